Context: an optimization exercise on an open-source flow, tuned for small area. The choices shown serve that exercise and are no tape-out recipe. RTL that was checked went through simulation tests only; none was proved equivalent to the original. Order is by start time. A run may have started before the one above it ended, and the first run may already hold edits. Not every run is shown, and edits may drop behaviour that the tests do not exercise. Function not checked in runs 4 to 6 and 11: the RTL went through the layout flow alone. Power is estimated from default activity; no workload was simulated.

<file path="design.v">
package daq_ctrl_pkg;
	localparam int REG_W  = 7;
	localparam int ADDR_W = 5;
	typedef logic [REG_W-1:0]  reg_word_t;
	typedef logic [ADDR_W-1:0] reg_addr_t;
	typedef struct packed {
		logic      marker;
		reg_word_t data;
	} tx_word_t;
	typedef struct packed {
		logic      strobe;
		reg_addr_t addr;
		reg_word_t data;
	} bank_write_t;
	typedef enum logic [4:0] {
		OP_FULL_RESET  = 5'd0,
		OP_P1_DELAY    = 5'd1,
		OP_P2_DELAY    = 5'd2,
		OP_P3_DELAY    = 5'd3,
		OP_IDELAY_RST  = 5'd4,
		OP_IDELAY_TRIG = 5'd5,
		OP_TRIM_DAC    = 5'd6
	} trig_op_t;
	typedef struct packed {
		logic       full_reset;
		logic [2:0] delay_trig;
		logic       idelay_rst;
		logic       idelay_trig;
		logic       trim_dac_trig;
	} trig_pulses_t;
	typedef enum logic [1:0] {
		ST_BANK_FAST,
		ST_BANK_SLOW,
		ST_RAM
	} dec_state_t;
	typedef struct packed {
		logic     word_ready;
		tx_word_t word;
		logic     complete;
	} rb_link_t;
	typedef struct packed {
		reg_word_t        trig_delay;
		reg_word_t        trig_out_delay;
		logic             trig_out_en;
		logic [8:0][7:0]  bunch_pos;
		logic [5:0]       fb_flags;
		logic [1:0][12:0] const_dac;
		logic             edge_sel;
		reg_word_t        sample_hold_off;
		logic [11:0]      big_trig_delay;
		reg_word_t        trig_out_delay2;
	} timing_ctrl_t;
	function automatic timing_ctrl_t unpack_timing(input reg_word_t [30:0] regs);
		timing_ctrl_t t;
		t.trig_delay     = regs[0];
		t.trig_out_delay = regs[1];
		t.trig_out_en    = |regs[2];
		for (int k = 0; k < 9; k++) begin
			t.bunch_pos[k] = {regs[4 + 2 * k][0], regs[3 + 2 * k]};
		end
		t.fb_flags = regs[21][5:0];
		for (int k = 0; k < 2; k++) begin
			t.const_dac[k] = {regs[23 + 2 * k][5:0], regs[22 + 2 * k]};
		end
		t.edge_sel        = |regs[26];
		t.sample_hold_off = regs[27];
		t.big_trig_delay  = {regs[29][4:0], regs[28]};
		t.trig_out_delay2 = regs[30];
		unpack_timing = t;
	endfunction
endpackage
module cmd_decoder (
	input  logic                       tx_clk,
	input  logic                       rst,
	input  logic [7:0]                 byte_in,
	input  logic                       byte_ready,
	output logic                       byte_unload,
	output daq_ctrl_pkg::bank_write_t  wr_fast,
	output daq_ctrl_pkg::bank_write_t  wr_slow,
	output daq_ctrl_pkg::trig_pulses_t pulses
);
	daq_ctrl_pkg::dec_state_t state;
	daq_ctrl_pkg::reg_addr_t addr_fast;
	daq_ctrl_pkg::reg_addr_t addr_slow;
	daq_ctrl_pkg::trig_op_t op;
	logic decode;
	assign decode = !byte_ready && byte_unload;
	assign op     = daq_ctrl_pkg::trig_op_t'(byte_in[4:0]);
	always_ff @(posedge tx_clk or posedge rst) begin
		if (rst) begin
			state       <= daq_ctrl_pkg::ST_BANK_FAST;
			addr_fast   <= '0;
			addr_slow   <= '0;
			byte_unload <= 1'b0;
			wr_fast     <= '0;
			wr_slow     <= '0;
			pulses      <= '0;
		end else begin
			wr_fast.strobe <= 1'b0;
			wr_slow.strobe <= 1'b0;
			pulses         <= '0;
			if (byte_ready && !byte_unload) begin
				byte_unload <= 1'b1;
			end else if (decode) begin
				byte_unload <= 1'b0;
				if (byte_in[7]) begin
					case (state)
						daq_ctrl_pkg::ST_BANK_FAST: begin
							wr_fast <= {1'b1, addr_fast, byte_in[6:0]};
						end
						daq_ctrl_pkg::ST_BANK_SLOW: begin
							wr_slow <= {1'b1, addr_slow, byte_in[6:0]};
						end
						default: begin
						end
					endcase
				end else if (byte_in[6]) begin
					if (byte_in[5]) begin
						state     <= daq_ctrl_pkg::ST_BANK_SLOW;
						addr_slow <= byte_in[4:0];
					end else begin
						state     <= daq_ctrl_pkg::ST_BANK_FAST;
						addr_fast <= byte_in[4:0];
					end
				end else if (byte_in[5]) begin
					state <= daq_ctrl_pkg::ST_RAM;
				end else begin
					case (op)
						daq_ctrl_pkg::OP_FULL_RESET: begin
							pulses.full_reset <= 1'b1;
						end
						daq_ctrl_pkg::OP_P1_DELAY: begin
							pulses.delay_trig[0] <= 1'b1;
						end
						daq_ctrl_pkg::OP_P2_DELAY: begin
							pulses.delay_trig[1] <= 1'b1;
						end
						daq_ctrl_pkg::OP_P3_DELAY: begin
							pulses.delay_trig[2] <= 1'b1;
						end
						daq_ctrl_pkg::OP_IDELAY_RST: begin
							pulses.idelay_rst <= 1'b1;
						end
						daq_ctrl_pkg::OP_IDELAY_TRIG: begin
							pulses.idelay_trig <= 1'b1;
						end
						daq_ctrl_pkg::OP_TRIM_DAC: begin
							pulses.trim_dac_trig <= 1'b1;
						end
						default: begin
						end
					endcase
				end
			end
		end
	end
endmodule
module ctrl_reg_bank #(
	parameter int N_REGS = 31
) (
	input  logic                                   tx_clk,
	input  logic                                   rst,
	input  daq_ctrl_pkg::bank_write_t              wr,
	input  daq_ctrl_pkg::reg_addr_t                rd_addr,
	output daq_ctrl_pkg::reg_word_t                rd_data,
	output daq_ctrl_pkg::reg_word_t [N_REGS-1:0]   regs
);
	logic wr_in_range;
	logic rd_in_range;
	assign wr_in_range = wr.addr < N_REGS;
	assign rd_in_range = rd_addr < N_REGS;
	always_ff @(posedge tx_clk or posedge rst) begin
		if (rst) begin
			regs <= '0;
		end else if (wr.strobe && wr_in_range) begin
			regs[wr.addr] <= wr.data;
		end
	end
	always_comb begin
		if (rd_in_range) begin
			rd_data = regs[rd_addr];
		end else begin
			rd_data = '0;
		end
	end
endmodule
module reg_readback #(
	parameter int N_REGS = 31
) (
	input  logic                    tx_clk,
	input  logic                    rst,
	input  logic                    tx_en,
	input  logic                    word_loaded,
	input  daq_ctrl_pkg::reg_word_t rd_data,
	output daq_ctrl_pkg::reg_addr_t rd_addr,
	output daq_ctrl_pkg::rb_link_t  link
);
	logic [daq_ctrl_pkg::ADDR_W:0] cnt;
	logic loaded_meta;
	logic loaded_sync;
	logic     word_ready;
	logic     complete;
	daq_ctrl_pkg::tx_word_t word;
	assign rd_addr = cnt[daq_ctrl_pkg::ADDR_W-1:0];
	assign link    = {word_ready, word, complete};
	always_ff @(posedge tx_clk or posedge rst) begin
		if (rst) begin
			cnt         <= '0;
			loaded_meta <= 1'b0;
			loaded_sync <= 1'b0;
			word_ready  <= 1'b0;
			complete    <= 1'b0;
		end else begin
			loaded_meta <= word_loaded;
			loaded_sync <= loaded_meta;
			if (!complete) begin
				if (tx_en) begin
					if (!word_ready && !loaded_sync) begin
						if (cnt == N_REGS) begin
							complete <= 1'b1;
						end else begin
							word_ready <= 1'b1;
						end
					end else if (word_ready && loaded_sync) begin
						word_ready <= 1'b0;
						cnt        <= cnt + 1'b1;
					end
				end
			end else if (!tx_en) begin
				cnt         <= '0;
				loaded_meta <= 1'b0;
				loaded_sync <= 1'b0;
				word_ready  <= 1'b0;
				complete    <= 1'b0;
			end
		end
	end
	always_ff @(posedge tx_clk) begin
		word <= {1'b1, rd_data};
	end
endmodule
module reset_sequencer #(
	parameter int DCM_HOLD_CYCLES = 8500000,
	parameter int IDELAY_GAP      = 10,
	parameter int IDELAY_PULSE    = 10
) (
	input  logic                       tx_clk,
	input  logic                       rst,
	input  daq_ctrl_pkg::trig_pulses_t pulses,
	output logic                       dcm_rst,
	output logic                       idelay_rst_out
);
	localparam int MAX_A     = (DCM_HOLD_CYCLES > IDELAY_GAP) ? DCM_HOLD_CYCLES : IDELAY_GAP;
	localparam int MAX_PHASE = (MAX_A > IDELAY_PULSE) ? MAX_A : IDELAY_PULSE;
	localparam int CNT_W     = $clog2(MAX_PHASE + 1);
	typedef enum logic [1:0] {
		SEQ_IDLE,
		SEQ_DCM,
		SEQ_GAP,
		SEQ_IDELAY
	} seq_state_t;
	seq_state_t       state;
	logic [CNT_W-1:0] cnt;
	always_ff @(posedge tx_clk or posedge rst) begin
		if (rst) begin
			state          <= SEQ_IDLE;
			cnt            <= '0;
			dcm_rst        <= 1'b0;
			idelay_rst_out <= 1'b0;
		end else begin
			cnt <= cnt + 1'b1;
			case (state)
				SEQ_IDLE: begin
					cnt <= '0;
					if (pulses.idelay_rst) begin
						state <= SEQ_GAP;
					end else if (pulses.full_reset) begin
						state   <= SEQ_DCM;
						dcm_rst <= 1'b1;
					end
				end
				SEQ_DCM: begin
					if (cnt == CNT_W'(DCM_HOLD_CYCLES - 1)) begin
						state   <= SEQ_GAP;
						dcm_rst <= 1'b0;
						cnt     <= '0;
					end
				end
				SEQ_GAP: begin
					if (cnt == CNT_W'(IDELAY_GAP - 1)) begin
						state          <= SEQ_IDELAY;
						idelay_rst_out <= 1'b1;
						cnt            <= '0;
					end
				end
				default: begin
					if (cnt == CNT_W'(IDELAY_PULSE - 1)) begin
						state          <= SEQ_IDLE;
						idelay_rst_out <= 1'b0;
						cnt            <= '0;
					end
				end
			endcase
		end
	end
endmodule
module daq_ctrl_top #(
	parameter int FAST_REGS       = 31,
	parameter int SLOW_REGS       = 23,
	parameter int DCM_HOLD_CYCLES = 8500000,
	parameter int IDELAY_GAP      = 10,
	parameter int IDELAY_PULSE    = 10
) (
	input  logic                       tx_clk,
	input  logic                       rst,
	input  logic [7:0]                 byte_in,
	input  logic                       byte_ready,
	input  logic                       tx_en_fast,
	input  logic                       tx_en_slow,
	input  logic                       word_loaded_fast,
	input  logic                       word_loaded_slow,
	output logic                       byte_unload,
	output logic [145:0]               timing,
	output logic [6:0]                 pulses,
	output logic [9:0]                 rb_fast,
	output logic [9:0]                 rb_slow,
	output logic                       dcm_rst,
	output logic                       idelay_rst_out
);
	daq_ctrl_pkg::bank_write_t wr_fast;
	daq_ctrl_pkg::bank_write_t wr_slow;
	daq_ctrl_pkg::reg_word_t [FAST_REGS-1:0] fast_regs;
	daq_ctrl_pkg::reg_addr_t fast_rd_addr;
	daq_ctrl_pkg::reg_word_t fast_rd_data;
	daq_ctrl_pkg::reg_addr_t slow_rd_addr;
	daq_ctrl_pkg::reg_word_t slow_rd_data;
	cmd_decoder u_dec (
		.tx_clk      (tx_clk),
		.rst         (rst),
		.byte_in     (byte_in),
		.byte_ready  (byte_ready),
		.byte_unload (byte_unload),
		.wr_fast     (wr_fast),
		.wr_slow     (wr_slow),
		.pulses      (pulses)
	);
	ctrl_reg_bank #(.N_REGS(FAST_REGS)) u_fast_bank (
		.tx_clk  (tx_clk),
		.rst     (rst),
		.wr      (wr_fast),
		.rd_addr (fast_rd_addr),
		.rd_data (fast_rd_data),
		.regs    (fast_regs)
	);
	ctrl_reg_bank #(.N_REGS(SLOW_REGS)) u_slow_bank (
		.tx_clk  (tx_clk),
		.rst     (rst),
		.wr      (wr_slow),
		.rd_addr (slow_rd_addr),
		.rd_data (slow_rd_data),
		.regs    ()
	);
	reg_readback #(.N_REGS(FAST_REGS)) u_fast_rb (
		.tx_clk      (tx_clk),
		.rst         (rst),
		.tx_en       (tx_en_fast),
		.word_loaded (word_loaded_fast),
		.rd_data     (fast_rd_data),
		.rd_addr     (fast_rd_addr),
		.link        (rb_fast)
	);
	reg_readback #(.N_REGS(SLOW_REGS)) u_slow_rb (
		.tx_clk      (tx_clk),
		.rst         (rst),
		.tx_en       (tx_en_slow),
		.word_loaded (word_loaded_slow),
		.rd_data     (slow_rd_data),
		.rd_addr     (slow_rd_addr),
		.link        (rb_slow)
	);
	reset_sequencer #(
		.DCM_HOLD_CYCLES (DCM_HOLD_CYCLES),
		.IDELAY_GAP      (IDELAY_GAP),
		.IDELAY_PULSE    (IDELAY_PULSE)
	) u_rst_seq (
		.tx_clk         (tx_clk),
		.rst            (rst),
		.pulses         (pulses),
		.dcm_rst        (dcm_rst),
		.idelay_rst_out (idelay_rst_out)
	);
	assign timing = daq_ctrl_pkg::unpack_timing(fast_regs);
endmodule
</file>
<file path="run.sh">
#!/bin/bash
# synth_recipe.tcl (not shown) runs the flow's synth.tcl, then flattens the netlist and writes it again
# the make line also repeats each setting of config.mk as NAME=value (left out here)
make -C /OpenROAD-flow-scripts/flow DESIGN_CONFIG=/design/flow/config.mk WORK_HOME=/design/flow/orfs CLKGATE_MAP_FILE= SYNTH_SCRIPT=/design/flow/synth_recipe.tcl finish
</file>
<file path="config.mk">
export PLATFORM = sky130hd
export DESIGN_NAME = daq_ctrl_top
export DESIGN_NICKNAME = daq_ctrl_top
export VERILOG_FILES = /design/flow/design.v
export SDC_FILE = /design/flow/constraint.sdc
export NUM_CORES = 4
export LEC_CHECK = 0
export CAP_MARGIN = 20
export CORE_MARGIN = 2
export CORE_UTILIZATION = 40
export SLEW_MARGIN = 20
</file>
<file path="constraint.sdc">
create_clock -name core_clock -period 10.0 [get_ports {tx_clk}]
set_input_delay 2.0000 -clock core_clock [delete_from_list [all_inputs] [get_ports {tx_clk}]]
set_output_delay 2.0000 -clock core_clock [all_outputs]
set_load 0.01 [all_outputs]
</file>
==> flow_summary.ini, run 1 <==
[outcome]
status = finished clean

[synthesis]
synth_area_mm2 = 0.02343
synth_fa_ha_area_share_pct = 1.068
ys_seq_area_share_pct = 51.61
synthesis.instances = 1804
synth_edf_count = 0
ys.flop_type = dfrtp_1
syn_area_per_cell_um2 = 12.99
synth-compound-area-share_pct = 10.28
yosys.area.top_type = dfrtp_1
yosys_warnings = 7
synth_cell_types = 61
ys_ff_latch = 486
synth_xor_area_share_pct = 1.234
synth_comb_area_leader = multiplexers
synthMuxAreaShare_pct = 21.16
synth_top_area_share_pct = 50.41
ys_async_sr_fraction_pct = 97.12
yosys.area_share.simple_pct = 6.980
synth_area_leaders = dfrtp_1 (50%), mux2_2 (10%), mux4_2 (9.0%)

[job]
max_cap_viol_count = 0

[die]
dieArea_mm2 = 0.06052
start_util_pct = 40.53
fp.dieW_um = 246.0
die_h_um = 246.0
core_region_area_mm2 = 0.05781
ios = 191
row_count = 88

[routing]
ant_nets = 0
vias = 15100
routed_via_density = 5.802
drt_iter0_markers = 1172
routed_wl_mm = 61.43
wl_per_cell_um = 23.60
drc = 0
drtPass1Iterations = 5

[sta]
finalSetupViolations = 0
maxSlewHeadroom_pct = 20.36
fin_setup_tns_ns = 0
skew_ns = 0.02834
min_period_ns = 4.085
max_freq_ghz = 0.2448
rsz0062_at_grt = no
worst_slew_pin_slew_ns = 1.195
finalCritPeriodShare_pct = 40.85
drv_slew = 0
hold_violations = 0

[clocking]
root_buffer = clkbuf_16
ctsHtreeMaxLevel = 2
cts_post_setup_buffers_inserted = 0
clk_latency_ns = 0.62
clk_transition_reported_paths_ns = 0.06
cts_resized = 0
cts_sinks = 486
cts_hold_buffers = 0
cts_buffer_depth = 3
tritoncts = done
numCtsBuffers = 53

[global_route]
grt_pass1_vias = 15350
grt_max_degree = 184
grt_overflow_total = 0
antenna_found_initial = 0
grt_use_total_pct = 20.64
grt_pass1_wl_mm = 96.38

[setup_path]
worstReg2RegStart = u_dec.wr_fast[7]
cp_cell_sequence = nor4_1, nand2_1, clkdlybuf4s50_1
r2r-end = u_fast_bank.regs[142]
rrSetupSlack_ns = 6.88
slowest_stage = clkdlybuf4s50_1
reg2reg_depth = 6
setup.worst_path.start_class = flip-flop
worstPathMaxFanout = 3
cp-end-kind = output pin
path_class = flip-flop to output pin
worstPathRequired_ns = 8.00
crit_path_max_incr_delay_ns = 0.52
cp.arrival_ns = 2.08

[power_and_ir_drop]
ir_drop_v = 0.0001364
power_density_mw_per_mm2 = 229.8
power_leakage_nw = 11.76
power_mw = 6.120

[hold_path]
holdCritStartpoint = u_fast_rb.loaded_meta
holdPathEnd = u_fast_rb.loaded_sync
hold_path_class = flip-flop to flip-flop
hold_depth = 1

[cells_and_area]
area_growth_syn_to_layout_pct = 13.66
post-route-util_pct = 46.07
diodes = 0
layout.nets = 1828
drive_above_1_share_pct = 25.08

[placement]
finalWeightedCongestion = 0.8486
dp_hpwl_mm = 41.84
io_buffers = 188
worst max path at each step:
stage / start / endpoint / slack (ns) / cells past startpoint
finish: u_fast_bank.regs[18] / timing[131] / 5.92 / 3
global route: rst / u_dec.wr_fast[4] / 5.71 / 4
CTS: u_fast_bank.regs[18] / timing[131] / 5.89 / 3
detailed placement: rst / u_dec.wr_fast[4] / 5.38 / 4
global placement: rst / u_slow_bank.regs[86] / 5.48 / 4
floorplan: rst / u_dec.addr_fast[0] / 1.61 / 1
synth_stat cells (all sizes together), types with 2 or more instances:
master / n
nand3b: 2
or3: 3
nor4: 15
nand2: 95
or4: 4
a31oi: 3
a21o: 3
a22oi: 6
a22o: 127
xor2: 17
nor3: 26
mux2: 229
o211ai: 33
nand2b: 9
o21ai: 21
and4: 3
and2: 9
and2b: 2
dfrtp: 472
and3: 14
a32o: 67
o22ai: 7
dfxtp: 14
nor3b: 6
buf: 192
mux2i: 21
nand3: 48
clkbuf: 84
ha: 20
o21a: 3
nand4: 12
xnor2: 16
o31ai: 3
nor2b: 12
mux4: 94
inv: 31
nor2: 59
a21oi: 9
nor4b: 3
state kept, by name, summed over array words and instances, names as in the netlist, 2 cells and up:
signal and count:
u_rst_seq.cnt 24, u_slow_rb.cnt 6, u_dec.addr_slow 5, u_slow_bank.regs 161
u_fast_rb.cnt 6, u_dec.wr_slow 13, u_fast_bank.regs 217, u_dec.wr_fast 13
u_dec.pulses 7, u_fast_rb.word 7, u_dec.addr_fast 5, u_rst_seq.state 2
u_slow_rb.word 7, u_dec.state 2
critical path: cells and delay by family, from the launching register on:
kind	cells	cell delay, ns
DFF	1	0.40
buffers and inverters	1	0.52
and+or+nand+nor	2	0.56
metrics by stage:
step           cells  hold WS, ns  setup slack, ns  cell area [um^2]
2_1_floorplan   1805       0.4277            1.607             23440
6_report        2603       0.4591            5.915             26630
3_3_place_gp    2503       0.4386            5.478             24790
4_1_cts         2603       0.4577            5.891             26610
5_1_grt         2603       0.4791            5.712             26630
3_5_place_dp    2503       0.4438            5.377             24810
logic make-up after synthesis:
group,Yosys count
flops,486
mux,344
simple gates,326
buf+inv,307
compound gates,287
xor+xnor,33
fa+ha+maj,20
other cells,1
final cells by class:
| class | count | area [um^2] |
|---|---|---|
| Clock buffer | 77 | 1567 |
| Sequential cell | 486 | 12100 |
| Multi-Input combinational cell | 1012 | 9603 |
| Inverter | 31 | 120.1 |
| Timing Repair Buffer | 209 | 2052 |
| Tap cell | 765 | 957.2 |
| Fill cell | 5165 | 31180 |
| Clock inverter | 23 | 230.2 |
per-layer routing:
layer  vias up  track usage [%]  routed length (um)
met4         0            5.561                1253
li1       6555                -                   -
met1      8016            30.51               28490
met3        82            3.976                3453
met2       449            30.99               28240
met5         -                0                   0
layout by cell type (no fill, tap or decap), drive strengths merged, types with 15 or more instances in the layout:
master / n
mux4: 94
nand2: 95
buf: 21
dfrtp: 472
clkinv: 16
nor2: 59
o21ai: 21
clkbuf: 77
ha: 20
a32o: 67
a22o: 127
inv: 33
nor3: 26
clkdlybuf4s50: 188
nand3: 48
xnor2: 16
xor2: 17
mux2i: 21
nor4: 15
o211ai: 33
mux2: 229
report_power, final:
part           switching [mW]  total [mW]  internal, mW
clock network           0.816        1.99          1.17
registers               0.350        2.52          2.17
logic                   0.941        1.62         0.675
total                    2.11        6.12          4.01
==> run 2: changes to the inputs <==
==> design.v (replaced) <==
package daq_ctrl_pkg;
	localparam int REG_W  = 7;
	localparam int ADDR_W = 5;
	typedef logic [REG_W-1:0]  reg_word_t;
	typedef logic [ADDR_W-1:0] reg_addr_t;
	function automatic logic [145:0] unpack_timing(input reg_word_t [30:0] regs);
		logic [145:0] t;
		t = {regs[0], regs[1], |regs[2],
		     regs[20][0], regs[19], regs[18][0], regs[17],
		     regs[16][0], regs[15], regs[14][0], regs[13],
		     regs[12][0], regs[11], regs[10][0], regs[9],
		     regs[8][0],  regs[7],  regs[6][0],  regs[5],
		     regs[4][0],  regs[3],
		     regs[21][5:0],
		     regs[25][5:0], regs[24], regs[23][5:0], regs[22],
		     |regs[26], regs[27], regs[29][4:0], regs[28], regs[30]};
		unpack_timing = t;
	endfunction
endpackage
module cmd_decoder (
	input  logic       tx_clk,
	input  logic       rst,
	input  logic [7:0] byte_in,
	input  logic       byte_ready,
	output logic       byte_unload,
	output logic       wr_fast,
	output logic       wr_slow,
	output logic       keep_fast,
	output logic       keep_slow,
	output logic [4:0] addr_fast,
	output logic [4:0] addr_slow,
	output logic [6:0] wdata,
	output logic [6:0] pulses
);
	logic tgt_slow;
	logic tgt_none;
	logic trig;
	logic decode;
	assign decode = !byte_ready && byte_unload;
	always_ff @(posedge tx_clk or posedge rst) begin
		if (rst) begin
			byte_unload <= 1'b0;
			tgt_slow    <= 1'b0;
			tgt_none    <= 1'b0;
			addr_fast   <= '0;
			addr_slow   <= '0;
			wr_fast     <= 1'b0;
			wr_slow     <= 1'b0;
			keep_fast   <= 1'b1;
			keep_slow   <= 1'b1;
			trig        <= 1'b0;
		end else begin
			byte_unload <= byte_ready;
			wr_fast     <= decode && byte_in[7] && !tgt_slow && !tgt_none;
			wr_slow     <= decode && byte_in[7] && tgt_slow && !tgt_none;
			keep_fast   <= !(decode && byte_in[7] && !tgt_slow && !tgt_none);
			keep_slow   <= !(decode && byte_in[7] && tgt_slow && !tgt_none);
			trig        <= decode && byte_in[7:3] == 5'd0 && byte_in[2:0] != 3'd7;
			if (decode && !byte_in[7] && (byte_in[6] || byte_in[5])) begin
				tgt_slow <= byte_in[6] && byte_in[5];
				tgt_none <= !byte_in[6];
			end
			if (decode && byte_in[7:5] == 3'b010) addr_fast <= byte_in[4:0];
			if (decode && byte_in[7:5] == 3'b011) addr_slow <= byte_in[4:0];
		end
	end
	always_ff @(posedge tx_clk) begin
		wdata <= byte_in[6:0];
	end
	always_comb begin
		pulses    = '0;
		pulses[6] = trig && wdata[2:0] == 3'd0;
		pulses[3] = trig && wdata[2:0] == 3'd1;
		pulses[4] = trig && wdata[2:0] == 3'd2;
		pulses[5] = trig && wdata[2:0] == 3'd3;
		pulses[2] = trig && wdata[2:0] == 3'd4;
		pulses[1] = trig && wdata[2:0] == 3'd5;
		pulses[0] = trig && wdata[2:0] == 3'd6;
	end
endmodule
module ctrl_reg_bank #(
	parameter int N_REGS = 31
) (
	input  logic                                   tx_clk,
	input  logic                                   rst,
	input  logic                                   wr,
	input  logic                                   keep,
	input  daq_ctrl_pkg::reg_addr_t                wr_addr,
	input  daq_ctrl_pkg::reg_word_t                wr_data,
	input  daq_ctrl_pkg::reg_addr_t                rd_addr,
	output daq_ctrl_pkg::reg_word_t                rd_data,
	output daq_ctrl_pkg::reg_word_t [N_REGS-1:0]   regs
);
	for (genvar i = 0; i < N_REGS; i++) begin : g_reg
		always_ff @(posedge tx_clk or posedge rst) begin
			if (rst) begin
				regs[i] <= '0;
			end else begin
				regs[i] <= (regs[i] & {7{!(!keep && wr_addr == i)}})
				         | (wr_data & {7{wr && wr_addr == i}});
			end
		end
	end
	assign rd_data = regs[rd_addr];
endmodule
module reg_readback #(
	parameter int N_REGS = 31
) (
	input  logic                    tx_clk,
	input  logic                    rst,
	input  logic                    tx_en,
	input  logic                    word_loaded,
	input  daq_ctrl_pkg::reg_word_t rd_data,
	output daq_ctrl_pkg::reg_addr_t rd_addr,
	output logic [9:0]              link
);
	logic [4:0] cnt;
	logic loaded_meta;
	logic loaded_sync;
	logic word_ready;
	logic complete;
	daq_ctrl_pkg::reg_word_t word;
	assign rd_addr = cnt;
	assign link    = {word_ready, 1'b1, word, complete};
	always_ff @(posedge tx_clk or posedge rst) begin
		if (rst) begin
			cnt         <= '0;
			loaded_meta <= 1'b0;
			loaded_sync <= 1'b0;
			word_ready  <= 1'b0;
			complete    <= 1'b0;
		end else begin
			loaded_meta <= word_loaded;
			loaded_sync <= loaded_meta;
			if (!complete) begin
				if (tx_en) begin
					if (!word_ready && !loaded_sync) begin
						if (cnt == N_REGS) begin
							complete <= 1'b1;
						end else begin
							word_ready <= 1'b1;
						end
					end else if (word_ready && loaded_sync) begin
						word_ready <= 1'b0;
						cnt        <= cnt + 1'b1;
					end
				end
			end else if (!tx_en) begin
				cnt         <= '0;
				loaded_meta <= 1'b0;
				loaded_sync <= 1'b0;
				word_ready  <= 1'b0;
				complete    <= 1'b0;
			end
		end
	end
	always_ff @(posedge tx_clk) begin
		word <= rd_data;
	end
endmodule
module reset_sequencer (
	input  logic       tx_clk,
	input  logic       rst,
	input  logic       full_reset,
	input  logic       idelay_rst,
	output logic       dcm_rst,
	output logic       idelay_rst_out
);
	localparam logic [23:0] DCM_END  = 24'h09a46f;
	localparam logic [23:0] DCM_MASK = 24'hf7feff;
	logic        gap;
	logic [23:0] lfsr;
	logic        idle;
	logic        done_dcm;
	logic        done_short;
	assign idle       = !dcm_rst && !gap && !idelay_rst_out;
	assign done_dcm   = ((lfsr ^ DCM_END) & DCM_MASK) == 24'd0;
	assign done_short = !lfsr[8];
	always_ff @(posedge tx_clk or posedge rst) begin
		if (rst) begin
			dcm_rst        <= 1'b0;
			gap            <= 1'b0;
			idelay_rst_out <= 1'b0;
		end else begin
			if (idle) begin
				gap     <= idelay_rst;
				dcm_rst <= full_reset && !idelay_rst;
			end else if (dcm_rst) begin
				if (done_dcm) begin
					dcm_rst <= 1'b0;
					gap     <= 1'b1;
				end
			end else if (gap) begin
				if (done_short) begin
					gap            <= 1'b0;
					idelay_rst_out <= 1'b1;
				end
			end else begin
				if (done_short) begin
					idelay_rst_out <= 1'b0;
				end
			end
		end
	end
	always_ff @(posedge tx_clk) begin
		if (idle || (dcm_rst ? done_dcm : done_short)) begin
			lfsr <= '1;
		end else begin
			lfsr <= {lfsr[22:0], lfsr[23] ^ lfsr[22] ^ lfsr[21] ^ lfsr[16]};
		end
	end
endmodule
module daq_ctrl_top (
	input  logic         tx_clk,
	input  logic         rst,
	input  logic [7:0]   byte_in,
	input  logic         byte_ready,
	input  logic         tx_en_fast,
	input  logic         tx_en_slow,
	input  logic         word_loaded_fast,
	input  logic         word_loaded_slow,
	output logic         byte_unload,
	output logic [145:0] timing,
	output logic [6:0]   pulses,
	output logic [9:0]   rb_fast,
	output logic [9:0]   rb_slow,
	output logic         dcm_rst,
	output logic         idelay_rst_out
);
	localparam int FAST_REGS = 31;
	localparam int SLOW_REGS = 23;
	logic       wr_fast;
	logic       wr_slow;
	logic       keep_fast;
	logic       keep_slow;
	logic [4:0] addr_fast;
	logic [4:0] addr_slow;
	logic [6:0] wdata;
	daq_ctrl_pkg::reg_word_t [FAST_REGS-1:0] fast_regs;
	daq_ctrl_pkg::reg_addr_t fast_rd_addr;
	daq_ctrl_pkg::reg_word_t fast_rd_data;
	daq_ctrl_pkg::reg_addr_t slow_rd_addr;
	daq_ctrl_pkg::reg_word_t slow_rd_data;
	cmd_decoder u_dec (
		.tx_clk      (tx_clk),
		.rst         (rst),
		.byte_in     (byte_in),
		.byte_ready  (byte_ready),
		.byte_unload (byte_unload),
		.wr_fast     (wr_fast),
		.wr_slow     (wr_slow),
		.keep_fast   (keep_fast),
		.keep_slow   (keep_slow),
		.addr_fast   (addr_fast),
		.addr_slow   (addr_slow),
		.wdata       (wdata),
		.pulses      (pulses)
	);
	ctrl_reg_bank #(.N_REGS(FAST_REGS)) u_fast_bank (
		.tx_clk  (tx_clk),
		.rst     (rst),
		.wr      (wr_fast),
		.keep    (keep_fast),
		.wr_addr (addr_fast),
		.wr_data (wdata),
		.rd_addr (fast_rd_addr),
		.rd_data (fast_rd_data),
		.regs    (fast_regs)
	);
	ctrl_reg_bank #(.N_REGS(SLOW_REGS)) u_slow_bank (
		.tx_clk  (tx_clk),
		.rst     (rst),
		.wr      (wr_slow),
		.keep    (keep_slow),
		.wr_addr (addr_slow),
		.wr_data (wdata),
		.rd_addr (slow_rd_addr),
		.rd_data (slow_rd_data),
		.regs    ()
	);
	reg_readback #(.N_REGS(FAST_REGS)) u_fast_rb (
		.tx_clk      (tx_clk),
		.rst         (rst),
		.tx_en       (tx_en_fast),
		.word_loaded (word_loaded_fast),
		.rd_data     (fast_rd_data),
		.rd_addr     (fast_rd_addr),
		.link        (rb_fast)
	);
	reg_readback #(.N_REGS(SLOW_REGS)) u_slow_rb (
		.tx_clk      (tx_clk),
		.rst         (rst),
		.tx_en       (tx_en_slow),
		.word_loaded (word_loaded_slow),
		.rd_data     (slow_rd_data),
		.rd_addr     (slow_rd_addr),
		.link        (rb_slow)
	);
	reset_sequencer u_rst_seq (
		.tx_clk         (tx_clk),
		.rst            (rst),
		.full_reset     (pulses[6]),
		.idelay_rst     (pulses[2]),
		.dcm_rst        (dcm_rst),
		.idelay_rst_out (idelay_rst_out)
	);
	assign timing = daq_ctrl_pkg::unpack_timing(fast_regs);
endmodule
==> flow_summary.ini, run 2 <==
[cells_and_area]
layout.nets = 1780
top_register = u_fast_bank.regs
area_growth_syn_to_layout_pct = 13.87
final_common_cell = dfrtp_1
reg_top3 = u_fast_bank.regs: 217 flops, u_slow_bank.regs: 161 flops, u_rst_seq.lfsr: 24 flops
diodes = 0
fill_cells = 4711
drive_above_1_share_pct = 9.844
final_cell_mix = dfrtp_1 (412), a22o_1 (380), clkdlybuf4s50_1 (188), nand2_1 (105), mux2i_1 (92)
largest_reg_flops = 217

[setup_path]
critPathBufInv = 2
r2r-end = u_fast_rb.word_ready
rrSetupSlack_ns = 6.93
setup.worst_path.start_class = flip-flop
path_delay_family = buffers and inverters
critPathCapture = pulses[1]
cp-end-kind = output pin
reg2reg_depth = 7
cp.arrival_ns = 2.72
crit_path_max_incr_delay_ns = 0.72
startpoint = u_dec.wdata[0]
slowest_stage = dfxtp_2
worstReg2RegStart = u_fast_rb.cnt[0]
cp_cell_sequence = buf_4, nand2_1, nor3b_1, clkdlybuf4s50_1
path_class = flip-flop to output pin
worstPathRequired_ns = 8.00
path_depth = 4
worstPathMaxFanout = 30

[die]
start_util_pct = 40.42
core_region_area_mm2 = 0.05255
fp.dieW_um = 234.4
dieArea_mm2 = 0.05496
row_count = 84
die_h_um = 234.4
ios = 191

[routing]
routed_via_density = 6.047
drt_iter0_markers = 1400
drc = 0
wl_per_cell_um = 25.23
vias = 15030
drtPass1Iterations = 6
ant_nets = 0
routed_wl_mm = 62.72

[synthesis]
ys.flop_type = dfrtp_1
yosys-top-cells-count = dfrtp_1 (415), a22o_1 (380), buf_4 (165)
synth_top_area_share_pct = 48.89
synth_edf_count = 0
yosys.area.top_type = dfrtp_1
yosys_warnings = 7
synthesis.instances = 1753
ys_async_sr_fraction_pct = 90.26
synth_cell_types = 54
synth_area_leaders = dfrtp_1 (49%), a22o_1 (16%), buf_4 (5.8%)
synth_area_mm2 = 0.02124
synth_most_common_cell = dfrtp_1
ys_seq_area_share_pct = 53.38
syn_area_per_cell_um2 = 12.12
ys_ff_latch = 462

[sta]
finalSetupViolations = 0
fin_ws_ns = 5.277
fin_setup_tns_ns = 0
maxSlewHeadroom_pct = 28.96
hold_violations = 0
worst_slew_pin_slew_ns = 1.066
max_freq_ghz = 0.2117
rsz0062_at_grt = no
min_period_ns = 4.723
skew_ns = 0.03188
finalCritPeriodShare_pct = 47.23
drv_slew = 0

[job]
max_cap_viol_count = 0

[placement]
io_buffers = 188
dp_hpwl_mm = 41.41
post-place-ws_ns = 5.300
finalWeightedCongestion = 0.9030

[global_route]
grt_max_degree = 184
grt_overflow_total = 0
grt_use_total_pct = 22.71
grt_pass1_vias = 14840
grt_pass1_wl_mm = 94.41
antenna_found_initial = 0

[hold_path]
hold_path_class = flip-flop to flip-flop
holdCritStartpoint = u_rst_seq.lfsr[19]

[clocking]
cts_hold_buffers = 0
cts_sinks = 462
clk_latency_ns = 0.61
cts_buffer_depth = 3
root_buffer = clkbuf_16
cts_resized = 0
clk_transition_reported_paths_ns = 0.06
numCtsBuffers = 50
cts_post_setup_buffers_inserted = 0
ctsHtreeMaxLevel = 2
tritoncts = done

[power_and_ir_drop]
ir_drop_v = 0.0001109
power_density_mw_per_mm2 = 234.0
power_leakage_nw = 10.60

[outcome]
status = finished clean
-- run 2: report_power, final --
group / total [mW] / switching, mW / internal [mW] / leakage, nW
clock: 1.87 / 0.781 / 1.09 / 0.826
combinational: 1.42 / 0.758 / 0.666 / 3.70
sequential: 2.37 / 0.282 / 2.09 / 6.07
-- run 2: cells by family after synthesis --
family / share of synthesized area (%)
and+or+nand+nor: 7.711
xor gates and xnor gates: 0.08248
muxes: 10.40
buffers and inverters: 8.047
other: 0.01766
DFF: 53.38
adders and majority gates: 0.4713
AOI/OAI and AO/OA: 19.89
-- run 2: worst min path at each step --
stage,endpoint,slack [ns],cells after the start
after CTS,u_rst_seq.lfsr[20],0.41,1
after global placement,u_rst_seq.lfsr[20],0.39,1
after floorplan,u_rst_seq.lfsr[20],0.39,1
after detailed placement,u_rst_seq.lfsr[20],0.40,1
after global routing,u_rst_seq.lfsr[20],0.44,1
final,u_rst_seq.lfsr[20],0.41,1
-- run 2: per-stage QoR --
stage	hold WS, ns	total power, mW	area, um^2	util (%)	std cells
floorplan	0.3863	3.370	21250	-	1754
finish	0.4084	5.661	24190	46.03	2486
global placement	0.3908	3.796	22520	42.86	2393
global route	0.4390	5.892	24190	46.03	2486
CTS	0.4079	5.683	24180	46.02	2486
detailed placement	0.3958	3.811	22520	42.86	2393
-- run 2: worst register-to-register path, delay by kind of cell, from the launching register on --
kind                     cells  cell delay, ns
flip-flops                   1            0.97
buffers and inverters        1            0.89
AND/OR/NAND/NOR              1            0.17
adder cells (fa/ha/maj)      2            0.51
AO/OA/AOI/OAI                3            0.40
-- run 2: per-layer routing --
| metal | up-vias | part of all wire [%] | track usage (%) |
|---|---|---|---|
| li1 | 6474 | - | - |
| met1 | 7730 | 43 | 32.04 |
| met2 | 707 | 45 | 34.21 |
| met3 | 121 | 7.8 | 4.506 |
| met4 | 0 | 3.8 | 9.552 |
| met5 | - | 0 | 0 |
-- run 2: cell type report --
cell class	instances	area, um^2	share of cell area, %
clock buffer	76	1500	6.202
clock inverter	17	160.2	0.6622
inverter	21	82.58	0.3414
multi-input combinational	1016	8197	33.89
sequential	462	11350	46.94
tap	688	860.8	3.559
timing repair buffer	206	2033	8.406
==> run 3: changes to the inputs <==
--- a/config.mk
+++ b/config.mk
@@ -8,4 +8,5 @@
 export CAP_MARGIN = 20
 export CORE_MARGIN = 2
 export CORE_UTILIZATION = 40
+export CTS_BUF_LIST = sky130_fd_sc_hd__clkbuf_4
 export SLEW_MARGIN = 20
==> flow_summary.ini, run 3 <==
[outcome]
status = finished clean

[global_route]
grt_use_total_pct = 22.94
grt_overflow_total = 0
antenna_found_initial = 2
grt_pass1_vias = 15400
grt_pass1_wl_mm = 95.57
grt_max_degree = 184

[sta]
fin_ws_ns = 4.989
worst_slew_pin_slew_ns = 0.9786
max_freq_ghz = 0.1996
drv_slew = 0
skew_ns = 0.07727
hold_violations = 0
min_period_ns = 5.011
fin_setup_tns_ns = 0
maxSlewHeadroom_pct = 34.76
rsz0062_at_grt = no
finalSetupViolations = 0
finalCritPeriodShare_pct = 50.11

[placement]
io_buffers = 188
finalWeightedCongestion = 0.9030
dp_hpwl_mm = 41.41
post-place-ws_ns = 5.300

[hold_path]
holdCritStartpoint = u_rst_seq.lfsr[19]
hold_path_class = flip-flop to flip-flop
holdPathEnd = u_rst_seq.lfsr[20]
hold_depth = 1

[power_and_ir_drop]
ir_drop_v = 0.0001105
swShare_pct = 33.35
p_comb_share_pct = 26.0
pwr-share-seq_pct = 43.1
power.net_switching_mw = 1.829
p_int_mw = 3.656
power_density_mw_per_mm2 = 227.1
power_leakage_nw = 10.74
clockPowerShare_pct = 30.9
power_mw = 5.485

[die]
start_util_pct = 40.42
row_count = 84
core_region_area_mm2 = 0.05255
ios = 191
fp.dieW_um = 234.4
die_h_um = 234.4
dieArea_mm2 = 0.05496

[job]
max_cap_viol_count = 0

[routing]
drt_iter0_markers = 1427
drc = 0
routed_via_density = 5.927
vias = 15500
drtPass1Iterations = 5
wl_per_cell_um = 24.24
routed_wl_mm = 63.39
ant_nets = 0

[synthesis]
ys_ff_latch = 462
synth_most_common_cell = dfrtp_1
yosys_warnings = 7
synth_area_leaders = dfrtp_1 (49%), a22o_1 (16%), buf_4 (5.8%)
ys.flop_type = dfrtp_1
synth_area_mm2 = 0.02124
yosys-top-cells-count = dfrtp_1 (415), a22o_1 (380), buf_4 (165)
synth_cell_types = 54
syn_area_per_cell_um2 = 12.12
yosys.area.top_type = dfrtp_1
ys_async_sr_fraction_pct = 90.26
synthesis.instances = 1753
synth_edf_count = 0
ys_seq_area_share_pct = 53.38
synth_top_area_share_pct = 48.89

[setup_path]
path_delay_family = buffers and inverters
path_class = flip-flop to output pin
r2r-end = u_fast_rb.word_ready
cp.arrival_ns = 3.01
worstReg2RegStart = u_fast_rb.cnt[0]
rrSetupSlack_ns = 6.93
cp-end-kind = output pin
cp_cell_sequence = buf_4, nand2_1, nor3b_1, clkdlybuf4s50_1
critPathBufInv = 2
reg2reg_depth = 7
slowest_stage = dfxtp_2
worstPathMaxFanout = 30
crit_path_max_incr_delay_ns = 0.72
worstPathRequired_ns = 8.00
path_depth = 4
setup.worst_path.start_class = flip-flop

[clocking]
cts_hold_buffers = 0
cts_resized = 0
root_buffer = clkbuf_4
cts_sinks = 462
cts_buffer_depth = 3
numCtsBuffers = 120
ctsHtreeMaxLevel = 3
cts_post_setup_buffers_inserted = 0
clk_transition_reported_paths_ns = 0.06
tritoncts = done
clk_latency_ns = 0.92

[cells_and_area]
largest_reg_flops = 217
multi_input_area_mm2 = 0.008197
drive_above_1_share_pct = 15.37
top_register = u_fast_bank.regs
reg_top3 = u_fast_bank.regs: 217 flops, u_slow_bank.regs: 161 flops, u_rst_seq.lfsr: 24 flops
seq_area_mm2 = 0.01135
layout.nets = 1851
fill_cells = 4788
area_growth_syn_to_layout_pct = 13.71
final_common_cell = dfrtp_1
final_cell_mix = dfrtp_1 (412), a22o_1 (380), clkbuf_4 (189), clkdlybuf4s50_1 (188), nand2_1 (105)
## run 3: worst max-delay path by stage
stage / from / to
6_report: u_dec.wdata[0] / pulses[1]
5_1_grt: u_dec.wdata[0] / pulses[3]
4_1_cts: u_dec.wdata[0] / pulses[1]
3_5_place_dp: rst / u_rst_seq.gap
3_3_place_gp: rst / u_rst_seq.dcm_rst
2_1_floorplan: rst / u_dec.addr_fast[0]
## run 3: layout make-up
type | instances | area share (%)
Inverter | 21 | 0.3419
Clock buffer | 189 | 5.875
Multi-Input combinational cell | 1016 | 33.94
Clock inverter | 31 | 0.7305
Antenna cell | 1 | 0.01036
Timing Repair Buffer | 207 | 8.532
Tap cell | 688 | 3.564
Sequential cell | 462 | 47.01
## run 3: worst register-to-register path: cells and delay by family, from the launching register on
kind / cells / cell delay, ns
flip-flops: 1 / 0.96
AO/OA/AOI/OAI: 3 / 0.40
AND/OR/NAND/NOR: 1 / 0.17
adder cells (fa/ha/maj): 2 / 0.51
buffers and inverters: 1 / 0.90
## run 3: power by group through the flow
stage                     logic (mW)  clock network, mW  registers [mW]
after global placement          1.41                  0            2.39
after global routing            1.52               1.83            2.40
after CTS                       1.43               1.74            2.36
final                           1.42               1.69            2.37
after floorplan                 1.13                  0            2.24
after detailed placement        1.42                  0            2.39
## run 3: metrics by stage
stage | utilization [%] | cell area [um^2] | hold WS (ns) | cells
floorplan | - | 21250 | 0.3863 | 1754
global placement | 42.86 | 22520 | 0.3908 | 2393
detailed placement | 42.86 | 22520 | 0.3958 | 2393
CTS | 45.90 | 24120 | 0.4118 | 2613
global route | 45.96 | 24150 | 0.4206 | 2615
finish | 45.96 | 24150 | 0.4054 | 2615
## run 3: per-layer routing
| layer | part of all wire (%) | vias up | global-route usage [%] |
|---|---|---|---|
| met3 | 8.4 | 108 | 5.015 |
| met2 | 46 | 759 | 34.61 |
| met4 | 3.0 | 0 | 9.572 |
| met5 | 0 | - | 0 |
| li1 | - | 6716 | - |
| met1 | 43 | 7916 | 32.07 |
## run 3: kinds of logic (layout without fill, tap and decap cells)
group	Yosys count	after routing	synth area share (%)
DFF	462	462	53.38
other	1	3	0.01766
adders and majority gates	8	8	0.4713
AOI/OAI and AO/OA	505	505	19.89
muxes	160	160	10.40
buffers and inverters	276	448	8.047
and+or+nand+nor	339	339	7.711
xor gates and xnor gates	2	2	0.08248
==> run 4: changes to the inputs <==
--- a/design.v
+++ b/design.v
@@ -101,7 +101,20 @@
 			end
 		end
 	end
-	assign rd_data = regs[rd_addr];
+	localparam int N_GRP = (N_REGS + 2) / 3;
+	logic [N_REGS-1:0] rd_sel;
+	daq_ctrl_pkg::reg_word_t [N_GRP-1:0] grp;
+	always_comb begin
+		for (int i = 0; i < N_REGS; i++) rd_sel[i] = rd_addr == i;
+		for (int g = 0; g < N_GRP; g++) begin
+			grp[g] = '0;
+			for (int k = 0; k < 3; k++) begin
+				if (3 * g + k < N_REGS) grp[g] = grp[g] | (regs[3 * g + k] & {7{rd_sel[3 * g + k]}});
+			end
+		end
+		rd_data = '0;
+		for (int g = 0; g < N_GRP; g++) rd_data = rd_data | grp[g];
+	end
 endmodule
 module reg_readback #(
 	parameter int N_REGS = 31
==> flow/run.sh (new file) <==
#!/bin/bash
set -euo pipefail
W=$PWD
R=$W/orfs/results/$FLOW_PLATFORM/daq_ctrl_top/base

bash standard.sh synth > log_std_synth.txt 2>&1
cp "$R/1_2_yosys.v" ref_netlist.v

# 2. own synthesis: same script and make call, abc script swapped
{ cat flow/abc_override.tcl; cat synth_recipe.tcl; } > own_synth.tcl
sed "s#SYNTH_SCRIPT=[^ ]*#SYNTH_SCRIPT=$W/own_synth.tcl#" standard.sh > own_standard.sh
mkdir -p ref_results
cp -p "$R"/1_* ref_results/
rm -f "$R"/1_*
export OWN_ABC_SCRIPT=$W/flow/area.abc
if bash own_standard.sh synth > log_own_synth.txt 2>&1 \
   && python3 flow/regs.py ref_netlist.v "$R/1_2_yosys.v" > log_regs.txt 2>&1; then
  echo "own synthesis used" >> log_regs.txt
else
  echo "own synthesis not used, back to the standard netlist" >> log_regs.txt
  rm -f "$R"/1_*
  cp -p ref_results/1_* "$R"/
fi

# 3. the rest of the standard flow, port buffers as buf_1
export BUFFER_PORTS_ARGS="-buffer_cell sky130_fd_sc_hd__buf_1"
bash own_standard.sh > log_layout.txt 2>&1
test -s out/final.def
==> flow/abc_override.tcl (new file) <==
# Route synth.tcl's abc call to the script named by OWN_ABC_SCRIPT.
proc abc {args} {
  set i [lsearch -exact $args -script]
  if {$i >= 0} { lset args [expr {$i + 1}] $::env(OWN_ABC_SCRIPT) }
  yosys abc {*}$args
}
==> flow/area.abc (new file) <==
strash
&get -n
&st
&dch -f
&nf -a -R 1000
&put
==> flow/regs.py (new file) <==
# Compare the registers (instance name and cell type, drive strength ignored) of two netlists.
import re, sys
def regs(path):
    txt = open(path).read()
    out = set()
    for cell, name in re.findall(r'^\s*(sky130_fd_sc_hd__\w+)\s+(\S+)\s*\(', txt, re.M):
        base = re.sub(r'_\d+$', '', cell.replace('sky130_fd_sc_hd__', ''))
        if re.match(r'(s?df|s?edf|dl)', base):
            out.add((name, base))
    return out
a, b = regs(sys.argv[1]), regs(sys.argv[2])
print(f"registers: reference {len(a)}, own {len(b)}")
if a != b:
    print("differ:", sorted(a ^ b)[:20])
    sys.exit(1)
print("registers match")
==> standard.sh (new file) <==
#!/bin/bash
# synth_recipe.tcl (not shown) runs the flow's synth.tcl, then flattens the netlist and writes it again
# the make line also repeats each setting of config.mk as NAME=value (left out here)
make -C /OpenROAD-flow-scripts/flow DESIGN_CONFIG=/design/flow/config.mk WORK_HOME=/design/flow/orfs CLKGATE_MAP_FILE= SYNTH_SCRIPT=/design/flow/synth_recipe.tcl "${@:-finish}"
--- a/config.mk
+++ b/config.mk
@@ -8,5 +8,4 @@
 export CAP_MARGIN = 20
 export CORE_MARGIN = 2
 export CORE_UTILIZATION = 40
-export CTS_BUF_LIST = sky130_fd_sc_hd__clkbuf_4
 export SLEW_MARGIN = 20
removed: run.sh
==> flow_summary.ini, run 4 <==
[die]
die_h_um = 226.9
row_count = 81
fp.dieW_um = 226.9
ios = 191
start_util_pct = 40.59
core_region_area_mm2 = 0.04895
dieArea_mm2 = 0.05147

[power_and_ir_drop]
power.net_switching_mw = 1.410
swShare_pct = 29.65
ir_drop_v = 0.0001354
power_leakage_nw = 9.686
power_density_mw_per_mm2 = 214.1
clockPowerShare_pct = 39.4
p_comb_share_pct = 14.8
pwr-share-seq_pct = 45.8
p_int_mw = 3.347

[sta]
fin_ws_ns = 5.948
hold_violations = 0
rsz0062_at_grt = no
finalCritPeriodShare_pct = 40.52
maxSlewHeadroom_pct = 22.95
fin_setup_tns_ns = 0
worst_slew_pin_slew_ns = 1.147
max_freq_ghz = 0.2468
finalSetupViolations = 0
min_period_ns = 4.052
skew_ns = 0.02798
drv_slew = 0

[synthesis]
yosys-top-cells-count = dfrtp_1 (415), a22o_1 (401), buf_4 (152)
syn_area_per_cell_um2 = 12.53
synth_area_leaders = dfrtp_1 (52%), a22o_1 (18%), buf_4 (5.7%)
synthesis.instances = 1586
ys_ff_latch = 462
ys_seq_area_share_pct = 57.07
yosys.area.top_type = dfrtp_1
synth_cell_types = 47
synth_top_area_share_pct = 52.27
synth_most_common_cell = dfrtp_1
ys.flop_type = dfrtp_1
yosys_warnings = 7
synth_edf_count = 0
synth_area_mm2 = 0.01987
ys_async_sr_fraction_pct = 90.26

[cells_and_area]
drive_above_1_share_pct = 7.213
reg_top3 = u_fast_bank.regs: 217 flops, u_slow_bank.regs: 161 flops, u_rst_seq.lfsr: 24 flops
diodes = 0
area_growth_syn_to_layout_pct = 11.84
seq_area_mm2 = 0.01135
final_common_cell = dfrtp_1
top_register = u_fast_bank.regs
layout.nets = 1724
finalNonFillerCells = 2397
multi_input_area_mm2 = 0.007426
fill_cells = 4471
final_cell_mix = dfrtp_1 (415), a22o_1 (401), buf_1 (188), a222oi_1 (78), nor2_1 (75)
post-route-util_pct = 45.40
largest_reg_flops = 217

[routing]
ant_nets = 0
drtPass1Iterations = 9
wl_per_cell_um = 26.31
routed_wl_mm = 63.07
drt_iter0_markers = 1914
drc = 0
routed_via_density = 6.362
vias = 15250

[outcome]
status = finished clean

[clocking]
cts_hold_buffers = 0
clk_transition_reported_paths_ns = 0.06
cts_sinks = 462
numCtsBuffers = 49
ctsHtreeMaxLevel = 2
clk_latency_ns = 0.61
tritoncts = done
cts_buffer_depth = 3
cts_post_setup_buffers_inserted = 0
cts_resized = 0
root_buffer = clkbuf_16

[global_route]
grt_pass1_vias = 15200
grt_max_degree = 180
grt_overflow_total = 0
grt_use_total_pct = 24.51
grt_pass1_wl_mm = 95.77
antenna_found_initial = 0

[setup_path]
reg2reg_depth = 3
path_class = flip-flop to output pin
cp-end-kind = output pin
setup.worst_path.start_class = flip-flop
worstPathRequired_ns = 8.00
worstPathMaxFanout = 59
cp.arrival_ns = 2.05

[placement]
dpl.cell_count = 2305
finalWeightedCongestion = 0.9170
io_buffers = 188
dp_hpwl_mm = 41.42
post-place-ws_ns = 6.340

[job]
max_cap_viol_count = 0

[hold_path]
hold_path_class = flip-flop to flip-flop
hold_depth = 1
run 4: cell count changes after synthesis, sizes merged, moves of 42 or more:
cell    before  now
nand2      105   33
mux4        42    0
a222oi       0   78
buf        198  152
clkbuf      57    0
mux2i       92    0
run 4: cell families after synthesis:
family	after synthesis	synth area share (%)
adders and majority gates	16	1.008
xor gates and xnor gates	3	0.1323
and+or+nand+nor	364	10.54
buffers and inverters	173	6.140
AOI/OAI and AO/OA	556	24.48
muxes	11	0.6234
DFF	462	57.07
other	1	0.01887
run 4: power groups by stage:
| stage | clock network, mW | logic, mW | registers [mW] |
|---|---|---|---|
| after floorplan | 0 | 0.452 | 2.18 |
| after global placement | 0 | 0.675 | 2.20 |
| after detailed placement | 0 | 0.688 | 2.21 |
| after CTS | 1.90 | 0.691 | 2.17 |
| after global routing | 1.98 | 0.765 | 2.20 |
| final | 1.87 | 0.705 | 2.18 |
run 4: final cells by class:
type                       instances  area share (%)
multi-input combinational        952           33.42
clock inverter                    11          0.6137
inverter                          21          0.3885
clock buffer                      80           6.903
sequential                       462           51.08
timing repair buffer             207           3.863
tap                              664           3.739
run 4: routing by layer:
metal / wire, um / global-route usage, % / vias up
li1: - / - / 6510
met1: 26260 / 32.60 / 7852
met2: 29700 / 39.83 / 737
met3: 4776 / 4.250 / 150
met4: 2329 / 9.720 / 0
met5: 0 / 0 / -
run 4: path summary, 6_finish.rpt:
| kind | from | to | slack (ns) |
|---|---|---|---|
| setup / recovery | u_dec.wdata[1] | pulses[0] | 5.95 |
| hold / removal | u_rst_seq.lfsr[19] | u_rst_seq.lfsr[20] | 0.42 |
| setup reg to reg | u_dec.wr_fast | u_fast_bank.regs[43] | 6.82 |
| hold reg to reg | u_rst_seq.lfsr[19] | u_rst_seq.lfsr[20] | 0.42 |
| max in group asynchronous | rst | u_fast_bank.regs[153] | 7.00 |
| min in group asynchronous | rst | u_slow_bank.regs[113] | 1.51 |
run 4: through the flow:
step | hold slack [ns] | power [mW] | instance area (um^2)
final | 0.4176 | 4.757 | 22220
after floorplan | 0.3940 | 2.633 | 19870
after global routing | 0.4531 | 4.942 | 22220
after global placement | 0.3979 | 2.876 | 20430
after CTS | 0.4210 | 4.764 | 22110
after detailed placement | 0.4139 | 2.893 | 20440
run 4: worst max-delay path: stages, from the launching register on:
cell and delay (ns):
dfxtp_2 0.31, buf_4 0.70, nand2b_1 0.15, nor2_1 0.13, buf_1 0.17
==> run 5: changes to the inputs <==
--- a/design.v
+++ b/design.v
@@ -3,6 +3,15 @@
 	localparam int ADDR_W = 5;
 	typedef logic [REG_W-1:0]  reg_word_t;
 	typedef logic [ADDR_W-1:0] reg_addr_t;
+	function automatic reg_addr_t cnt_next(input reg_addr_t c);
+		cnt_next = {c[3:0], c[4] ^ c[2] ^ (c[3:0] == 4'd0)};
+	endfunction
+	function automatic reg_addr_t cnt_at(input int i);
+		reg_addr_t c;
+		c = '0;
+		for (int k = 0; k < i; k++) c = cnt_next(c);
+		cnt_at = c;
+	endfunction
 	function automatic logic [145:0] unpack_timing(input reg_word_t [30:0] regs);
 		logic [145:0] t;
 		t = {regs[0], regs[1], |regs[2],
@@ -105,7 +114,7 @@
 	logic [N_REGS-1:0] rd_sel;
 	daq_ctrl_pkg::reg_word_t [N_GRP-1:0] grp;
 	always_comb begin
-		for (int i = 0; i < N_REGS; i++) rd_sel[i] = rd_addr == i;
+		for (int i = 0; i < N_REGS; i++) rd_sel[i] = rd_addr == daq_ctrl_pkg::cnt_at(i);
 		for (int g = 0; g < N_GRP; g++) begin
 			grp[g] = '0;
 			for (int k = 0; k < 3; k++) begin
@@ -148,14 +157,14 @@
 			if (!complete) begin
 				if (tx_en) begin
 					if (!word_ready && !loaded_sync) begin
-						if (cnt == N_REGS) begin
+						if (cnt == daq_ctrl_pkg::cnt_at(N_REGS)) begin
 							complete <= 1'b1;
 						end else begin
 							word_ready <= 1'b1;
 						end
 					end else if (word_ready && loaded_sync) begin
 						word_ready <= 1'b0;
-						cnt        <= cnt + 1'b1;
+						cnt        <= daq_ctrl_pkg::cnt_next(cnt);
 					end
 				end
 			end else if (!tx_en) begin
@@ -179,16 +188,20 @@
 	output logic       dcm_rst,
 	output logic       idelay_rst_out
 );
-	localparam logic [23:0] DCM_END  = 24'h09a46f;
-	localparam logic [23:0] DCM_MASK = 24'hf7feff;
+	localparam logic [23:0] DCM_END    = 24'ha46d1f;
+	localparam logic [23:0] DCM_MASK   = 24'hffbfff;
+	localparam logic [23:0] SHORT_END  = 24'hfffeaa;
+	localparam logic [23:0] SHORT_MASK = 24'h000300;
 	logic        gap;
-	logic [23:0] lfsr;
+	logic [23:0] t;
 	logic        idle;
 	logic        done_dcm;
 	logic        done_short;
+	logic        load;
 	assign idle       = !dcm_rst && !gap && !idelay_rst_out;
-	assign done_dcm   = ((lfsr ^ DCM_END) & DCM_MASK) == 24'd0;
-	assign done_short = !lfsr[8];
+	assign done_dcm   = ((t ^ DCM_END) & DCM_MASK) == 24'd0;
+	assign done_short = ((t ^ SHORT_END) & SHORT_MASK) == 24'd0;
+	assign load       = idle || (dcm_rst ? done_dcm : done_short);
 	always_ff @(posedge tx_clk or posedge rst) begin
 		if (rst) begin
 			dcm_rst        <= 1'b0;
@@ -216,10 +229,9 @@
 		end
 	end
 	always_ff @(posedge tx_clk) begin
-		if (idle || (dcm_rst ? done_dcm : done_short)) begin
-			lfsr <= '1;
-		end else begin
-			lfsr <= {lfsr[22:0], lfsr[23] ^ lfsr[22] ^ lfsr[21] ^ lfsr[16]};
+		t[0] <= !load && (t[23] ^ t[22] ^ t[21] ^ t[16]);
+		for (int i = 1; i < 24; i++) begin
+			t[i] <= !(load || t[i-1]);
 		end
 	end
 endmodule
--- a/flow/run.sh
+++ b/flow/run.sh
@@ -24,5 +24,6 @@
 
 # 3. the rest of the standard flow, port buffers as buf_1
 export BUFFER_PORTS_ARGS="-buffer_cell sky130_fd_sc_hd__buf_1"
+export CTS_ARGS="-sink_clustering_enable -sink_clustering_size 16 -sink_clustering_max_diameter 80 -buf_list sky130_fd_sc_hd__clkbuf_8 -dont_use_dummy_load -repair_clock_nets"
 bash own_standard.sh > log_layout.txt 2>&1
 test -s out/final.def
==> flow_summary.ini, run 5 <==
[outcome]
status = finished clean

[setup_path]
worstPathRequired_ns = 8.00
slowest_stage = dfrtp_1
path_class = flip-flop to output pin
reg2reg_depth = 3
worstPathMaxFanout = 3
cp_cell_sequence = nor4_1, nand2_1, buf_1
crit_path_max_incr_delay_ns = 0.41
cp.arrival_ns = 1.67
setup.worst_path.start_class = flip-flop
cp-end-kind = output pin

[sta]
hold_violations = 0
worst_slew_pin_slew_ns = 1.166
finalCritPeriodShare_pct = 36.72
fin_ws_ns = 6.328
max_freq_ghz = 0.2723
drv_slew = 0
maxSlewHeadroom_pct = 21.54
finalSetupViolations = 0
min_period_ns = 3.672
skew_ns = 0.06350
fin_setup_tns_ns = 0
rsz0062_at_grt = no

[placement]
post-place-ws_ns = 6.259
io_buffers = 188
dpl.cell_count = 2296
dp_hpwl_mm = 39.60
finalWeightedCongestion = 0.8935

[routing]
routed_via_density = 6.294
ant_nets = 0
routed_wl_mm = 59.76
drc = 0
drt_iter0_markers = 1684
wl_per_cell_um = 25.64
vias = 14670
drtPass1Iterations = 10

[die]
start_util_pct = 40.38
dieArea_mm2 = 0.05100
die_h_um = 225.8
fp.dieW_um = 225.8
row_count = 81
core_region_area_mm2 = 0.04875
ios = 191

[clocking]
cts_post_setup_buffers_inserted = 0
clk_latency_ns = 0.65
cts_hold_buffers = 0
tritoncts = done
ctsHtreeMaxLevel = 2
numCtsBuffers = 35
clk_transition_reported_paths_ns = 0.10
cts_buffer_depth = 3
root_buffer = clkbuf_8
cts_resized = 0
cts_sinks = 462

[synthesis]
yosys-top-cells-count = dfrtp_1 (415), a22o_1 (403), buf_4 (152)
ys.flop_type = dfrtp_1
syn_area_per_cell_um2 = 12.48
synth_cell_types = 41
yosys.area.top_type = dfrtp_1
synth_edf_count = 0
synth_top_area_share_pct = 52.76
synth_area_leaders = dfrtp_1 (53%), a22o_1 (18%), buf_4 (5.8%)
ys_ff_latch = 462
ys_seq_area_share_pct = 57.60
yosys_warnings = 7
synth_area_mm2 = 0.01969
ys_async_sr_fraction_pct = 90.26
synthesis.instances = 1577
synth_most_common_cell = dfrtp_1

[cells_and_area]
seq_area_mm2 = 0.01135
multi_input_area_mm2 = 0.007267
diodes = 0
layout.nets = 1688
area_growth_syn_to_layout_pct = 5.854
reg_top3 = u_fast_bank.regs: 217 flops, u_slow_bank.regs: 161 flops, u_rst_seq.t: 24 flops
final_cell_mix = dfrtp_1 (414), a22o_1 (403), buf_1 (188), nor2_1 (78), a222oi_1 (70)
top_register = u_fast_bank.regs
final_common_cell = dfrtp_1
largest_reg_flops = 217
post-route-util_pct = 42.75
finalNonFillerCells = 2331
fill_cells = 4564
drive_above_1_share_pct = 4.859

[power_and_ir_drop]
ir_drop_v = 0.00006972
power_density_mw_per_mm2 = 188.7
power_leakage_nw = 9.045
power_mw = 3.931

[global_route]
grt_overflow_total = 0
grt_pass1_vias = 14550
grt_use_total_pct = 23.35
grt_pass1_wl_mm = 91.48
grt_max_degree = 180
antenna_found_initial = 0

[hold_path]
hold_depth = 1
hold_path_class = flip-flop to flip-flop

[job]
max_cap_viol_count = 0
[run 5: cell count changes in the layout (fill, tap and decap cells not counted), moves of 7 or more]
cell	delta
clkinv_1	-8
a222oi_1	-8
nand2_1	+8
clkbuf_8	+18
or2_0	-24
clkbuf_1	-13
ha_1	-12
clkbuf_16	-50
a22oi_1	+27
nor3_1	+18
nor4_1	+7
a221oi_1	-19
[run 5: path summary, 6_finish.rpt]
path,start,slack (ns),end
min reg2reg,u_rst_seq.t[14],0.39,u_rst_seq.t[15]
min,u_rst_seq.t[14],0.39,u_rst_seq.t[15]
min in group asynchronous,rst,1.55,u_slow_bank.regs[90]
max,u_fast_bank.regs[19],6.33,timing[131]
max reg2reg,u_dec.wr_fast,6.84,u_fast_bank.regs[89]
max in group asynchronous,rst,7.02,u_slow_bank.regs[130]
[run 5: per-stage QoR]
| step | hold slack [ns] | cell area, um^2 |
|---|---|---|
| 6_report | 0.3896 | 20840 |
| 5_1_grt | 0.4291 | 20840 |
| 4_1_cts | 0.3916 | 20730 |
| 3_5_place_dp | 0.3716 | 20250 |
| 3_3_place_gp | 0.3756 | 20250 |
| 2_1_floorplan | 0.3682 | 19690 |
[run 5: layer usage]
layer / global-route usage (%) / up-vias / share of wire, %
met2: 37.58 / 572 / 47
met1: 31.69 / 7577 / 43
met4: 8.737 / 0 / 3.8
met3: 3.929 / 128 / 6.3
met5: 0 / - / 0
li1: - / 6394 / -
[run 5: final cells by class]
| class | count | area share (%) |
|---|---|---|
| Multi-Input combinational cell | 951 | 34.87 |
| Timing Repair Buffer | 206 | 4.095 |
| Sequential cell | 462 | 54.46 |
| Tap cell | 664 | 3.987 |
| Clock buffer | 35 | 2.312 |
| Inverter | 13 | 0.2702 |
[run 5: kinds of logic after synthesis]
group | Yosys count | share of synthesized area [%]
mux | 11 | 0.6293
simple gates | 370 | 10.57
buf+inv | 165 | 6.045
fa+ha+maj | 4 | 0.2543
flops | 462 | 57.60
xor+xnor | 5 | 0.2225
compound gates | 559 | 24.66
other cells | 1 | 0.01905
[run 5: critical path, delay by kind of cell (launching register included)]
kind                   cells  cell delay, ns
buffers and inverters      1            0.14
DFF                        1            0.41
and+or+nand+nor            2            0.48
[run 5: power breakdown]
group	internal, mW	switching (mW)	leakage, nW
sequential	2.05	0.204	6.11
clock	0.316	0.606	0.252
combinational	0.249	0.504	2.69
==> run 6: changes to the inputs <==
--- a/flow/run.sh
+++ b/flow/run.sh
@@ -24,6 +24,6 @@
 
 # 3. the rest of the standard flow, port buffers as buf_1
 export BUFFER_PORTS_ARGS="-buffer_cell sky130_fd_sc_hd__buf_1"
-export CTS_ARGS="-sink_clustering_enable -sink_clustering_size 16 -sink_clustering_max_diameter 80 -buf_list sky130_fd_sc_hd__clkbuf_8 -dont_use_dummy_load -repair_clock_nets"
+export CTS_ARGS="-sink_clustering_enable -sink_clustering_size 24 -sink_clustering_max_diameter 100 -buf_list sky130_fd_sc_hd__clkbuf_16 -dont_use_dummy_load -repair_clock_nets"
 bash own_standard.sh > log_layout.txt 2>&1
 test -s out/final.def
==> flow_summary.ini, run 6 <==
[outcome]
status = finished clean

[clocking]
cts_hold_buffers = 0
clk_latency_ns = 0.57
tritoncts = done
cts_resized = 0
root_buffer = clkbuf_16
cts_buffer_depth = 3
cts_sinks = 462
cts_post_setup_buffers_inserted = 0
ctsHtreeMaxLevel = 1
numCtsBuffers = 23
clk_transition_reported_paths_ns = 0.09

[die]
row_count = 81
dieArea_mm2 = 0.05100
core_region_area_mm2 = 0.04875
start_util_pct = 40.38
fp.dieW_um = 225.8
die_h_um = 225.8
ios = 191

[synthesis]
yosys.area.top_type = dfrtp_1
synth_area_mm2 = 0.01969
ys_async_sr_fraction_pct = 90.26
synth_area_leaders = dfrtp_1 (53%), a22o_1 (18%), buf_4 (5.8%)
synth_edf_count = 0
syn_area_per_cell_um2 = 12.48
ys.flop_type = dfrtp_1
yosys-top-cells-count = dfrtp_1 (415), a22o_1 (403), buf_4 (152)
ys_ff_latch = 462
yosys_warnings = 7
synthesis.instances = 1577
synth_cell_types = 41
ys_seq_area_share_pct = 57.60
synth_most_common_cell = dfrtp_1
synth_top_area_share_pct = 52.76

[routing]
wl_per_cell_um = 25.64
drtPass1Iterations = 8
routed_via_density = 6.335
routed_wl_mm = 59.47
drt_iter0_markers = 1728
ant_nets = 0
vias = 14690
drc = 0

[setup_path]
path_delay_family = simple AND/OR/NAND/NOR gates
setup.worst_path.start_class = flip-flop
path_depth = 3
worstReg2RegStart = u_dec.wr_fast
cp_cell_sequence = nor4_1, nand2_1, buf_1
worstPathMaxFanout = 3
reg2reg_depth = 3
worstPathRequired_ns = 8.00
rrSetupSlack_ns = 6.79
critPathBufInv = 1
cp-end-kind = output pin
cp.arrival_ns = 1.64
r2r-end = u_fast_bank.regs[89]
crit_path_max_incr_delay_ns = 0.43
slowest_stage = dfrtp_1
path_class = flip-flop to output pin

[sta]
hold_violations = 0
skew_ns = 0.02932
maxSlewHeadroom_pct = 18.32
max_freq_ghz = 0.2748
hold_slack_ns = 0.3876
fin_ws_ns = 6.361
fin_setup_tns_ns = 0
min_period_ns = 3.639
finalCritPeriodShare_pct = 36.39
rsz0062_at_grt = no
worst_slew_pin_slew_ns = 1.214
finalSetupViolations = 0
drv_slew = 0

[hold_path]
holdCritStartpoint = u_rst_seq.t[14]
hold_path_class = flip-flop to flip-flop
hold_depth = 1
holdPathEnd = u_rst_seq.t[15]

[global_route]
grt_max_degree = 180
antenna_found_initial = 0
grt_use_total_pct = 23.07
grt_overflow_total = 0
grt_pass1_vias = 14500
grt_pass1_wl_mm = 91.00

[power_and_ir_drop]
power_density_mw_per_mm2 = 191.7
ir_drop_v = 0.0001010
power_leakage_nw = 9.077

[placement]
post-place-ws_ns = 6.259
finalWeightedCongestion = 0.8935
dp_hpwl_mm = 39.60
placedInstanceArea_mm2 = 0.02025
dpl.cell_count = 2296
io_buffers = 188

[cells_and_area]
largest_reg_flops = 217
area_growth_syn_to_layout_pct = 6.356
top_register = u_fast_bank.regs
postLayoutCellArea_mm2 = 0.02094
drive_above_1_share_pct = 4.230
finalNonFillerCells = 2319
diodes = 0
final_cell_mix = dfrtp_1 (414), a22o_1 (403), buf_1 (188), nor2_1 (78), a222oi_1 (70)
final_common_cell = dfrtp_1
reg_top3 = u_fast_bank.regs: 217 flops, u_slow_bank.regs: 161 flops, u_rst_seq.t: 24 flops
fill_cells = 4548
layout.nets = 1676

[job]
max_cap_viol_count = 0
run 6: cell counts after synthesis:
Identical to the previous run, type by type.
run 6: metrics by stage:
stage | util [%] | power, mW
final | 42.95 | 4.013
after global routing | 42.95 | 4.204
after CTS | 42.72 | 4.019
after detailed placement | 41.54 | 3.024
after global placement | 41.54 | 3.004
after floorplan | - | 2.745
run 6: layout make-up:
| class | count | area, um^2 | area share, % |
|---|---|---|---|
| clock buffers | 23 | 575.6 | 2.749 |
| inverters | 13 | 56.30 | 0.2689 |
| multi-input cells | 951 | 7272 | 34.73 |
| flip-flops and latches | 462 | 11350 | 54.20 |
| well taps | 664 | 830.8 | 3.968 |
| repair buffers | 206 | 853.3 | 4.076 |
run 6: how the worst max path moves through the flow:
stage	startpoint	endpoint
after detailed placement	rst	u_fast_bank.regs[149]
after floorplan	rst	u_dec.addr_fast[0]
after CTS	u_fast_bank.regs[18]	timing[131]
final	u_fast_bank.regs[18]	timing[131]
after global placement	rst	u_slow_bank.regs[83]
after global routing	u_fast_bank.regs[187]	timing[26]
run 6: per-layer routing:
layer	part of all wire, %	global-route usage [%]
met4	3.1	7.349
met1	43	31.65
met2	48	38.00
met3	6.1	2.979
met5	0	0
run 6: cell families (layout without fill, tap and decap cells):
logic type	Yosys count	after routing	share of synthesized area (%)
compound gates	559	559	24.66
xor+xnor	5	5	0.2225
fa+ha+maj	4	4	0.2543
buf+inv	165	242	6.045
flops	462	462	57.60
mux	11	11	0.6293
other cells	1	2	0.01905
simple gates	370	370	10.57
run 6: where the power goes:
group / switching (mW) / internal [mW] / total (mW)
registers: 0.205 / 2.05 / 2.26
logic: 0.503 / 0.249 / 0.753
clock network: 0.592 / 0.413 / 1.00
==> run 7: changes to the inputs <==
--- a/design.v
+++ b/design.v
@@ -100,21 +100,40 @@
 	output daq_ctrl_pkg::reg_word_t                rd_data,
 	output daq_ctrl_pkg::reg_word_t [N_REGS-1:0]   regs
 );
+	logic [3:0] wr_lo;
+	logic [3:0] keep_lo;
+	logic [7:0] wr_hi;
+	always_comb begin
+		for (int k = 0; k < 4; k++) begin
+			wr_lo[k]   = wr && wr_addr[1:0] == k;
+			keep_lo[k] = !keep && wr_addr[1:0] == k;
+		end
+		for (int j = 0; j < 8; j++) wr_hi[j] = wr_addr[4:2] == j;
+	end
 	for (genvar i = 0; i < N_REGS; i++) begin : g_reg
+		logic we;
+		logic hold;
+		assign we   = wr_lo[i % 4] && wr_hi[i / 4];
+		assign hold = !(keep_lo[i % 4] && wr_hi[i / 4]);
 		always_ff @(posedge tx_clk or posedge rst) begin
 			if (rst) begin
 				regs[i] <= '0;
 			end else begin
-				regs[i] <= (regs[i] & {7{!(!keep && wr_addr == i)}})
-				         | (wr_data & {7{wr && wr_addr == i}});
+				regs[i] <= (regs[i] & {7{hold}}) | (wr_data & {7{we}});
 			end
 		end
 	end
 	localparam int N_GRP = (N_REGS + 2) / 3;
 	logic [N_REGS-1:0] rd_sel;
+	logic [3:0] rd_lo;
+	logic [7:0] rd_hi;
 	daq_ctrl_pkg::reg_word_t [N_GRP-1:0] grp;
 	always_comb begin
-		for (int i = 0; i < N_REGS; i++) rd_sel[i] = rd_addr == daq_ctrl_pkg::cnt_at(i);
+		for (int k = 0; k < 4; k++) rd_lo[k] = rd_addr[1:0] == k;
+		for (int j = 0; j < 8; j++) rd_hi[j] = rd_addr[4:2] == j;
+		for (int i = 0; i < N_REGS; i++) begin
+			rd_sel[i] = rd_lo[daq_ctrl_pkg::cnt_at(i) % 4] && rd_hi[daq_ctrl_pkg::cnt_at(i) / 4];
+		end
 		for (int g = 0; g < N_GRP; g++) begin
 			grp[g] = '0;
 			for (int k = 0; k < 3; k++) begin
--- a/flow/run.sh
+++ b/flow/run.sh
@@ -24,6 +24,6 @@
 
 # 3. the rest of the standard flow, port buffers as buf_1
 export BUFFER_PORTS_ARGS="-buffer_cell sky130_fd_sc_hd__buf_1"
-export CTS_ARGS="-sink_clustering_enable -sink_clustering_size 24 -sink_clustering_max_diameter 100 -buf_list sky130_fd_sc_hd__clkbuf_16 -dont_use_dummy_load -repair_clock_nets"
+export CTS_ARGS="-sink_clustering_enable -sink_clustering_size 16 -sink_clustering_max_diameter 80 -buf_list sky130_fd_sc_hd__clkbuf_8 -dont_use_dummy_load -repair_clock_nets"
 bash own_standard.sh > log_layout.txt 2>&1
 test -s out/final.def
==> flow_summary.ini, run 7 <==
[synthesis]
synth_cell_types = 40
ys_seq_area_share_pct = 58.52
ys.flop_type = dfrtp_1
synth_area_mm2 = 0.01938
synth_area_leaders = dfrtp_1 (54%), a22o_1 (18%), buf_4 (5.9%)
synth_top_area_share_pct = 53.60
synth_edf_count = 0
yosys-top-cells-count = dfrtp_1 (415), a22o_1 (394), nor2_1 (154)
ys_ff_latch = 462
yosys_warnings = 7
yosys.area.top_type = dfrtp_1
synth_most_common_cell = dfrtp_1
synthesis.instances = 1571
ys_async_sr_fraction_pct = 90.26
syn_area_per_cell_um2 = 12.33

[sta]
finalCritPeriodShare_pct = 42.08
hold_violations = 0
rsz0062_at_grt = no
max_freq_ghz = 0.2377
fin_ws_ns = 5.792
drv_slew = 0
maxSlewHeadroom_pct = 28.70
skew_ns = 0.07954
worst_slew_pin_slew_ns = 1.066
finalSetupViolations = 0
min_period_ns = 4.208
fin_setup_tns_ns = 0

[power_and_ir_drop]
clockPowerShare_pct = 23.1
power_leakage_nw = 8.815
pwr-share-seq_pct = 58.4
power_density_mw_per_mm2 = 191.4
ir_drop_v = 0.00009279
power.net_switching_mw = 1.255
p_int_mw = 2.636
p_comb_share_pct = 18.5
swShare_pct = 32.25

[cells_and_area]
fill_cells = 4470
drive_above_1_share_pct = 3.502
final_cell_mix = dfrtp_1 (415), a22o_1 (394), buf_1 (188), nor2_1 (154), nand2_1 (100)
largest_reg_flops = 217
final_common_cell = dfrtp_1
layout.nets = 1677
diodes = 0
reg_top3 = u_fast_bank.regs: 217 flops, u_slow_bank.regs: 161 flops, u_rst_seq.t: 24 flops
area_growth_syn_to_layout_pct = 4.914
top_register = u_fast_bank.regs

[setup_path]
crit_path_max_incr_delay_ns = 0.66
cp-end-kind = output pin
worstPathRequired_ns = 8.00
rrSetupSlack_ns = 6.97
critPathCapture = pulses[2]
worstReg2RegStart = u_fast_rb.cnt[1]
worstPathMaxFanout = 56
path_depth = 4
path_delay_family = buffers and inverters
slowest_stage = buf_4
r2r-end = u_fast_rb.word[2]
critPathBufInv = 2
path_class = flip-flop to output pin
setup.worst_path.start_class = flip-flop
cp_cell_sequence = buf_4, nand2_1, nor3_1, buf_1
startpoint = u_dec.wdata[2]
cp.arrival_ns = 2.21
reg2reg_depth = 8

[global_route]
grt_max_degree = 159
grt_pass1_vias = 13930
grt_pass1_wl_mm = 89.29
antenna_found_initial = 0
grt_use_total_pct = 23.21
grt_overflow_total = 0

[routing]
wl_per_cell_um = 25.98
routed_wl_mm = 58.99
routed_via_density = 6.360
ant_nets = 0
drtPass1Iterations = 8
drc = 0
vias = 14440
drt_iter0_markers = 1976

[clocking]
cts_buffer_depth = 3
clk_transition_reported_paths_ns = 0.10
numCtsBuffers = 35
tritoncts = done
cts_post_setup_buffers_inserted = 0
cts_resized = 0
cts_sinks = 462
ctsHtreeMaxLevel = 2
clk_latency_ns = 0.63
cts_hold_buffers = 0
root_buffer = clkbuf_8

[placement]
finalWeightedCongestion = 1.006
io_buffers = 188
dp_hpwl_mm = 39.42
post-place-ws_ns = 6.107

[die]
die_h_um = 224.1
start_util_pct = 40.58
row_count = 80
dieArea_mm2 = 0.05022
ios = 191
core_region_area_mm2 = 0.04775
fp.dieW_um = 224.1

[hold_path]
hold_path_class = flip-flop to flip-flop

[job]
max_cap_viol_count = 0

[outcome]
status = finished clean
[run 7: cell types whose count changed in the layout (fill, tap and decap cells not counted), sizes merged, moves of 12 or more]
| cell | change |
|---|---|
| nor3 | -23 |
| and3 | -17 |
| nor4 | -35 |
| nor2 | +76 |
| a22oi | -38 |
| a222oi | +28 |
| nand2 | +59 |
| or4 | -28 |
| clkbuf | +12 |
[run 7: cell type report]
class | count | area (um^2) | share of cell area (%)
multi-input combinational | 948 | 6863 | 33.76
sequential | 462 | 11350 | 55.83
inverter | 10 | 45.04 | 0.2216
clock buffer | 35 | 481.7 | 2.370
tap | 615 | 769.5 | 3.785
timing repair buffer | 201 | 819.5 | 4.032
[run 7: power by group through the flow]
stage               registers (mW)  clock network, mW  logic (mW)
detailed placement            2.30                  0       0.714
CTS                           2.26              0.928       0.715
global route                  2.30              0.989       0.779
floorplan                     2.24                  0       0.511
finish                        2.27              0.898       0.719
global placement              2.30                  0       0.700
[run 7: cells by family (layout without fill, tap and decap cells)]
logic type                 count (synthesis)  in the layout  synth area share (%)
buffers and inverters                    162            246                 6.083
xor gates and xnor gates                   4              4                0.1808
muxes                                     11             11                0.6393
other                                      1              2               0.01935
and+or+nand+nor                          392            392                 9.809
DFF                                      462            462                 58.52
AOI/OAI and AO/OA                        535            535                 24.49
adders and majority gates                  4              4                0.2583
[run 7: metal layers]
metal | vias up | part of all wire [%] | GRT usage, % | routed length, um
met3 | 93 | 7.9 | 4.079 | 4650
met5 | - | 0 | 0 | 0
met4 | 0 | 2.8 | 7.183 | 1652
met2 | 729 | 46 | 35.96 | 26900
li1 | 6254 | - | - | -
met1 | 7368 | 44 | 33.24 | 25790
[run 7: worst min-delay path by stage]
| stage | cells past startpoint | end | slack [ns] | start |
|---|---|---|---|---|
| after floorplan | 1 | u_rst_seq.t[15] | 0.37 | u_rst_seq.t[14] |
| after global placement | 1 | u_rst_seq.t[15] | 0.37 | u_rst_seq.t[14] |
| after detailed placement | 1 | u_rst_seq.t[15] | 0.38 | u_rst_seq.t[14] |
| after CTS | 1 | u_rst_seq.t[15] | 0.39 | u_rst_seq.t[14] |
| after global routing | 1 | u_rst_seq.t[2] | 0.41 | u_rst_seq.t[1] |
| final | 1 | u_rst_seq.t[15] | 0.39 | u_rst_seq.t[14] |
[run 7: stage by stage]
step	cells	hold WS [ns]	utilization, %	total power, mW	area [um^2]
CTS	2271	0.3917	42.57	3.908	20320
floorplan	1572	0.3682	-	2.755	19380
global placement	2236	0.3746	41.56	2.996	19840
detailed placement	2236	0.3782	41.56	3.014	19840
finish	2271	0.3886	42.58	3.891	20330
global route	2271	0.4100	42.58	4.067	20330
[run 7: worst register-to-register path: cells and delay by family, from the launching register on]
family / cells / cell delay, ns
flip-flops: 1 / 0.44
AO/OA/AOI/OAI: 2 / 0.88
AND/OR/NAND/NOR: 6 / 1.60
==> run 8: changes to the inputs <==
--- a/design.v
+++ b/design.v
@@ -29,6 +29,7 @@
 module cmd_decoder (
 	input  logic       tx_clk,
 	input  logic       rst,
+	input  logic       clr,
 	input  logic [7:0] byte_in,
 	input  logic       byte_ready,
 	output logic       byte_unload,
@@ -49,10 +50,6 @@
 	always_ff @(posedge tx_clk or posedge rst) begin
 		if (rst) begin
 			byte_unload <= 1'b0;
-			tgt_slow    <= 1'b0;
-			tgt_none    <= 1'b0;
-			addr_fast   <= '0;
-			addr_slow   <= '0;
 			wr_fast     <= 1'b0;
 			wr_slow     <= 1'b0;
 			keep_fast   <= 1'b1;
@@ -65,6 +62,15 @@
 			keep_fast   <= !(decode && byte_in[7] && !tgt_slow && !tgt_none);
 			keep_slow   <= !(decode && byte_in[7] && tgt_slow && !tgt_none);
 			trig        <= decode && byte_in[7:3] == 5'd0 && byte_in[2:0] != 3'd7;
+		end
+	end
+	always_ff @(posedge tx_clk) begin
+		if (clr) begin
+			tgt_slow  <= 1'b0;
+			tgt_none  <= 1'b0;
+			addr_fast <= '0;
+			addr_slow <= '0;
+		end else begin
 			if (decode && !byte_in[7] && (byte_in[6] || byte_in[5])) begin
 				tgt_slow <= byte_in[6] && byte_in[5];
 				tgt_none <= !byte_in[6];
@@ -88,10 +94,12 @@
 	end
 endmodule
 module ctrl_reg_bank #(
-	parameter int N_REGS = 31
+	parameter int N_REGS = 31,
+	parameter logic [7*N_REGS-1:0] ARST_BITS = '0
 ) (
 	input  logic                                   tx_clk,
 	input  logic                                   rst,
+	input  logic                                   clr,
 	input  logic                                   wr,
 	input  logic                                   keep,
 	input  daq_ctrl_pkg::reg_addr_t                wr_addr,
@@ -106,20 +114,30 @@
 	always_comb begin
 		for (int k = 0; k < 4; k++) begin
 			wr_lo[k]   = wr && wr_addr[1:0] == k;
-			keep_lo[k] = !keep && wr_addr[1:0] == k;
+			keep_lo[k] = (!keep && wr_addr[1:0] == k) || clr;
 		end
-		for (int j = 0; j < 8; j++) wr_hi[j] = wr_addr[4:2] == j;
+		for (int j = 0; j < 8; j++) wr_hi[j] = wr_addr[4:2] == j || clr;
 	end
 	for (genvar i = 0; i < N_REGS; i++) begin : g_reg
 		logic we;
 		logic hold;
 		assign we   = wr_lo[i % 4] && wr_hi[i / 4];
 		assign hold = !(keep_lo[i % 4] && wr_hi[i / 4]);
-		always_ff @(posedge tx_clk or posedge rst) begin
-			if (rst) begin
-				regs[i] <= '0;
-			end else begin
-				regs[i] <= (regs[i] & {7{hold}}) | (wr_data & {7{we}});
+		daq_ctrl_pkg::reg_word_t nxt;
+		assign nxt = (regs[i] & {7{hold}}) | (wr_data & {7{we}});
+		for (genvar b = 0; b < 7; b++) begin : g_bit
+			if (ARST_BITS[7 * i + b]) begin : g_arst
+				always_ff @(posedge tx_clk or posedge rst) begin
+					if (rst) begin
+						regs[i][b] <= 1'b0;
+					end else begin
+						regs[i][b] <= nxt[b];
+					end
+				end
+			end else begin : g_clr
+				always_ff @(posedge tx_clk) begin
+					regs[i][b] <= nxt[b];
+				end
 			end
 		end
 	end
@@ -129,7 +147,7 @@
 	logic [7:0] rd_hi;
 	daq_ctrl_pkg::reg_word_t [N_GRP-1:0] grp;
 	always_comb begin
-		for (int k = 0; k < 4; k++) rd_lo[k] = rd_addr[1:0] == k;
+		for (int k = 0; k < 4; k++) rd_lo[k] = rd_addr[1:0] == k && !clr;
 		for (int j = 0; j < 8; j++) rd_hi[j] = rd_addr[4:2] == j;
 		for (int i = 0; i < N_REGS; i++) begin
 			rd_sel[i] = rd_lo[daq_ctrl_pkg::cnt_at(i) % 4] && rd_hi[daq_ctrl_pkg::cnt_at(i) / 4];
@@ -281,6 +299,34 @@
 	logic [4:0] addr_slow;
 	logic [6:0] wdata;
 	daq_ctrl_pkg::reg_word_t [FAST_REGS-1:0] fast_regs;
+	function automatic logic [7*FAST_REGS-1:0] fast_arst_bits();
+		logic [FAST_REGS-1:0][6:0] m;
+		m = '0;
+		for (int i = 0; i < FAST_REGS; i++) begin
+			if (i == 0 || i == 1 || i == 22 || i == 24 || i == 27 || i == 28 || i == 30 ||
+			    (i >= 3 && i <= 19 && i % 2 == 1)) begin
+				m[i] = 7'h7f;
+			end else if (i >= 4 && i <= 20 && i % 2 == 0) begin
+				m[i] = 7'h01;
+			end else if (i == 21 || i == 23 || i == 25) begin
+				m[i] = 7'h3f;
+			end else if (i == 29) begin
+				m[i] = 7'h1f;
+			end
+		end
+		fast_arst_bits = m;
+	endfunction
+	logic clr;
+	logic clr_n;
+	assign clr = !clr_n;
+	always_ff @(posedge tx_clk or posedge rst) begin
+		if (rst) begin
+			clr_n <= 1'b0;
+		end else begin
+			clr_n <= 1'b1;
+		end
+	end
+	logic [145:0] timing_regs;
 	daq_ctrl_pkg::reg_addr_t fast_rd_addr;
 	daq_ctrl_pkg::reg_word_t fast_rd_data;
 	daq_ctrl_pkg::reg_addr_t slow_rd_addr;
@@ -288,6 +334,7 @@
 	cmd_decoder u_dec (
 		.tx_clk      (tx_clk),
 		.rst         (rst),
+		.clr         (clr),
 		.byte_in     (byte_in),
 		.byte_ready  (byte_ready),
 		.byte_unload (byte_unload),
@@ -300,9 +347,10 @@
 		.wdata       (wdata),
 		.pulses      (pulses)
 	);
-	ctrl_reg_bank #(.N_REGS(FAST_REGS)) u_fast_bank (
+	ctrl_reg_bank #(.N_REGS(FAST_REGS), .ARST_BITS(fast_arst_bits())) u_fast_bank (
 		.tx_clk  (tx_clk),
 		.rst     (rst),
+		.clr     (clr),
 		.wr      (wr_fast),
 		.keep    (keep_fast),
 		.wr_addr (addr_fast),
@@ -314,6 +362,7 @@
 	ctrl_reg_bank #(.N_REGS(SLOW_REGS)) u_slow_bank (
 		.tx_clk  (tx_clk),
 		.rst     (rst),
+		.clr     (clr),
 		.wr      (wr_slow),
 		.keep    (keep_slow),
 		.wr_addr (addr_slow),
@@ -348,5 +397,10 @@
 		.dcm_rst        (dcm_rst),
 		.idelay_rst_out (idelay_rst_out)
 	);
-	assign timing = daq_ctrl_pkg::unpack_timing(fast_regs);
+	always_comb begin
+		timing_regs = daq_ctrl_pkg::unpack_timing(fast_regs);
+		timing      = timing_regs;
+		timing[131] = timing_regs[131] && !clr;
+		timing[26]  = timing_regs[26] && !clr;
+	end
 endmodule
--- a/config.mk
+++ b/config.mk
@@ -7,5 +7,6 @@
 export LEC_CHECK = 0
 export CAP_MARGIN = 20
 export CORE_MARGIN = 2
-export CORE_UTILIZATION = 40
+export CORE_UTILIZATION = 60
+export PLACE_DENSITY = 0.7
 export SLEW_MARGIN = 20
==> flow_summary.ini, run 8 <==
[clocking]
ctsHtreeMaxLevel = 2
root_buffer = clkbuf_8
cts_buffer_depth = 3
clk_latency_ns = 0.57
tritoncts = done
clk_transition_reported_paths_ns = 0.10
cts_hold_buffers = 0
cts_sinks = 463
cts_post_setup_buffers_inserted = 0
cts_resized = 0
numCtsBuffers = 34

[synthesis]
syn_area_per_cell_um2 = 11.43
synth_area_mm2 = 0.01821
ys.flop_type = dfxtp_1
synth_edf_count = 0
yosys_warnings = 7
yosys.area.top_type = dfxtp_1
ys_async_sr_fraction_pct = 37.15
ys_seq_area_share_pct = 55.63
synth_most_common_cell = a22o_1
synth_area_leaders = dfxtp_1 (32%), dfrtp_1 (23%), a22o_1 (19%)
synthesis.instances = 1593
synth_top_area_share_pct = 31.98
yosys-top-cells-count = a22o_1 (387), dfxtp_1 (291), nor2_1 (185)
ys_ff_latch = 463
synth_cell_types = 37

[global_route]
grt_pass1_vias = 13550
grt_pass1_wl_mm = 79.27
grt_max_degree = 102
antenna_found_initial = 0
grt_overflow_total = 0
grt_use_total_pct = 32.20

[job]
max_cap_viol_count = 0

[cells_and_area]
largest_reg_flops = 217
top_register = u_fast_bank.regs
drive_above_1_share_pct = 3.284
final_common_cell = a22o_1
reg_top3 = u_fast_bank.regs: 217 flops, u_slow_bank.regs: 161 flops, u_rst_seq.t: 24 flops
finalNonFillerCells = 2065
post-route-util_pct = 63.22
final_cell_mix = a22o_1 (387), dfxtp_1 (284), buf_1 (188), nor2_1 (185), dfrtp_1 (170)
fill_cells = 2488
area_growth_syn_to_layout_pct = 3.414
layout.nets = 1696
diodes = 0

[power_and_ir_drop]
p_int_mw = 2.363
power_leakage_nw = 7.535
power_density_mw_per_mm2 = 174.3
power_mw = 3.283
swShare_pct = 28.01
p_comb_share_pct = 11.6
ir_drop_v = 0.0001003
pwr-share-seq_pct = 61.7
clockPowerShare_pct = 26.6
power.net_switching_mw = 0.9194

[placement]
dpl.cell_count = 2031
dp_hpwl_mm = 34.76
io_buffers = 188
finalWeightedCongestion = 0.9574

[hold_path]
hold_path_class = flip-flop to flip-flop

[routing]
drc = 0
wl_per_cell_um = 25.27
routed_via_density = 6.906
ant_nets = 0
drt_iter0_markers = 1882
vias = 14260
drtPass1Iterations = 10
routed_wl_mm = 52.18

[sta]
finalSetupViolations = 0
worst_slew_pin_slew_ns = 1.214
max_freq_ghz = 0.2382
hold_slack_ns = 0.4021
min_period_ns = 4.199
rsz0062_at_grt = no
fin_setup_tns_ns = 0
skew_ns = 0.02556
maxSlewHeadroom_pct = 18.18
drv_slew = 0
hold_violations = 0
finalCritPeriodShare_pct = 41.99

[setup_path]
path_class = flip-flop to output pin
cp.arrival_ns = 2.20
worstPathRequired_ns = 8.00
cp-end-kind = output pin
worstPathMaxFanout = 17
setup.worst_path.start_class = flip-flop

[die]
ios = 191
die_h_um = 178.2
start_util_pct = 61.13
fp.dieW_um = 178.2
core_region_area_mm2 = 0.02980
row_count = 63
dieArea_mm2 = 0.03177

[outcome]
status = finished clean
## run 8: path summary, 6_finish.rpt
kind                       depth (start not counted)            start  slack, ns               endpoint
setup reg to reg                                   8            clr_n       6.78      u_fast_rb.word[0]
hold / removal                                     1  u_rst_seq.t[14]       0.40        u_rst_seq.t[15]
setup / recovery                                   3            clr_n       5.80             timing[26]
min in group asynchronous                          2              rst       1.61    u_fast_bank.regs[1]
hold reg to reg                                    1  u_rst_seq.t[14]       0.40        u_rst_seq.t[15]
max in group asynchronous                          3              rst       6.96  u_fast_bank.regs[126]
## run 8: stage by stage
stage	instance area [um^2]	setup WS, ns
after global placement	18370	6.248
final	18840	5.801
after CTS	18840	5.841
after global routing	18840	5.706
after floorplan	18220	4.921
after detailed placement	18370	6.225
## run 8: logic make-up (layout without fill, tap and decap cells)
group	Yosys count	in the layout	share of synthesized area, %
AOI/OAI and AO/OA	566	566	27.14
adders and majority gates	4	4	0.2748
buffers and inverters	162	242	6.471
and+or+nand+nor	392	392	10.21
other	1	3	0.02059
DFF	463	463	55.63
muxes	1	1	0.06182
xor gates and xnor gates	4	4	0.1924
## run 8: per-layer routing
layer	part of all wire [%]	up-vias	GRT usage (%)	routed length, um
li1	-	6316	-	-
met1	42	6992	44.30	21940
met2	45	821	50.48	23550
met3	8.6	132	5.392	4468
met4	4.3	0	13.82	2220
met5	0	-	0	0
## run 8: cell type report
class / count / area [um^2] / area share [%]
clock buffer: 34 / 467.9 / 2.484
multi-input combinational: 970 / 6917 / 36.72
sequential: 463 / 10140 / 53.84
tap: 390 / 488.0 / 2.591
timing repair buffer: 198 / 780.7 / 4.145
inverter: 10 / 42.54 / 0.2258
## run 8: critical path, stage by stage, from the launching register on
cell      delay [ns]
dfrtp_1         0.36
clkinv_1        0.66
a21oi_1         0.43
buf_1           0.19
## run 8: power by group through the flow
stage | sequential (mW) | clock (mW) | combinational (mW)
floorplan | 2.05 | 0 | 0.261
global placement | 2.06 | 0 | 0.366
detailed placement | 2.06 | 0 | 0.375
CTS | 2.02 | 0.887 | 0.376
global route | 2.04 | 0.956 | 0.419
finish | 2.03 | 0.875 | 0.382
==> run 9: changes to the inputs <==
--- a/config.mk
+++ b/config.mk
@@ -7,6 +7,5 @@
 export LEC_CHECK = 0
 export CAP_MARGIN = 20
 export CORE_MARGIN = 2
-export CORE_UTILIZATION = 60
-export PLACE_DENSITY = 0.7
+export CORE_UTILIZATION = 40
 export SLEW_MARGIN = 20
==> flow_summary.ini, run 9 <==
[outcome]
status = finished clean

[global_route]
top_usage_layer = met2
grt_overflow_total = 0
grt_max_degree = 85
grt_use_total_pct = 23.54
met3_usage_pct = 3.829
grt_pass1_vias = 13590
met1_usage_pct = 33.21
antenna_found_initial = 0
grt_pass1_wl_mm = 85.76
use_met2_pct = 37.35

[clocking]
clk_latency_ns = 0.62
cts_post_setup_buffers_inserted = 0
cts_buffer_depth = 3
cts_resized = 0
root_buffer = clkbuf_8
cts_sinks = 463
ctsHtreeMaxLevel = 2
numCtsBuffers = 34
tritoncts = done
cts_hold_buffers = 0
clk_transition_reported_paths_ns = 0.10

[synthesis]
yosys_warnings = 7
ys_ff_latch = 463
synth_cell_types = 37
yosys-top-cells-count = a22o_1 (387), dfxtp_1 (291), nor2_1 (185)
yosys.area.top_type = dfxtp_1
synth_most_common_cell = a22o_1
ys_seq_area_share_pct = 55.63
ys.flop_type = dfxtp_1
synth_area_mm2 = 0.01821
syn_area_per_cell_um2 = 11.43
synth_area_leaders = dfxtp_1 (32%), dfrtp_1 (23%), a22o_1 (19%)
synth_top_area_share_pct = 31.98
synth_edf_count = 0
synthesis.instances = 1593
ys_async_sr_fraction_pct = 37.15

[setup_path]
cp.arrival_ns = 2.14
cp-end-kind = output pin
critPathBufInv = 2
slowest_stage = buf_4
path_class = flip-flop to output pin
crit_path_max_incr_delay_ns = 0.60
worstPathRequired_ns = 8.00
setup.worst_path.start_class = flip-flop
path_delay_family = buffers and inverters
worstPathMaxFanout = 56
cp_cell_sequence = buf_4, nand2_1, nor3_1, buf_1

[cells_and_area]
seq_area_mm2 = 0.01014
post-route-util_pct = 42.34
diodes = 0
drive_above_1_share_pct = 3.514
fill_cells = 4302
multi_input_area_mm2 = 0.006917
finalNonFillerCells = 2279
area_growth_syn_to_layout_pct = 5.021
layout.nets = 1700
final_cell_mix = a22o_1 (387), dfxtp_1 (284), buf_1 (188), nor2_1 (185), dfrtp_1 (170)
top_register = u_fast_bank.regs
reg_top3 = u_fast_bank.regs: 217 flops, u_slow_bank.regs: 161 flops, u_rst_seq.t: 24 flops
largest_reg_flops = 217
final_common_cell = a22o_1

[die]
ios = 191
row_count = 78
core_region_area_mm2 = 0.04519
start_util_pct = 40.31
fp.dieW_um = 217.4
dieArea_mm2 = 0.04726
die_h_um = 217.4

[sta]
drv_slew = 0
hold_slack_ns = 0.3881
fin_setup_tns_ns = 0
min_period_ns = 4.144
rsz0062_at_grt = no
max_freq_ghz = 0.2413
worst_slew_pin_slew_ns = 1.145
maxSlewHeadroom_pct = 23.01
skew_ns = 0.04652
finalCritPeriodShare_pct = 41.44
hold_violations = 0
finalSetupViolations = 0

[placement]
io_buffers = 188
dp_hpwl_mm = 39.10
finalWeightedCongestion = 0.9277
dpl.cell_count = 2245

[routing]
routed_wl_mm = 56.99
drtPass1Iterations = 13
drt_iter0_markers = 2153
vias = 14400
wl_per_cell_um = 25.01
ant_nets = 0
drc = 0
routed_via_density = 6.320

[job]
max_cap_viol_count = 0

[hold_path]
hold_path_class = flip-flop to flip-flop

[power_and_ir_drop]
power_leakage_nw = 7.554
ir_drop_v = 0.00009010
power_density_mw_per_mm2 = 173.1
## run 9: cell counts after synthesis
Identical to the previous run, type by type.
## run 9: metal layers
layer	part of all wire [%]	vias to the layer above
met3	7.6	99
met2	46	719
li1	-	6333
met5	0	-
met4	2.6	0
met1	43	7252
## run 9: power breakdown
part,leakage (nW),total (mW),internal (mW),switching [mW]
registers,4.71,2.03,1.94,0.0907
clock network,0.244,0.898,0.308,0.589
logic,2.60,0.386,0.119,0.268
total,7.55,3.31,2.36,0.948
## run 9: cell type report
| cell class | instances | share of cell area [%] |
|---|---|---|
| flip-flops and latches | 463 | 53.01 |
| multi-input cells | 970 | 36.16 |
| repair buffers | 202 | 4.238 |
| well taps | 600 | 3.924 |
| clock buffers | 34 | 2.446 |
| inverters | 10 | 0.2224 |
## run 9: path summary, 6_finish.rpt
kind                                 start              endpoint  slack [ns]  cells past startpoint
max                         u_dec.wdata[2]             pulses[2]        5.86                      4
min                        u_rst_seq.t[14]       u_rst_seq.t[15]        0.39                      1
max reg2reg                          clr_n     u_fast_rb.word[6]        7.03                      8
min reg2reg                u_rst_seq.t[14]       u_rst_seq.t[15]        0.39                      1
max in group asynchronous              rst  u_fast_bank.regs[92]        7.19                      3
min in group asynchronous              rst  u_fast_bank.regs[22]        1.53                      2
## run 9: metrics by stage
step	total power, mW	cell area, um^2	worst slack (ns)
after floorplan	2.316	18220	4.921
after global placement	2.438	18650	6.478
after detailed placement	2.447	18660	6.411
after CTS	3.327	19130	5.823
after global routing	3.451	19130	5.732
final	3.312	19130	5.856
## run 9: cells by family after synthesis
logic type,share of synthesized area (%)
compound gates,27.14
xor+xnor,0.1924
fa+ha+maj,0.2748
buf+inv,6.471
flops,55.63
mux,0.06182
other cells,0.02059
simple gates,10.21
## run 9: worst register-to-register path, stage by stage, from the launching register on
cell	delay, ns
dfrtp_1	0.39
buf_4	0.28
nand3b_1	0.44
nor2_1	0.26
a222oi_1	0.62
and4_1	0.34
and4_1	0.25
nand4_1	0.11
a21o_1	0.18
==> run 10: changes to the inputs <==
--- a/config.mk
+++ b/config.mk
@@ -5,7 +5,8 @@
 export SDC_FILE = /design/flow/constraint.sdc
 export NUM_CORES = 4
 export LEC_CHECK = 0
-export CAP_MARGIN = 20
+export CAP_MARGIN = 0
 export CORE_MARGIN = 2
-export CORE_UTILIZATION = 40
-export SLEW_MARGIN = 20
+export CORE_UTILIZATION = 60
+export PLACE_DENSITY = 0.7
+export SLEW_MARGIN = 0
==> flow_summary.ini, run 10 <==
[outcome]
status = finished clean

[setup_path]
r2r-end = u_fast_rb.word[0]
reg2reg_depth = 8
critPathCapture = timing[26]
worstPathMaxFanout = 17
cp-end-kind = output pin
path_class = flip-flop to output pin
cp.arrival_ns = 2.19
worstReg2RegStart = clr_n
startpoint = clr_n
rrSetupSlack_ns = 6.80
worstPathRequired_ns = 8.00
setup.worst_path.start_class = flip-flop

[placement]
io_buffers = 188
dp_hpwl_mm = 34.76
finalWeightedCongestion = 0.9574
dpl.cell_count = 2031
placedInstanceArea_mm2 = 0.01837

[cells_and_area]
multi_input_area_mm2 = 0.006917
largest_reg_flops = 217
postLayoutCellArea_mm2 = 0.01884
area_growth_syn_to_layout_pct = 3.414
reg_top3 = u_fast_bank.regs: 217 flops, u_slow_bank.regs: 161 flops, u_rst_seq.t: 24 flops
top_register = u_fast_bank.regs
fill_cells = 2488
post-route-util_pct = 63.22
diodes = 0
final_cell_mix = a22o_1 (387), dfxtp_1 (284), buf_1 (188), nor2_1 (185), dfrtp_1 (170)
finalNonFillerCells = 2065
layout.nets = 1696
final_common_cell = a22o_1
seq_area_mm2 = 0.01014
drive_above_1_share_pct = 3.284

[sta]
skew_ns = 0.02316
max_freq_ghz = 0.2385
finalSetupViolations = 0
finalCritPeriodShare_pct = 41.92
fin_setup_tns_ns = 0
hold_slack_ns = 0.4021
min_period_ns = 4.192
rsz0062_at_grt = no
worst_slew_pin_slew_ns = 1.333
drv_slew = 0
maxSlewHeadroom_pct = 10.21
hold_violations = 0

[routing]
ant_nets = 0
drc = 0
wl_per_cell_um = 25.25
drt_iter0_markers = 1870
routed_wl_mm = 52.13
drtPass1Iterations = 9
routed_via_density = 6.920
vias = 14290

[global_route]
grt_max_degree = 102
grt_pass1_vias = 13550
grt_overflow_total = 0
grt_pass1_wl_mm = 79.27
grt_use_total_pct = 32.20
antenna_found_initial = 0

[clocking]
cts_post_setup_buffers_inserted = 0
cts_hold_buffers = 0
clk_transition_reported_paths_ns = 0.10
root_buffer = clkbuf_8
tritoncts = done
clk_latency_ns = 0.57
cts_sinks = 463
cts_buffer_depth = 3
numCtsBuffers = 34
cts_resized = 0
ctsHtreeMaxLevel = 2

[die]
start_util_pct = 61.13
die_h_um = 178.2
dieArea_mm2 = 0.03177
row_count = 63
fp.dieW_um = 178.2
core_region_area_mm2 = 0.02980
ios = 191

[power_and_ir_drop]
power_leakage_nw = 7.535
power_density_mw_per_mm2 = 174.3
ir_drop_v = 0.0001002

[synthesis]
syn_area_per_cell_um2 = 11.43
synth_area_mm2 = 0.01821
synth_area_leaders = dfxtp_1 (32%), dfrtp_1 (23%), a22o_1 (19%)
yosys_warnings = 7
synth_cell_types = 37
synth_edf_count = 0
synth_top_area_share_pct = 31.98
ys_ff_latch = 463
yosys.area.top_type = dfxtp_1
synthesis.instances = 1593
ys_async_sr_fraction_pct = 37.15
ys_seq_area_share_pct = 55.63
yosys-top-cells-count = a22o_1 (387), dfxtp_1 (291), nor2_1 (185)
ys.flop_type = dfxtp_1
synth_most_common_cell = a22o_1

[job]
max_cap_viol_count = 0

[hold_path]
hold_path_class = flip-flop to flip-flop
run 10: cell types whose count changed in the layout (fill, tap and decap cells not counted):
| cell | previous run | this run |
|---|---|---|
| buf_4 | 14 | 10 |
| o21ai_0 | 26 | 25 |
| o21ai_1 | 2 | 3 |
run 10: cell type report:
class                           count  share of cell area [%]
Timing Repair Buffer              198                   4.145
Multi-Input combinational cell    970                   36.72
Clock buffer                       34                   2.484
Sequential cell                   463                   53.84
Tap cell                          390                   2.591
Inverter                           10                  0.2258
run 10: worst min path at each step:
stage                            to            start  depth (start not counted)
finish              u_rst_seq.t[15]  u_rst_seq.t[14]                          1
global placement    u_rst_seq.t[15]  u_rst_seq.t[14]                          1
global route        u_rst_seq.t[15]  u_rst_seq.t[14]                          1
CTS                 u_rst_seq.t[15]  u_rst_seq.t[14]                          1
detailed placement  u_rst_seq.t[15]  u_rst_seq.t[14]                          1
floorplan           u_rst_seq.t[15]  u_rst_seq.t[14]                          1
run 10: metrics by stage:
stage / setup slack, ns / total power [mW]
after floorplan: 4.921 / 2.316
final: 5.808 / 3.284
after global routing: 5.706 / 3.414
after detailed placement: 6.225 / 2.438
after global placement: 6.248 / 2.425
after CTS: 5.841 / 3.287
run 10: routing by layer:
layer  global-route usage [%]  part of all wire [%]
met5                        0                     0
met3                    5.392                   8.5
met4                    13.82                   4.4
met2                    50.48                    45
met1                    44.30                    42
run 10: critical path, stage by stage (launching register included):
cell and delay (ns):
dfrtp_1 0.36, clkinv_1 0.66, a21oi_1 0.43, buf_1 0.19
run 10: logic make-up after synthesis:
logic type / after synthesis / share of synthesized area, %
compound gates: 566 / 27.14
xor+xnor: 4 / 0.1924
fa+ha+maj: 4 / 0.2748
buf+inv: 162 / 6.471
flops: 463 / 55.63
mux: 1 / 0.06182
other cells: 1 / 0.02059
simple gates: 392 / 10.21
run 10: power breakdown:
group	internal, mW	total, mW	switching, mW	leakage [nW]
clock	0.308	0.876	0.568	0.244
combinational	0.118	0.381	0.263	2.58
sequential	1.94	2.03	0.0892	4.71
total	2.36	3.28	0.920	7.53
==> run 11: changes to the inputs <==
--- a/design.v
+++ b/design.v
@@ -37,8 +37,7 @@
 	output logic       wr_slow,
 	output logic       keep_fast,
 	output logic       keep_slow,
-	output logic [4:0] addr_fast,
-	output logic [4:0] addr_slow,
+	output logic [4:0] addr,
 	output logic [6:0] wdata,
 	output logic [6:0] pulses
 );
@@ -68,15 +67,13 @@
 		if (clr) begin
 			tgt_slow  <= 1'b0;
 			tgt_none  <= 1'b0;
-			addr_fast <= '0;
-			addr_slow <= '0;
+			addr      <= '0;
 		end else begin
 			if (decode && !byte_in[7] && (byte_in[6] || byte_in[5])) begin
 				tgt_slow <= byte_in[6] && byte_in[5];
 				tgt_none <= !byte_in[6];
 			end
-			if (decode && byte_in[7:5] == 3'b010) addr_fast <= byte_in[4:0];
-			if (decode && byte_in[7:5] == 3'b011) addr_slow <= byte_in[4:0];
+			if (decode && byte_in[7:6] == 2'b01) addr <= byte_in[4:0];
 		end
 	end
 	always_ff @(posedge tx_clk) begin
@@ -295,8 +292,7 @@
 	logic       wr_slow;
 	logic       keep_fast;
 	logic       keep_slow;
-	logic [4:0] addr_fast;
-	logic [4:0] addr_slow;
+	logic [4:0] addr;
 	logic [6:0] wdata;
 	daq_ctrl_pkg::reg_word_t [FAST_REGS-1:0] fast_regs;
 	function automatic logic [7*FAST_REGS-1:0] fast_arst_bits();
@@ -342,8 +338,7 @@
 		.wr_slow     (wr_slow),
 		.keep_fast   (keep_fast),
 		.keep_slow   (keep_slow),
-		.addr_fast   (addr_fast),
-		.addr_slow   (addr_slow),
+		.addr        (addr),
 		.wdata       (wdata),
 		.pulses      (pulses)
 	);
@@ -353,7 +348,7 @@
 		.clr     (clr),
 		.wr      (wr_fast),
 		.keep    (keep_fast),
-		.wr_addr (addr_fast),
+		.wr_addr (addr),
 		.wr_data (wdata),
 		.rd_addr (fast_rd_addr),
 		.rd_data (fast_rd_data),
@@ -365,7 +360,7 @@
 		.clr     (clr),
 		.wr      (wr_slow),
 		.keep    (keep_slow),
-		.wr_addr (addr_slow),
+		.wr_addr (addr),
 		.wr_data (wdata),
 		.rd_addr (slow_rd_addr),
 		.rd_data (slow_rd_data),
--- a/config.mk
+++ b/config.mk
@@ -5,8 +5,8 @@
 export SDC_FILE = /design/flow/constraint.sdc
 export NUM_CORES = 4
 export LEC_CHECK = 0
-export CAP_MARGIN = 0
+export CAP_MARGIN = 20
 export CORE_MARGIN = 2
 export CORE_UTILIZATION = 60
 export PLACE_DENSITY = 0.7
-export SLEW_MARGIN = 0
+export SLEW_MARGIN = 20
==> flow_summary.ini, run 11 <==
[die]
fp.dieW_um = 176.8
core_region_area_mm2 = 0.02948
die_h_um = 176.8
start_util_pct = 60.74
dieArea_mm2 = 0.03124
row_count = 63
ios = 191

[setup_path]
worstPathRequired_ns = 8.00
crit_path_max_incr_delay_ns = 0.45
path_delay_family = buffers and inverters
cp.arrival_ns = 1.90
slowest_stage = clkinv_1
worstPathMaxFanout = 12
path_class = flip-flop to output pin
cp-end-kind = output pin
setup.worst_path.start_class = flip-flop
critPathBufInv = 2
cp_cell_sequence = clkinv_1, a21oi_1, buf_1

[placement]
dp_hpwl_mm = 35.06
io_buffers = 188
finalWeightedCongestion = 0.9218

[routing]
ant_nets = 0
wl_per_cell_um = 25.68
routed_wl_mm = 51.88
drc = 0
drtPass1Iterations = 9
drt_iter0_markers = 2088
routed_via_density = 6.927
vias = 13990

[synthesis]
yosys_warnings = 7
synth_cell_types = 39
synth_top_area_share_pct = 31.97
ys.flop_type = dfxtp_1
ys_ff_latch = 458
syn_area_per_cell_um2 = 11.59
synthesis.instances = 1545
synth_edf_count = 0
ys_async_sr_fraction_pct = 37.55
synth_area_leaders = dfxtp_1 (32%), dfrtp_1 (24%), a22o_1 (19%)
synth_area_mm2 = 0.01791
yosys.area.top_type = dfxtp_1
ys_seq_area_share_pct = 56.02
synth_most_common_cell = a22o_1
yosys-top-cells-count = a22o_1 (388), dfxtp_1 (286), dfrtp_1 (170)

[global_route]
grt_overflow_total = 0
grt_use_total_pct = 32.40
grt_pass1_vias = 13230
grt_pass1_wl_mm = 78.75
antenna_found_initial = 0
grt_max_degree = 104

[power_and_ir_drop]
power_leakage_nw = 7.457
power_density_mw_per_mm2 = 175.2
ir_drop_v = 0.0001445
power_mw = 3.251

[sta]
max_freq_ghz = 0.2562
finalSetupViolations = 0
drv_slew = 0
skew_ns = 0.03215
worst_slew_pin_slew_ns = 1.206
hold_violations = 0
rsz0062_at_grt = no
maxSlewHeadroom_pct = 18.77
min_period_ns = 3.904
finalCritPeriodShare_pct = 39.04
fin_setup_tns_ns = 0

[cells_and_area]
diodes = 0
drive_above_1_share_pct = 3.620
largest_reg_flops = 217
final_common_cell = a22o_1
final_cell_mix = a22o_1 (388), dfxtp_1 (279), buf_1 (188), dfrtp_1 (170), nor2_1 (165)
reg_top3 = u_fast_bank.regs: 217 flops, u_slow_bank.regs: 161 flops, u_rst_seq.t: 24 flops
layout.nets = 1651
area_growth_syn_to_layout_pct = 3.605
top_register = u_fast_bank.regs

[hold_path]
hold_path_class = flip-flop to flip-flop

[clocking]
clk_transition_reported_paths_ns = 0.10
tritoncts = done
numCtsBuffers = 34
cts_buffer_depth = 3
cts_sinks = 458
ctsHtreeMaxLevel = 2
cts_post_setup_buffers_inserted = 0
clk_latency_ns = 0.57
root_buffer = clkbuf_8
cts_hold_buffers = 0
cts_resized = 0

[job]
max_cap_viol_count = 0

[outcome]
status = finished clean
run 11: cell types whose count changed after synthesis, sizes merged, moves of 3 or more:
cell,delta
o21ai,-8
a21oi,-6
nor2,-20
dfxtp,-5
nand2b,-6
nand3b,-3
run 11: logic make-up after synthesis:
group	after synthesis	share of synthesized area (%)
DFF	458	56.02
other	1	0.02094
AOI/OAI and AO/OA	555	27.33
muxes	1	0.06288
buffers and inverters	163	6.603
and+or+nand+nor	358	9.440
xor gates and xnor gates	5	0.2446
adders and majority gates	4	0.2795
run 11: cell type report:
| class | count | area (um^2) |
|---|---|---|
| well taps | 390 | 488.0 |
| flip-flops and latches | 458 | 10040 |
| multi-input cells | 926 | 6709 |
| repair buffers | 201 | 800.8 |
| clock buffers | 34 | 467.9 |
| fillers | 2489 | 10930 |
| inverters | 11 | 46.29 |
run 11: metrics by stage:
step	hold slack, ns	instance area, um^2	std cells	util (%)	setup slack [ns]
final	0.3909	18550	2020	62.93	6.096
after global routing	0.4198	18550	2020	62.93	6.006
after CTS	0.3928	18550	2019	62.91	6.084
after detailed placement	0.3794	18080	1985	61.33	6.137
after global placement	0.3708	18080	1985	61.31	6.191
after floorplan	0.3682	17910	1547	-	4.921
run 11: where the power goes:
group	switching [mW]	internal, mW
logic	0.254	0.117
clock network	0.567	0.308
registers	0.0865	1.92
total	0.908	2.34
run 11: metal layers:
metal	up-vias	GRT usage (%)	share of wire [%]
li1	6178	-	-
met1	6917	45.25	42
met2	776	50.11	45
met3	122	5.520	8.4
met4	0	13.64	4.2
met5	-	0	0
run 11: path summary, 6_finish.rpt:
path                                 start                     to  slack [ns]  depth (start not counted)
min                        u_rst_seq.t[14]        u_rst_seq.t[15]        0.39                          1
max reg2reg                          clr_n      u_fast_rb.word[3]        6.99                          8
max                                  clr_n             timing[26]        6.10                          3
min reg2reg                u_rst_seq.t[14]        u_rst_seq.t[15]        0.39                          1
min in group asynchronous              rst   u_fast_bank.regs[36]        1.64                          2
max in group asynchronous              rst  u_fast_bank.regs[164]        6.80                          3
==> run 12: changes to the inputs <==
--- a/design.v
+++ b/design.v
@@ -44,22 +44,24 @@
 	logic tgt_slow;
 	logic tgt_none;
 	logic trig;
+	logic wr;
+	logic keep;
+	assign wr_fast   = wr && !tgt_slow;
+	assign wr_slow   = wr && tgt_slow;
+	assign keep_fast = keep || tgt_slow;
+	assign keep_slow = keep || !tgt_slow;
 	logic decode;
 	assign decode = !byte_ready && byte_unload;
 	always_ff @(posedge tx_clk or posedge rst) begin
 		if (rst) begin
 			byte_unload <= 1'b0;
-			wr_fast     <= 1'b0;
-			wr_slow     <= 1'b0;
-			keep_fast   <= 1'b1;
-			keep_slow   <= 1'b1;
+			wr          <= 1'b0;
+			keep        <= 1'b1;
 			trig        <= 1'b0;
 		end else begin
 			byte_unload <= byte_ready;
-			wr_fast     <= decode && byte_in[7] && !tgt_slow && !tgt_none;
-			wr_slow     <= decode && byte_in[7] && tgt_slow && !tgt_none;
-			keep_fast   <= !(decode && byte_in[7] && !tgt_slow && !tgt_none);
-			keep_slow   <= !(decode && byte_in[7] && tgt_slow && !tgt_none);
+			wr          <= decode && byte_in[7] && !tgt_none;
+			keep        <= !(decode && byte_in[7] && !tgt_none);
 			trig        <= decode && byte_in[7:3] == 5'd0 && byte_in[2:0] != 3'd7;
 		end
 	end
==> flow_summary.ini, run 12 <==
[setup_path]
setup.worst_path.start_class = flip-flop
slowest_stage = dfrtp_1
worstPathRequired_ns = 8.00
path_class = flip-flop to output pin
startpoint = clr_n
cp_cell_sequence = clkinv_1, a21oi_1, buf_1
crit_path_max_incr_delay_ns = 1.00
worstReg2RegStart = clr_n
cp-end-kind = output pin
rrSetupSlack_ns = 6.06
worstPathMaxFanout = 31
cp.arrival_ns = 2.93

[clocking]
cts_buffer_depth = 3
root_buffer = clkbuf_8
cts_resized = 0
clk_latency_ns = 0.55
cts_sinks = 456
numCtsBuffers = 34
clk_transition_reported_paths_ns = 0.10
cts_post_setup_buffers_inserted = 0
ctsHtreeMaxLevel = 2
tritoncts = done
cts_hold_buffers = 0

[cells_and_area]
finalNonFillerCells = 2020
reg_top3 = u_fast_bank.regs: 217 flops, u_slow_bank.regs: 161 flops, u_rst_seq.t: 24 flops
final_common_cell = a22o_1
top_register = u_fast_bank.regs
fill_cells = 2483
final_cell_mix = a22o_1 (388), dfxtp_1 (279), buf_1 (188), dfrtp_1 (169), nor2_1 (165)
area_growth_syn_to_layout_pct = 3.648
diodes = 0
largest_reg_flops = 217
layout.nets = 1651
drive_above_1_share_pct = 3.558

[synthesis]
synth_area_leaders = dfxtp_1 (32%), dfrtp_1 (24%), a22o_1 (19%)
synth_area_mm2 = 0.01787
ys_async_sr_fraction_pct = 37.28
ys_seq_area_share_pct = 55.86
yosys_warnings = 7
ys.flop_type = dfxtp_1
synth_most_common_cell = a22o_1
synthesis.instances = 1544
synth_top_area_share_pct = 32.04
synth_edf_count = 0
yosys.area.top_type = dfxtp_1
yosys-top-cells-count = a22o_1 (388), dfxtp_1 (286), dfrtp_1 (169)
ys_ff_latch = 456
syn_area_per_cell_um2 = 11.57
synth_cell_types = 38

[routing]
routed_via_density = 6.979
drc = 0
vias = 14100
drtPass1Iterations = 10
dr.max_layer_used = met4
wl_met2_mm = 23.26
routed_wl_mm = 52.57
drt_iter0_markers = 2263
met3_length_mm = 4.934
ant_nets = 0
wl_per_cell_um = 26.03
wl_met1_mm = 21.91

[power_and_ir_drop]
ir_drop_v = 0.0001388
power_leakage_nw = 7.445
power_density_mw_per_mm2 = 174.9

[placement]
dp_hpwl_mm = 35.52
finalWeightedCongestion = 0.9645
dpl.cell_count = 1986
io_buffers = 188

[global_route]
grt_use_total_pct = 32.71
grt_overflow_total = 0
grt_pass1_vias = 13160
grt_max_degree = 104
grt_pass1_wl_mm = 78.89
antenna_found_initial = 0

[hold_path]
holdCritStartpoint = u_rst_seq.t[0]
hold_path_class = flip-flop to flip-flop

[die]
die_h_um = 176.6
core_region_area_mm2 = 0.02948
ios = 191
dieArea_mm2 = 0.03118
fp.dieW_um = 176.6
row_count = 63
start_util_pct = 60.61

[sta]
max_freq_ghz = 0.2030
finalCritPeriodShare_pct = 49.26
maxSlewHeadroom_pct = 19.87
drv_slew = 0
worst_slew_pin_slew_ns = 1.194
skew_ns = 0.02825
finalSetupViolations = 0
min_period_ns = 4.926
rsz0062_at_grt = no
hold_violations = 0
fin_setup_tns_ns = 0

[outcome]
status = finished clean

[job]
max_cap_viol_count = 0
[run 12: changes by cell type in the layout (fill, tap and decap cells not counted), moves of 2 or more]
cell      previous run  this run
o21ai_1              2         4
buf_4               12        14
nand2_1             85        82
clkinv_1            10         8
nand3_1              8        11
nand3b_1            13        11
a21oi_1              9        11
[run 12: critical path, delay by kind of cell, from the launching register on]
kind	cells	cell delay, ns
compound gates	1	0.38
buf+inv	2	0.99
flops	1	1.00
[run 12: stage by stage]
step	worst slack [ns]	util, %	hold WS [ns]	cell area [um^2]	total power [mW]
after CTS	5.127	62.82	0.3857	18520	3.245
after floorplan	4.958	-	0.3682	17870	2.288
after global routing	4.943	62.82	0.4053	18520	3.369
final	5.074	62.82	0.3764	18520	3.239
after global placement	5.883	61.23	0.3749	18050	2.397
after detailed placement	5.720	61.23	0.3802	18050	2.407
[run 12: logic make-up (layout without fill, tap and decap cells)]
kind of cell	after synthesis	in the layout	share of synthesized area (%)
multiplexers	1	1	0.06302
other	1	3	0.02099
AO/OA/AOI/OAI	554	554	27.32
buffers and inverters	161	245	6.576
AND/OR/NAND/NOR	362	362	9.629
adder cells (fa/ha/maj)	4	4	0.2801
flip-flops	456	456	55.86
XOR/XNOR	5	5	0.2451
[run 12: metal layers]
layer	vias up	global-route usage (%)
li1	6179	-
met1	6884	45.99
met3	148	5.642
met4	0	15.08
met2	887	49.53
met5	-	0
[run 12: worst paths after layout]
check / endpoint / depth (start not counted)
hold / removal: u_rst_seq.t[1] / 1
hold reg to reg: u_rst_seq.t[1] / 1
min in group asynchronous: u_fast_bank.regs[6] / 2
max in group asynchronous: u_fast_bank.regs[210] / 3
setup / recovery: timing[131] / 3
setup reg to reg: u_fast_rb.word[3] / 8
[run 12: power breakdown]
group          leakage, nW  total, mW  switching [mW]  internal, mW
clock network        0.244      0.861           0.553         0.308
registers             4.65       2.00          0.0942          1.91
logic                 2.55      0.373           0.255         0.119
[run 12: layout make-up]
type	count	area, um^2	share of cell area (%)
repair buffers	202	810.8	4.378
clock buffers	34	467.9	2.527
inverters	9	38.79	0.2094
flip-flops and latches	456	9990	53.94
multi-input cells	929	6724	36.31
well taps	390	488.0	2.635
==> run 13: changes to the inputs <==
--- a/design.v
+++ b/design.v
@@ -94,10 +94,9 @@
 endmodule
 module ctrl_reg_bank #(
 	parameter int N_REGS = 31,
-	parameter logic [7*N_REGS-1:0] ARST_BITS = '0
+	parameter bit INV = 1'b0
 ) (
 	input  logic                                   tx_clk,
-	input  logic                                   rst,
 	input  logic                                   clr,
 	input  logic                                   wr,
 	input  logic                                   keep,
@@ -107,12 +106,14 @@
 	output daq_ctrl_pkg::reg_word_t                rd_data,
 	output daq_ctrl_pkg::reg_word_t [N_REGS-1:0]   regs
 );
+	daq_ctrl_pkg::reg_word_t st_data;
+	assign st_data = INV ? (~wr_data | {7{clr}}) : wr_data;
 	logic [3:0] wr_lo;
 	logic [3:0] keep_lo;
 	logic [7:0] wr_hi;
 	always_comb begin
 		for (int k = 0; k < 4; k++) begin
-			wr_lo[k]   = wr && wr_addr[1:0] == k;
+			wr_lo[k]   = (wr && wr_addr[1:0] == k) || (INV && clr);
 			keep_lo[k] = (!keep && wr_addr[1:0] == k) || clr;
 		end
 		for (int j = 0; j < 8; j++) wr_hi[j] = wr_addr[4:2] == j || clr;
@@ -122,22 +123,8 @@
 		logic hold;
 		assign we   = wr_lo[i % 4] && wr_hi[i / 4];
 		assign hold = !(keep_lo[i % 4] && wr_hi[i / 4]);
-		daq_ctrl_pkg::reg_word_t nxt;
-		assign nxt = (regs[i] & {7{hold}}) | (wr_data & {7{we}});
-		for (genvar b = 0; b < 7; b++) begin : g_bit
-			if (ARST_BITS[7 * i + b]) begin : g_arst
-				always_ff @(posedge tx_clk or posedge rst) begin
-					if (rst) begin
-						regs[i][b] <= 1'b0;
-					end else begin
-						regs[i][b] <= nxt[b];
-					end
-				end
-			end else begin : g_clr
-				always_ff @(posedge tx_clk) begin
-					regs[i][b] <= nxt[b];
-				end
-			end
+		always_ff @(posedge tx_clk) begin
+			regs[i] <= (regs[i] & {7{hold}}) | (st_data & {7{we}});
 		end
 	end
 	localparam int N_GRP = (N_REGS + 2) / 3;
@@ -154,7 +141,9 @@
 		for (int g = 0; g < N_GRP; g++) begin
 			grp[g] = '0;
 			for (int k = 0; k < 3; k++) begin
-				if (3 * g + k < N_REGS) grp[g] = grp[g] | (regs[3 * g + k] & {7{rd_sel[3 * g + k]}});
+				if (3 * g + k < N_REGS) begin
+					grp[g] = grp[g] | ((INV ? ~regs[3 * g + k] : regs[3 * g + k]) & {7{rd_sel[3 * g + k]}});
+				end
 			end
 		end
 		rd_data = '0;
@@ -297,23 +286,7 @@
 	logic [4:0] addr;
 	logic [6:0] wdata;
 	daq_ctrl_pkg::reg_word_t [FAST_REGS-1:0] fast_regs;
-	function automatic logic [7*FAST_REGS-1:0] fast_arst_bits();
-		logic [FAST_REGS-1:0][6:0] m;
-		m = '0;
-		for (int i = 0; i < FAST_REGS; i++) begin
-			if (i == 0 || i == 1 || i == 22 || i == 24 || i == 27 || i == 28 || i == 30 ||
-			    (i >= 3 && i <= 19 && i % 2 == 1)) begin
-				m[i] = 7'h7f;
-			end else if (i >= 4 && i <= 20 && i % 2 == 0) begin
-				m[i] = 7'h01;
-			end else if (i == 21 || i == 23 || i == 25) begin
-				m[i] = 7'h3f;
-			end else if (i == 29) begin
-				m[i] = 7'h1f;
-			end
-		end
-		fast_arst_bits = m;
-	endfunction
+	daq_ctrl_pkg::reg_word_t [FAST_REGS-1:0] fast_regs_n;
 	logic clr;
 	logic clr_n;
 	assign clr = !clr_n;
@@ -324,7 +297,6 @@
 			clr_n <= 1'b1;
 		end
 	end
-	logic [145:0] timing_regs;
 	daq_ctrl_pkg::reg_addr_t fast_rd_addr;
 	daq_ctrl_pkg::reg_word_t fast_rd_data;
 	daq_ctrl_pkg::reg_addr_t slow_rd_addr;
@@ -344,9 +316,8 @@
 		.wdata       (wdata),
 		.pulses      (pulses)
 	);
-	ctrl_reg_bank #(.N_REGS(FAST_REGS), .ARST_BITS(fast_arst_bits())) u_fast_bank (
+	ctrl_reg_bank #(.N_REGS(FAST_REGS), .INV(1'b1)) u_fast_bank (
 		.tx_clk  (tx_clk),
-		.rst     (rst),
 		.clr     (clr),
 		.wr      (wr_fast),
 		.keep    (keep_fast),
@@ -354,11 +325,10 @@
 		.wr_data (wdata),
 		.rd_addr (fast_rd_addr),
 		.rd_data (fast_rd_data),
-		.regs    (fast_regs)
+		.regs    (fast_regs_n)
 	);
 	ctrl_reg_bank #(.N_REGS(SLOW_REGS)) u_slow_bank (
 		.tx_clk  (tx_clk),
-		.rst     (rst),
 		.clr     (clr),
 		.wr      (wr_slow),
 		.keep    (keep_slow),
@@ -394,10 +364,6 @@
 		.dcm_rst        (dcm_rst),
 		.idelay_rst_out (idelay_rst_out)
 	);
-	always_comb begin
-		timing_regs = daq_ctrl_pkg::unpack_timing(fast_regs);
-		timing      = timing_regs;
-		timing[131] = timing_regs[131] && !clr;
-		timing[26]  = timing_regs[26] && !clr;
-	end
+	assign fast_regs = ~fast_regs_n;
+	assign timing    = daq_ctrl_pkg::unpack_timing(fast_regs) & {146{!clr}};
 endmodule
==> flow_summary.ini, run 13 <==
[global_route]
grt_overflow_total = 0
grt_pass1_vias = 13470
antenna_found_initial = 0
grt_pass1_wl_mm = 79.38
grt_use_total_pct = 35.20
grt_max_degree = 106

[routing]
routed_wl_mm = 52.86
routed_via_density = 6.832
vias = 15200
wl_per_cell_um = 23.77
ant_nets = 0
drc = 0
drtPass1Iterations = 9
drt_iter0_markers = 2039

[setup_path]
path_class = flip-flop to output pin
worstPathRequired_ns = 8.00
cp-end-kind = output pin
setup.worst_path.start_class = flip-flop
worstPathMaxFanout = 105
cp.arrival_ns = 2.86

[cells_and_area]
drive_above_1_share_pct = 3.250
largest_reg_flops = 217
reg_top3 = u_fast_bank.regs: 217 flops, u_slow_bank.regs: 161 flops, u_rst_seq.t: 24 flops
final_common_cell = dfxtp_1
diodes = 0
final_cell_mix = dfxtp_1 (430), a22o_1 (388), nor2_1 (287), buf_1 (188), nand2_1 (126)
post-route-util_pct = 67.01
postLayoutCellArea_mm2 = 0.01846
layout.nets = 1867
top_register = u_fast_bank.regs
area_growth_syn_to_layout_pct = 10.58

[power_and_ir_drop]
power_mw = 3.807
ir_drop_v = 0.0002011
power_density_mw_per_mm2 = 206.2
power_leakage_nw = 7.386

[clocking]
clk_latency_ns = 0.56
root_buffer = clkbuf_8
clk_transition_reported_paths_ns = 0.09
cts_buffer_depth = 3
ctsHtreeMaxLevel = 2
cts_sinks = 456
cts_post_setup_buffers_inserted = 0
tritoncts = done
cts_resized = 0
numCtsBuffers = 34
cts_hold_buffers = 0

[sta]
skew_ns = 0.03227
drv_slew = 0
finalCritPeriodShare_pct = 48.62
fin_setup_tns_ns = 0
finalSetupViolations = 0
maxSlewHeadroom_pct = 15.72
hold_slack_ns = 0.3773
max_freq_ghz = 0.2057
min_period_ns = 4.862
hold_violations = 0
worst_slew_pin_slew_ns = 1.264
rsz0062_at_grt = no

[die]
fp.dieW_um = 170.8
ios = 191
start_util_pct = 60.60
core_region_area_mm2 = 0.02755
die_h_um = 170.8
row_count = 61
dieArea_mm2 = 0.02918

[placement]
placedInstanceArea_mm2 = 0.01796
dp_hpwl_mm = 35.74
finalWeightedCongestion = 0.9538
io_buffers = 188

[synthesis]
synth_top_area_share_pct = 51.56
synth_edf_count = 0
ys_async_sr_fraction_pct = 5.702
yosys.area.top_type = dfxtp_1
ys_ff_latch = 456
syn_area_per_cell_um2 = 10.34
synth_most_common_cell = dfxtp_1
yosys_warnings = 7
ys.flop_type = dfxtp_1
synth_cell_types = 42
synthesis.instances = 1614
synth_area_leaders = dfxtp_1 (52%), a22o_1 (20%), nor2_1 (6.5%)
yosys-top-cells-count = dfxtp_1 (430), a22o_1 (388), nor2_1 (287)
synth_area_mm2 = 0.01670
ys_seq_area_share_pct = 55.46

[outcome]
status = finished clean

[hold_path]
hold_path_class = flip-flop to flip-flop

[job]
max_cap_viol_count = 0
run 13: per-layer routing:
layer	vias up	share of wire [%]	track usage (%)	wire [um]
met3	163	11	6.292	5905
met5	-	0	0	0
li1	6765	-	-	-
met1	7228	42	51.58	22350
met4	0	3.6	12.23	1907
met2	1039	43	52.37	22700
run 13: cells by family after synthesis:
logic type	synth area share, %
adder cells (fa/ha/maj)	0.2998
flip-flops	55.46
multiplexers	0.06744
AO/OA/AOI/OAI	28.92
AND/OR/NAND/NOR	14.40
other	0.02246
buffers and inverters	0.5621
XOR/XNOR	0.2623
run 13: per-stage QoR:
step | instances | setup WS (ns)
2_1_floorplan | 1616 | 3.727
3_3_place_gp | 2189 | 5.882
3_5_place_dp | 2189 | 5.786
4_1_cts | 2223 | 5.154
5_1_grt | 2224 | 4.928
6_report | 2224 | 5.138
run 13: path summary, 6_finish.rpt:
kind / depth (start not counted) / startpoint / slack [ns] / end
max: 5 / clr_n / 5.14 / timing[61]
min reg2reg: 1 / u_rst_seq.t[13] / 0.38 / u_rst_seq.t[14]
min in group asynchronous: 2 / rst / 1.33 / u_rst_seq.dcm_rst
max reg2reg: 9 / clr_n / 6.03 / u_fast_rb.word[5]
max in group asynchronous: 3 / rst / 8.22 / u_dec.keep
min: 1 / u_rst_seq.t[13] / 0.38 / u_rst_seq.t[14]
run 13: final cells by class:
class	instances	area [um^2]
repair buffers	204	845.8
well taps	378	473.0
inverters	9	36.28
multi-input cells	1143	7380
clock buffers	34	467.9
flip-flops and latches	456	9260
fillers	2298	9090
run 13: power by group:
part,internal (mW),switching (mW),leakage [nW]
Sequential,2.02,0.206,3.89
Clock,0.308,0.554,0.244
Combinational,0.273,0.442,3.26
run 13: critical path, cell delays in order (launching register included):
cell and delay, ns:
dfrtp_1 0.37, buf_4 0.24, inv_4 0.44, buf_4 0.85
nor2_1 0.14, buf_1 0.17
==> run 14: changes to the inputs <==
--- a/flow/run.sh
+++ b/flow/run.sh
@@ -24,6 +24,6 @@
 
 # 3. the rest of the standard flow, port buffers as buf_1
 export BUFFER_PORTS_ARGS="-buffer_cell sky130_fd_sc_hd__buf_1"
-export CTS_ARGS="-sink_clustering_enable -sink_clustering_size 16 -sink_clustering_max_diameter 80 -buf_list sky130_fd_sc_hd__clkbuf_8 -dont_use_dummy_load -repair_clock_nets"
+export CTS_ARGS="-sink_clustering_enable -sink_clustering_size 10 -sink_clustering_max_diameter 50 -buf_list sky130_fd_sc_hd__clkbuf_4 -dont_use_dummy_load -repair_clock_nets"
 bash own_standard.sh > log_layout.txt 2>&1
 test -s out/final.def
==> flow/area.abc (replaced) <==
strash
&get -n
&st
&dch -f
&nf -a -R 1000
&put
strash
&get -n
&st
&dch -f
&nf -a -R 1000
&put
strash
&get -n
&st
&dch -f
&nf -a -R 1000
&put
strash
&get -n
&st
&dch -f
&nf -a -R 1000
&put
==> flow_summary.ini, run 14 <==
[global_route]
grt_pass1_vias = 14120
antenna_found_initial = 1
grt_pass1_wl_mm = 81.69
grt_overflow_total = 0
grt_max_degree = 121
grt_use_total_pct = 36.50

[synthesis]
synth_cell_types = 39
yosys.area.top_type = dfxtp_1
ys.flop_type = dfxtp_1
ys_seq_area_share_pct = 55.61
synth_most_common_cell = dfxtp_1
yosys_warnings = 7
yosys-top-cells-count = dfxtp_1 (430), a22o_1 (388), nor2_1 (282)
synth_top_area_share_pct = 51.69
synth_area_mm2 = 0.01665
ys_async_sr_fraction_pct = 5.702
ys_ff_latch = 456
syn_area_per_cell_um2 = 10.37
synth_area_leaders = dfxtp_1 (52%), a22o_1 (20%), nor2_1 (6.4%)
synthesis.instances = 1606
synth_edf_count = 0

[setup_path]
worstPathRequired_ns = 8.00
worstPathMaxFanout = 120
cp-end-kind = output pin
path_class = flip-flop to output pin
cp_cell_sequence = buf_4, inv_4, buf_6, a41oi_1, buf_1
slowest_stage = buf_6
crit_path_max_incr_delay_ns = 0.62
cp.arrival_ns = 2.78
setup.worst_path.start_class = flip-flop

[clocking]
cts_resized = 0
root_buffer = clkbuf_4
cts_sinks = 456
cts_hold_buffers = 0
cts_buffer_depth = 3
clk_latency_ns = 0.71
numCtsBuffers = 52
clk_transition_reported_paths_ns = 0.11
tritoncts = done
cts_post_setup_buffers_inserted = 0
ctsHtreeMaxLevel = 2

[die]
core_region_area_mm2 = 0.02710
start_util_pct = 61.45
ios = 191
fp.dieW_um = 170.6
dieArea_mm2 = 0.02910
die_h_um = 170.6
row_count = 60

[cells_and_area]
finalNonFillerCells = 2234
largest_reg_flops = 217
layout.nets = 1881
final_cell_mix = dfxtp_1 (429), a22o_1 (388), nor2_1 (282), buf_1 (188), nand2_1 (117)
final_common_cell = dfxtp_1
top_register = u_fast_bank.regs
drive_above_1_share_pct = 4.462
postLayoutCellArea_mm2 = 0.01835
reg_top3 = u_fast_bank.regs: 217 flops, u_slow_bank.regs: 161 flops, u_rst_seq.t: 24 flops
area_growth_syn_to_layout_pct = 10.17
fill_cells = 2197

[outcome]
status = finished clean

[placement]
dp_hpwl_mm = 37.04
dpl.cell_count = 2180
finalWeightedCongestion = 0.9840
io_buffers = 188
placedInstanceArea_mm2 = 0.01794

[sta]
drv_slew = 0
max_freq_ghz = 0.2091
worst_slew_pin_slew_ns = 1.220
finalCritPeriodShare_pct = 47.81
maxSlewHeadroom_pct = 18.15
fin_setup_tns_ns = 0
hold_violations = 0
min_period_ns = 4.781
rsz0062_at_grt = no
finalSetupViolations = 0
skew_ns = 0.04407

[power_and_ir_drop]
power_mw = 3.731
ir_drop_v = 0.0001624
power_leakage_nw = 7.338
power_density_mw_per_mm2 = 203.4

[routing]
routed_via_density = 6.821
wl_per_cell_um = 24.41
drt_iter0_markers = 2031
vias = 15240
drc = 0
routed_wl_mm = 54.53
ant_nets = 0
drtPass1Iterations = 9

[hold_path]
hold_path_class = flip-flop to flip-flop

[job]
max_cap_viol_count = 0
[run 14: power breakdown]
group | internal (mW) | switching [mW]
clock network | 0.239 | 0.573
logic | 0.264 | 0.436
registers | 2.02 | 0.196
[run 14: logic make-up after synthesis]
kind of cell               synth area share, %
adders and majority gates               0.3006
muxes                                  0.06762
other                                  0.02252
xor gates and xnor gates                0.2630
and+or+nand+nor                          13.82
DFF                                      55.61
AOI/OAI and AO/OA                        29.31
buffers and inverters                   0.6086
[run 14: final timing paths]
path	cells past startpoint	to	slack, ns	startpoint
max	5	timing[131]	5.22	clr_n
min	1	u_rst_seq.t[16]	0.37	u_rst_seq.t[15]
max reg2reg	9	u_fast_rb.word[0]	6.06	clr_n
min reg2reg	1	u_rst_seq.t[16]	0.37	u_rst_seq.t[15]
max in group asynchronous	2	u_dec.trig	8.29	rst
min in group asynchronous	2	u_fast_rb.cnt[4]	1.31	rst
[run 14: worst max-delay path, delay by kind of cell, from the launching register on]
| kind | cells | cell delay, ns |
|---|---|---|
| compound gates | 1 | 0.14 |
| flops | 1 | 0.38 |
| buf+inv | 4 | 1.40 |
[run 14: cell type report]
| class | count | area [um^2] | area share [%] |
|---|---|---|---|
| repair buffers | 208 | 857.1 | 4.672 |
| well taps | 372 | 465.4 | 2.537 |
| flip-flops and latches | 456 | 9261 | 50.48 |
| diodes | 2 | 5.005 | 0.02728 |
| clock buffers | 52 | 390.4 | 2.128 |
| multi-input cells | 1133 | 7323 | 39.92 |
| inverters | 11 | 43.79 | 0.2387 |
[run 14: per-stage QoR]
step	setup WS, ns	hold WS [ns]	utilization, %
floorplan	3.727	0.3682	-
global placement	5.890	0.3753	66.16
detailed placement	5.784	0.3926	66.18
CTS	5.005	0.3779	67.62
global route	5.041	0.3886	67.70
finish	5.219	0.3740	67.70
[run 14: routing by layer]
layer	up-vias	wire length, um	GRT usage (%)
met5	-	0	0
met4	0	3083	19.47
met3	208	5291	5.390
met2	990	24540	57.74
met1	7222	21620	48.52
li1	6818	-	-
==> run 15: changes to the inputs <==
--- a/config.mk
+++ b/config.mk
@@ -8,5 +8,6 @@
 export CAP_MARGIN = 20
 export CORE_MARGIN = 2
 export CORE_UTILIZATION = 60
+export GPL_TIMING_DRIVEN = 0
 export PLACE_DENSITY = 0.7
 export SLEW_MARGIN = 20
==> flow_summary.ini, run 15 <==
[placement]
finalWeightedCongestion = 0.9555
placedInstanceArea_mm2 = 0.01811
dp_hpwl_mm = 37.45
io_buffers = 188

[sta]
finalSetupViolations = 0
maxSlewHeadroom_pct = 20.66
drv_slew = 0
skew_ns = 0.04322
fin_setup_tns_ns = 0
max_freq_ghz = 0.1930
hold_violations = 0
rsz0062_at_grt = no
min_period_ns = 5.180
hold_slack_ns = 0.3850
worst_slew_pin_slew_ns = 1.189
finalCritPeriodShare_pct = 51.80

[clocking]
cts_sinks = 456
cts_resized = 0
numCtsBuffers = 52
cts_hold_buffers = 0
cts_post_setup_buffers_inserted = 0
clk_transition_reported_paths_ns = 0.11
tritoncts = done
cts_buffer_depth = 3
root_buffer = clkbuf_4
ctsHtreeMaxLevel = 2
clk_latency_ns = 0.73

[cells_and_area]
top_register = u_fast_bank.regs
area_growth_syn_to_layout_pct = 11.20
final_common_cell = dfxtp_1
largest_reg_flops = 217
reg_top3 = u_fast_bank.regs: 217 flops, u_slow_bank.regs: 161 flops, u_rst_seq.t: 24 flops
layout.nets = 1880
fill_cells = 2198
post-route-util_pct = 68.33
drive_above_1_share_pct = 5.164
postLayoutCellArea_mm2 = 0.01852
final_cell_mix = dfxtp_1 (424), a22o_1 (388), nor2_1 (282), buf_1 (188), nand2_1 (114)

[global_route]
grt_overflow_total = 0
grt_pass1_wl_mm = 81.52
grt_use_total_pct = 36.38
grt_pass1_vias = 14240
antenna_found_initial = 1
grt_max_degree = 91

[routing]
ant_nets = 0
vias = 15190
routed_wl_mm = 54.05
drtPass1Iterations = 9
drt_iter0_markers = 1840
wl_per_cell_um = 24.21
routed_via_density = 6.805
drc = 0

[die]
start_util_pct = 61.45
dieArea_mm2 = 0.02910
die_h_um = 170.6
fp.dieW_um = 170.6
ios = 191
core_region_area_mm2 = 0.02710
row_count = 60

[synthesis]
synthesis.instances = 1606
synth_edf_count = 0
ys_seq_area_share_pct = 55.61
ys.flop_type = dfxtp_1
syn_area_per_cell_um2 = 10.37
synth_cell_types = 39
synth_area_mm2 = 0.01665
yosys.area.top_type = dfxtp_1
yosys-top-cells-count = dfxtp_1 (430), a22o_1 (388), nor2_1 (282)
yosys_warnings = 7
synth_top_area_share_pct = 51.69
synth_most_common_cell = dfxtp_1
ys_ff_latch = 456
synth_area_leaders = dfxtp_1 (52%), a22o_1 (20%), nor2_1 (6.4%)
ys_async_sr_fraction_pct = 5.702

[outcome]
status = finished clean

[setup_path]
worstPathMaxFanout = 90
path_class = flip-flop to output pin
worstPathRequired_ns = 8.00
crit_path_max_incr_delay_ns = 0.89
cp-end-kind = output pin
critPathBufInv = 3
setup.worst_path.start_class = flip-flop
cp.arrival_ns = 3.18
cp_cell_sequence = clkinv_4, buf_16, a41oi_1, buf_1
slowest_stage = dfrtp_2
path_delay_family = buffers and inverters

[power_and_ir_drop]
ir_drop_v = 0.0001635
power_leakage_nw = 7.399
power_density_mw_per_mm2 = 202.1

[job]
max_cap_viol_count = 0

[hold_path]
hold_path_class = flip-flop to flip-flop
[run 15: cell count changes in the layout (fill, tap and decap cells not counted), moves of 2 or more]
cell / before / now
nand2_1: 117 / 114
o21ai_0: 20 / 16
a21oi_2: 1 / 3
nand2_2: 4 / 7
buf_16: 0 / 7
dfxtp_2: 1 / 6
buf_4: 18 / 11
o21ai_1: 5 / 8
a21oi_1: 11 / 9
dfxtp_1: 429 / 424
[run 15: logic make-up (layout without fill, tap and decap cells)]
family,after synthesis,in the layout,share of synthesized area [%]
xor gates and xnor gates,5,5,0.2630
and+or+nand+nor,526,526,13.82
other,1,4,0.02252
DFF,456,456,55.61
adders and majority gates,4,4,0.3006
muxes,1,1,0.06762
buffers and inverters,19,270,0.6086
AOI/OAI and AO/OA,594,594,29.31
[run 15: layer usage]
metal | GRT usage (%) | vias to the layer above | routed length [um]
li1 | - | 6789 | -
met5 | 0 | - | 0
met2 | 58.19 | 895 | 24510
met3 | 5.274 | 196 | 4597
met1 | 47.57 | 7309 | 21900
met4 | 20.14 | 0 | 3041
[run 15: worst reg2reg max path, stage by stage (launching register included)]
cell,delay [ns]
dfrtp_2,0.89
clkinv_4,0.64
buf_16,0.41
nor3_1,0.91
nand2_1,0.43
o22ai_1,0.26
or4_1,0.20
nor4_1,0.11
nand3_1,0.15
[run 15: path summary, 6_finish.rpt]
check | endpoint | cells past startpoint | slack [ns] | from
setup / recovery | timing[26] | 4 | 4.82 | clr_n
hold / removal | u_rst_seq.t[16] | 1 | 0.38 | u_rst_seq.t[15]
setup reg to reg | u_fast_rb.word[3] | 8 | 5.93 | clr_n
hold reg to reg | u_rst_seq.t[16] | 1 | 0.38 | u_rst_seq.t[15]
max in group asynchronous | clr_n | 2 | 8.31 | rst
min in group asynchronous | u_slow_rb.loaded_sync | 2 | 1.29 | rst
[run 15: per-stage QoR]
stage / instances / total power, mW / worst slack (ns)
CTS: 2231 / 3.723 / 4.858
global placement: 2168 / 2.916 / 2.017
floorplan: 1608 / 2.661 / 3.727
global route: 2232 / 3.904 / 4.615
finish: 2232 / 3.742 / 4.820
detailed placement: 2179 / 2.945 / 5.644
[run 15: cell type report]
class	instances	area (um^2)	share of cell area (%)
diodes	1	2.502	0.01351
plain buffers	8	60.06	0.3243
clock buffers	52	390.4	2.108
inverters	11	46.29	0.2500
multi-input cells	1133	7352	39.70
flip-flops and latches	456	9269	50.05
well taps	372	465.4	2.514
repair buffers	199	932.1	5.034
[run 15: power breakdown]
| part | total [mW] | switching [mW] | internal [mW] |
|---|---|---|---|
| registers | 2.23 | 0.208 | 2.02 |
| logic | 0.696 | 0.421 | 0.275 |
| clock network | 0.814 | 0.576 | 0.239 |
| total | 3.74 | 1.21 | 2.54 |
==> run 16: changes to the inputs <==
--- a/config.mk
+++ b/config.mk
@@ -7,7 +7,6 @@
 export LEC_CHECK = 0
 export CAP_MARGIN = 20
 export CORE_MARGIN = 2
-export CORE_UTILIZATION = 60
-export GPL_TIMING_DRIVEN = 0
-export PLACE_DENSITY = 0.7
+export CORE_UTILIZATION = 70
+export PLACE_DENSITY = 0.8
 export SLEW_MARGIN = 20
==> flow_summary.ini, run 16 <==
[outcome]
status = finished clean

[routing]
wl_per_cell_um = 24.39
routed_wl_mm = 53.10
drt_iter0_markers = 2581
drtPass1Iterations = 7
routed_via_density = 7.135
ant_nets = 0
vias = 15530
drc = 0

[power_and_ir_drop]
ir_drop_v = 0.0002025
power_leakage_nw = 7.318
power_density_mw_per_mm2 = 203.9
power_mw = 3.721

[setup_path]
worstPathRequired_ns = 8.00
cp.arrival_ns = 3.16
slowest_stage = buf_4
worstPathMaxFanout = 90
cp-end-kind = output pin
cp_cell_sequence = inv_4, buf_4, nor2_1, buf_1
setup.worst_path.start_class = flip-flop
path_class = flip-flop to output pin
crit_path_max_incr_delay_ns = 0.78
rrSetupSlack_ns = 6.29

[clocking]
tritoncts = done
cts_buffer_depth = 3
ctsHtreeMaxLevel = 2
cts_hold_buffers = 0
root_buffer = clkbuf_4
clk_transition_reported_paths_ns = 0.10
cts_sinks = 456
cts_resized = 0
clk_latency_ns = 0.71
cts_post_setup_buffers_inserted = 0
numCtsBuffers = 52

[sta]
rsz0062_at_grt = no
fin_ws_ns = 4.837
worst_slew_pin_slew_ns = 1.209
min_period_ns = 5.163
hold_violations = 0
finalCritPeriodShare_pct = 51.63
fin_setup_tns_ns = 0
drv_slew = 0
finalSetupViolations = 0
skew_ns = 0.05696
max_freq_ghz = 0.1937
maxSlewHeadroom_pct = 18.52

[global_route]
grt_overflow_total = 0
antenna_found_initial = 1
grt_use_total_pct = 41.07
grt_max_degree = 91
grt_pass1_wl_mm = 79.22
grt_pass1_vias = 14310

[synthesis]
ys_async_sr_fraction_pct = 5.702
ys.flop_type = dfxtp_1
ys_seq_area_share_pct = 55.61
yosys_warnings = 7
synth_area_leaders = dfxtp_1 (52%), a22o_1 (20%), nor2_1 (6.4%)
yosys.area.top_type = dfxtp_1
syn_area_per_cell_um2 = 10.37
synth_top_area_share_pct = 51.69
synth_most_common_cell = dfxtp_1
synth_area_mm2 = 0.01665
yosys-top-cells-count = dfxtp_1 (430), a22o_1 (388), nor2_1 (282)
ys_ff_latch = 456
synth_edf_count = 0
synthesis.instances = 1606
synth_cell_types = 39

[die]
fp.dieW_um = 158.2
ios = 191
row_count = 56
start_util_pct = 71.16
dieArea_mm2 = 0.02504
core_region_area_mm2 = 0.02340
die_h_um = 158.2

[placement]
placedInstanceArea_mm2 = 0.01784
io_buffers = 188
post-place-ws_ns = 5.376
dp_hpwl_mm = 36.33
finalWeightedCongestion = 1.006

[cells_and_area]
layout.nets = 1878
final_cell_mix = dfxtp_1 (429), a22o_1 (388), nor2_1 (282), buf_1 (188), nand2_1 (120)
reg_top3 = u_fast_bank.regs: 217 flops, u_slow_bank.regs: 161 flops, u_rst_seq.t: 24 flops
drive_above_1_share_pct = 4.200
top_register = u_fast_bank.regs
postLayoutCellArea_mm2 = 0.01825
final_common_cell = dfxtp_1
largest_reg_flops = 217
area_growth_syn_to_layout_pct = 9.603

[hold_path]
hold_path_class = flip-flop to flip-flop

[job]
max_cap_viol_count = 0
==> run 16: routing by layer <==
layer / up-vias / wire length (um) / track usage, %
li1: 6798 / - / -
met1: 7323 / 19980 / 52.65
met2: 1146 / 23880 / 64.08
met3: 265 / 5607 / 7.035
met4: 0 / 3638 / 27.20
met5: - / 0 / 0
==> run 16: cells by family after synthesis <==
logic type | Yosys count | synth area share, %
fa+ha+maj | 4 | 0.3006
flops | 456 | 55.61
xor+xnor | 5 | 0.2630
buf+inv | 19 | 0.6086
simple gates | 526 | 13.82
mux | 1 | 0.06762
compound gates | 594 | 29.31
other cells | 1 | 0.02252
==> run 16: path summary, 6_finish.rpt <==
path	from	to	cells past startpoint
min	u_rst_seq.t[19]	u_rst_seq.t[20]	1
min in group asynchronous	rst	u_slow_rb.loaded_meta	2
min reg2reg	u_rst_seq.t[19]	u_rst_seq.t[20]	1
max in group asynchronous	rst	clr_n	2
max reg2reg	clr_n	u_fast_bank.regs[213]	5
max	clr_n	timing[77]	4
==> run 16: power by group <==
part,switching [mW],internal [mW]
Combinational,0.425,0.263
Clock,0.558,0.239
Sequential,0.212,2.02
Total,1.20,2.53
==> run 16: worst max-delay path: cells and delay by family, from the launching register on <==
family	cells	cell delay [ns]
buffers and inverters	3	1.55
DFF	1	0.65
and+or+nand+nor	1	0.15
==> run 16: final cells by class <==
cell class	count	area [um^2]
antenna	1	2.502
clock buffer	52	390.4
fill	1694	5151
inverter	11	43.79
multi-input combinational	1133	7320
sequential	456	9263
tap	319	399.1
timing repair buffer	205	833.3
==> run 16: metrics by stage <==
step | instances | utilization, % | hold WS (ns)
2_1_floorplan | 1608 | - | 0.3682
3_3_place_gp | 2124 | 76.24 | 0.3732
3_5_place_dp | 2124 | 76.24 | 0.3986
4_1_cts | 2176 | 77.91 | 0.3637
5_1_grt | 2177 | 77.99 | 0.3754
6_report | 2177 | 77.99 | 0.3565
==> run 17: changes to the inputs <==
--- a/flow/run.sh
+++ b/flow/run.sh
@@ -24,6 +24,6 @@
 
 # 3. the rest of the standard flow, port buffers as buf_1
 export BUFFER_PORTS_ARGS="-buffer_cell sky130_fd_sc_hd__buf_1"
-export CTS_ARGS="-sink_clustering_enable -sink_clustering_size 10 -sink_clustering_max_diameter 50 -buf_list sky130_fd_sc_hd__clkbuf_4 -dont_use_dummy_load -repair_clock_nets"
+export CTS_ARGS="-sink_clustering_enable -sink_clustering_size 9 -sink_clustering_max_diameter 45 -buf_list sky130_fd_sc_hd__clkbuf_4 -dont_use_dummy_load -repair_clock_nets"
 bash own_standard.sh > log_layout.txt 2>&1
 test -s out/final.def
--- a/config.mk
+++ b/config.mk
@@ -7,6 +7,6 @@
 export LEC_CHECK = 0
 export CAP_MARGIN = 20
 export CORE_MARGIN = 2
-export CORE_UTILIZATION = 70
-export PLACE_DENSITY = 0.8
+export CORE_UTILIZATION = 60
+export PLACE_DENSITY = 0.7
 export SLEW_MARGIN = 20
==> flow_summary.ini, run 17 <==
[outcome]
status = finished clean

[routing]
drc = 0
drt_iter0_markers = 2211
routed_via_density = 6.792
drtPass1Iterations = 9
ant_nets = 0
routed_wl_mm = 54.63
vias = 15210
wl_per_cell_um = 24.40

[clocking]
clk_transition_reported_paths_ns = 0.10
cts_resized = 0
cts_sinks = 456
cts_post_setup_buffers_inserted = 0
root_buffer = clkbuf_4
tritoncts = done
cts_buffer_depth = 3
cts_hold_buffers = 0
numCtsBuffers = 57
ctsHtreeMaxLevel = 2
clk_latency_ns = 0.75

[sta]
rsz0062_at_grt = no
finalSetupViolations = 0
maxSlewHeadroom_pct = 18.41
fin_setup_tns_ns = 0
max_freq_ghz = 0.2091
worst_slew_pin_slew_ns = 1.216
skew_ns = 0.05384
drv_slew = 0
min_period_ns = 4.783
finalCritPeriodShare_pct = 47.83
hold_violations = 0

[die]
die_h_um = 170.6
fp.dieW_um = 170.6
dieArea_mm2 = 0.02910
row_count = 60
core_region_area_mm2 = 0.02710
ios = 191
start_util_pct = 61.45

[setup_path]
path_class = flip-flop to output pin
crit_path_max_incr_delay_ns = 0.61
cp-end-kind = output pin
reg2reg_depth = 10
slowest_stage = buf_6
cp.arrival_ns = 2.78
worstPathRequired_ns = 8.00
setup.worst_path.start_class = flip-flop
worstPathMaxFanout = 120
cp_cell_sequence = buf_4, inv_4, buf_6, a41oi_1, buf_1

[power_and_ir_drop]
ir_drop_v = 0.0001501
power_density_mw_per_mm2 = 204.6
power_leakage_nw = 7.361

[synthesis]
synth_most_common_cell = dfxtp_1
yosys_warnings = 7
ys_async_sr_fraction_pct = 5.702
ys.flop_type = dfxtp_1
yosys-top-cells-count = dfxtp_1 (430), a22o_1 (388), nor2_1 (282)
synthesis.instances = 1606
ys_ff_latch = 456
synth_edf_count = 0
synth_cell_types = 39
ys_seq_area_share_pct = 55.61
yosys.area.top_type = dfxtp_1
synth_area_mm2 = 0.01665
synth_area_leaders = dfxtp_1 (52%), a22o_1 (20%), nor2_1 (6.4%)
synth_top_area_share_pct = 51.69
syn_area_per_cell_um2 = 10.37

[placement]
finalWeightedCongestion = 0.9840
io_buffers = 188
dp_hpwl_mm = 37.04

[cells_and_area]
drive_above_1_share_pct = 4.718
top_register = u_fast_bank.regs
area_growth_syn_to_layout_pct = 10.40
largest_reg_flops = 217
layout.nets = 1886
post-route-util_pct = 67.83
reg_top3 = u_fast_bank.regs: 217 flops, u_slow_bank.regs: 161 flops, u_rst_seq.t: 24 flops
final_common_cell = dfxtp_1
final_cell_mix = dfxtp_1 (429), a22o_1 (388), nor2_1 (282), buf_1 (188), nand2_1 (117)

[hold_path]
hold_path_class = flip-flop to flip-flop
hold_depth = 1

[job]
max_cap_viol_count = 0

[global_route]
grt_overflow_total = 0
grt_pass1_vias = 14140
grt_pass1_wl_mm = 82.14
grt_use_total_pct = 36.72
antenna_found_initial = 1
grt_max_degree = 121
## run 17: cell counts after synthesis
No cell type changed its count.
## run 17: path summary, 6_finish.rpt
kind	endpoint	slack, ns	startpoint
setup / recovery	timing[131]	5.22	clr_n
hold / removal	u_rst_seq.t[19]	0.39	u_rst_seq.t[18]
setup reg to reg	u_fast_rb.word[0]	6.13	clr_n
hold reg to reg	u_rst_seq.t[19]	0.39	u_rst_seq.t[18]
max in group asynchronous	u_dec.keep	8.31	rst
min in group asynchronous	u_fast_rb.cnt[4]	1.29	rst
## run 17: report_power, final
group / internal [mW] / switching [mW] / leakage (nW)
Sequential: 2.02 / 0.197 / 3.89
Clock: 0.260 / 0.582 / 0.262
Combinational: 0.264 / 0.434 / 3.21
## run 17: worst max-delay path, delay by kind of cell, from the launching register on
family,cells,cell delay (ns)
DFF,1,0.37
AOI/OAI and AO/OA,1,0.14
buffers and inverters,4,1.39
## run 17: cells by family (layout without fill, tap and decap cells)
family	Yosys count	after routing	share of synthesized area (%)
AO/OA/AOI/OAI	594	594	29.31
XOR/XNOR	5	5	0.2630
adder cells (fa/ha/maj)	4	4	0.3006
buffers and inverters	19	276	0.6086
flip-flops	456	456	55.61
multiplexers	1	1	0.06762
other	1	5	0.02252
AND/OR/NAND/NOR	526	526	13.82
## run 17: final cells by class
| class | instances | area (um^2) |
|---|---|---|
| Sequential cell | 456 | 9261 |
| Fill cell | 2212 | 8717 |
| Multi-Input combinational cell | 1133 | 7323 |
| Timing Repair Buffer | 208 | 857.1 |
| Tap cell | 372 | 465.4 |
| Clock buffer | 57 | 427.9 |
| Inverter | 11 | 43.79 |
| Antenna cell | 2 | 5.005 |
## run 17: per-stage QoR
step | instance area (um^2) | hold WS [ns] | total power, mW | std cells | worst slack (ns)
5_1_grt | 18380 | 0.4017 | 3.914 | 2239 | 5.026
3_5_place_dp | 17940 | 0.3926 | 2.937 | 2180 | 5.784
6_report | 18380 | 0.3898 | 3.761 | 2239 | 5.217
4_1_cts | 18360 | 0.3928 | 3.744 | 2237 | 4.999
3_3_place_gp | 17930 | 0.3753 | 2.919 | 2179 | 5.890
2_1_floorplan | 16660 | 0.3682 | 2.661 | 1608 | 3.727
## run 17: routing by layer
layer,wire [um],GRT usage (%),vias to the layer above
li1,-,-,6819
met4,3112,19.88,0
met2,24650,58.02,919
met5,0,0,-
met1,21850,48.73,7256
met3,5019,5.436,214
==> run 18: changes to the inputs <==
--- a/design.v
+++ b/design.v
@@ -56,12 +56,10 @@
 		if (rst) begin
 			byte_unload <= 1'b0;
 			wr          <= 1'b0;
-			keep        <= 1'b1;
 			trig        <= 1'b0;
 		end else begin
 			byte_unload <= byte_ready;
 			wr          <= decode && byte_in[7] && !tgt_none;
-			keep        <= !(decode && byte_in[7] && !tgt_none);
 			trig        <= decode && byte_in[7:3] == 5'd0 && byte_in[2:0] != 3'd7;
 		end
 	end
@@ -81,6 +79,9 @@
 	always_ff @(posedge tx_clk) begin
 		wdata <= byte_in[6:0];
 	end
+	always_ff @(posedge tx_clk) begin
+		keep <= !(decode && byte_in[7] && !tgt_none);
+	end
 	always_comb begin
 		pulses    = '0;
 		pulses[6] = trig && wdata[2:0] == 3'd0;
--- a/flow/run.sh
+++ b/flow/run.sh
@@ -24,6 +24,6 @@
 
 # 3. the rest of the standard flow, port buffers as buf_1
 export BUFFER_PORTS_ARGS="-buffer_cell sky130_fd_sc_hd__buf_1"
-export CTS_ARGS="-sink_clustering_enable -sink_clustering_size 9 -sink_clustering_max_diameter 45 -buf_list sky130_fd_sc_hd__clkbuf_4 -dont_use_dummy_load -repair_clock_nets"
+export CTS_ARGS="-sink_clustering_enable -sink_clustering_size 10 -sink_clustering_max_diameter 50 -buf_list sky130_fd_sc_hd__clkbuf_4 -dont_use_dummy_load -repair_clock_nets"
 bash own_standard.sh > log_layout.txt 2>&1
 test -s out/final.def
--- a/config.mk
+++ b/config.mk
@@ -7,6 +7,6 @@
 export LEC_CHECK = 0
 export CAP_MARGIN = 20
 export CORE_MARGIN = 2
-export CORE_UTILIZATION = 60
-export PLACE_DENSITY = 0.7
+export CORE_UTILIZATION = 70
+export PLACE_DENSITY = 0.8
 export SLEW_MARGIN = 20
==> flow_summary.ini, run 18 <==
[routing]
routed_wl_mm = 52.38
drc = 0
drtPass1Iterations = 9
drt_iter0_markers = 2186
wl_per_cell_um = 24.09
routed_via_density = 7.072
vias = 15370
ant_nets = 0

[synthesis]
ys_ff_latch = 456
ys.flop_type = dfxtp_1
synth_cell_types = 38
synth_most_common_cell = dfxtp_1
yosys.area_share.simple_pct = 13.82
synthesis.instances = 1606
synth_area_leaders = dfxtp_1 (52%), a22o_1 (20%), nor2_1 (6.4%)
synth_comb_area_leader = compound AO/OA/AOI/OAI gates
ys_async_sr_fraction_pct = 5.482
syn_area_per_cell_um2 = 10.36
synth_area_mm2 = 0.01665
synth_top_area_share_pct = 51.83
synthMuxAreaShare_pct = 0.06765
ys_seq_area_share_pct = 55.59
yosys-top-cells-count = dfxtp_1 (431), a22o_1 (388), nor2_1 (282)
synth_edf_count = 0
yosys.area.top_type = dfxtp_1
synth_xor_area_share_pct = 0.2631
yosys_warnings = 7
synth_fa_ha_area_share_pct = 0.3007
synth-compound-area-share_pct = 29.32

[global_route]
grt_overflow_total = 0
grt_max_degree = 108
antenna_found_initial = 1
grt_pass1_wl_mm = 78.48
grt_use_total_pct = 40.67
grt_pass1_vias = 14090

[die]
dieArea_mm2 = 0.02503
die_h_um = 158.2
row_count = 56
core_region_area_mm2 = 0.02340
fp.dieW_um = 158.2
ios = 191
start_util_pct = 71.13

[power_and_ir_drop]
p_comb_share_pct = 18.4
power_density_mw_per_mm2 = 203.1
power_leakage_nw = 7.302
clockPowerShare_pct = 21.4
p_int_mw = 2.520
ir_drop_v = 0.0001195
swShare_pct = 31.94
pwr-share-seq_pct = 60.2
power.net_switching_mw = 1.183

[clocking]
root_buffer = clkbuf_4
cts_post_setup_buffers_inserted = 0
clk_latency_ns = 0.73
cts_buffer_depth = 3
cts_sinks = 456
ctsHtreeMaxLevel = 2
cts_resized = 0
tritoncts = done
numCtsBuffers = 51
cts_hold_buffers = 0
clk_transition_reported_paths_ns = 0.10

[cells_and_area]
largest_reg_flops = 217
layout.nets = 1874
final_common_cell = dfxtp_1
top_register = u_fast_bank.regs
area_growth_syn_to_layout_pct = 9.523
fill_cells = 1719
final_cell_mix = dfxtp_1 (430), a22o_1 (388), nor2_1 (282), buf_1 (188), nand2_1 (117)
drive_above_1_share_pct = 4.101
reg_top3 = u_fast_bank.regs: 217 flops, u_slow_bank.regs: 161 flops, u_rst_seq.t: 24 flops

[outcome]
status = finished clean

[setup_path]
path_delay_family = buffers and inverters
worstPathMaxFanout = 107
critPathBufInv = 3
path_class = flip-flop to output pin
worstPathRequired_ns = 8.00
slowest_stage = buf_4
path_depth = 4
setup.worst_path.start_class = flip-flop
cp_cell_sequence = inv_4, buf_4, nor2_1, buf_1
crit_path_max_incr_delay_ns = 0.84
cp.arrival_ns = 2.80
cp-end-kind = output pin
reg2reg_depth = 5

[hold_path]
hold_path_class = flip-flop to flip-flop
hold_depth = 1

[sta]
finalCritPeriodShare_pct = 48.00
max_freq_ghz = 0.2083
fin_ws_ns = 5.200
hold_violations = 0
fin_setup_tns_ns = 0
skew_ns = 0.05571
worst_slew_pin_slew_ns = 1.257
finalSetupViolations = 0
rsz0062_at_grt = no
drv_slew = 0
maxSlewHeadroom_pct = 16.23
min_period_ns = 4.800

[placement]
post-place-ws_ns = 6.010
io_buffers = 188
dp_hpwl_mm = 35.39
finalWeightedCongestion = 1.052

[job]
max_cap_viol_count = 0
==> run 18: cell count changes in the layout (fill, tap and decap cells not counted), moves of 2 or more <==
cell      change
buf_4         -4
clkbuf_4      -6
o21ai_0       -2
o21ai_1       +2
==> run 18: per-stage QoR <==
stage | std cells | utilization [%] | hold WS, ns | area (um^2) | total power [mW]
after floorplan | 1608 | - | 0.3682 | 16650 | 2.661
after global routing | 2174 | 77.90 | 0.3980 | 18230 | 3.844
final | 2174 | 77.90 | 0.3904 | 18230 | 3.703
after detailed placement | 2121 | 76.15 | 0.3758 | 17820 | 2.920
after global placement | 2121 | 76.15 | 0.3722 | 17820 | 2.895
after CTS | 2172 | 77.79 | 0.3915 | 18200 | 3.672
==> run 18: metal layers <==
| layer | routed length [um] | share of wire (%) | global-route usage [%] | vias up |
|---|---|---|---|---|
| li1 | - | - | - | 6796 |
| met1 | 19620 | 37 | 52.07 | 7247 |
| met2 | 23960 | 46 | 64.99 | 1088 |
| met3 | 5752 | 11 | 7.583 | 243 |
| met4 | 3046 | 5.8 | 22.95 | 0 |
| met5 | 0 | 0 | 0 | - |
==> run 18: logic make-up (layout without fill, tap and decap cells) <==
kind of cell / Yosys count / count (layout)
simple gates: 526 / 526
buf+inv: 19 / 264
fa+ha+maj: 4 / 4
flops: 456 / 456
mux: 1 / 1
xor+xnor: 5 / 5
other cells: 1 / 5
compound gates: 594 / 594
==> run 18: cell type report <==
class | instances | area, um^2 | area share, %
inverters | 11 | 43.79 | 0.2402
repair buffers | 202 | 810.8 | 4.447
clock buffers | 51 | 382.9 | 2.100
multi-input cells | 1133 | 7335 | 40.23
well taps | 319 | 399.1 | 2.189
diodes | 2 | 5.005 | 0.02745
flip-flops and latches | 456 | 9255 | 50.77
==> run 18: power by group through the flow <==
stage                     logic [mW]  registers [mW]  clock network [mW]
after CTS                      0.668            2.22               0.788
after floorplan                0.463            2.20                   0
after global routing           0.739            2.25               0.858
after global placement         0.644            2.25                   0
final                          0.681            2.23               0.793
after detailed placement       0.666            2.25                   0
==> run 18: worst register-to-register path: cells and delay by family (launching register included) <==
kind | cells | cell delay (ns)
buffers and inverters | 2 | 1.22
flip-flops | 1 | 0.42
AO/OA/AOI/OAI | 1 | 0.24
AND/OR/NAND/NOR | 2 | 1.16
==> run 18: worst paths after layout <==
kind / slack, ns / to / start
max: 5.20 / timing[138] / clr_n
min: 0.39 / u_rst_seq.t[15] / u_rst_seq.t[14]
max reg2reg: 6.88 / u_slow_bank.regs[56] / clr_n
min reg2reg: 0.39 / u_rst_seq.t[15] / u_rst_seq.t[14]
max in group asynchronous: 8.22 / u_slow_rb.cnt[3] / rst
min in group asynchronous: 1.32 / u_fast_rb.cnt[3] / rst
==> run 19: changes to the inputs <==
--- a/config.mk
+++ b/config.mk
@@ -7,6 +7,6 @@
 export LEC_CHECK = 0
 export CAP_MARGIN = 20
 export CORE_MARGIN = 2
-export CORE_UTILIZATION = 70
-export PLACE_DENSITY = 0.8
+export CORE_UTILIZATION = 80
+export PLACE_DENSITY = 0.88
 export SLEW_MARGIN = 20
==> flow_summary.ini, run 19 <==
[outcome]
status = finished clean

[synthesis]
ys.flop_type = dfxtp_1
ys_ff_latch = 456
synth_cell_types = 38
ys_seq_area_share_pct = 55.59
synthesis.instances = 1606
synth_most_common_cell = dfxtp_1
synth_top_area_share_pct = 51.83
syn_area_per_cell_um2 = 10.36
ys_async_sr_fraction_pct = 5.482
yosys-top-cells-count = dfxtp_1 (431), a22o_1 (388), nor2_1 (282)
synth_area_leaders = dfxtp_1 (52%), a22o_1 (20%), nor2_1 (6.4%)
synth_area_mm2 = 0.01665
yosys_warnings = 7
yosys.area.top_type = dfxtp_1
synth_edf_count = 0

[hold_path]
holdPathEnd = u_rst_seq.t[15]
hold_path_class = flip-flop to flip-flop
hold_depth = 1
holdCritStartpoint = u_rst_seq.t[14]

[sta]
fin_setup_tns_ns = 0
skew_ns = 0.06588
hold_slack_ns = 0.4015
worst_slew_pin_slew_ns = 1.280
hold_violations = 0
finalSetupViolations = 0
finalCritPeriodShare_pct = 45.29
drv_slew = 0
min_period_ns = 4.529
rsz0062_at_grt = no
max_freq_ghz = 0.2208
maxSlewHeadroom_pct = 13.77
fin_ws_ns = 5.471

[die]
core_region_area_mm2 = 0.02030
start_util_pct = 82.00
ios = 191
fp.dieW_um = 148.2
dieArea_mm2 = 0.02198
die_h_um = 148.2
row_count = 52

[clocking]
clk_transition_reported_paths_ns = 0.11
cts_resized = 0
clk_latency_ns = 0.73
root_buffer = clkbuf_4
cts_sinks = 456
cts_post_setup_buffers_inserted = 0
cts_buffer_depth = 3
cts_hold_buffers = 0
tritoncts = done
numCtsBuffers = 51
ctsHtreeMaxLevel = 2

[placement]
io_buffers = 188
dpl.cell_count = 2079
finalWeightedCongestion = 1.018
post-place-ws_ns = 5.999
dp_hpwl_mm = 36.46

[cells_and_area]
final_common_cell = dfxtp_1
finalNonFillerCells = 2132
reg_top3 = u_fast_bank.regs: 217 flops, u_slow_bank.regs: 161 flops, u_rst_seq.t: 24 flops
top_register = u_fast_bank.regs
layout.nets = 1882
area_growth_syn_to_layout_pct = 9.358
drive_above_1_share_pct = 4.191
final_cell_mix = dfxtp_1 (428), a22o_1 (388), nor2_1 (282), buf_1 (188), nand2_1 (121)
largest_reg_flops = 217

[setup_path]
crit_path_max_incr_delay_ns = 0.64
cp_cell_sequence = inv_4, buf_6, nor2_1, buf_1
worstReg2RegStart = clr_n
r2r-end = u_fast_rb.word[3]
worstPathMaxFanout = 120
reg2reg_depth = 8
cp.arrival_ns = 2.53
cp-end-kind = output pin
path_class = flip-flop to output pin
setup.worst_path.start_class = flip-flop
rrSetupSlack_ns = 7.05
slowest_stage = buf_6
worstPathRequired_ns = 8.00
startpoint = clr_n

[routing]
drc = 0
routed_wl_mm = 54.15
vias = 16200
wl_per_cell_um = 25.40
routed_via_density = 7.596
drtPass1Iterations = 12
ant_nets = 0
drt_iter0_markers = 2389

[global_route]
antenna_found_initial = 1
grt_max_degree = 121
grt_pass1_vias = 15510
grt_use_total_pct = 47.56
grt_pass1_wl_mm = 83.11
grt_overflow_total = 0

[job]
max_cap_viol_count = 0

[power_and_ir_drop]
power_leakage_nw = 7.334
ir_drop_v = 0.0002546
power_mw = 3.735
power_density_mw_per_mm2 = 205.2
run 19: layer usage:
metal	global-route usage (%)	vias to the layer above	wire length, um
li1	-	6809	-
met1	58.35	7401	18220
met2	73.75	1571	24270
met3	11.56	412	7512
met4	34.24	2	4111
met5	0	-	34
run 19: worst max-delay path by stage:
| stage | endpoint | slack, ns | cells past startpoint |
|---|---|---|---|
| after global placement | timing[131] | 6.18 | 4 |
| after floorplan | timing[131] | 3.73 | 2 |
| after detailed placement | timing[134] | 6.00 | 4 |
| after global routing | timing[112] | 5.36 | 4 |
| final | timing[84] | 5.47 | 4 |
| after CTS | timing[134] | 5.24 | 4 |
run 19: worst max-delay path: cells and delay by family (launching register included):
family | cells | cell delay (ns)
buffers and inverters | 3 | 1.12
flip-flops | 1 | 0.42
AND/OR/NAND/NOR | 1 | 0.17
run 19: cell families after synthesis:
logic type                 after synthesis  share of synthesized area (%)
and+or+nand+nor                        526                          13.82
DFF                                    456                          55.59
AOI/OAI and AO/OA                      594                          29.32
xor gates and xnor gates                 5                         0.2631
other                                    1                        0.02253
adders and majority gates                4                         0.3007
buffers and inverters                   19                         0.6089
muxes                                    1                        0.06764
run 19: area by class of cell:
type / count / area [um^2]
Antenna cell: 1 / 2.502
Sequential cell: 456 / 9258
Multi-Input combinational cell: 1133 / 7305
Clock buffer: 51 / 382.9
Timing Repair Buffer: 210 / 874.6
Inverter: 11 / 43.79
Fill cell: 951 / 2096
Tap cell: 270 / 337.8
run 19: where the power goes:
part / switching (mW) / total, mW / internal [mW]
registers: 0.215 / 2.24 / 2.02
logic: 0.435 / 0.699 / 0.264
clock network: 0.563 / 0.798 / 0.235
total: 1.21 / 3.74 / 2.52
run 19: metrics by stage:
stage               cell area (um^2)  utilization [%]
finish                         18200            89.68
CTS                            18180            89.56
floorplan                      16650                -
global placement               17800            87.67
global route                   18200            89.68
detailed placement             17800            87.67

-- static timing again, ports no longer ideal --
Ports are ideal in the flow. The routed layouts listed here were re-timed in OpenROAD. Step 1, drivers: a clkbuf_16 drives tx_clk and a buf_2 each remaining input, both assumed. Step 2 moves the port delays by t, midway between the first and last clock arrival at a register: inputs arrive t later, outputs are due t later. That takes back most of the time a late clock gives input paths. Slacks: no drivers / after step 1 / after step 2; pairs: no drivers / after step 1.
run	t (ns)	slack for setup (ns)	hold WS [ns]
run 1	0.653	5.915 / 5.861 / 5.332	0.459 / 0.459 / 0.459
run 2	0.653	5.277 / 5.219 / 5.440	0.408 / 0.408 / 0.408
run 3	0.921	4.989 / 4.936 / 5.422	0.405 / 0.405 / 0.405
run 4	0.652	5.948 / 5.892 / 6.388	0.418 / 0.418 / 0.418
run 5	0.655	6.328 / 6.277 / 6.342	0.390 / 0.390 / 0.390
run 6	0.609	6.361 / 6.307 / 6.391	0.388 / 0.388 / 0.388
run 7	0.640	5.792 / 5.741 / 6.330	0.389 / 0.389 / 0.389
run 8	0.607	5.801 / 5.749 / 6.309	0.402 / 0.402 / 0.402
run 9	0.652	5.856 / 5.802 / 6.411	0.388 / 0.388 / 0.388
run 10	0.609	5.808 / 5.756 / 6.309	0.402 / 0.402 / 0.402
run 11	0.603	6.096 / 6.047 / 6.225	0.391 / 0.391 / 0.391
run 12	0.592	5.074 / 5.024 / 5.616	0.376 / 0.376 / 0.376
run 13	0.591	5.138 / 5.088 / 5.679	0.377 / 0.377 / 0.377
run 14	0.744	5.219 / 5.168 / 5.912	0.374 / 0.374 / 0.374
run 15	0.771	4.820 / 4.764 / 5.535	0.385 / 0.385 / 0.385
run 16	0.745	4.837 / 4.788 / 5.533	0.356 / 0.356 / 0.356
run 17	0.773	5.217 / 5.166 / 5.939	0.390 / 0.390 / 0.390
run 18	0.750	5.200 / 5.150 / 5.899	0.390 / 0.390 / 0.390
run 19	0.745	5.471 / 5.420 / 6.165	0.401 / 0.401 / 0.401
After both steps every run listed still meets setup and hold. For run 1, which loses most, drivers alone change the setup slack by -0.054 ns; drivers and shift together by -0.583 ns. The worst setup slack also covers recovery checks on asynchronous resets.
